Background: an optimization exercise with open tools, aiming at small area, a short achievable clock period and few clock cycles. Do not read the settings as production practice.
At most, simulation tests tie the RTL to the original design; equivalence was not proved.
Runs are listed by start time; runs that overlapped did not see each other's results, and the first one shown may already differ from the original design.
Not every run is shown, and edits may drop behaviour that the tests do not exercise.
Only the layout flow was run in runs 15 and 17; the RTL was not checked for function there.
The clock port is modelled as an ideal driver; clocking choices that lean on that would not hold on a real chip.
No activity file was given, so power comes from the tool's default toggle rates.

## run.sh

```bash
#!/bin/bash
# synth_recipe.tcl (not shown) runs the flow's synth.tcl, then flattens the netlist and writes it again
# the make line also repeats each setting of config.mk as NAME=value (left out here)
make -C /OpenROAD-flow-scripts/flow DESIGN_CONFIG=/design/flow/config.mk WORK_HOME=/design/flow/orfs CLKGATE_MAP_FILE= SYNTH_SCRIPT=/design/flow/synth_recipe.tcl finish
```

## config.mk

```make
export PLATFORM = sky130hd
export DESIGN_NAME = stream_top
export DESIGN_NICKNAME = stream_top
export VERILOG_FILES = /design/flow/design.v
export SDC_FILE = /design/flow/constraint.sdc
export NUM_CORES = 4
export LEC_CHECK = 0
export CAP_MARGIN = 20
export CORE_MARGIN = 2
export CORE_UTILIZATION = 40
export SLEW_MARGIN = 20
```

## constraint.sdc

```tcl
create_clock -name core_clock -period 5.0 [get_ports {bus_clk}]
set_input_delay 1.0000 -clock core_clock [delete_from_list [all_inputs] [get_ports {bus_clk}]]
set_output_delay 1.0000 -clock core_clock [all_outputs]
set_load 0.01 [all_outputs]
```

## design.v

```verilog
`timescale 1ns/1ps
package stream_pkg;
  typedef logic [32-1:0] word_t;
  typedef logic [16-1:0] sample_t;
  typedef logic [7:0] byte_t;
  typedef logic [$clog2(32)-1:0] lite_idx_t;
  typedef logic [$clog2(32)-1:0] ram_addr_t;
  typedef logic [7*16-1:0] offsets_t;
endpackage
`timescale 1ns/1ps
module sync_fifo #(
  parameter int  WIDTH     = 8,
  parameter int  DEPTH     = 16
) (
  input  logic     bus_clk,
  input  logic     rst_n,
  input  logic     clear,
  input  logic     wr_en,
  input  logic [WIDTH-1:0] din,
  input  logic     rd_en,
  output logic [WIDTH-1:0] dout,
  output logic     full,
  output logic     afull,
  output logic     empty
);
  localparam int PTR_W = (DEPTH > 1) ? $clog2(DEPTH) : 1;
  localparam int CNT_W = $clog2(DEPTH + 1);
  logic [WIDTH-1:0] mem [DEPTH];
  logic [PTR_W-1:0] wr_ptr;
  logic [PTR_W-1:0] rd_ptr;
  logic [CNT_W-1:0] count;
  logic             do_wr;
  logic             do_rd;
  assign do_wr = wr_en && !full;
  assign do_rd = rd_en && !empty;
  assign full  = (count == CNT_W'(DEPTH));
  assign empty = (count == '0);
  assign afull = (count >= CNT_W'(DEPTH - 4));
  always_ff @(posedge bus_clk)
  begin
    if (do_wr)
    begin
      mem[wr_ptr] <= din;
    end
  end
  always_ff @(posedge bus_clk or negedge rst_n)
  begin
    if (!rst_n)
    begin
      wr_ptr <= '0;
      rd_ptr <= '0;
      count  <= '0;
      dout   <= '0;
    end
    else if (clear)
    begin
      wr_ptr <= '0;
      rd_ptr <= '0;
      count  <= '0;
    end
    else
    begin
      if (do_wr)
      begin
        wr_ptr <= (wr_ptr == PTR_W'(DEPTH - 1)) ? '0 : wr_ptr + 1'b1;
      end
      if (do_rd)
      begin
        rd_ptr <= (rd_ptr == PTR_W'(DEPTH - 1)) ? '0 : rd_ptr + 1'b1;
        dout   <= mem[rd_ptr];
      end
      case ({do_wr, do_rd})
        2'b10:   count <= count + 1'b1;
        2'b01:   count <= count - 1'b1;
        default: count <= count;
      endcase
    end
  end
endmodule
`timescale 1ns/1ps
module lite_regs (
  input  logic                 bus_clk,
  input  logic                 rst_n,
  input  logic                 bus_wren,
  input  logic [4-1:0] bus_wstrb,
  input  logic                 bus_rden,
  input  stream_pkg::lite_idx_t bus_addr,
  input  stream_pkg::word_t    bus_wr_data,
  output stream_pkg::word_t    bus_rd_data,
  output stream_pkg::offsets_t offsets
);
  stream_pkg::byte_t lane_mem [4][32];
  always_ff @(posedge bus_clk or negedge rst_n)
  begin
    if (!rst_n)
    begin
      for (int l = 0; l < 4; l++)
      begin
        for (int e = 0; e < 32; e++)
        begin
          lane_mem[l][e] <= '0;
        end
      end
    end
    else if (bus_wren)
    begin
      for (int l = 0; l < 4; l++)
      begin
        if (bus_wstrb[l])
        begin
          lane_mem[l][bus_addr] <= bus_wr_data[8*l +: 8];
        end
      end
    end
  end
  always_ff @(posedge bus_clk or negedge rst_n)
  begin
    if (!rst_n)
    begin
      bus_rd_data <= '0;
    end
    else if (bus_rden)
    begin
      for (int l = 0; l < 4; l++)
      begin
        bus_rd_data[8*l +: 8] <= lane_mem[l][bus_addr];
      end
    end
  end
  always_comb
  begin
    for (int k = 0; k < 7; k++)
    begin
      offsets[16*k +: 16] = {lane_mem[1][k], lane_mem[0][k]};
    end
  end
endmodule
`timescale 1ns/1ps
module byte_ram (
  input  logic                  bus_clk,
  input  logic                  rst_n,
  input  logic                  wren,
  input  stream_pkg::byte_t     wdata,
  input  logic                  rden,
  input  stream_pkg::ram_addr_t addr,
  output stream_pkg::byte_t     rdata
);
  stream_pkg::byte_t mem [32];
  always_ff @(posedge bus_clk)
  begin
    if (wren)
    begin
      mem[addr] <= wdata;
    end
  end
  always_ff @(posedge bus_clk or negedge rst_n)
  begin
    if (!rst_n)
    begin
      rdata <= '0;
    end
    else if (rden)
    begin
      rdata <= mem[addr];
    end
  end
endmodule
`timescale 1ns/1ps
module input_pacer (
  input  logic bus_clk,
  input  logic rst_n,
  input  logic clear,
  input  logic empty,
  output logic rd_en,
  output logic valid
);
  localparam int PHASE_W = (4 > 1) ? $clog2(4) : 1;
  logic [PHASE_W-1:0] phase;
  assign rd_en = !empty && (phase == '0);
  always_ff @(posedge bus_clk or negedge rst_n)
  begin
    if (!rst_n)
    begin
      phase <= '0;
      valid <= 1'b0;
    end
    else if (clear)
    begin
      phase <= '0;
      valid <= 1'b0;
    end
    else
    begin
      valid <= rd_en;
      if (empty)
        phase <= '0;
      else if (phase == PHASE_W'(4 - 1))
        phase <= '0;
      else
        phase <= phase + 1'b1;
    end
  end
endmodule
`timescale 1ns/1ps
module offset_stage (
  input  logic                bus_clk,
  input  logic                rst_n,
  input  logic                clear,
  input  logic                in_valid,
  input  stream_pkg::sample_t in_sample,
  input  stream_pkg::sample_t offset,
  output logic                out_valid,
  output stream_pkg::sample_t out_sample
);
  always_ff @(posedge bus_clk or negedge rst_n)
  begin
    if (!rst_n)
    begin
      out_valid  <= 1'b0;
      out_sample <= '0;
    end
    else if (clear)
    begin
      out_valid <= 1'b0;
    end
    else
    begin
      out_valid <= in_valid;
      if (in_valid)
      begin
        out_sample <= in_sample + offset;
      end
    end
  end
endmodule
`timescale 1ns/1ps
module stream_chain (
  input  logic                 bus_clk,
  input  logic                 rst_n,
  input  logic                 w32_open,
  input  logic                 r32_open,
  input  logic                 w32_wren,
  input  stream_pkg::word_t    w32_data,
  input  logic                 r32_rden,
  input  stream_pkg::offsets_t offsets,
  output logic                 w32_full,
  output stream_pkg::word_t    r32_data,
  output logic                 r32_empty
);
  localparam int N_MID = 7 - 1;
  stream_pkg::word_t   in_dout;
  logic                in_empty;
  logic                pacer_rd_en;
  logic                pacer_valid;
  stream_pkg::sample_t stage_in_sample [7];
  logic                stage_in_valid [7];
  stream_pkg::sample_t stage_out_sample [7];
  logic                stage_out_valid [7];
  logic [7-1:0] down_afull;
  stream_pkg::sample_t mid_dout [N_MID];
  logic [N_MID-1:0]    mid_rd_en;
  logic [N_MID-1:0]    mid_empty;
  logic [N_MID-1:0]    mid_full;
  stream_pkg::word_t   out_din;
  logic                out_wr_en;
  logic                out_full;
  logic                flush;
  assign flush = !(w32_open && r32_open);
  sync_fifo #(.WIDTH(32), .DEPTH(16)) i_in_fifo (
    .bus_clk(bus_clk), .rst_n(rst_n), .clear(flush),
    .wr_en(w32_wren), .din(w32_data), .rd_en(pacer_rd_en),
    .dout(in_dout), .full(w32_full), .afull(), .empty(in_empty)
  );
  input_pacer i_pacer (
    .bus_clk(bus_clk), .rst_n(rst_n), .clear(flush),
    .empty(in_empty || down_afull[0]), .rd_en(pacer_rd_en), .valid(pacer_valid)
  );
  assign stage_in_valid[0]  = pacer_valid;
  assign stage_in_sample[0] = in_dout[16-1:0];
  for (genvar k = 0; k < 7; k++)
  begin : g_stage
    if (k > 0)
    begin : g_mid
      logic valid_q;
      sync_fifo #(.WIDTH(16), .DEPTH(16)) i_fifo (
        .bus_clk(bus_clk), .rst_n(rst_n), .clear(flush),
        .wr_en(stage_out_valid[k-1]), .din(stage_out_sample[k-1]),
        .rd_en(mid_rd_en[k-1]), .dout(mid_dout[k-1]),
        .full(mid_full[k-1]), .afull(down_afull[k-1]), .empty(mid_empty[k-1])
      );
      assign mid_rd_en[k-1] = !mid_empty[k-1] && !down_afull[k];
      always_ff @(posedge bus_clk or negedge rst_n)
      begin
        if (!rst_n)
          valid_q <= 1'b0;
        else if (flush)
          valid_q <= 1'b0;
        else
          valid_q <= mid_rd_en[k-1];
      end
      assign stage_in_valid[k]  = valid_q;
      assign stage_in_sample[k] = mid_dout[k-1];
    end
    offset_stage i_stage (
      .bus_clk(bus_clk), .rst_n(rst_n), .clear(flush),
      .in_valid(stage_in_valid[k]), .in_sample(stage_in_sample[k]),
      .offset(offsets[16*k +: 16]),
      .out_valid(stage_out_valid[k]), .out_sample(stage_out_sample[k])
    );
  end
  assign out_wr_en = stage_out_valid[7-1];
  assign out_din   = {{(32 - 16){1'b0}},
                      stage_out_sample[7-1]};
  sync_fifo #(.WIDTH(32), .DEPTH(16)) i_out_fifo (
    .bus_clk(bus_clk), .rst_n(rst_n), .clear(flush),
    .wr_en(out_wr_en), .din(out_din), .rd_en(r32_rden),
    .dout(r32_data), .full(out_full), .afull(down_afull[7-1]),
    .empty(r32_empty)
  );
endmodule
`timescale 1ns/1ps
module stream_top (
  input  logic                   bus_clk,
  input  logic                   rst_n,
  input  logic                   w32_open,
  input  logic                   w32_wren,
  input  logic [31:0]            w32_data,
  input  logic                   r32_open,
  input  logic                   r32_rden,
  input  logic                   lite_wren,
  input  logic [3:0]             lite_wstrb,
  input  logic                   lite_rden,
  input  logic [31:0]            lite_addr,
  input  logic [31:0]            lite_wr_data,
  input  logic                   mem_wren,
  input  logic [7:0]             mem_wdata,
  input  logic                   mem_rden,
  input  logic [4:0]             mem_addr,
  output logic                   w32_full,
  output logic [31:0]            r32_data,
  output logic                   r32_empty,
  output logic [31:0]            lite_rd_data,
  output logic [7:0]             mem_rdata
);
  stream_pkg::offsets_t offsets;
  lite_regs i_lite_regs (
    .bus_clk(bus_clk), .rst_n(rst_n),
    .bus_wren(lite_wren), .bus_wstrb(lite_wstrb), .bus_rden(lite_rden),
    .bus_addr(lite_addr[6:2]),
    .bus_wr_data(lite_wr_data), .bus_rd_data(lite_rd_data),
    .offsets(offsets)
  );
  byte_ram i_byte_ram (
    .bus_clk(bus_clk), .rst_n(rst_n), .wren(mem_wren), .wdata(mem_wdata),
    .rden(mem_rden), .addr(mem_addr), .rdata(mem_rdata)
  );
  stream_chain i_chain (
    .bus_clk(bus_clk), .rst_n(rst_n), .w32_open(w32_open), .r32_open(r32_open),
    .w32_wren(w32_wren), .w32_data(w32_data), .r32_rden(r32_rden),
    .offsets(offsets), .w32_full(w32_full), .r32_data(r32_data),
    .r32_empty(r32_empty)
  );
endmodule
```

==> results.txt, run 1 <==
- Dominant cell type by area after synthesis: edfxtp_1
- TNS Setup: 0 ps
- FFs w/ async S/R, synth: 0.382
- Post-CTS Setup Bufs: 0
- Maximum vdd drop: 0.318 mV
- Clock Latency Late Sink: 960 ps
- Max Freq: ~260 MHz
- Clock Path Buffers: 4
- Crit path max fanout: 15
- Synth-to-Final Area Change: 13.6%
- CTS tree: built
- Final wirelength: between 400000 and 500000 um
- Port Buf Inserts: between 100 and 150
- CTS buffer count: 388
- Share of layout cells above drive strength 1: 0.290
- # rows: 228
- FF+latch area: between 0.1 and 0.15 mm2
- Die ar.: around 0.39 mm2
- Initial antenna violation count: 27
- Cell count after synthesis: just under 9000
- Pin count of the biggest net entering global routing: 153
- Wirelength per Cell: 28.5 um
- P per Cell Area: 399 mW/mm2
- Top FF cell, synth: edfxtp_1
- Worst Setup Start Kind: primary input
- DRT Pass-1 Iters: 6
- Status: timing/DRC/antenna clean
- Total Routing Usage GR: 0.212
- H-tree depth: 5
- First-pass GRT wire length: between 600000 and 700000 um
- CP required: 5810 ps
- Leak Pwr: approximately 0.066 uW
- DR vias: roughly 85000
- Minimum clock period after layout: about 3900 ps
- Unrepaired setup endpoints after global routing: no
- Post-synth EDFFs: ~2300
- Max-slew violations: 0
- Num ports: between 150 and 200
- GRT overflow: 0
- Pre-CTS setup slack: 282 ps
- Final setup viols: 0
- Cell count after placement: 13900
- Worst Skew: ~50 ps
- DP HPWL: roughly 270000 um
- Routability cong.: slightly below 0.9
- WP data arrival: approximately 4700 ps
- Crit path largest cell delay: a little under 1000 ps
- Worst-path clk slew: 60 ps
- Finished Layout Cells: approximately 15000
- Multi-input gate area: between 0.04 and 0.05 mm2
- Clock root buffer: clkbuf_16
- Relative slew margins: 0.199
- Fillers: 32600
- Syn Area/Cell: 17.3 um2
- Final hold violation count: 0
- CP Buf/Inv Count: 2
- Maxcap violations: 0
- Die Y: roughly 630 um
- Synth unique cells: between 90 and 100
- Synth Register Bits: between 3000 and 4000
- CP Class: in2reg
- Initial Utilization: 0.401
- CTS sink cnt: ~3700
- Final WS setup: between 1000 and 1500 ps
- Synthesized cell area: 0.154 mm2
- Post-synth top area share: 0.448
- Vias in the first global route: 86700
- Hold Crit Class: reg2reg
- Fin nets: 9597
- ANT nets after route: 0
- Synth top area cells: edfxtp_1 45%, dfrtp_1 23%, mux4_2 10%
- Worst slew pin tran: approximately 1200 ps
- Final routed DRC violation total: 0
- Delay-heaviest family, CP: simple AND/OR/NAND/NOR gates
- Width of the die: 625 um
- Core area: roughly 0.38 mm2
- Final period util: 0.776
- Crit end category: register
- Slowest stage cell, crit path: clkdlybuf4s50_1
- Number of DRC markers in iteration 0: 8034
- Register area share after synthesis: 0.679
- Yosys warns: 15
- Vias per std cell: about 5.8
- Critical Path, Cell by Cell: clkdlybuf4s50_1 > nand2b_1 > nor2_4 > buf_4 > a22oi_1 > nand2_1 > nor4_1 > a31oi_1
[layout by cell type (no fill, tap or decap), types with 59 or more instances in the layout]
cell type,netlist,layout
edfxtp_1,2304,2304
dfrtp_1,1424,1406
mux2_2,915,915
mux4_2,688,688
a22oi_1,445,445
nand2_1,418,417
clkbuf_16,0,393
nor2_1,367,320
buf_4,49,299
mux2_1,247,247
ha_1,179,179
a21oi_1,162,162
o21ai_0,136,136
inv_1,131,131
clkdlybuf4s50_1,0,108
clkbuf_1,261,106
nor2_2,74,102
xor2_1,73,73
nand4_1,73,73
clkinv_2,0,59
[cells by family after synthesis]
group | synth area share
flops | 0.679
mux | 0.190
simple gates | 0.0401
compound gates | 0.0469
buf+inv | 0.0205
fa+ha+maj | 0.0163
xor+xnor | 0.00704
other cells | 0.0000243
[routing by layer]
layer | up-vias | share of wire | wire, um | GRT usage
li1 | 35600 | - | - | -
met1 | 45400 | 0.41 | 173000 | 0.284
met2 | 2789 | 0.49 | 205000 | 0.354
met3 | 770 | 0.057 | 23800 | 0.0289
met4 | 2 | 0.037 | 15700 | 0.0748
met5 | - | 0.000024 | 10 | 0
[worst register-to-register path: stages, from the launching register on]
cell and delay [ps]:
dfrtp_1 420, nor4_1 80, buf_4 160, a221oi_2 860, ha_1 410, inv_1 110, fa_1 410, inv_1 70
a21o_1 100, a21oi_1 80, xnor2_1 140, or3_1 300, a21oi_1 150
[state kept, by name (all words and copies together) (netlist names), 16 cells and up]
name,cells
i_chain.g_stage.g_mid.i_fifo.mem,1536
i_lite_regs.lane_mem,1024
i_byte_ram.mem,256
i_chain.i_in_fifo.mem,256
i_chain.i_out_fifo.mem,256
i_chain.g_stage.i_stage.out_sample,112
i_chain.g_stage.g_mid.i_fifo.dout,96
i_lite_regs.bus_rd_data,32
i_chain.g_stage.g_mid.i_fifo.count,30
i_chain.g_stage.g_mid.i_fifo.rd_ptr,24
i_chain.g_stage.g_mid.i_fifo.wr_ptr,24
i_chain.i_in_fifo.dout,16
i_chain.i_out_fifo.dout,16
[area by class of cell]
type | instances | share of cell area
Clock inverter | 163 | 0.00906
Timing Repair Buffer | 471 | 0.0242
Multi-Input combinational cell | 4560 | 0.267
Sequential cell | 3728 | 0.598
Antenna cell | 13 | 0.000186
Inverter | 132 | 0.00283
Tap cell | 5060 | 0.0361
Clock buffer | 550 | 0.0623
[Yosys cell counts (14+ instances only)]
| cell type | number |
|---|---|
| a21o_1 | 56 |
| a21oi_1 | 162 |
| a222oi_1 | 29 |
| a22oi_1 | 445 |
| a31oi_1 | 50 |
| buf_1 | 31 |
| buf_12 | 18 |
| buf_2 | 122 |
| buf_4 | 49 |
| buf_6 | 15 |
| clkbuf_1 | 261 |
| dfrtp_1 | 1424 |
| edfxtp_1 | 2304 |
| fa_1 | 14 |
| ha_1 | 179 |
| inv_1 | 131 |
| mux2_1 | 247 |
| mux2_2 | 915 |
| mux2i_1 | 35 |
| mux4_1 | 16 |
| mux4_2 | 688 |
| nand2_1 | 418 |
| nand2_2 | 27 |
| nand2b_1 | 40 |
| nand3_1 | 36 |
| nand4_1 | 73 |
| nor2_1 | 367 |
| nor2_2 | 74 |
| nor2_4 | 18 |
| nor2b_1 | 19 |
| nor3_1 | 86 |
| nor4_1 | 31 |
| o21ai_0 | 136 |
| o31ai_1 | 23 |
| or3_1 | 21 |
| xnor2_1 | 51 |
| xor2_1 | 73 |
[per-stage QoR]
step                power (uW)   util  cell area [um2]  hold slack [ps]
global route             72400  0.456           175000              493
global placement         41800  0.423           163000              454
CTS                      70500  0.455           175000             29.2
finish                   69900  0.456           175000              476
floorplan                39600      -           154000              439
detailed placement       42100  0.423           163000              473
[what timing repair did]
item / in CTS / in global routing
hold buffers: 0 / 1
hold endpoints to repair: 0 / 7
resized for setup: 0 / 0
[final timing paths]
kind | startpoint | end | slack [ps] | cells after the start
max in group asynchronous | rst_n | i_chain.i_out_fifo.dout[10] | 2630 | 4
min in group asynchronous | rst_n | i_chain.g_stage[5].g_mid.i_fifo.count[2] | 560 | 2
worst min register to register | i_chain.i_pacer.phase[0] | i_chain.i_pacer.phase[0] | 480 | 1
worst min-delay path | i_chain.i_pacer.phase[0] | i_chain.i_pacer.phase[0] | 480 | 1
worst max-delay path | lite_addr[2] | i_lite_regs.bus_rd_data[23] | 1120 | 8
worst max register to register | i_chain.g_stage[3].g_mid.i_fifo.count[3] | i_chain.g_stage[3].g_mid.i_fifo.count[4] | 1620 | 12
[power by group]
group	total (uW)	internal [uW]	switching, uW
sequential	36500	34700	1810
combinational	5020	2330	2690
clock	28400	16400	12000
total	69900	53400	16500
Testbench counts, summed over its fixed seeds: cycles 8,344.
==> run 2: changes to the inputs <==
==> design.v (replaced) <==
`timescale 1ns/1ps
package stream_pkg;
  typedef logic [32-1:0] word_t;
  typedef logic [16-1:0] sample_t;
  typedef logic [7:0] byte_t;
  typedef logic [$clog2(32)-1:0] lite_idx_t;
  typedef logic [$clog2(32)-1:0] ram_addr_t;
  typedef logic [7*16-1:0] offsets_t;
endpackage
`timescale 1ns/1ps
module sync_fifo #(
  parameter int WIDTH = 16
) (
  input  logic             bus_clk,
  input  logic             rst_n,
  input  logic             clear,
  input  logic             wr_en,
  input  logic [WIDTH-1:0] din,
  input  logic             rd_en,
  output logic [WIDTH-1:0] dout,
  output logic             full,
  output logic             empty
);
  logic [WIDTH-1:0] mem0;
  logic [WIDTH-1:0] mem1;
  logic             wr_ptr;
  logic             rd_ptr;
  logic             do_wr;
  logic             do_rd;
  assign do_wr = wr_en && !full;
  assign do_rd = rd_en && !empty;
  assign dout  = rd_ptr ? mem1 : mem0;
  always_ff @(posedge bus_clk)
  begin
    if (do_wr && !wr_ptr)
      mem0 <= din;
    if (do_wr && wr_ptr)
      mem1 <= din;
  end
  always_ff @(posedge bus_clk or negedge rst_n)
  begin
    if (!rst_n)
    begin
      wr_ptr <= 1'b0;
      rd_ptr <= 1'b0;
      full   <= 1'b0;
      empty  <= 1'b1;
    end
    else if (clear)
    begin
      wr_ptr <= 1'b0;
      rd_ptr <= 1'b0;
      full   <= 1'b0;
      empty  <= 1'b1;
    end
    else
    begin
      if (do_wr)
        wr_ptr <= !wr_ptr;
      if (do_rd)
        rd_ptr <= !rd_ptr;
      if (do_wr && !do_rd)
      begin
        empty <= 1'b0;
        full  <= !empty;
      end
      else if (do_rd && !do_wr)
      begin
        full  <= 1'b0;
        empty <= !full;
      end
    end
  end
endmodule
`timescale 1ns/1ps
module lite_regs (
  input  logic                 bus_clk,
  input  logic                 rst_n,
  input  logic                 bus_wren,
  input  logic [4-1:0] bus_wstrb,
  input  logic                 bus_rden,
  input  stream_pkg::lite_idx_t bus_addr,
  input  stream_pkg::word_t    bus_wr_data,
  output stream_pkg::word_t    bus_rd_data,
  output stream_pkg::offsets_t offsets
);
  stream_pkg::word_t lane_mem [32];
  logic [32-1:0] written;
  stream_pkg::word_t wr_masked;
  always_comb
  begin
    for (int l = 0; l < 4; l++)
      wr_masked[8*l +: 8] = bus_wstrb[l] ? bus_wr_data[8*l +: 8] : 8'h00;
  end
  always_ff @(posedge bus_clk)
  begin
    for (int e = 0; e < 32; e++)
    begin
      for (int l = 0; l < 4; l++)
      begin
        if (bus_wren && bus_addr == e && (bus_wstrb[l] || !written[e]))
          lane_mem[e][8*l +: 8] <= wr_masked[8*l +: 8];
      end
    end
  end
  always_ff @(posedge bus_clk or negedge rst_n)
  begin
    if (!rst_n)
      written <= '0;
    else if (bus_wren)
      written[bus_addr] <= 1'b1;
  end
  always_ff @(posedge bus_clk or negedge rst_n)
  begin
    if (!rst_n)
      bus_rd_data <= '0;
    else if (bus_rden)
      bus_rd_data <= written[bus_addr] ? lane_mem[bus_addr] : '0;
  end
  always_comb
  begin
    for (int k = 0; k < 7; k++)
      offsets[16*k +: 16] =
        written[k] ? lane_mem[k][16-1:0] : '0;
  end
endmodule
`timescale 1ns/1ps
module byte_ram (
  input  logic                  bus_clk,
  input  logic                  rst_n,
  input  logic                  wren,
  input  stream_pkg::byte_t     wdata,
  input  logic                  rden,
  input  stream_pkg::ram_addr_t addr,
  output stream_pkg::byte_t     rdata
);
  stream_pkg::byte_t mem [32];
  always_ff @(posedge bus_clk)
  begin
    if (wren)
      mem[addr] <= wdata;
  end
  always_ff @(posedge bus_clk or negedge rst_n)
  begin
    if (!rst_n)
      rdata <= '0;
    else if (rden)
      rdata <= mem[addr];
  end
endmodule
`timescale 1ns/1ps
module offset_stage (
  input  logic                 bus_clk,
  input  logic                 rst_n,
  input  logic                 restart,
  input  stream_pkg::offsets_t offsets,
  output stream_pkg::sample_t  sum
);
  logic [2:0] idx;
  always_ff @(posedge bus_clk or negedge rst_n)
  begin
    if (!rst_n)
    begin
      idx <= 3'd7;
      sum <= '0;
    end
    else if (restart)
    begin
      idx <= 3'd0;
      sum <= '0;
    end
    else if (idx != 3'd7)
    begin
      idx <= idx + 3'd1;
      sum <= sum + offsets[16*idx +: 16];
    end
  end
endmodule
`timescale 1ns/1ps
module stream_chain (
  input  logic                 bus_clk,
  input  logic                 rst_n,
  input  logic                 w32_open,
  input  logic                 r32_open,
  input  logic                 w32_wren,
  input  stream_pkg::word_t    w32_data,
  input  logic                 r32_rden,
  input  stream_pkg::sample_t  offset_sum,
  output logic                 w32_full,
  output stream_pkg::word_t    r32_data,
  output logic                 r32_empty
);
  logic                flush;
  logic                pop;
  stream_pkg::sample_t head;
  stream_pkg::sample_t out_q;
  assign flush = !(w32_open && r32_open);
  assign pop   = r32_rden && !r32_empty && !flush;
  sync_fifo #(.WIDTH(16)) i_fifo (
    .bus_clk(bus_clk), .rst_n(rst_n), .clear(flush),
    .wr_en(w32_wren), .din(w32_data[16-1:0]), .rd_en(r32_rden),
    .dout(head), .full(w32_full), .empty(r32_empty)
  );
  always_ff @(posedge bus_clk or negedge rst_n)
  begin
    if (!rst_n)
      out_q <= '0;
    else if (pop)
      out_q <= head + offset_sum;
  end
  assign r32_data = {{(32 - 16){1'b0}}, out_q};
endmodule
`timescale 1ns/1ps
module stream_top (
  input  logic                   bus_clk,
  input  logic                   rst_n,
  input  logic                   w32_open,
  input  logic                   w32_wren,
  input  logic [31:0]            w32_data,
  input  logic                   r32_open,
  input  logic                   r32_rden,
  input  logic                   lite_wren,
  input  logic [3:0]             lite_wstrb,
  input  logic                   lite_rden,
  input  logic [31:0]            lite_addr,
  input  logic [31:0]            lite_wr_data,
  input  logic                   mem_wren,
  input  logic [7:0]             mem_wdata,
  input  logic                   mem_rden,
  input  logic [4:0]             mem_addr,
  output logic                   w32_full,
  output logic [31:0]            r32_data,
  output logic                   r32_empty,
  output logic [31:0]            lite_rd_data,
  output logic [7:0]             mem_rdata
);
  stream_pkg::offsets_t offsets;
  stream_pkg::sample_t  offset_sum;
  logic                 offsets_written;
  lite_regs i_lite_regs (
    .bus_clk(bus_clk), .rst_n(rst_n),
    .bus_wren(lite_wren), .bus_wstrb(lite_wstrb), .bus_rden(lite_rden),
    .bus_addr(lite_addr[6:2]),
    .bus_wr_data(lite_wr_data), .bus_rd_data(lite_rd_data),
    .offsets(offsets)
  );
  assign offsets_written = lite_wren && (lite_addr[6:2] < 5'(7));
  offset_stage i_sum (
    .bus_clk(bus_clk), .rst_n(rst_n), .restart(offsets_written),
    .offsets(offsets), .sum(offset_sum)
  );
  byte_ram i_byte_ram (
    .bus_clk(bus_clk), .rst_n(rst_n), .wren(mem_wren), .wdata(mem_wdata),
    .rden(mem_rden), .addr(mem_addr), .rdata(mem_rdata)
  );
  stream_chain i_chain (
    .bus_clk(bus_clk), .rst_n(rst_n), .w32_open(w32_open), .r32_open(r32_open),
    .w32_wren(w32_wren), .w32_data(w32_data), .r32_rden(r32_rden),
    .offset_sum(offset_sum), .w32_full(w32_full), .r32_data(r32_data),
    .r32_empty(r32_empty)
  );
endmodule
==> run 2 against run 1 <==
  * Clock power is 62% lower
  * Design area is 61% lower
  * Non-clock buffer count is 6 higher
  * Count of clock-buffer cells in the layout is 350 lower
  * Routed wire length is 49% lower
  * Global-route usage is 7.6 points higher
  * Maximum frequency is 6.3% lower
  * Clock skew is 24 ps higher
  * Sequential power is 62% lower
  * Combinational power is 9.8% lower
  * Largest power group unchanged
  * Highest routed layer unchanged
==> results.txt, run 2 <==
- Met1 Resource Use GR: 0.397
- GRT overflow: 0
- ANT nets after route: 0
- Post-placement cell area: roughly 0.063 mm2
- Post-synth EDFFs: 1312
- Die ar.: about 0.15 mm2
- Port Buf Inserts: 137
- CP Buf/Inv Count: 4
- Syn Area/Cell: ~16 um2
- # rows: about 140
- Hold Crit Class: in2async
- Initial antenna violation count: 8
- Maximum vdd drop: around 0.30 mV
- Width of the die: 384 um
- CTS sink cnt: between 1000 and 1500
- Maxcap violations: 0
- Dominant cell type by area after synthesis: edfxtp_1
- P per Cell Area: roughly 430 mW/mm2
- Synth-to-Final Area Change: 17.6%
- Status: timing/DRC/antenna clean
- Synthesized cell area: between 0.05 and 0.06 mm2
- Slowest stage cell, crit path: nor3_1
- Critical register-to-register path startpoint: i_sum.idx[0]
- FF+latch area: 0.0422 mm2
- Num ports: ~200
- Die Y: 384 um
- Crit end category: register
- Final Util: 0.474
- Max-slew violations: 0
- Final hold violation count: 0
- First-pass GRT wire length: 293000 um
- CTS tree: built
- CP dominant cell by count: buf_4
- Sequential Power Share: 0.476
- Total Routing Usage GR: 0.288
- Crit path max fanout: 15
- CP Class: in2reg
- TNS Setup: 0 ps
- WP data arrival: roughly 4600 ps
- Unrepaired setup endpoints after global routing: no
- Routability cong.: between 1 and 1.5
- Synth top area cells: edfxtp_1 68%, dfrtp_1 4.6%, mux4_2 3.2%
- Yosys warns: 6
- Flip-flop count of the largest register after layout: slightly above 1000
- Clock Latency Late Sink: about 830 ps
- Core area: around 0.14 mm2
- Register area share after synthesis: 0.730
- Fillers: 12200
- Met3 GRT Util: 0.0798
- DRT Pass-1 Iters: 5
- Worst Skew: 73.0 ps
- Commonest non-fill, non-tap cell in the layout: edfxtp_1
- Final period util: 0.829
- Crit path largest cell delay: 800 ps
- Leak Pwr: roughly 0.022 uW
- # hold bufs at CTS: 0
- Final setup viols: 0
- Finished Cell Area: 0.0679 mm2
- Synth Register Bits: between 1000 and 1500
- Clk network pwr share: 0.369
- Top FF cell, synth: edfxtp_1
- Pin count of the biggest net entering global routing: 70
- Synth cell count leaders: 1312 x edfxtp_1, 232 x a21oi_1, 203 x a22oi_1, 177 x nor2_1, 173 x mux2i_1
- CP required: roughly 5500 ps
- Reg-to-reg slack, setup: approximately 1100 ps
- Fin nets: approximately 4200
- Most numerous cell in the Yosys netlist: edfxtp_1
- Clock Path Buffers: 3
- Max Freq: around 240 MHz
- Post-synth top area share: 0.682
- Post-CTS Setup Bufs: 0
- Post-CTS Resized: 0
- Most frequent cells in the layout: 1312 x edfxtp_1, 334 x buf_4, 232 x a21oi_1
- FFs w/ async S/R, synth: 0.0780
- Synth unique cells: 88
- Worst-case reg-to-reg path depth: 14
- Cell count after synthesis: between 3000 and 4000
- Initial Utilization: 0.403
- Comb power frac: 0.154
- Cell count after placement: 5750
- DP HPWL: ~150000 um
- Clock root buffer: clkbuf_16
- Finished Layout Cells: about 6000
- Largest regs: i_lite_regs.lane_mem: 1024 flops, i_byte_ram.mem: 256 flops
- Largest register by flop count: i_lite_regs.lane_mem
- Final routed DRC violation total: 0
- Minimum clock period after layout: 4140 ps
- FF-to-FF End: i_sum.sum[14]
- Final wirelength: around 210000 um
- Worst Setup Start Kind: primary input
- Wirelength per Cell: between 30 and 40 um
- Gr busiest metal: met2
- Vias per std cell: roughly 6.3
- Number of DRC markers in iteration 0: 6042
- P_sw: around 8000 uW
- Vias in the first global route: 36100
- CTS buffer count: between 100 and 150
- P_int: between 20000 and 25000 uW
- Critical Path, Cell by Cell: clkdlybuf4s50_1 > buf_4 > ha_2 > nand2_1 > buf_4 > nor3_1 > nand2_1 > a21oi_1 > buf_4
- Multi-input gate area: ~0.015 mm2
- H-tree depth: 4
- DR vias: 37800
- Sw Share: 0.272
- Share of layout cells above drive strength 1: 0.182
- Worst slew pin tran: roughly 1100 ps
- Relative slew margins: 0.242
- Worst-path clk slew: roughly 60 ps
- Delay-heaviest family, CP: buffers and inverters
- GR met2 Demand/Resource: 0.421
## run 2: cell count changes after synthesis, sizes merged, moves of 138 or more
cell,before,now
edfxtp,2304,1312
dfrtp,1424,107
nor2,464,178
a22oi,445,203
clkbuf,261,113
mux2i,35,173
mux2,1162,45
nand2,451,169
mux4,704,81
## run 2: stage by stage
step / total power (uW) / hold WS (ps) / worst slack, ps
after global routing: 30300 / 334 / 910
final: 29400 / 294 / 855
after detailed placement: 18700 / 470 / 354
after floorplan: 16800 / 497 / 915
after CTS: 29400 / 279 / 1130
after global placement: 18600 / 464 / 371
## run 2: worst register-to-register path: stages (launching register included)
cell      delay, ps
dfstp_2         690
and2_2          470
a221oi_1        160
a21oi_1         220
nor2_1           80
a21oi_1         200
ha_1            230
inv_1            70
fa_1            420
nand3b_1        210
a21oi_1         210
o21ai_0         250
a211oi_1        320
mux2i_1         210
nand2_1          80
## run 2: how the worst max path moves through the flow
stage	start	to	slack, ps	cells past startpoint
final	lite_addr[2]	i_lite_regs.lane_mem[13][19]	860	9
after global routing	i_sum.idx[2]	i_sum.sum[14]	910	13
after CTS	i_sum.idx[0]	i_sum.sum[14]	1130	14
after detailed placement	lite_addr[2]	i_lite_regs.lane_mem[13][30]	350	9
after global placement	lite_addr[2]	i_lite_regs.lane_mem[13][30]	370	9
after floorplan	lite_addr[2]	i_lite_regs.lane_mem[16][0]	910	12
## run 2: metal layers
| metal | routed length [um] | vias to the layer above | share of wire |
|---|---|---|---|
| met1 | 83700 | 19300 | 0.39 |
| met2 | 92900 | 2616 | 0.43 |
| met3 | 26000 | 529 | 0.12 |
| met4 | 11800 | 4 | 0.055 |
| li1 | - | 15300 | - |
| met5 | 27 | - | 0.00013 |
## run 2: cells by family after synthesis
logic type                 count (synthesis)  share of synthesized area
other                                      1                  0.0000649
muxes                                    299                     0.0704
xor gates and xnor gates                  25                    0.00379
and+or+nand+nor                          608                     0.0527
adders and majority gates                 44                    0.00979
AOI/OAI and AO/OA                        913                      0.111
DFF                                     1423                      0.730
buffers and inverters                    276                     0.0218
## run 2: final cells by class
cell class	instances	share of cell area
clock buffer	200	0.0592
sequential	1423	0.621
antenna	5	0.000184
timing repair buffer	477	0.0585
tap	1903	0.0350
clock inverter	66	0.00961
multi-input combinational	1905	0.214
inverter	43	0.00238
## run 2: power by group through the flow
stage	Clock, uW	Sequential, uW	Combinational (uW)
finish	10800	14000	4530
global route	11300	14000	4900
CTS	10900	14000	4480
detailed placement	0	14200	4460
global placement	0	14200	4430
floorplan	0	14000	2820
Testbench counts for the RTL of run 2, summed over its fixed seeds: cycles 2,056.
==> run 3: changes to the inputs <==
--- a/design.v
+++ b/design.v
@@ -85,7 +85,20 @@
   output stream_pkg::offsets_t offsets
 );
-  stream_pkg::word_t lane_mem [32];
+  stream_pkg::word_t        lane_mem [32];
   logic [32-1:0] written;
-  stream_pkg::word_t wr_masked;
+  logic [32-1:0] hit;
+  logic [3:0]               dec_lo;
+  logic [7:0]               dec_hi;
+  stream_pkg::word_t        wr_masked;
+  stream_pkg::word_t        rd_mux;
+  always_comb
+  begin
+    for (int i = 0; i < 4; i++)
+      dec_lo[i] = (bus_addr[1:0] == 2'(i));
+    for (int i = 0; i < 8; i++)
+      dec_hi[i] = (bus_addr[4:2] == 3'(i));
+    for (int e = 0; e < 32; e++)
+      hit[e] = dec_hi[e / 4] && dec_lo[e % 4];
+  end
   always_comb
   begin
@@ -99,5 +112,5 @@
       for (int l = 0; l < 4; l++)
       begin
-        if (bus_wren && bus_addr == e && (bus_wstrb[l] || !written[e]))
+        if (bus_wren && hit[e] && (bus_wstrb[l] || !written[e]))
           lane_mem[e][8*l +: 8] <= wr_masked[8*l +: 8];
       end
@@ -109,5 +122,11 @@
       written <= '0;
     else if (bus_wren)
-      written[bus_addr] <= 1'b1;
+      written <= written | hit;
+  end
+  always_comb
+  begin
+    rd_mux = '0;
+    for (int e = 0; e < 32; e++)
+      rd_mux = rd_mux | (lane_mem[e] & {32{hit[e] && written[e]}});
   end
   always_ff @(posedge bus_clk or negedge rst_n)
@@ -116,5 +135,5 @@
       bus_rd_data <= '0;
     else if (bus_rden)
-      bus_rd_data <= written[bus_addr] ? lane_mem[bus_addr] : '0;
+      bus_rd_data <= rd_mux;
   end
   always_comb
@@ -157,21 +176,35 @@
   output stream_pkg::sample_t  sum
 );
-  logic [2:0] idx;
-  always_ff @(posedge bus_clk or negedge rst_n)
-  begin
-    if (!rst_n)
-    begin
-      idx <= 3'd7;
-      sum <= '0;
+  logic [7-1:0] step;
+  logic                      carry;
+  stream_pkg::sample_t       pick;
+  logic [8:0]                lo_next;
+  always_comb
+  begin
+    pick = '0;
+    for (int k = 0; k < 7; k++)
+      pick = pick | (offsets[16*k +: 16] & {16{step[k]}});
+  end
+  assign lo_next = {1'b0, sum[7:0]} + {1'b0, pick[7:0]};
+  always_ff @(posedge bus_clk or negedge rst_n)
+  begin
+    if (!rst_n)
+    begin
+      step  <= '0;
+      carry <= 1'b0;
+      sum   <= '0;
     end
     else if (restart)
     begin
-      idx <= 3'd0;
-      sum <= '0;
-    end
-    else if (idx != 3'd7)
-    begin
-      idx <= idx + 3'd1;
-      sum <= sum + offsets[16*idx +: 16];
+      step  <= 7'(1);
+      carry <= 1'b0;
+      sum   <= '0;
+    end
+    else
+    begin
+      step      <= step << 1;
+      carry     <= lo_next[8];
+      sum[7:0]  <= lo_next[7:0];
+      sum[15:8] <= sum[15:8] + pick[15:8] + 8'(carry);
     end
   end
@@ -199,6 +232,6 @@
   sync_fifo #(.WIDTH(16)) i_fifo (
     .bus_clk(bus_clk), .rst_n(rst_n), .clear(flush),
-    .wr_en(w32_wren), .din(w32_data[16-1:0]), .rd_en(r32_rden),
-    .dout(head), .full(w32_full), .empty(r32_empty)
+    .wr_en(w32_wren), .din(w32_data[16-1:0] + offset_sum),
+    .rd_en(r32_rden), .dout(head), .full(w32_full), .empty(r32_empty)
   );
   always_ff @(posedge bus_clk or negedge rst_n)
@@ -207,5 +240,5 @@
       out_q <= '0;
     else if (pop)
-      out_q <= head + offset_sum;
+      out_q <= head;
   end
   assign r32_data = {{(32 - 16){1'b0}}, out_q};
==> run 3 against run 2 <==
  * Final cell count decreased by 11%
  * Clock power about the same
  * Routed wire length decreased by 17%
  * Non-clock buffer count decreased by 107
  * Count of clock-buffer cells in the layout increased by 2
==> results.txt, run 3 <==
- H-tree depth: 4
- Dominant cell type by area after synthesis: edfxtp_1
- Leak Pwr: 0.0202 uW
- Cell count after synthesis: around 3100
- Register area share after synthesis: 0.773
- Post-synth top area share: 0.719
- Clock Path Buffers: 3
- Relative slew margins: 0.189
- DRT Pass-1 Iters: 7
- Max-slew violations: 0
- # hold bufs at CTS: 0
- FFs w/ async S/R, synth: 0.0812
- CP required: roughly 5700 ps
- Synth unique cells: a little over 60
- ANT nets after route: 0
- Initial Utilization: 0.404
- Commonest non-fill, non-tap cell in the layout: edfxtp_1
- # rows: around 140
- Crit path max fanout: 18
- TNS Setup: 0 ps
- Worst Setup Start Kind: primary input
- Top FF cell, synth: edfxtp_1
- Wirelength per Cell: between 30 and 40 um
- CTS tree: built
- Finished Cell Area: 0.0641 mm2
- Hold Crit Class: in2async
- Number of DRC markers in iteration 0: around 4900
- Width of the die: between 300 and 400 um
- Slowest stage cell, crit path: clkdlybuf4s50_1
- Post-synth EDFFs: between 1000 and 1500
- Largest register by flop count: i_lite_regs.lane_mem
- Vias per std cell: around 6.3
- CP Class: in2reg
- Num ports: ~200
- Status: timing/DRC/antenna clean
- Routability cong.: between 0.9 and 1
- Synth Register Bits: 1428
- Clock root buffer: clkbuf_16
- Maxcap violations: 0
- Maximum vdd drop: approximately 0.32 mV
- Syn Area/Cell: around 17 um2
- Delay-heaviest family, CP: simple AND/OR/NAND/NOR gates
- Share of layout cells above drive strength 1: 0.157
- Max Freq: 282 MHz
- Synth-to-Final Area Change: 17.0%
- Initial antenna violation count: 8
- Clock Latency Late Sink: slightly below 800 ps
- P per Cell Area: about 420 mW/mm2
- Yosys warns: 6
- DR vias: ~34000
- Largest regs: i_lite_regs.lane_mem: 1024 flops, i_byte_ram.mem: 256 flops
- Gr busiest metal: met2
- Pin count of the biggest net entering global routing: between 60 and 70
- Post-CTS Resized: 0
- Total Routing Usage GR: 0.252
- Xor and xnor area share after synthesis: 0.00368
- Worst-path clk slew: ~60 ps
- Core area: approximately 0.14 mm2
- Crit path largest cell delay: just under 800 ps
- Final period util: 0.708
- Minimum clock period after layout: 3540 ps
- Mux share of post-synthesis cell area: 0.0302
- Simple-gate portion of the synthesized area: 0.0483
- Critical Path, Cell by Cell: clkdlybuf4s50_1 > and2_1 > and3_2 > buf_12 > a22o_1 > a221oi_1 > nand4_1 > o32a_1
- Die ar.: between 0.1 and 0.15 mm2
- Final wirelength: between 150000 and 200000 um
- DP HPWL: approximately 110000 um
- Post-CTS Setup Bufs: 0
- Final routed DRC violation total: 0
- GR met2 Demand/Resource: 0.395
- GRT overflow: 0
- Final setup viols: 0
- Final hold violation count: 0
- Post-synthesis compound-gate area fraction: 0.115
- WP data arrival: ~4200 ps
- Post-synthesis adder-cell area fraction: 0.00832
- Crit end category: register
- Fillers: between 10000 and 15000
- CTS buffer count: roughly 150
- First-pass GRT wire length: approximately 250000 um
- Unrepaired setup endpoints after global routing: no
- Most numerous cell in the Yosys netlist: edfxtp_1
- Met1 Resource Use GR: 0.345
- Fin nets: between 3000 and 4000
- Most frequent cells in the layout: 1312 x edfxtp_1, 212 x buf_4, 177 x a22o_1
- Synth cell count leaders: 1312 x edfxtp_1, 177 x a22o_1, 168 x a221oi_1, 155 x a21oi_1, 151 x a22oi_1
- CTS sink cnt: approximately 1400
- Worst slew pin tran: about 1200 ps
- Flip-flop count of the largest register after layout: 1024
- Met3 GRT Util: 0.0608
- Post-placement cell area: roughly 0.059 mm2
- CP Buf/Inv Count: 2
- Synth top area cells: edfxtp_1 72%, dfrtp_1 5.3%, a22o_1 2.8%
- Vias in the first global route: between 30000 and 40000
- Worst Skew: 44.4 ps
- Port Buf Inserts: between 100 and 150
- Synthesized cell area: 0.0548 mm2
- Die Y: about 370 um
- Main combinational cell family by area after synthesis: compound AO/OA/AOI/OAI gates
run 3: changes by cell type after synthesis, sizes merged, moves of 26 or more:
cell	previous run	this run
a221oi	53	176
nand4	20	96
mux2i	173	37
a22o	25	177
a22oi	203	151
a21oi	232	155
nor2	178	73
o32ai	28	0
mux2	45	4
o32a	0	32
o22ai	63	2
mux4	81	55
nand2	169	123
and3	9	36
run 3: area by class of cell:
type                       instances  area [um2]  share of cell area
antenna                            1        2.50           0.0000390
clock buffer                     202        4100              0.0640
clock inverter                    69         592             0.00923
inverter                          23        86.3             0.00135
multi-input combinational       1491       11400               0.178
sequential                      1428       42300               0.660
tap                             1781        2230              0.0348
timing repair buffer             370        3400              0.0530
run 3: per-stage QoR:
stage | hold slack [ps] | power [uW] | worst slack [ps] | cells | util
6_report | 213 | 26700 | 1460 | 5365 | 0.472
5_1_grt | 231 | 27600 | 1390 | 5364 | 0.472
4_1_cts | 222 | 26800 | 1570 | 5362 | 0.472
3_5_place_dp | 468 | 16300 | 848 | 5091 | 0.438
3_3_place_gp | 452 | 16300 | 829 | 5091 | 0.438
2_1_floorplan | 444 | 15200 | 1750 | 3160 | -
run 3: layer usage:
metal / wire (um) / up-vias / part of all wire
met1: 70100 / 17300 / 0.39
met5: 54 / - / 0.00030
met3: 20000 / 431 / 0.11
met4: 6960 / 8 / 0.039
li1: - / 13600 / -
met2: 82000 / 2275 / 0.46
run 3: power by group:
group | leakage, uW | internal (uW) | switching (uW) | total (uW)
logic | 0.00578 | 898 | 1280 | 2180
clock network | 0.00229 | 6000 | 4660 | 10700
registers | 0.0121 | 13500 | 346 | 13900
run 3: cell families after synthesis:
group | count (synthesis)
flip-flops | 1428
other | 1
AO/OA/AOI/OAI | 812
buffers and inverters | 241
adder cells (fa/ha/maj) | 34
multiplexers | 96
AND/OR/NAND/NOR | 510
XOR/XNOR | 23
run 3: worst paths after layout:
path | startpoint | to | slack [ps] | cells after the start
worst min-delay path | rst_n | i_lite_regs.bus_rd_data[28] | 210 | 1
max in group asynchronous | rst_n | i_chain.i_fifo.empty | 3800 | 2
worst max-delay path | lite_addr[4] | i_lite_regs.bus_rd_data[6] | 1460 | 8
worst max register to register | i_lite_regs.written[1] | i_sum.sum[14] | 1540 | 13
min in group core_clock | i_chain.out_q[5] | i_chain.out_q[5] | 480 | 2
worst min register to register | i_chain.out_q[5] | i_chain.out_q[5] | 480 | 2
Testbench counts for the RTL of run 3, summed over its fixed seeds: cycles 2,056.
==> run 4: changes to the inputs <==
--- a/config.mk
+++ b/config.mk
@@ -9,3 +9,4 @@
 export CORE_MARGIN = 2
 export CORE_UTILIZATION = 40
+export SETUP_SLACK_MARGIN = 2.5
 export SLEW_MARGIN = 20
==> run 4 against run 3 <==
  * Design area is 6.0% higher
  * Total power grew 2.8%
  * Worst setup slack better by 920 ps
  * Register-to-register slack gained 850 ps
  * Still clean on timing, DRC and antenna
  * Final cell count is 1.5% higher
  * Global-route usage up 0.67 points
  * First-iteration DRC count grew 3.0%
  * Critical path depth fell by 2
  * Via count is 1.2% higher
  * Count of clock-buffer cells in the layout shrank 4
==> results.txt, run 4 <==
- Simple-gate portion of the synthesized area: 0.0483
- Maxcap violations: 0
- CP Buf/Inv Count: 3
- CP required: around 5400 ps
- Wirelength per Cell: 33.9 um
- Register area share after synthesis: 0.773
- Max Freq: 381 MHz
- Reg-to-reg slack, setup: 2390 ps
- Synth Register Bits: about 1400
- Synth top area cells: edfxtp_1 72%, dfrtp_1 5.3%, a22o_1 2.8%
- Hold Crit Class: in2async
- Delay-heaviest family, CP: buffers and inverters
- P per Cell Area: about 400 mW/mm2
- Share of layout cells above drive strength 1: 0.276
- TNS Setup: 0 ps
- Unrepaired setup endpoints after global routing: yes
- Hold WS: between 200 and 300 ps
- Post-synth EDFFs: roughly 1300
- Synth cell count leaders: 1312 x edfxtp_1, 177 x a22o_1, 168 x a221oi_1, 155 x a21oi_1, 151 x a22oi_1
- Pin count of the biggest net entering global routing: 55
- Vias in the first global route: 32500
- WP data arrival: 3060 ps
- Post-synth top area share: 0.719
- Top FF cell, synth: edfxtp_1
- Mux share of post-synthesis cell area: 0.0302
- Core area: roughly 0.14 mm2
- H-tree depth: 4
- Most frequent cells in the layout: 1312 x edfxtp_1, 206 x buf_4, 177 x a22o_1
- Main combinational cell family by area after synthesis: compound AO/OA/AOI/OAI gates
- Post-synthesis compound-gate area fraction: 0.115
- CP dominant cell by count: buf_4
- Relative slew margins: 0.268
- Crit path largest cell delay: around 670 ps
- Routability cong.: 0.955
- Clock Path Buffers: 3
- Commonest non-fill, non-tap cell in the layout: edfxtp_1
- Maximum vdd drop: roughly 0.33 mV
- CTS sink cnt: roughly 1400
- Max-slew violations: 0
- Initial Utilization: 0.404
- Minimum clock period after layout: ~2600 ps
- Post-synthesis adder-cell area fraction: 0.00832
- Final wirelength: between 150000 and 200000 um
- Xor and xnor area share after synthesis: 0.00368
- Initial antenna violation count: 12
- GRT overflow: 0
- Clock Latency Late Sink: between 700 and 800 ps
- Critical Path, Cell by Cell: clkdlybuf4s50_1 > nor3b_4 > buf_4 > buf_4 > nand3_2 > a21oi_4
- Largest regs: i_lite_regs.lane_mem: 1024 flops, i_byte_ram.mem: 256 flops
- # rows: roughly 140
- ANT nets after route: 0
- Fin nets: 3694
- Synthesized cell area: around 0.055 mm2
- Worst-path clk slew: roughly 60 ps
- Syn Area/Cell: roughly 17 um2
- Final WS setup: approximately 2400 ps
- CTS tree: built
- Width of the die: between 300 and 400 um
- Clock root buffer: clkbuf_16
- Die ar.: 0.140 mm2
- Worst Skew: 63.2 ps
- Final setup viols: 0
- Final period util: 0.525
- First-pass GRT wire length: ~250000 um
- Worst-case reg-to-reg path depth: 13
- Finished Layout Cells: between 5000 and 6000
- Status: timing/DRC/antenna clean
- Cell count after synthesis: 3145
- Synth-to-Final Area Change: 24.1%
- Crit path max fanout: 8
- DR vias: about 34000
- Num ports: approximately 200
- Worst slew pin tran: 1100 ps
- Vias per std cell: between 6 and 7
- Most numerous cell in the Yosys netlist: edfxtp_1
- Number of DRC markers in iteration 0: around 5000
- Fillers: 11000
- Cell count after placement: 5007
- Synth unique cells: 62
- Flip-flop count of the largest register after layout: slightly above 1000
- Pre-CTS setup slack: around 840 ps
- Final hold violation count: 0
- Slowest stage cell, crit path: clkdlybuf4s50_1
- Leak Pwr: 0.0212 uW
- DP HPWL: 106000 um
- Total Routing Usage GR: 0.259
- CP Class: in2reg
- Worst Setup Start Kind: primary input
- Crit end category: register
- DRT Pass-1 Iters: 6
- Yosys warns: 6
- Dominant cell type by area after synthesis: edfxtp_1
- Final routed DRC violation total: 0
- Port Buf Inserts: roughly 140
- Largest register by flop count: i_lite_regs.lane_mem
- FF-to-FF End: i_sum.sum[14]
- Die Y: around 370 um
- FFs w/ async S/R, synth: 0.0812
- Critical register-to-register path startpoint: i_lite_regs.written[0]
- CTS buffer count: about 150
run 4: cell count changes in the layout (fill, tap and decap cells not counted), sizes merged:
| cell | delta |
|---|---|
| and3 | +14 |
| clkdlybuf4s15 | +26 |
| clkinv | +2 |
| diode | +4 |
| buf | +75 |
| dlymetal6s2s | +2 |
| bufinv | +5 |
| dlygate4sd2 | +26 |
| clkdlybuf4s50 | -72 |
| clkinvlp | +3 |
| inv | -4 |
run 4: final cells by class:
class	count	area, um2	share of cell area
multi-input cells	1505	14000	0.206
well taps	1781	2230	0.0328
clock inverters	74	815	0.0120
flip-flops and latches	1428	42300	0.623
repair inverters	1	7.51	0.000110
repair buffers	431	4470	0.0657
inverters	23	95.1	0.00140
clock buffers	198	3990	0.0587
diodes	5	12.5	0.000184
run 4: logic make-up after synthesis:
kind of cell,Yosys count
DFF,1428
AOI/OAI and AO/OA,812
and+or+nand+nor,510
buffers and inverters,241
muxes,96
adders and majority gates,34
xor gates and xnor gates,23
other,1
run 4: worst max path at each step:
stage                                  endpoint  depth (start not counted)                   start
floorplan               i_chain.i_fifo.mem0[14]                          9             w32_data[0]
detailed placement  i_lite_regs.bus_rd_data[18]                          8            lite_addr[4]
CTS                               i_sum.sum[14]                         13  i_lite_regs.written[0]
finish              i_lite_regs.lane_mem[4][12]                          6               lite_wren
global route                      i_sum.sum[14]                         13  i_lite_regs.written[1]
global placement    i_lite_regs.bus_rd_data[17]                          9            lite_addr[4]
run 4: metal layers:
| metal | up-vias | GRT usage | routed length, um |
|---|---|---|---|
| li1 | 13800 | - | - |
| met1 | 17400 | 0.351 | 71300 |
| met2 | 2330 | 0.405 | 84900 |
| met3 | 460 | 0.0662 | 21000 |
| met4 | 10 | 0.0924 | 7230 |
| met5 | - | 0 | 72 |
run 4: repair_timing:
action | CTS | global route
setup buffers | 113 | 31
hold buffers | 0 | 0
pin swaps | 60 | 40
resized for setup | 375 | 52
cloned | 14 | 1
setup endpoints to repair | 1165 | 527
run 4: where the power goes:
part	total, uW	internal [uW]	switching, uW
combinational	2650	1090	1560
sequential	14000	13500	413
clock	10900	6140	4710
run 4: stage by stage:
step	power [uW]	cell area, um2	utilization
after floorplan	15400	56600	-
after detailed placement	16400	59900	0.442
after CTS	27400	67200	0.495
final	27500	68000	0.501
after global placement	16400	60000	0.442
after global routing	28300	68000	0.501
==> run 5: changes to the inputs <==
==> flow/run.sh (new file) <==
#!/bin/bash
# Standard layout, with the port buffers made from buf_4 instead of the
# default delay buffer, and sizing not held to each cell's footprint.
set -euo pipefail
bash standard.sh MATCH_CELL_FOOTPRINT=0 "BUFFER_PORTS_ARGS=-buffer_cell sky130_fd_sc_hd__buf_4" finish > standard_make.log 2>&1
==> standard.sh (new file) <==
#!/bin/bash
# synth_recipe.tcl (not shown) runs the flow's synth.tcl, then flattens the netlist and writes it again
# the make line also repeats each setting of config.mk as NAME=value (left out here)
make -C /OpenROAD-flow-scripts/flow DESIGN_CONFIG=/design/flow/config.mk WORK_HOME=/design/flow/orfs CLKGATE_MAP_FILE= SYNTH_SCRIPT=/design/flow/synth_recipe.tcl "${@:-finish}"
removed: run.sh
==> run 5 against run 4 <==
  * Still clean
  * First-iteration DRC count decreased by 3.6%
  * Die area unchanged
  * Register-to-register slack got worse by 80 ps
  * Via count decreased by 1.4%
  * Worst setup slack got worse by 63 ps
  * Sequential share of layout area increased by 1.7 points
==> results.txt, run 5 <==
- Final period util: 0.537
- Pin count of the biggest net entering global routing: 64
- Vias in the first global route: between 30000 and 40000
- CP Class: reg2reg
- Worst-case reg-to-reg path depth: 12
- Dominant cell type by area after synthesis: edfxtp_1
- Register area share after synthesis: 0.773
- Final wirelength: 185000 um
- DRT Pass-1 Iters: 6
- Fin nets: 3564
- P per Cell Area: 415 mW/mm2
- Post-synth top area share: 0.719
- Worst slew pin tran: roughly 1200 ps
- Clock Path Buffers: 3
- CTS sink cnt: approximately 1400
- Routability cong.: around 0.97
- Flip-flop count of the largest register after layout: ~1000
- Final hold violation count: 0
- # hold bufs at CTS: 0
- Syn Area/Cell: about 17 um2
- Fillers: between 10000 and 15000
- Num ports: 197
- Total Routing Usage GR: 0.255
- Crit path max fanout: 3
- Port Buf Inserts: roughly 140
- Synth top area cells: edfxtp_1 72%, dfrtp_1 5.3%, a22o_1 2.8%
- Synth Register Bits: between 1000 and 1500
- Most frequent cells in the layout: 1312 x edfxtp_1, 262 x buf_4, 177 x a22o_1
- Core area: 0.136 mm2
- Status: timing/DRC/antenna clean
- Top FF cell, synth: edfxtp_1
- Leak Pwr: 0.0204 uW
- TNS Setup: 0 ps
- Final Total Pwr: 27500 uW
- Initial antenna violation count: 5
- Worst-path clk slew: 60 ps
- # rows: 135
- FF-to-FF End: i_sum.sum[7]
- Slowest stage cell, crit path: dfrtp_2
- Relative slew margins: 0.210
- Cell count after synthesis: roughly 3100
- Width of the die: between 300 and 400 um
- Yosys warns: 6
- Pre-CTS setup slack: 1330 ps
- Synth-to-Final Area Change: 20.8%
- WP data arrival: ~3300 ps
- Commonest non-fill, non-tap cell in the layout: edfxtp_1
- Crit end category: register
- Synthesized cell area: about 0.055 mm2
- Post-synth EDFFs: between 1000 and 1500
- Synth cell count leaders: 1312 x edfxtp_1, 177 x a22o_1, 168 x a221oi_1, 155 x a21oi_1, 151 x a22oi_1
- Maximum vdd drop: between 0.3 and 0.4 mV
- Critical Path, Cell by Cell: and2_4 > buf_12 > buf_4 > buf_4 > a22oi_2 > nand4_1 > ha_4 > nand2_1 > o21ai_2 > o41ai_2 > xor2_1 > nor2_1
- Initial Utilization: 0.404
- Die Y: approximately 370 um
- Final WS setup: 2310 ps
- FFs w/ async S/R, synth: 0.0812
- Final Util: 0.488
- DR vias: between 30000 and 40000
- H-tree depth: 4
- Clock Latency Late Sink: 800 ps
- Minimum clock period after layout: roughly 2700 ps
- Share of layout cells above drive strength 1: 0.279
- CP required: about 5600 ps
- ANT nets after route: 0
- CP dominant cell by count: buf_4
- Reg-to-reg slack, setup: approximately 2300 ps
- Number of DRC markers in iteration 0: ~4900
- Maxcap violations: 0
- Die ar.: about 0.14 mm2
- Most numerous cell in the Yosys netlist: edfxtp_1
- Wirelength per Cell: between 30 and 40 um
- Max Freq: between 300 and 400 MHz
- First-pass GRT wire length: 250000 um
- Clock root buffer: clkbuf_16
- DP HPWL: around 110000 um
- Vias per std cell: about 6.3
- Max-slew violations: 0
- Unrepaired setup endpoints after global routing: yes
- Final setup viols: 0
- GRT overflow: 0
- Delay-heaviest family, CP: simple AND/OR/NAND/NOR gates
- CTS buffer count: 148
- Hold Crit Class: in2async
- Final routed DRC violation total: 0
- Synth unique cells: 62
- CP Buf/Inv Count: 3
- Largest regs: i_lite_regs.lane_mem: 1024 flops, i_byte_ram.mem: 256 flops
- Worst Setup Start Kind: register
- Worst Skew: a little under 60 ps
- CTS tree: built
- Largest register by flop count: i_lite_regs.lane_mem
- Crit path depth: 12
- Crit path largest cell delay: between 400 and 500 ps
- Critical register-to-register path startpoint: i_lite_regs.written[4]
-- run 5: logic make-up (layout without fill, tap and decap cells) --
kind of cell / after synthesis / in the layout / synth area share
AO/OA/AOI/OAI: 812 / 812 / 0.115
XOR/XNOR: 23 / 23 / 0.00368
adder cells (fa/ha/maj): 34 / 34 / 0.00832
buffers and inverters: 241 / 606 / 0.0220
flip-flops: 1428 / 1428 / 0.773
multiplexers: 96 / 96 / 0.0302
other: 1 / 17 / 0.0000685
AND/OR/NAND/NOR: 510 / 519 / 0.0483
-- run 5: what timing repair did --
action / CTS / global route
pin swaps: 25 / 54
setup endpoints to repair: 538 / 580
cloned: 2 / 7
resized for setup: 120 / 73
setup buffers: 27 / 54
-- run 5: worst register-to-register path, stage by stage (launching register included) --
cell and delay, ps:
dfrtp_2 430, and2_4 190, buf_12 130, buf_4 140, buf_4 130, a22oi_2 150, nand4_1 260, ha_4 350
nand2_1 100, o21ai_2 80, o41ai_2 310, xor2_1 180, nor2_1 60
-- run 5: cell type report --
class,count,area (um2),share of cell area
Sequential cell,1428,42300,0.640
Multi-Input combinational cell,1500,13900,0.210
Clock buffer,200,4060,0.0614
Timing Repair Buffer,306,2730,0.0413
Tap cell,1781,2230,0.0337
Clock inverter,77,805,0.0122
Inverter,23,97.6,0.00148
Antenna cell,1,2.50,0.0000378
-- run 5: where the power goes --
part           total (uW)  switching [uW]  internal (uW)
logic                2500            1500           1000
registers           14000             430          13500
clock network       11000            4840           6160
total               27500            6770          20700
-- run 5: metrics by stage --
stage | hold slack, ps | cells | instance area (um2)
3_3_place_gp | 449 | 4944 | 59300
2_1_floorplan | 445 | 3160 | 56700
5_1_grt | 248 | 5315 | 66100
3_5_place_dp | 464 | 4944 | 59300
6_report | 221 | 5316 | 66100
4_1_cts | 211 | 5250 | 64900
-- run 5: worst max-delay path by stage --
stage | slack [ps] | to | from
final | 2310 | i_sum.sum[7] | i_lite_regs.written[4]
after floorplan | 2220 | i_chain.i_fifo.mem0[14] | w32_data[0]
after CTS | 2290 | i_sum.sum[14] | i_lite_regs.written[0]
after global routing | 2190 | i_sum.sum[7] | i_lite_regs.written[4]
after global placement | 1330 | i_lite_regs.lane_mem[19][20] | lite_addr[6]
after detailed placement | 1330 | i_lite_regs.bus_rd_data[10] | lite_addr[2]
-- run 5: metal layers --
metal | up-vias | track usage | part of all wire | wire length, um
met3 | 390 | 0.0636 | 0.11 | 20700
met4 | 8 | 0.0855 | 0.034 | 6370
met5 | - | 0 | 0.00051 | 95
met1 | 17400 | 0.353 | 0.40 | 73300
li1 | 13500 | - | - | -
met2 | 2218 | 0.393 | 0.46 | 84400
==> run 6: changes to the inputs <==
--- a/design.v
+++ b/design.v
@@ -176,8 +176,9 @@
   output stream_pkg::sample_t  sum
 );
+  localparam int SLICES = 16 / 4;
   logic [7-1:0] step;
-  logic                      carry;
+  logic [SLICES-2:0]         carry;
   stream_pkg::sample_t       pick;
-  logic [8:0]                lo_next;
+  logic [4:0]                slice_next [SLICES];
   always_comb
   begin
@@ -185,6 +186,8 @@
     for (int k = 0; k < 7; k++)
       pick = pick | (offsets[16*k +: 16] & {16{step[k]}});
-  end
-  assign lo_next = {1'b0, sum[7:0]} + {1'b0, pick[7:0]};
+    for (int s = 0; s < SLICES; s++)
+      slice_next[s] = {1'b0, sum[4*s +: 4]} + {1'b0, pick[4*s +: 4]} +
+                      5'((s > 0) ? carry[(s > 0) ? s-1 : 0] : 1'b0);
+  end
   always_ff @(posedge bus_clk or negedge rst_n)
   begin
@@ -192,5 +195,5 @@
     begin
       step  <= '0;
-      carry <= 1'b0;
+      carry <= '0;
       sum   <= '0;
     end
@@ -198,13 +201,16 @@
     begin
       step  <= 7'(1);
-      carry <= 1'b0;
+      carry <= '0;
       sum   <= '0;
     end
     else
     begin
-      step      <= step << 1;
-      carry     <= lo_next[8];
-      sum[7:0]  <= lo_next[7:0];
-      sum[15:8] <= sum[15:8] + pick[15:8] + 8'(carry);
+      step <= step << 1;
+      for (int s = 0; s < SLICES; s++)
+      begin
+        sum[4*s +: 4] <= slice_next[s][3:0];
+        if (s < SLICES - 1)
+          carry[s] <= slice_next[s][4];
+      end
     end
   end
==> run 6 against run 5 <==
  * Global-route usage is 0.28 points lower
  * Combinational power is 9.6% lower
  * Utilization is 1.2 points lower
  * Synthesized cell count grew 1.3%
  * Count of clock-buffer cells in the layout increased by 6
  * Sequential share of layout area increased by 1.0 points
  * Synthesized area grew 0.56%
  * Sequential power about the same
  * Routed wire length decreased by 2.3%
  * Maximum frequency decreased by 3.0%
  * Critical path type is now in2reg
  * Largest cell class unchanged
  * Largest power group unchanged
==> results.txt, run 6 <==
- Hold Crit Class: in2async
- DRT Pass-1 Iters: 9
- Largest regs: i_lite_regs.lane_mem: 1024 flops, i_byte_ram.mem: 256 flops
- Yosys warns: 7
- CTS tree: built
- Cell count after synthesis: about 3200
- TNS Setup: 0 ps
- Relative slew margins: 0.252
- Status: timing/DRC/antenna clean
- Width of the die: between 300 and 400 um
- Register area share after synthesis: 0.769
- Port Buf Inserts: about 140
- Initial Utilization: 0.402
- Fin nets: between 3000 and 4000
- Worst slew pin tran: roughly 1100 ps
- Largest register by flop count: i_lite_regs.lane_mem
- Final hold violation count: 0
- Maximum vdd drop: roughly 0.40 mV
- Share of layout cells above drive strength 1: 0.235
- Reg-to-reg slack, setup: approximately 2400 ps
- DP HPWL: 104000 um
- FFs w/ async S/R, synth: 0.0825
- Most numerous cell in the Yosys netlist: edfxtp_1
- H-tree depth: 4
- Finished Layout Cells: 5320
- Max Freq: around 360 MHz
- WP data arrival: between 3000 and 4000 ps
- Final setup viols: 0
- Final routed DRC violation total: 0
- Slowest stage cell, crit path: a21oi_4
- Unrepaired setup endpoints after global routing: yes
- Crit end category: register
- Die Y: roughly 380 um
- Worst-path clk slew: ~60 ps
- Clock Latency Late Sink: slightly below 800 ps
- Vias per std cell: just over 6
- Synth cell count leaders: 1312 x edfxtp_1, 266 x a22oi_1, 156 x a21oi_1, 125 x nand2_1
- Commonest non-fill, non-tap cell in the layout: edfxtp_1
- Worst Setup Start Kind: primary input
- Synth-to-Final Area Change: 18.4%
- Synthesized cell area: approximately 0.055 mm2
- First-pass GRT wire length: 248000 um
- Crit path largest cell delay: around 700 ps
- Final period util: 0.554
- Cell count after placement: 4999
- Minimum clock period after layout: about 2800 ps
- Wirelength per Cell: 33.9 um
- Pin count of the biggest net entering global routing: 64
- CTS buffer count: 150
- Maxcap violations: 0
- Synth unique cells: 70
- Hold WS: 294 ps
- DR vias: 33200
- Num ports: ~200
- Clock Path Buffers: 3
- Post-synth top area share: 0.716
- CP Buf/Inv Count: 1
- CP required: ~5400 ps
- CP Class: in2reg
- Clock root buffer: clkbuf_16
- Synth top area cells: edfxtp_1 72%, dfrtp_1 5.3%, a22oi_1 3.6%
- Delay-heaviest family, CP: simple AND/OR/NAND/NOR gates
- Syn Area/Cell: between 15 and 20 um2
- Initial antenna violation count: 8
- Worst Skew: approximately 68 ps
- Top FF cell, synth: edfxtp_1
- Flip-flop count of the largest register after layout: around 1000
- Number of DRC markers in iteration 0: 4554
- Total Routing Usage GR: 0.252
- GRT overflow: 0
- Leak Pwr: about 0.02 uW
- Die ar.: 0.141 mm2
- CTS sink cnt: around 1400
- Max-slew violations: 0
- Final wirelength: roughly 180000 um
- Core area: between 0.1 and 0.15 mm2
- Crit path max fanout: 13
- Synth Register Bits: ~1400
- Critical Path, Cell by Cell: buf_4 > nor3b_2 > nand3_1 > a21oi_4
- Post-synth EDFFs: 1312
- # rows: ~140
- Routability cong.: roughly 1
- Most frequent cells in the layout: 1312 x edfxtp_1, 253 x a22oi_1, 228 x buf_4
- P per Cell Area: approximately 420 mW/mm2
- Vias in the first global route: between 30000 and 40000
- ANT nets after route: 0
- Dominant cell type by area after synthesis: edfxtp_1
## run 6: cell types whose count changed in the layout (fill, tap and decap cells not counted), moves of 9 or more
cell,change
a221oi_2,-58
a211oi_1,+9
nor2b_1,+17
and4_1,+11
a21oi_4,-13
a21oi_1,+11
a31oi_1,+9
inv_1,+9
o32a_1,-19
buf_4,-34
a22o_1,-60
nor2_1,+21
a22oi_1,+115
## run 6: logic make-up after synthesis
kind of cell	share of synthesized area
other	0.0000681
flip-flops	0.769
buffers and inverters	0.0255
XOR/XNOR	0.00334
AND/OR/NAND/NOR	0.0520
adder cells (fa/ha/maj)	0.00927
AO/OA/AOI/OAI	0.111
multiplexers	0.0297
## run 6: repair_timing
action,4_1_cts,5_1_grt
setup endpoints to repair,256,496
pin swaps,6,7
cloned,1,2
hold buffers,0,0
resized for setup,83,66
setup buffers,13,27
## run 6: final cells by class
class	count	area, um2
Fill cell	11500	71800
Sequential cell	1430	42400
Multi-Input combinational cell	1525	13100
Clock buffer	206	4190
Timing Repair Buffer	262	2310
Tap cell	1794	2240
Clock inverter	70	831
Inverter	31	123
Antenna cell	2	5.00
## run 6: final timing paths
kind	start	to	cells past startpoint
worst max register to register	i_lite_regs.written[8]	i_lite_regs.bus_rd_data[13]	6
max in group asynchronous	rst_n	i_lite_regs.written[26]	2
worst max-delay path	lite_addr[3]	i_lite_regs.lane_mem[20][9]	4
worst min register to register	i_chain.out_q[9]	i_chain.out_q[9]	2
worst min-delay path	rst_n	i_chain.i_fifo.wr_ptr	1
min in group core_clock	i_chain.out_q[9]	i_chain.out_q[9]	2
## run 6: power by group
part	internal, uW	switching (uW)
clock	6590	4780
sequential	13600	403
combinational	884	1380
total	21000	6550
## run 6: metal layers
layer	part of all wire	wire length, um	global-route usage
met2	0.46	82500	0.390
met1	0.39	71200	0.347
met4	0.039	7110	0.0940
met3	0.11	19500	0.0574
met5	0.0012	211	0.00652
## run 6: stage by stage
step | area (um2) | util | total power (uW) | worst slack, ps
6_report | 65200 | 0.476 | 27600 | 2230
3_5_place_dp | 58900 | 0.430 | 16300 | 1340
5_1_grt | 65200 | 0.476 | 28400 | 2300
4_1_cts | 64300 | 0.470 | 27600 | 2360
2_1_floorplan | 56200 | - | 15400 | 2290
3_3_place_gp | 58900 | 0.430 | 16300 | 1360
Testbench counts for the RTL of run 6, summed over its fixed seeds: cycles 2,056.
==> run 7: changes to the inputs <==
==> run.sh (new file) <==
#!/bin/bash
# synth_recipe.tcl (not shown) runs the flow's synth.tcl, then flattens the netlist and writes it again
# the make line also repeats each setting of config.mk as NAME=value (left out here)
make -C /OpenROAD-flow-scripts/flow DESIGN_CONFIG=/design/flow/config.mk WORK_HOME=/design/flow/orfs CLKGATE_MAP_FILE= SYNTH_SCRIPT=/design/flow/synth_recipe.tcl finish
removed: flow/run.sh
removed: standard.sh
==> run 7 against run 6 <==
  * Highest routed layer unchanged
  * Still clean
  * Design area up 3.2%
  * Critical endpoint is now i_lite_regs.bus_rd_data[11]
  * Combinational power up 7%
  * Clock power about the same
  * Routed wire length up 4.0%
==> results.txt, run 7 <==
- Initial Utilization: 0.402
- Crit end category: register
- Leak Pwr: about 0.021 uW
- Post-synth top area share: 0.716
- P_int: 21000 uW
- Commonest non-fill, non-tap cell in the layout: edfxtp_1
- Synth cell count leaders: 1312 x edfxtp_1, 266 x a22oi_1, 156 x a21oi_1, 125 x nand2_1
- Worst slew pin tran: 1090 ps
- Die ar.: about 0.14 mm2
- Top FF cell, synth: edfxtp_1
- Maxcap violations: 0
- Share of layout cells above drive strength 1: 0.245
- Wirelength per Cell: between 30 and 40 um
- Synth top area cells: edfxtp_1 72%, dfrtp_1 5.3%, a22oi_1 3.6%
- Clock Latency Late Sink: 790 ps
- Met3 GRT Util: 0.0712
- P per Cell Area: about 410 mW/mm2
- Yosys warns: 7
- Dominant cell type by area after synthesis: edfxtp_1
- Sw Share: 0.239
- Crit path largest cell delay: roughly 580 ps
- Sequential Power Share: 0.507
- Flip-flop count of the largest register after layout: 1024
- Cell count after synthesis: around 3200
- DP HPWL: around 100000 um
- Final period util: 0.513
- Port Buf Inserts: around 140
- Unrepaired setup endpoints after global routing: yes
- Core area: 0.137 mm2
- Synth-to-Final Area Change: 22.2%
- Hold Crit Class: in2async
- Final setup viols: 0
- # rows: roughly 140
- Synthesized cell area: between 0.05 and 0.06 mm2
- GR met2 Demand/Resource: 0.400
- Fin nets: between 3000 and 4000
- Met1 Resource Use GR: 0.360
- P_sw: between 6000 and 7000 uW
- WP data arrival: around 3200 ps
- Critical register-to-register path startpoint: i_lite_regs.written[28]
- Syn Area/Cell: roughly 17 um2
- CP Class: in2reg
- Worst Setup Start Kind: primary input
- Synth Register Bits: 1430
- Vias in the first global route: ~33000
- Vias per std cell: roughly 6.3
- GRT overflow: 0
- Clock root buffer: clkbuf_16
- Final wirelength: roughly 190000 um
- Crit path max fanout: 16
- CP required: 5660 ps
- CP Launch Point: lite_addr[2]
- Final routed DRC violation total: 0
- ANT nets after route: 0
- H-tree depth: 4
- Minimum clock period after layout: approximately 2600 ps
- Comb power frac: 0.088
- Relative slew margins: 0.276
- Register area share after synthesis: 0.769
- Final hold violation count: 0
- Max Freq: just under 400 MHz
- Gr busiest metal: met2
- Total Routing Usage GR: 0.263
- Initial antenna violation count: 11
- # hold bufs at CTS: 0
- Clk network pwr share: 0.406
- Number of DRC markers in iteration 0: 5252
- Critical Path, Cell by Cell: clkbuf_4 > and3b_4 > and3_2 > a221oi_1 > nand4_1 > o32a_1
- Routability cong.: between 0.9 and 1
- CTS buffer count: 150
- Largest regs: i_lite_regs.lane_mem: 1024 flops, i_byte_ram.mem: 256 flops
- CTS tree: built
- Final Total Pwr: roughly 28000 uW
- DRT Pass-1 Iters: 10
- Maximum vdd drop: around 0.33 mV
- Max-slew violations: 0
- CTS sink cnt: about 1400
- Worst-path clk slew: about 60 ps
- Worst Skew: roughly 48 ps
- Most frequent cells in the layout: 1312 x edfxtp_1, 252 x a22oi_1, 215 x buf_4
- Die Y: between 300 and 400 um
- Most numerous cell in the Yosys netlist: edfxtp_1
- DR vias: about 35000
- Slowest stage cell, crit path: and3_2
- FFs w/ async S/R, synth: 0.0825
- Width of the die: around 380 um
- Status: timing/DRC/antenna clean
- Num ports: between 150 and 200
- Synth unique cells: 70
- Clock Path Buffers: 3
- TNS Setup: 0 ps
- Pin count of the biggest net entering global routing: 65
- Largest register by flop count: i_lite_regs.lane_mem
- Post-synth EDFFs: 1312
- First-pass GRT wire length: 259000 um
[run 7: cell counts after synthesis]
Identical to the previous run, type by type.
[run 7: final cells by class]
| type | count | area, um2 |
|---|---|---|
| Clock inverter | 77 | 871 |
| Multi-Input combinational cell | 1539 | 13200 |
| Timing Repair inverter | 2 | 15.0 |
| Inverter | 31 | 125 |
| Sequential cell | 1430 | 42400 |
| Clock buffer | 199 | 4050 |
| Fill cell | 11300 | 69700 |
| Tap cell | 1794 | 2240 |
| Timing Repair Buffer | 430 | 4420 |
| Antenna cell | 2 | 5.00 |
[run 7: routing by layer]
| layer | share of wire | wire [um] |
|---|---|---|
| met5 | 0.00076 | 143 |
| met4 | 0.045 | 8400 |
| met3 | 0.12 | 22600 |
| met2 | 0.45 | 84400 |
| met1 | 0.38 | 72300 |
[run 7: repair_timing]
| action | in CTS | in global routing |
|---|---|---|
| pin swaps | 30 | 23 |
| gates resized for setup | 271 | 68 |
| setup buffers | 109 | 26 |
| gates cloned | 16 | 3 |
| endpoints found under the setup margin | 1245 | 564 |
[run 7: path summary, 6_finish.rpt]
kind	cells past startpoint	slack (ps)	to
setup / recovery	6	2440	i_lite_regs.bus_rd_data[11]
hold / removal	1	250	i_lite_regs.bus_rd_data[30]
setup reg to reg	6	2550	i_lite_regs.bus_rd_data[31]
hold reg to reg	2	470	i_chain.out_q[1]
max in group asynchronous	2	3730	i_chain.out_q[5]
min in group core_clock	2	470	i_chain.out_q[1]
[run 7: logic make-up (layout without fill, tap and decap cells)]
logic type               after synthesis  count (layout)  share of synthesized area
AND/OR/NAND/NOR                      539             556                     0.0520
XOR/XNOR                              21              21                    0.00334
AO/OA/AOI/OAI                        814             814                      0.111
flip-flops                          1430            1430                      0.769
other                                  1              18                  0.0000681
adder cells (fa/ha/maj)               36              36                    0.00927
multiplexers                          96              96                     0.0297
buffers and inverters                250             739                     0.0255
[run 7: per-stage QoR]
step	setup slack (ps)	cell area [um2]	cells	utilization	hold WS [ps]
2_1_floorplan	2290	56200	3202	-	455
3_3_place_gp	795	59700	5071	0.436	459
3_5_place_dp	767	59700	5072	0.436	472
4_1_cts	2250	66700	5473	0.487	241
5_1_grt	2490	67300	5502	0.491	270
6_report	2440	67300	5504	0.491	251
[run 7: critical path: cells and delay by family]
family	cells	cell delay, ps
AOI/OAI and AO/OA	2	890
buffers and inverters	1	280
and+or+nand+nor	3	1050
[run 7: power by group through the flow]
| stage | Combinational (uW) | Sequential (uW) | Clock [uW] |
|---|---|---|---|
| 2_1_floorplan | 1310 | 14100 | 0 |
| 3_3_place_gp | 2160 | 14200 | 0 |
| 3_5_place_dp | 2210 | 14200 | 0 |
| 4_1_cts | 2350 | 13900 | 11300 |
| 5_1_grt | 2620 | 14000 | 11800 |
| 6_report | 2410 | 13900 | 11200 |
==> run 8: changes to the inputs <==
--- a/config.mk
+++ b/config.mk
@@ -9,4 +9,7 @@
 export CORE_MARGIN = 2
 export CORE_UTILIZATION = 40
+export CTS_BUF_LIST = sky130_fd_sc_hd__clkbuf_16
+export CTS_CLUSTER_DIAMETER = 100
+export CTS_CLUSTER_SIZE = 20
 export SETUP_SLACK_MARGIN = 2.5
 export SLEW_MARGIN = 20
==> run 8 against run 7 <==
  * Critical path type unchanged
  * Maximum frequency down 0.20%
  * Sequential share of layout area increased by 2.3 points
  * Largest cell class unchanged
  * Still clean on timing, DRC and antenna
  * Synthesized area unchanged
  * Utilization decreased by 1.7 points
  * Critical endpoint is now i_lite_regs.bus_rd_data[1]
  * Synthesized cell count is the same
  * Sequential cell count is the same
==> results.txt, run 8 <==
- Die ar.: 0.141 mm2
- Syn Area/Cell: between 15 and 20 um2
- Cell count after synthesis: around 3200
- Total Routing Usage GR: 0.261
- Max-slew violations: 0
- Slowest stage cell, crit path: nor4_2
- Maximum vdd drop: 0.312 mV
- Flip-flop count of the largest register after layout: between 1000 and 1500
- Post-synth EDFFs: approximately 1300
- Reg-to-reg slack, setup: 2510 ps
- Final wirelength: between 150000 and 200000 um
- Worst-path clk slew: approximately 80 ps
- Initial Utilization: 0.402
- Die Y: between 300 and 400 um
- Wirelength per Cell: between 30 and 40 um
- Main combinational cell family by area after synthesis: compound AO/OA/AOI/OAI gates
- Largest regs: i_lite_regs.lane_mem: 1024 flops, i_byte_ram.mem: 256 flops
- CP required: 5610 ps
- Minimum clock period after layout: between 2000 and 3000 ps
- Vias in the first global route: 32800
- WP data arrival: approximately 3200 ps
- Largest register by flop count: i_lite_regs.lane_mem
- Port Buf Inserts: 137
- Num ports: between 150 and 200
- # rows: roughly 140
- Synth unique cells: 70
- Post-synthesis adder-cell area fraction: 0.00927
- Final setup viols: 0
- Mux share of post-synthesis cell area: 0.0297
- Clock Path Buffers: 3
- Synth cell count leaders: 1312 x edfxtp_1, 266 x a22oi_1, 156 x a21oi_1, 125 x nand2_1
- Met3 GRT Util: 0.0642
- Core area: roughly 0.14 mm2
- Register area share after synthesis: 0.769
- Post-synth top area share: 0.716
- Leak Pwr: about 0.02 uW
- Crit end category: register
- Max Freq: 389 MHz
- ANT nets after route: 0
- Status: timing/DRC/antenna clean
- Critical register-to-register path startpoint: i_lite_regs.written[0]
- Comb power frac: 0.104
- Share of layout cells above drive strength 1: 0.217
- P per Cell Area: 360 mW/mm2
- Vias per std cell: around 6.4
- Final Total Pwr: ~23000 uW
- Synthesized cell area: roughly 0.055 mm2
- CTS tree: built
- GRT overflow: 0
- Yosys warns: 7
- Sequential Power Share: 0.596
- TNS Setup: 0 ps
- Synth-to-Final Area Change: 17.9%
- Clock root buffer: clkbuf_16
- Width of the die: approximately 380 um
- H-tree depth: 3
- Worst Skew: 69.1 ps
- Met1 Resource Use GR: 0.361
- Fillers: between 10000 and 15000
- Pin count of the biggest net entering global routing: 65
- DR vias: about 34000
- Most numerous cell in the Yosys netlist: edfxtp_1
- Unrepaired setup endpoints after global routing: yes
- CTS sink cnt: approximately 1400
- FFs w/ async S/R, synth: 0.0825
- Commonest non-fill, non-tap cell in the layout: edfxtp_1
- Worst slew pin tran: around 1100 ps
- Most frequent cells in the layout: 1312 x edfxtp_1, 258 x a22oi_1, 225 x buf_4
- Delay-heaviest family, CP: simple AND/OR/NAND/NOR gates
- P_sw: 5780 uW
- Crit path max fanout: 12
- GR met2 Demand/Resource: 0.400
- Dominant cell type by area after synthesis: edfxtp_1
- Final hold violation count: 0
- Synth Register Bits: between 1000 and 1500
- Worst Setup Start Kind: primary input
- Crit path depth: 8
- Gr busiest metal: met2
- P_int: around 18000 uW
- Routability cong.: approximately 1
- DRT Pass-1 Iters: 9
- First-pass GRT wire length: 257000 um
- Final WS setup: between 2000 and 2500 ps
- Worst-case reg-to-reg path depth: 8
- Clk network pwr share: 0.300
- Xor and xnor area share after synthesis: 0.00334
- Post-synthesis compound-gate area fraction: 0.111
- Crit path largest cell delay: around 530 ps
- Final period util: 0.514
- Sw Share: 0.248
- Simple-gate portion of the synthesized area: 0.0520
- Fin nets: 3688
- Top FF cell, synth: edfxtp_1
- Critical Path, Cell by Cell: clkbuf_4 > nor2b_4 > buf_12 > and3_2 > a22oi_1 > nand2_1 > nor4_2 > a31oi_1
- CTS buffer count: between 80 and 90
- Final routed DRC violation total: 0
- FF-to-FF End: i_sum.sum[5]
- DP HPWL: 105000 um
- Relative slew margins: 0.269
- Clock Latency Late Sink: 750 ps
- CP Class: in2reg
- Synth top area cells: edfxtp_1 72%, dfrtp_1 5.3%, a22oi_1 3.6%
- Initial antenna violation count: 9
- Hold Crit Class: in2async
- # hold bufs at CTS: 0
- Maxcap violations: 0
- Number of DRC markers in iteration 0: 5606
- Pre-CTS setup slack: around 770 ps
- CP Buf/Inv Count: 2
[run 8: power groups by stage]
stage	logic, uW	clock network [uW]	registers, uW
2_1_floorplan	1310	0	14100
3_3_place_gp	2160	0	14200
3_5_place_dp	2210	0	14200
4_1_cts	2360	7080	13900
5_1_grt	2640	7490	14000
6_report	2430	6990	13900
[run 8: cells by family after synthesis]
logic type               Yosys count
AO/OA/AOI/OAI                    814
XOR/XNOR                          21
adder cells (fa/ha/maj)           36
buffers and inverters            250
flip-flops                      1430
multiplexers                      96
other                              1
AND/OR/NAND/NOR                  539
[run 8: worst max path at each step]
stage	startpoint	to	slack, ps
after floorplan	w32_data[0]	i_chain.i_fifo.mem0[14]	2290
after global placement	lite_addr[3]	i_lite_regs.bus_rd_data[20]	800
after detailed placement	lite_addr[3]	i_lite_regs.bus_rd_data[20]	770
after CTS	lite_addr[2]	i_lite_regs.bus_rd_data[20]	2370
final	lite_addr[5]	i_lite_regs.bus_rd_data[1]	2430
after global routing	lite_addr[5]	i_lite_regs.bus_rd_data[22]	2410
[run 8: layer usage]
layer | vias up | routed length [um] | share of wire
met5 | - | 86 | 0.00046
met1 | 17600 | 71700 | 0.38
li1 | 13700 | - | -
met4 | 12 | 8900 | 0.048
met2 | 2410 | 83600 | 0.45
met3 | 522 | 22200 | 0.12
[run 8: per-stage QoR]
stage,instance area (um2),hold WS (ps),cells,utilization
after floorplan,56200,455,3202,-
after global routing,64900,309,5392,0.474
after detailed placement,59700,472,5072,0.436
after global placement,59700,459,5071,0.436
after CTS,64500,290,5369,0.471
final,64900,297,5394,0.474
[run 8: final cells by class]
cell class,count,area [um2],share of cell area
Tap cell,1794,2240,0.0346
Timing Repair inverter,2,15.0,0.000231
Clock buffer,82,2050,0.0316
Antenna cell,2,5.00,0.0000771
Inverter,31,125,0.00193
Clock inverter,71,370,0.00571
Multi-Input combinational cell,1540,13200,0.204
Timing Repair Buffer,442,4520,0.0696
Sequential cell,1430,42400,0.653
[run 8: repair_timing]
action,4_1_cts,5_1_grt
gates resized for setup,266,51
cloned,19,2
endpoints found under the setup margin,1322,743
pin swaps,30,18
setup buffers,125,16
hold endpoints to repair,0,0
==> run 9: changes to the inputs <==
==> flow/run.sh (new file) <==
#!/bin/bash
# Standard layout, with the port buffers made from buf_4 instead of the
# default delay buffer.
set -euo pipefail
bash standard.sh "BUFFER_PORTS_ARGS=-buffer_cell sky130_fd_sc_hd__buf_4" finish > standard_make.log 2>&1
==> standard.sh (new file) <==
#!/bin/bash
# synth_recipe.tcl (not shown) runs the flow's synth.tcl, then flattens the netlist and writes it again
# the make line also repeats each setting of config.mk as NAME=value (left out here)
make -C /OpenROAD-flow-scripts/flow DESIGN_CONFIG=/design/flow/config.mk WORK_HOME=/design/flow/orfs CLKGATE_MAP_FILE= SYNTH_SCRIPT=/design/flow/synth_recipe.tcl "${@:-finish}"
removed: run.sh
==> run 9 against run 8 <==
  * Routed wire length fell by 0.72%
  * Final cell count is 1.7% lower
  * Sequential share of layout area increased by 1.3 points
  * Utilization fell by 0.90 points
  * Critical endpoint is now i_lite_regs.lane_mem[30][31]
  * Total power increased by 0.10%
  * Worst hold slack got worse by 50 ps
  * Maximum frequency decreased by 8.5%
  * Synthesized cell count unchanged
  * Still clean on timing, DRC and antenna
  * Critical path depth decreased by 3
  * Non-clock buffer count is 92 lower
  * Global-route usage is 0.67 points lower
==> results.txt, run 9 <==
- Top FF cell, synth: edfxtp_1
- CP dominant cell by count: nand2_1
- P per Cell Area: ~370 mW/mm2
- TNS Setup: 0 ps
- Syn Area/Cell: 17.3 um2
- Final routed DRC violation total: 0
- Met1 wire length: roughly 70000 um
- CTS sink cnt: about 1400
- CP required: between 5000 and 6000 ps
- Vias per std cell: ~6.4
- Clock root buffer: clkbuf_16
- Routability cong.: 0.978
- Relative slew margins: 0.221
- Hold WS: approximately 250 ps
- Minimum clock period after layout: ~2800 ps
- Unrepaired setup endpoints after global routing: yes
- DRT Pass-1 Iters: 7
- Worst Setup Start Kind: primary input
- Hold Crit Class: in2async
- Crit path max fanout: 13
- Pin count of the biggest net entering global routing: between 60 and 70
- Port Buf Inserts: approximately 140
- CP Class: in2reg
- Critical Path, Cell by Cell: buf_4 > nand2_1 > nor2_1 > nand2_1 > a21oi_2
- CTS buffer count: 83
- Final hold violation count: 0
- Worst Skew: between 40 and 50 ps
- Maximum vdd drop: approximately 0.31 mV
- Most frequent cells in the layout: 1312 x edfxtp_1, 293 x buf_4, 256 x a22oi_1
- Cell count after synthesis: 3187
- Initial Utilization: 0.402
- Wirelength per Cell: ~35 um
- Flip-flop count of the largest register after layout: 1024
- Number of DRC markers in iteration 0: just over 5000
- Post-synth EDFFs: roughly 1300
- Final wirelength: roughly 190000 um
- Fin nets: 3594
- Delay-heaviest family, CP: simple AND/OR/NAND/NOR gates
- Synth Register Bits: approximately 1400
- WP data arrival: between 3000 and 4000 ps
- Synth unique cells: 70
- Most numerous cell in the Yosys netlist: edfxtp_1
- Width of the die: 375 um
- Share of layout cells above drive strength 1: 0.228
- Worst-path clk slew: 80 ps
- WL met3: about 22000 um
- Commonest non-fill, non-tap cell in the layout: edfxtp_1
- H-tree depth: 3
- Pre-CTS setup slack: 1350 ps
- Final setup viols: 0
- ANT nets after route: 0
- Yosys warns: 7
- Die ar.: between 0.1 and 0.15 mm2
- Worst slew pin tran: around 1200 ps
- Final WS setup: 2190 ps
- CP Buf/Inv Count: 1
- Worst-case reg-to-reg path depth: 6
- Status: timing/DRC/antenna clean
- FFs w/ async S/R, synth: 0.0825
- Dominant cell type by area after synthesis: edfxtp_1
- Die Y: roughly 380 um
- Largest regs: i_lite_regs.lane_mem: 1024 flops, i_byte_ram.mem: 256 flops
- Final period util: 0.561
- First-pass GRT wire length: between 200000 and 250000 um
- Total Routing Usage GR: 0.255
- Synthesized cell area: approximately 0.055 mm2
- Slowest stage cell, crit path: a21oi_2
- Met2 routed WL: about 83000 um
- Top routing layer used: met5
- Synth top area cells: edfxtp_1 72%, dfrtp_1 5.3%, a22oi_1 3.6%
- Crit end category: register
- Synth cell count leaders: 1312 x edfxtp_1, 266 x a22oi_1, 156 x a21oi_1, 125 x nand2_1
- Max-slew violations: 0
- Core area: around 0.14 mm2
- Synth-to-Final Area Change: 15.6%
- Clock Latency Late Sink: approximately 730 ps
- Leak Pwr: a little under 0.02 uW
- Largest register by flop count: i_lite_regs.lane_mem
- Post-synth top area share: 0.716
- # hold bufs at CTS: 0
- GRT overflow: 0
- Crit path largest cell delay: 820 ps
- Finished Layout Cells: about 5300
- Vias in the first global route: 31500
- Cell count after placement: about 5000
- Maxcap violations: 0
- Num ports: roughly 200
- Max Freq: 356 MHz
- DP HPWL: between 100000 and 150000 um
- Final Util: 0.465
- CTS tree: built
- Clock Path Buffers: 3
- Initial antenna violation count: 5
- DR vias: between 30000 and 40000
- Register area share after synthesis: 0.769
- Crit path depth: 5
- # rows: ~140
## run 9: cell counts after synthesis
No cell type changed its count.
## run 9: layout make-up
| class | instances | area (um2) |
|---|---|---|
| Inverter | 31 | 118 |
| Multi-Input combinational cell | 1539 | 13200 |
| Clock inverter | 70 | 378 |
| Antenna cell | 4 | 10.0 |
| Sequential cell | 1430 | 42400 |
| Timing Repair Buffer | 350 | 3240 |
| Fill cell | 11600 | 73300 |
| Clock buffer | 84 | 2100 |
| Tap cell | 1794 | 2240 |
## run 9: repair_timing
item                                    4_1_cts  5_1_grt
resized for setup                            77       72
setup buffers                                31       95
endpoints found under the hold margin         0        0
endpoints found under the setup margin      266      581
pin swaps                                    12       14
gates cloned                                 13        4
## run 9: cells by family after synthesis
logic type / share of synthesized area
multiplexers: 0.0297
adder cells (fa/ha/maj): 0.00927
AND/OR/NAND/NOR: 0.0520
flip-flops: 0.769
XOR/XNOR: 0.00334
buffers and inverters: 0.0255
other: 0.0000681
AO/OA/AOI/OAI: 0.111
## run 9: layer usage
metal	vias to the layer above	GRT usage
li1	13500	-
met1	17400	0.348
met2	2321	0.391
met3	482	0.0647
met4	6	0.0992
met5	-	0
## run 9: path summary, 6_finish.rpt
kind	from	endpoint	slack, ps
setup / recovery	lite_addr[3]	i_lite_regs.lane_mem[30][31]	2190
hold / removal	rst_n	i_lite_regs.bus_rd_data[25]	250
setup reg to reg	i_lite_regs.written[25]	i_lite_regs.bus_rd_data[13]	2420
hold reg to reg	i_sum.step[0]	i_sum.step[1]	480
max in group asynchronous	rst_n	i_chain.i_fifo.empty	3630
min in group core_clock	i_sum.step[0]	i_sum.step[1]	480
## run 9: where the power goes
group	total, uW	switching, uW	internal, uW
Clock	7110	3990	3120
Sequential	13900	407	13500
Combinational	2310	1400	911
## run 9: stage by stage
step	area, um2	power [uW]
6_report	63700	23400
5_1_grt	63700	24100
4_1_cts	62000	23300
3_5_place_dp	58800	16300
3_3_place_gp	58800	16300
2_1_floorplan	56200	15400
==> run 10: changes to the inputs <==
--- a/design.v
+++ b/design.v
@@ -28,4 +28,6 @@
   logic             do_wr;
   logic             do_rd;
+  logic             not_empty;
+  assign empty = !not_empty;
   assign do_wr = wr_en && !full;
   assign do_rd = rd_en && !empty;
@@ -44,6 +46,6 @@
       wr_ptr <= 1'b0;
       rd_ptr <= 1'b0;
-      full   <= 1'b0;
-      empty  <= 1'b1;
+      full      <= 1'b0;
+      not_empty <= 1'b0;
     end
     else if (clear)
@@ -51,6 +53,6 @@
       wr_ptr <= 1'b0;
       rd_ptr <= 1'b0;
-      full   <= 1'b0;
-      empty  <= 1'b1;
+      full      <= 1'b0;
+      not_empty <= 1'b0;
     end
     else
@@ -62,11 +64,11 @@
       if (do_wr && !do_rd)
       begin
-        empty <= 1'b0;
-        full  <= !empty;
+        not_empty <= 1'b1;
+        full      <= not_empty;
       end
       else if (do_rd && !do_wr)
       begin
-        full  <= 1'b0;
-        empty <= !full;
+        full      <= 1'b0;
+        not_empty <= full;
       end
     end
==> run.sh (new file) <==
#!/bin/bash
# synth_recipe.tcl (not shown) runs the flow's synth.tcl, then flattens the netlist and writes it again
# the make line also repeats each setting of config.mk as NAME=value (left out here)
make -C /OpenROAD-flow-scripts/flow DESIGN_CONFIG=/design/flow/config.mk WORK_HOME=/design/flow/orfs CLKGATE_MAP_FILE= SYNTH_SCRIPT=/design/flow/synth_recipe.tcl finish
--- a/config.mk
+++ b/config.mk
@@ -8,5 +8,5 @@
 export CAP_MARGIN = 20
 export CORE_MARGIN = 2
-export CORE_UTILIZATION = 40
+export CORE_UTILIZATION = 70
 export CTS_BUF_LIST = sky130_fd_sc_hd__clkbuf_16
 export CTS_CLUSTER_DIAMETER = 100
removed: flow/run.sh
removed: standard.sh
==> run 10 against run 9 <==
  * Maximum frequency increased by 8.7%
  * Clock skew decreased by 15 ps
  * Non-clock buffer count increased by 78
==> results.txt, run 10 <==
- Synth Register Bits: approximately 1400
- Main combinational cell family by area after synthesis: compound AO/OA/AOI/OAI gates
- Unrepaired setup endpoints after global routing: yes
- Final period util: 0.516
- Register area share after synthesis: 0.772
- Crit end category: register
- Mux share of post-synthesis cell area: 0.0305
- Critical Path, Cell by Cell: buf_6 > nor3b_1 > and3_4 > buf_12 > a22o_1 > a221oi_2 > nand4_1 > o32a_1
- Largest regs: i_lite_regs.lane_mem: 1024 flops, i_byte_ram.mem: 256 flops
- Sequential Power Share: 0.602
- Post-synth EDFFs: between 1000 and 1500
- Total Routing Usage GR: 0.438
- Crit path largest cell delay: approximately 500 ps
- DR vias: between 30000 and 40000
- Comb power frac: 0.108
- Initial Utilization: 0.708
- Clock root buffer: clkbuf_16
- Slowest stage cell, crit path: nor3b_1
- Clock Path Buffers: 3
- Final hold violation count: 0
- Initial antenna violation count: 4
- Syn Area/Cell: 17.7 um2
- DP HPWL: roughly 100000 um
- Leak Pwr: ~0.020 uW
- Die Y: roughly 280 um
- Final routed DRC violation total: 0
- Post-synthesis compound-gate area fraction: 0.115
- Xor and xnor area share after synthesis: 0.00335
- P_sw: around 5600 uW
- Relative slew margins: 0.258
- Width of the die: around 280 um
- Status: timing/DRC/antenna clean
- Final setup viols: 0
- Yosys warns: 7
- WP data arrival: between 3000 and 4000 ps
- # rows: 102
- FFs w/ async S/R, synth: 0.0825
- Synthesized cell area: 0.0548 mm2
- Hold Crit Class: in2async
- Flip-flop count of the largest register after layout: approximately 1000
- Post-synth top area share: 0.718
- Pre-CTS setup slack: 824 ps
- Worst slew pin tran: roughly 1100 ps
- Num ports: 197
- Sw Share: 0.240
- Final WS setup: approximately 2400 ps
- Minimum clock period after layout: around 2600 ps
- TNS Setup: 0 ps
- CTS sink cnt: between 1000 and 1500
- Simple-gate portion of the synthesized area: 0.0463
- Pin count of the biggest net entering global routing: 64
- Final wirelength: 176000 um
- Maximum vdd drop: approximately 0.33 mV
- P per Cell Area: around 360 mW/mm2
- Share of layout cells above drive strength 1: 0.227
- CP Buf/Inv Count: 2
- Clk network pwr share: 0.291
- Worst Setup Start Kind: primary input
- Die ar.: between 0.08 and 0.09 mm2
- GRT overflow: 0
- CTS buffer count: just over 80
- Port Buf Inserts: between 100 and 150
- Max Freq: approximately 390 MHz
- Routability cong.: 1.03
- Dominant cell type by area after synthesis: edfxtp_1
- Most numerous cell in the Yosys netlist: edfxtp_1
- H-tree depth: 3
- Fin nets: 3587
- Crit path max fanout: 25
- Number of DRC markers in iteration 0: 6076
- CP required: 5590 ps
- Synth-to-Final Area Change: 16.1%
- CP Class: in2reg
- DRT Pass-1 Iters: 9
- First-pass GRT wire length: 246000 um
- Wirelength per Cell: roughly 39 um
- Delay-heaviest family, CP: simple AND/OR/NAND/NOR gates
- Cell count after synthesis: a little over 3000
- Most frequent cells in the layout: 1312 x edfxtp_1, 218 x buf_4, 183 x a22oi_1
- P_int: approximately 18000 uW
- Post-synthesis adder-cell area fraction: 0.00931
- Synth top area cells: edfxtp_1 72%, dfrtp_1 5.4%, a22o_1 2.7%
- Maxcap violations: 0
- Vias per std cell: 7.67
- Worst Skew: between 30 and 40 ps
- # hold bufs at CTS: 0
- Commonest non-fill, non-tap cell in the layout: edfxtp_1
- ANT nets after route: 0
- Synth unique cells: slightly below 60
- Largest register by flop count: i_lite_regs.lane_mem
- Vias in the first global route: around 34000
- Worst-path clk slew: around 90 ps
- Core area: ~0.077 mm2
- Synth cell count leaders: 1312 x edfxtp_1, 186 x a22oi_1, 166 x a22o_1, 150 x a21oi_1, 145 x a221oi_1
- Max-slew violations: 0
- Clock Latency Late Sink: around 680 ps
- CTS tree: built
- Top FF cell, synth: edfxtp_1
[run 10: what timing repair did]
item | in CTS | in global routing
setup buffers | 91 | 32
cloned | 15 | 1
pin swaps | 31 | 36
setup endpoints to repair | 1345 | 723
hold endpoints to repair | 0 | 0
gates resized for setup | 245 | 78
[run 10: power by group through the flow]
stage / clock network [uW] / registers [uW] / logic, uW
after global placement: 0 / 14100 / 2070
after global routing: 7120 / 14000 / 2670
after detailed placement: 0 / 14200 / 2160
after CTS: 6700 / 13900 / 2290
after floorplan: 0 / 14000 / 1300
final: 6730 / 13900 / 2490
[run 10: worst paths after layout]
path | to | cells past startpoint | slack, ps | from
setup / recovery | i_lite_regs.bus_rd_data[2] | 8 | 2420 | lite_addr[5]
hold / removal | i_byte_ram.rdata[1] | 1 | 410 | rst_n
setup reg to reg | i_sum.sum[11] | 8 | 2510 | i_lite_regs.written[5]
hold reg to reg | i_chain.out_q[7] | 2 | 480 | i_chain.out_q[7]
max in group asynchronous | i_lite_regs.written[5] | 2 | 3450 | rst_n
min in group core_clock | i_chain.out_q[7] | 2 | 480 | i_chain.out_q[7]
[run 10: area by class of cell]
type,count,area (um2)
sequential,1430,42400
fill,3783,13800
multi-input combinational,1460,13100
timing repair buffer,428,4380
clock buffer,83,2080
tap,1040,1300
clock inverter,66,269
inverter,23,101
timing repair inverter,4,30.0
antenna,3,7.51
[run 10: metal layers]
metal  GRT usage  wire length (um)
met5           0                95
met4       0.267             14700
met3       0.128             27300
met2       0.673             79900
met1       0.559             54500
[run 10: cell families after synthesis]
logic type	after synthesis
simple gates	477
flops	1430
fa+ha+maj	36
compound gates	804
xor+xnor	21
mux	95
buf+inv	241
other cells	1
[run 10: through the flow]
stage / instances / power [uW] / area [um2] / util / hold slack [ps]
floorplan: 3120 / 15400 / 56000 / - / 455
global placement: 4244 / 16200 / 58700 / 0.758 / 463
detailed placement: 4244 / 16300 / 58700 / 0.758 / 469
CTS: 4499 / 22900 / 63000 / 0.813 / 427
global route: 4535 / 23800 / 63600 / 0.822 / 426
finish: 4537 / 23200 / 63600 / 0.822 / 407
Testbench counts for the RTL of run 10, summed over its fixed seeds: cycles 2,056.
==> run 11: changes to the inputs <==
--- a/config.mk
+++ b/config.mk
@@ -8,5 +8,5 @@
 export CAP_MARGIN = 20
 export CORE_MARGIN = 2
-export CORE_UTILIZATION = 70
+export CORE_UTILIZATION = 60
 export CTS_BUF_LIST = sky130_fd_sc_hd__clkbuf_16
 export CTS_CLUSTER_DIAMETER = 100
==> run 11 against run 10 <==
  * Non-clock buffer count up 14
  * Worst setup slack improved by 20 ps
  * Critical path depth decreased by 1
  * Sequential power is essentially flat
  * Sequential share of layout area rose by 0.18 points
  * Worst hold slack worse by 59 ps
  * Combinational power shrank 2%
  * Synthesized area did not move
==> results.txt, run 11 <==
- DR vias: 33700
- WP data arrival: between 3000 and 4000 ps
- Final setup viols: 0
- Vias in the first global route: approximately 32000
- Number of DRC markers in iteration 0: roughly 5300
- Worst Setup Start Kind: primary input
- Synth-to-Final Area Change: 15.7%
- CP Class: in2reg
- DRT Pass-1 Iters: 6
- # rows: 110
- TNS Setup: 0 ps
- Syn Area/Cell: 17.7 um2
- Share of layout cells above drive strength 1: 0.223
- Initial antenna violation count: 5
- Width of the die: between 300 and 400 um
- Worst slew pin tran: roughly 1100 ps
- Worst-case reg-to-reg path depth: 9
- Yosys warns: 7
- Relative slew margins: 0.234
- DP HPWL: around 100000 um
- Final Total Pwr: between 20000 and 25000 uW
- ANT nets after route: 0
- Die Y: 306 um
- Post-synth EDFFs: roughly 1300
- First-pass GRT wire length: between 200000 and 250000 um
- Maximum vdd drop: 0.364 mV
- Final routed DRC violation total: 0
- Port Buf Inserts: 137
- Largest register by flop count: i_lite_regs.lane_mem
- Crit end category: register
- GRT overflow: 0
- Pin count of the biggest net entering global routing: slightly below 80
- Synth cell count leaders: 1312 x edfxtp_1, 186 x a22oi_1, 166 x a22o_1, 150 x a21oi_1, 145 x a221oi_1
- Top FF cell, synth: edfxtp_1
- Fillers: 5728
- Unrepaired setup endpoints after global routing: yes
- Initial Utilization: 0.607
- Final wirelength: around 180000 um
- Final period util: 0.513
- Synthesized cell area: about 0.055 mm2
- Crit path max fanout: 16
- Status: timing/DRC/antenna clean
- H-tree depth: 3
- Clock Latency Late Sink: 700 ps
- CTS tree: built
- CTS sink cnt: roughly 1400
- Worst-path clk slew: 80 ps
- Vias per std cell: around 7.2
- Clock root buffer: clkbuf_16
- Flip-flop count of the largest register after layout: 1024
- FFs w/ async S/R, synth: 0.0825
- Die ar.: 0.0938 mm2
- Post-synth top area share: 0.718
- CTS buffer count: 82
- Worst Skew: 27.1 ps
- Synth top area cells: edfxtp_1 72%, dfrtp_1 5.4%, a22o_1 2.7%
- Leak Pwr: approximately 0.020 uW
- Multi-input gate area: ~0.013 mm2
- Routability cong.: 0.961
- Most frequent cells in the layout: 1312 x edfxtp_1, 253 x buf_4, 182 x a22oi_1
- Minimum clock period after layout: approximately 2600 ps
- Synth Register Bits: 1430
- P per Cell Area: about 370 mW/mm2
- Max-slew violations: 0
- Largest regs: i_lite_regs.lane_mem: 1024 flops, i_byte_ram.mem: 256 flops
- Commonest non-fill, non-tap cell in the layout: edfxtp_1
- FF+latch area: approximately 0.042 mm2
- Fin nets: 3601
- Final hold violation count: 0
- Most numerous cell in the Yosys netlist: edfxtp_1
- Dominant cell type by area after synthesis: edfxtp_1
- Wirelength per Cell: 38.3 um
- Total Routing Usage GR: 0.382
- Maxcap violations: 0
- Num ports: 197
- Synth unique cells: 59
- Hold Crit Class: in2async
- Max Freq: between 300 and 400 MHz
- Core area: around 0.09 mm2
- CP required: about 5600 ps
- Register area share after synthesis: 0.772
- Clock Path Buffers: 3
- Cell count after synthesis: between 3000 and 4000
==> run 11: routing by layer <==
| layer | part of all wire | track usage | wire, um | vias to the layer above |
|---|---|---|---|---|
| met5 | 0.00027 | 0 | 49 | - |
| met4 | 0.061 | 0.185 | 11000 | 6 |
| met3 | 0.12 | 0.0913 | 21900 | 597 |
| met2 | 0.47 | 0.607 | 84100 | 2584 |
| met1 | 0.35 | 0.503 | 62400 | 17100 |
| li1 | - | - | - | 13500 |
==> run 11: power by group <==
| group | internal, uW | switching (uW) | leakage [uW] |
|---|---|---|---|
| sequential | 13500 | 352 | 0.0121 |
| clock | 3060 | 3810 | 0.00140 |
| combinational | 995 | 1440 | 0.00665 |
| total | 17600 | 5610 | 0.0202 |
==> run 11: cells by family after synthesis <==
| logic type | Yosys count | synth area share |
|---|---|---|
| DFF | 1430 | 0.772 |
| AOI/OAI and AO/OA | 804 | 0.115 |
| and+or+nand+nor | 477 | 0.0463 |
| buffers and inverters | 241 | 0.0227 |
| muxes | 95 | 0.0305 |
| adders and majority gates | 36 | 0.00931 |
| xor gates and xnor gates | 21 | 0.00335 |
| other | 1 | 0.0000684 |
==> run 11: timing repair <==
item | 4_1_cts | 5_1_grt
endpoints found under the setup margin | 1157 | 406
cloned | 13 | 2
hold buffers | 0 | 0
pin swaps | 37 | 25
resized for setup | 215 | 52
setup buffers | 81 | 37
==> run 11: path summary, 6_finish.rpt <==
| kind | start | endpoint | slack (ps) |
|---|---|---|---|
| min in group core_clock | i_chain.out_q[15] | i_chain.out_q[15] | 480 |
| setup / recovery | lite_addr[6] | i_lite_regs.bus_rd_data[12] | 2440 |
| hold / removal | rst_n | i_byte_ram.rdata[1] | 350 |
| setup reg to reg | i_lite_regs.written[1] | i_sum.sum[3] | 2590 |
| hold reg to reg | i_chain.out_q[15] | i_chain.out_q[15] | 480 |
| max in group asynchronous | rst_n | i_lite_regs.written[3] | 3710 |
==> run 11: cell type report <==
| type | instances | share of cell area |
|---|---|---|
| diodes | 1 | 0.0000394 |
| multi-input cells | 1462 | 0.204 |
| repair buffers | 442 | 0.0659 |
| clock buffers | 83 | 0.0327 |
| repair inverters | 1 | 0.000118 |
| clock inverters | 69 | 0.00524 |
| well taps | 1176 | 0.0232 |
| flip-flops and latches | 1430 | 0.667 |
| inverters | 23 | 0.00148 |
==> run 11: critical path, stage by stage <==
cell and delay, ps:
buf_4 210, and3b_2 320, and3_4 350, a22o_1 250, a221oi_2 290, nand4_1 290
o32a_1 420
==> run 11: per-stage QoR <==
stage	setup WS, ps	area (um2)	util	hold slack [ps]	cells
after floorplan	2230	56000	-	455	3120
after global placement	759	58900	0.653	463	4398
after detailed placement	757	58900	0.653	476	4398
after CTS	2250	62900	0.696	369	4644
after global routing	2390	63500	0.703	375	4686
final	2440	63500	0.703	348	4687
==> run 12: changes to the inputs <==
--- a/config.mk
+++ b/config.mk
@@ -12,4 +12,4 @@
 export CTS_CLUSTER_DIAMETER = 100
 export CTS_CLUSTER_SIZE = 20
-export SETUP_SLACK_MARGIN = 2.5
+export SETUP_SLACK_MARGIN = 3.0
 export SLEW_MARGIN = 20
==> run 12 against run 11 <==
  * Worst hold slack better by 31 ps
  * First-iteration DRC count grew 18%
  * Design area rose by 12%
  * Maximum frequency up 2.5%
  * Critical path depth increased by 4
  * Critical endpoint is now i_lite_regs.bus_rd_data[8]
  * Largest power group unchanged
==> results.txt, run 12 <==
- Status: timing/DRC/antenna clean
- Crit end category: register
- CTS sink cnt: ~1400
- Critical Path, Cell by Cell: buf_12 > buf_4 > buf_12 > nor3_4 > and3_4 > buf_4 > buf_12 > a22o_1 > a221oi_2 > nand4_1 > o32a_1
- Top FF cell, synth: edfxtp_1
- Initial Utilization: 0.607
- Routability cong.: roughly 0.97
- Dominant cell type by area after synthesis: edfxtp_1
- Clk network pwr share: 0.282
- Maxcap violations: 0
- Worst slew pin tran: ~1100 ps
- Unrepaired setup endpoints after global routing: yes
- Initial antenna violation count: 5
- DR vias: 36900
- Post-placement cell area: ~0.060 mm2
- TNS Setup: 0 ps
- Clock Latency Late Sink: around 700 ps
- CTS tree: built
- Synth Register Bits: roughly 1400
- Worst Setup Start Kind: primary input
- Max-slew violations: 0
- # rows: 110
- CP Buf/Inv Count: 5
- H-tree depth: 3
- Die Y: around 310 um
- Yosys warns: 7
- Sequential Power Share: 0.580
- Sw Share: 0.253
- Die ar.: approximately 0.094 mm2
- Post-synth top area share: 0.718
- Total Routing Usage GR: 0.421
- CP Class: in2reg
- Commonest non-fill, non-tap cell in the layout: edfxtp_1
- Finished Cell Area: roughly 0.071 mm2
- Wirelength per Cell: just over 40 um
- Core area: between 0.09 and 0.1 mm2
- Max Freq: 400 MHz
- Final Util: 0.786
- Clock Path Buffers: 3
- Crit path max fanout: 10
- Register area share after synthesis: 0.772
- Slowest stage cell, crit path: nor3_4
- P_sw: 6120 uW
- Vias per std cell: 7.35
- Port Buf Inserts: 137
- Flip-flop count of the largest register after layout: between 1000 and 1500
- Hold Crit Class: in2async
- Vias in the first global route: roughly 35000
- Synthesized cell area: around 0.055 mm2
- Number of DRC markers in iteration 0: about 6200
- Final setup viols: 0
- CP required: 5630 ps
- First-pass GRT wire length: 271000 um
- Leak Pwr: roughly 0.023 uW
- Final routed DRC violation total: 0
- Num ports: a little under 200
- ANT nets after route: 0
- DP HPWL: between 100000 and 150000 um
- Fin nets: about 3900
- # hold bufs at CTS: 0
- Largest regs: i_lite_regs.lane_mem: 1024 flops, i_byte_ram.mem: 256 flops
- Synth unique cells: 59
- Worst Skew: around 41 ps
- P_int: ~18000 uW
- Final period util: 0.500
- Finished Layout Cells: around 5000
- Maximum vdd drop: a little over 0.4 mV
- Width of the die: between 300 and 400 um
- Most numerous cell in the Yosys netlist: edfxtp_1
- Crit path largest cell delay: roughly 420 ps
- CTS buffer count: a little over 80
- CP dominant cell by count: buf_12
- FFs w/ async S/R, synth: 0.0825
- Pin count of the biggest net entering global routing: between 60 and 70
- Relative slew margins: 0.296
- Delay-heaviest family, CP: simple AND/OR/NAND/NOR gates
- Clock root buffer: clkbuf_16
- Largest register by flop count: i_lite_regs.lane_mem
- GRT overflow: 0
- DRT Pass-1 Iters: 6
- Comb power frac: 0.137
- Cell count after synthesis: just over 3000
- WP data arrival: between 3000 and 4000 ps
- Minimum clock period after layout: 2500 ps
- Synth cell count leaders: 1312 x edfxtp_1, 186 x a22oi_1, 166 x a22o_1, 150 x a21oi_1, 145 x a221oi_1
- Cell count after placement: ~4300
- Synth top area cells: edfxtp_1 72%, dfrtp_1 5.4%, a22o_1 2.7%
- Final wirelength: 202000 um
- Synth-to-Final Area Change: 29.4%
- Final hold violation count: 0
- Most frequent cells in the layout: 1312 x edfxtp_1, 338 x buf_4, 201 x buf_12
- Share of layout cells above drive strength 1: 0.386
- Post-synth EDFFs: about 1300
- Syn Area/Cell: between 15 and 20 um2
- P per Cell Area: between 300 and 400 mW/mm2
- Worst-path clk slew: around 80 ps
## run 12: path summary, 6_finish.rpt
| path | slack (ps) | depth (start not counted) | start | end |
|---|---|---|---|---|
| min in group core_clock | 500 | 2 | i_byte_ram.rdata[1] | i_byte_ram.rdata[1] |
| setup reg to reg | 2510 | 7 | i_lite_regs.written[3] | i_sum.carry[2] |
| setup / recovery | 2500 | 11 | lite_addr[5] | i_lite_regs.bus_rd_data[8] |
| max in group asynchronous | 3430 | 2 | rst_n | i_lite_regs.written[20] |
| hold reg to reg | 500 | 2 | i_byte_ram.rdata[1] | i_byte_ram.rdata[1] |
| hold / removal | 380 | 1 | rst_n | i_lite_regs.bus_rd_data[12] |
## run 12: cell type report
class                           instances  area (um2)
Antenna cell                            5        12.5
Clock buffer                           82        2050
Tap cell                             1176        1470
Inverter                               23         114
Multi-Input combinational cell       1472       15500
Sequential cell                      1430       42400
Clock inverter                         66         300
Timing Repair Buffer                  768        9090
Fill cell                            4763       19300
## run 12: per-layer routing
metal	up-vias	GRT usage	share of wire	wire length, um
met2	3329	0.644	0.45	90600
met4	10	0.272	0.089	18000
met3	1039	0.129	0.14	28600
met5	-	0	0.00083	168
li1	14200	-	-	-
met1	18300	0.527	0.32	65000
## run 12: power groups by stage
stage                     logic [uW]  clock network, uW  registers (uW)
final                           3330               6850           14100
after global routing            3500               7230           14100
after CTS                       2950               6780           14000
after detailed placement        2270                  0           14300
after global placement          2200                  0           14300
after floorplan                 1420                  0           14200
## run 12: cell families (layout without fill, tap and decap cells)
family | Yosys count | in the layout | share of synthesized area
buf+inv | 241 | 939 | 0.0227
other cells | 1 | 21 | 0.0000684
flops | 1430 | 1430 | 0.772
mux | 95 | 95 | 0.0305
xor+xnor | 21 | 21 | 0.00335
compound gates | 804 | 804 | 0.115
fa+ha+maj | 36 | 36 | 0.00931
simple gates | 477 | 500 | 0.0463
## run 12: per-stage QoR
stage	power (uW)	hold slack, ps	setup slack (ps)
finish	24200	379	2500
global route	24800	410	2530
CTS	23700	423	2620
detailed placement	16600	474	850
global placement	16500	468	853
floorplan	15600	455	2230
## run 12: timing repair
item,in CTS,in global routing
resized for setup,696,123
pin swaps,249,110
cloned,31,5
setup endpoints to repair,2521,1066
setup buffers,429,93
==> run 13: changes to the inputs <==
--- a/config.mk
+++ b/config.mk
@@ -12,4 +12,5 @@
 export CTS_CLUSTER_DIAMETER = 100
 export CTS_CLUSTER_SIZE = 20
-export SETUP_SLACK_MARGIN = 3.0
+export PLACE_DENSITY = 0.8
+export SETUP_SLACK_MARGIN = 2.5
 export SLEW_MARGIN = 20
==> run 13 against run 12 <==
  * Combinational power decreased by 27%
  * Via count decreased by 6.0%
  * First-iteration DRC count increased by 5.9%
  * Design area decreased by 11%
  * Synthesized area unchanged
  * Critical path type unchanged
  * Largest cell class unchanged
==> results.txt, run 13 <==
- TNS Setup: 0 ps
- Synth unique cells: 59
- Flip-flop count of the largest register after layout: 1024
- Post-synth top area share: 0.718
- Status: timing/DRC/antenna clean
- Final Util: 0.703
- GRT overflow: 0
- ANT nets after route: 0
- Final setup viols: 0
- DR vias: between 30000 and 40000
- DP HPWL: between 100000 and 150000 um
- Largest regs: i_lite_regs.lane_mem: 1024 flops, i_byte_ram.mem: 256 flops
- Post-placement cell area: slightly below 0.06 mm2
- Relative slew margins: 0.256
- Largest register by flop count: i_lite_regs.lane_mem
- P per Cell Area: around 370 mW/mm2
- Initial antenna violation count: 9
- Clock Latency Late Sink: 710 ps
- Crit path largest cell delay: approximately 800 ps
- Total Routing Usage GR: 0.377
- Synth Register Bits: 1430
- Worst slew pin tran: 1120 ps
- Die Y: slightly above 300 um
- Pin count of the biggest net entering global routing: 77
- Port Buf Inserts: roughly 140
- H-tree depth: 3
- Routability cong.: between 1 and 1.5
- Vias per std cell: roughly 7.5
- Num ports: about 200
- CTS sink cnt: ~1400
- Critical Path, Cell by Cell: buf_4 > nor2b_2 > and3_2 > a22oi_1 > nand4_1 > o32a_1
- DRT Pass-1 Iters: 10
- Synthesized cell area: 0.0548 mm2
- Top FF cell, synth: edfxtp_1
- Hold Crit Class: in2async
- Yosys warns: 7
- # rows: 110
- # hold bufs at CTS: 0
- Number of DRC markers in iteration 0: between 6000 and 7000
- Die ar.: ~0.094 mm2
- Maxcap violations: 0
- FFs w/ async S/R, synth: 0.0825
- Synth top area cells: edfxtp_1 72%, dfrtp_1 5.4%, a22o_1 2.7%
- Unrepaired setup endpoints after global routing: yes
- Dominant cell type by area after synthesis: edfxtp_1
- Clock Path Buffers: 3
- Worst Skew: approximately 40 ps
- Finished Cell Area: between 0.06 and 0.07 mm2
- Worst Setup Start Kind: primary input
- Post-synth EDFFs: approximately 1300
- Max Freq: just under 400 MHz
- Worst-path clk slew: approximately 80 ps
- First-pass GRT wire length: roughly 250000 um
- Synth cell count leaders: 1312 x edfxtp_1, 186 x a22oi_1, 166 x a22o_1, 150 x a21oi_1, 145 x a221oi_1
- Register area share after synthesis: 0.772
- Fin nets: ~3600
- Final hold violation count: 0
- Crit end category: register
- Most numerous cell in the Yosys netlist: edfxtp_1
- Commonest non-fill, non-tap cell in the layout: edfxtp_1
- Minimum clock period after layout: roughly 2500 ps
- WP data arrival: 3180 ps
- Initial Utilization: 0.607
- Max-slew violations: 0
- CP Class: in2reg
- Wirelength per Cell: 38.3 um
- CTS buffer count: just over 80
- Leak Pwr: between 0.015 and 0.02 uW
- Syn Area/Cell: approximately 18 um2
- Slowest stage cell, crit path: and3_2
- CTS tree: built
- Vias in the first global route: approximately 34000
- Maximum vdd drop: ~0.36 mV
- Final period util: 0.510
- Share of layout cells above drive strength 1: 0.221
- Clock root buffer: clkbuf_16
- Synth-to-Final Area Change: 15.8%
- Most frequent cells in the layout: 1312 x edfxtp_1, 204 x buf_4, 181 x a22oi_1
- Core area: about 0.09 mm2
- CP required: between 5000 and 6000 ps
- Final wirelength: 178000 um
- Crit path max fanout: 13
- Final routed DRC violation total: 0
- Cell count after synthesis: approximately 3100
- Width of the die: approximately 310 um
run 13: cell counts after synthesis:
No cell type changed its count.
run 13: area by class of cell:
type | instances | area (um2)
flip-flops and latches | 1430 | 42400
fillers | 5407 | 26800
multi-input cells | 1465 | 13200
repair buffers | 400 | 3920
clock buffers | 82 | 2050
well taps | 1176 | 1470
clock inverters | 69 | 373
inverters | 23 | 101
repair inverters | 2 | 15.0
diodes | 2 | 5.00
run 13: layer usage:
layer | global-route usage | wire (um)
met2 | 0.574 | 78500
met5 | 0.00310 | 133
met1 | 0.475 | 55800
met3 | 0.118 | 28400
met4 | 0.238 | 15100
run 13: through the flow:
step / worst slack, ps / power [uW] / instances / hold WS, ps
final: 2450 / 23200 / 4649 / 416
after global routing: 2420 / 23800 / 4648 / 450
after CTS: 2490 / 23100 / 4626 / 449
after detailed placement: 667 / 16300 / 4375 / 470
after global placement: 737 / 16200 / 4375 / 463
after floorplan: 2230 / 15400 / 3120 / 455
run 13: cells by family (layout without fill, tap and decap cells):
kind of cell / Yosys count / count (layout) / synth area share
muxes: 95 / 95 / 0.0305
xor gates and xnor gates: 21 / 21 / 0.00335
adders and majority gates: 36 / 36 / 0.00931
AOI/OAI and AO/OA: 804 / 804 / 0.115
and+or+nand+nor: 477 / 493 / 0.0463
other: 1 / 18 / 0.0000684
DFF: 1430 / 1430 / 0.772
buffers and inverters: 241 / 576 / 0.0227
run 13: final timing paths:
path	from	endpoint	slack, ps	cells after the start
max	lite_addr[4]	i_lite_regs.bus_rd_data[13]	2450	6
min	rst_n	i_lite_regs.bus_rd_data[14]	420	1
max reg2reg	i_lite_regs.written[10]	i_lite_regs.bus_rd_data[2]	2550	6
min reg2reg	i_chain.out_q[8]	i_chain.out_q[8]	480	2
max in group asynchronous	rst_n	i_lite_regs.bus_rd_data[29]	3420	2
min in group core_clock	i_chain.out_q[8]	i_chain.out_q[8]	480	2
run 13: power breakdown:
group	internal [uW]	total, uW	switching [uW]
clock	3030	6870	3830
sequential	13500	13900	402
combinational	995	2440	1440
run 13: worst max-delay path, delay by kind of cell:
family          cells  cell delay, ps
simple gates        3            1540
compound gates      2             420
buf+inv             1             210
run 13: repair_timing:
action | CTS | global route
endpoints found under the setup margin | 1305 | 479
gates cloned | 17 | 1
pin swaps | 36 | 26
setup buffers | 83 | 19
resized for setup | 264 | 59
hold endpoints to repair | 0 | 0
==> run 14: changes to the inputs <==
--- a/config.mk
+++ b/config.mk
@@ -12,5 +12,4 @@
 export CTS_CLUSTER_DIAMETER = 100
 export CTS_CLUSTER_SIZE = 20
-export PLACE_DENSITY = 0.8
-export SETUP_SLACK_MARGIN = 2.5
+export SETUP_SLACK_MARGIN = 2.3
 export SLEW_MARGIN = 20
==> run 14 against run 13 <==
  * Still clean on timing, DRC and antenna
  * Total power down 0.90%
  * Sequential power about the same
  * Clock power down 1%
  * Register-to-register slack worse by 270 ps
  * Critical endpoint is now i_lite_regs.bus_rd_data[11]
  * Highest routed layer unchanged
  * Worst hold slack better by 19 ps
  * Clock skew up 4.4 ps
==> results.txt, run 14 <==
- Worst Setup Start Kind: primary input
- Most numerous cell in the Yosys netlist: edfxtp_1
- FFs w/ async S/R, synth: 0.0825
- Share of layout cells above drive strength 1: 0.182
- Post-synth EDFFs: around 1300
- Synth top area cells: edfxtp_1 72%, dfrtp_1 5.4%, a22o_1 2.7%
- Post-synthesis adder-cell area fraction: 0.00931
- Unrepaired setup endpoints after global routing: yes
- CTS tree: built
- Core area: ~0.090 mm2
- Fillers: approximately 6000
- Critical Path, Cell by Cell: clkdlybuf4s18_2 > nor3_1 > and3_2 > a22oi_1 > nand4_1 > o32a_1
- Max-slew violations: 0
- Largest register by flop count: i_lite_regs.lane_mem
- Initial Utilization: 0.607
- Worst Skew: approximately 43 ps
- Synth Register Bits: 1430
- DR vias: ~34000
- Crit path largest cell delay: 900 ps
- Fin nets: approximately 3600
- CTS sink cnt: around 1400
- Status: timing/DRC/antenna clean
- Met1 wire length: 62800 um
- Largest regs: i_lite_regs.lane_mem: 1024 flops, i_byte_ram.mem: 256 flops
- WL met3: between 20000 and 25000 um
- Dominant cell type by area after synthesis: edfxtp_1
- CP Class: in2reg
- Yosys warns: 7
- CTS buffer count: 81
- Crit end category: register
- Register area share after synthesis: 0.772
- Xor and xnor area share after synthesis: 0.00335
- Vias in the first global route: 32500
- Clk network pwr share: 0.295
- Width of the die: between 300 and 400 um
- Initial antenna violation count: 3
- Minimum clock period after layout: between 2000 and 3000 ps
- Number of DRC markers in iteration 0: 5163
- DP HPWL: about 100000 um
- Main combinational cell family by area after synthesis: compound AO/OA/AOI/OAI gates
- Slowest stage cell, crit path: and3_2
- Syn Area/Cell: 17.7 um2
- Synth-to-Final Area Change: 13.4%
- Clock Latency Late Sink: roughly 700 ps
- P_int: 17500 uW
- Simple-gate portion of the synthesized area: 0.0463
- CP Buf/Inv Count: 1
- Hold Crit Class: in2async
- DRT Pass-1 Iters: 7
- Top routing layer used: met5
- GRT overflow: 0
- P per Cell Area: around 370 mW/mm2
- Final routed DRC violation total: 0
- Most frequent cells in the layout: 1312 x edfxtp_1, 227 x buf_4, 186 x a22oi_1
- Delay-heaviest family, CP: simple AND/OR/NAND/NOR gates
- Comb power frac: 0.102
- Worst slew pin tran: 1100 ps
- Sw Share: 0.239
- WP data arrival: around 3400 ps
- Num ports: just under 200
- Final wirelength: between 150000 and 200000 um
- Commonest non-fill, non-tap cell in the layout: edfxtp_1
- Crit path max fanout: 13
- Die Y: about 310 um
- ANT nets after route: 0
- Cell count after synthesis: between 3000 and 4000
- Port Buf Inserts: between 100 and 150
- Die ar.: around 0.094 mm2
- Clock Path Buffers: 3
- # rows: 110
- P_sw: ~5500 uW
- Worst-path clk slew: ~80 ps
- Hold WS: between 400 and 500 ps
- Vias per std cell: 7.25
- Maxcap violations: 0
- Final period util: 0.552
- Synthesized cell area: 0.0548 mm2
- Relative slew margins: 0.266
- Leak Pwr: about 0.02 uW
- Wirelength per Cell: approximately 38 um
- First-pass GRT wire length: between 200000 and 250000 um
- TNS Setup: 0 ps
- Mux share of post-synthesis cell area: 0.0305
- Post-synthesis compound-gate area fraction: 0.115
- Clock root buffer: clkbuf_16
- Synth unique cells: 59
- Final hold violation count: 0
- Max Freq: roughly 360 MHz
- Met2 routed WL: approximately 83000 um
- Pin count of the biggest net entering global routing: 68
- Maximum vdd drop: 0.309 mV
- Final setup viols: 0
- H-tree depth: 3
- Top FF cell, synth: edfxtp_1
- Synth cell count leaders: 1312 x edfxtp_1, 186 x a22oi_1, 166 x a22o_1, 150 x a21oi_1, 145 x a221oi_1
- Flip-flop count of the largest register after layout: about 1000
- Post-synth top area share: 0.718
- Total Routing Usage GR: 0.375
- CP required: 5600 ps
- Routability cong.: around 0.97
- Sequential Power Share: 0.603
==> run 14: cell counts after synthesis <==
No cell type changed its count.
==> run 14: layout make-up <==
cell class,instances,area [um2],area share
multi-input cells,1458,12200,0.196
flip-flops and latches,1430,42400,0.681
clock buffers,82,2050,0.0330
diodes,2,5.00,0.0000805
inverters,23,93.8,0.00151
clock inverters,62,302,0.00485
repair inverters,1,5.00,0.0000805
repair buffers,397,3690,0.0594
well taps,1176,1470,0.0237
==> run 14: cell families (layout without fill, tap and decap cells) <==
logic type,Yosys count,count (layout)
AND/OR/NAND/NOR,477,486
XOR/XNOR,21,21
multiplexers,95,95
adder cells (fa/ha/maj),36,36
AO/OA/AOI/OAI,804,804
flip-flops,1430,1430
buffers and inverters,241,565
other,1,18
==> run 14: final timing paths <==
kind	startpoint	endpoint	slack, ps	cells past startpoint
worst min-delay path	rst_n	i_byte_ram.rdata[5]	440	1
min in group core_clock	i_chain.out_q[5]	i_chain.out_q[5]	490	2
worst min register to register	i_chain.out_q[5]	i_chain.out_q[5]	490	2
max in group asynchronous	rst_n	i_sum.sum[9]	3440	2
worst max register to register	i_lite_regs.written[4]	i_sum.carry[0]	2280	10
worst max-delay path	lite_addr[6]	i_lite_regs.bus_rd_data[11]	2240	6
==> run 14: power groups by stage <==
stage / clock, uW / combinational, uW / sequential, uW
CTS: 6810 / 2240 / 13900
global placement: 0 / 2090 / 14100
finish: 6790 / 2350 / 13900
detailed placement: 0 / 2170 / 14100
floorplan: 0 / 1260 / 14000
global route: 7220 / 2530 / 13900
==> run 14: timing repair <==
| action | CTS | global route |
|---|---|---|
| hold buffers | 0 | 0 |
| setup buffers | 39 | 19 |
| setup endpoints to repair | 585 | 547 |
| pin swaps | 18 | 12 |
| gates resized for setup | 111 | 50 |
| cloned | 8 | 2 |
==> run 14: routing by layer <==
metal | vias to the layer above | track usage
met3 | 548 | 0.0763
met5 | - | 0
li1 | 13400 | -
met4 | 6 | 0.172
met1 | 17200 | 0.507
met2 | 2464 | 0.597
==> run 14: metrics by stage <==
step                      setup slack (ps)  instance area (um2)  power [uW]  cells  utilization
after floorplan                       2220                55200       15300   3120            -
after global placement                 820                58600       16200   4416        0.649
after detailed placement               792                58600       16300   4416        0.649
after CTS                             2110                61800       22900   4607        0.684
after global routing                  2190                62200       23700   4629        0.689
final                                 2240                62200       23000   4631        0.689
==> run 15: changes to the inputs <==
--- a/design.v
+++ b/design.v
@@ -128,7 +128,7 @@
   always_comb
   begin
-    rd_mux = '0;
+    rd_mux = bus_rd_data & {32{!bus_rden}};
     for (int e = 0; e < 32; e++)
-      rd_mux = rd_mux | (lane_mem[e] & {32{hit[e] && written[e]}});
+      rd_mux = rd_mux | (lane_mem[e] & {32{bus_rden && hit[e] && written[e]}});
   end
   always_ff @(posedge bus_clk or negedge rst_n)
@@ -136,5 +136,5 @@
     if (!rst_n)
       bus_rd_data <= '0;
-    else if (bus_rden)
+    else
       bus_rd_data <= rd_mux;
   end
@@ -157,4 +157,11 @@
 );
   stream_pkg::byte_t mem [32];
+  stream_pkg::byte_t rd_mux;
+  always_comb
+  begin
+    rd_mux = rdata & {8{!rden}};
+    for (int i = 0; i < 32; i++)
+      rd_mux = rd_mux | (mem[i] & {8{rden && addr == 5'(i)}});
+  end
   always_ff @(posedge bus_clk)
   begin
@@ -166,6 +173,6 @@
     if (!rst_n)
       rdata <= '0;
-    else if (rden)
-      rdata <= mem[addr];
+    else
+      rdata <= rd_mux;
   end
 endmodule
--- a/config.mk
+++ b/config.mk
@@ -12,4 +12,4 @@
 export CTS_CLUSTER_DIAMETER = 100
 export CTS_CLUSTER_SIZE = 20
-export SETUP_SLACK_MARGIN = 2.3
+export SETUP_SLACK_MARGIN = 2.5
 export SLEW_MARGIN = 20
==> run 15 against run 14 <==
  * Largest cell class unchanged
  * Die area up 0.92%
  * Worst setup slack gained 140 ps
  * Worst hold slack got worse by 110 ps
  * Sequential share of layout area shrank 3.7 points
  * Total power increased by 4.4%
  * Critical path depth unchanged
  * Critical path type is now reg2reg
  * Sequential power hardly changed
  * Still clean
  * Non-clock buffer count rose by 118
  * Global-route usage increased by 5.8 points
  * Synthesized cell count increased by 11%
==> results.txt, run 15 <==
- Worst Skew: around 27 ps
- Maxcap violations: 0
- Minimum clock period after layout: about 2600 ps
- Top FF cell, synth: edfxtp_1
- Routability cong.: 1.05
- Critical register-to-register path startpoint: i_lite_regs.written[20]
- Final hold violation count: 0
- Worst-case reg-to-reg path depth: 6
- First-pass GRT wire length: around 280000 um
- Clock root buffer: clkbuf_16
- Flip-flop count of the largest register after layout: 1024
- Pin count of the biggest net entering global routing: between 60 and 70
- Wirelength per Cell: between 40 and 50 um
- Final setup viols: 0
- Total Routing Usage GR: 0.433
- Dominant cell type by area after synthesis: edfxtp_1
- Die Y: 308 um
- TNS Setup: 0 ps
- Final routed DRC violation total: 0
- CTS tree: built
- Width of the die: approximately 310 um
- Crit end category: register
- Yosys warns: 7
- Port Buf Inserts: roughly 140
- Critical Path, Cell by Cell: nor4bb_4 > buf_4 > a22o_1 > a222oi_1 > nand4_1 > or4_4
- Reg-to-reg slack, setup: approximately 2400 ps
- Crit path largest cell delay: slightly below 600 ps
- Hold WS: 328 ps
- Clock Path Buffers: 3
- Fin nets: 3982
- CP Launch Point: i_lite_regs.written[20]
- # hold bufs at CTS: 0
- Most frequent cells in the layout: 1312 x edfxtp_1, 482 x a22oi_1, 299 x buf_4
- Core area: 0.0915 mm2
- CTS buffer count: ~80
- CP Class: reg2reg
- Slowest stage cell, crit path: dfrtp_1
- Relative slew margins: 0.299
- FF-to-FF End: i_lite_regs.bus_rd_data[8]
- Fillers: 5791
- Synth top area cells: edfxtp_1 71%, a22oi_1 6.7%, dfrtp_1 5.3%
- # rows: ~110
- DR vias: 37800
- GRT overflow: 0
- Unrepaired setup endpoints after global routing: yes
- DRT Pass-1 Iters: 10
- Num ports: around 200
- Synth unique cells: 72
- Synthesized cell area: 0.0554 mm2
- Number of DRC markers in iteration 0: between 6000 and 7000
- Max-slew violations: 0
- Final wirelength: between 200000 and 250000 um
- Max Freq: roughly 380 MHz
- Vias in the first global route: approximately 36000
- WP data arrival: between 3000 and 4000 ps
- Synth Register Bits: about 1400
- Initial Utilization: 0.605
- Worst setup path end: i_lite_regs.bus_rd_data[8]
- Final period util: 0.524
- Hold Crit Class: in2async
- Synth cell count leaders: 1312 x edfxtp_1, 494 x a22oi_1, 185 x a21oi_1, 174 x clkbuf_1, 143 x nand2_1
- Die ar.: 0.0947 mm2
- Maximum vdd drop: about 0.28 mV
- Commonest non-fill, non-tap cell in the layout: edfxtp_1
- P per Cell Area: ~370 mW/mm2
- Post-synth EDFFs: 1312
- Cell count after synthesis: 3452
- Syn Area/Cell: 16.0 um2
- Largest regs: i_lite_regs.lane_mem: 1024 flops, i_byte_ram.mem: 256 flops
- Share of layout cells above drive strength 1: 0.231
- Leak Pwr: about 0.021 uW
- Crit path max fanout: 6
- H-tree depth: 3
- DP HPWL: roughly 140000 um
- Synth-to-Final Area Change: 18.8%
- Worst Setup Start Kind: register
- ANT nets after route: 0
- Worst-path clk slew: 80 ps
- CTS sink cnt: approximately 1400
- Vias per std cell: about 7.4
- Worst slew pin tran: ~1100 ps
- Register area share after synthesis: 0.765
- Post-synth top area share: 0.712
- FFs w/ async S/R, synth: 0.0825
- CP required: ~5600 ps
- Status: timing/DRC/antenna clean
- Clock Latency Late Sink: between 600 and 700 ps
- Largest register by flop count: i_lite_regs.lane_mem
- Initial antenna violation count: 9
- Most numerous cell in the Yosys netlist: edfxtp_1
run 15: layout make-up:
cell class	count	area [um2]	share of cell area
Tap cell	1186	1480	0.0226
Timing Repair Buffer	515	4900	0.0745
Inverter	28	121	0.00185
Multi-Input combinational cell	1767	14500	0.220
Antenna cell	7	17.5	0.000266
Clock buffer	84	2100	0.0320
Clock inverter	64	287	0.00436
Sequential cell	1430	42400	0.644
run 15: how the worst min path moves through the flow:
| stage | start | to | cells past startpoint |
|---|---|---|---|
| floorplan | i_byte_ram.mem[4][5] | i_byte_ram.rdata[5] | 2 |
| global placement | i_byte_ram.mem[20][6] | i_byte_ram.rdata[6] | 2 |
| detailed placement | i_chain.out_q[8] | i_chain.out_q[8] | 2 |
| CTS | rst_n | i_byte_ram.rdata[2] | 1 |
| global route | rst_n | i_byte_ram.rdata[2] | 1 |
| finish | rst_n | i_byte_ram.rdata[2] | 1 |
run 15: logic make-up after synthesis:
logic type      after synthesis  synth area share
buf+inv                     271            0.0218
mux                          16           0.00289
simple gates                636            0.0622
compound gates             1041             0.135
flops                      1430             0.765
fa+ha+maj                    36           0.00922
xor+xnor                     21           0.00332
other cells                   1         0.0000677
run 15: through the flow:
step | setup WS [ps] | instance area [um2] | util | total power, uW | cells
2_1_floorplan | 2210 | 57400 | - | 15600 | 3467
3_3_place_gp | 808 | 60700 | 0.663 | 16900 | 4771
3_5_place_dp | 753 | 60700 | 0.663 | 17000 | 4771
4_1_cts | 2340 | 64800 | 0.708 | 23800 | 5020
5_1_grt | 2380 | 65800 | 0.718 | 24600 | 5074
6_report | 2380 | 65800 | 0.719 | 24000 | 5081
run 15: power breakdown:
part | internal [uW] | switching, uW
logic | 1210 | 1950
clock network | 3110 | 3810
registers | 13600 | 414
run 15: worst max-delay path: cells and delay by family (launching register included):
kind,cells,cell delay [ps]
AND/OR/NAND/NOR,3,1050
flip-flops,1,580
AO/OA/AOI/OAI,2,650
buffers and inverters,1,200
run 15: repair_timing:
| item | in CTS | in global routing |
|---|---|---|
| setup buffers | 99 | 49 |
| cloned | 2 | 4 |
| gates resized for setup | 337 | 97 |
| pin swaps | 44 | 42 |
| setup endpoints to repair | 1358 | 366 |
run 15: layer usage:
layer  up-vias  routed length [um]  global-route usage
li1      14800                   -                   -
met1     18800               69900               0.577
met2      3472               88500               0.622
met3       701               33000               0.155
met4        12               14700               0.247
met5         -                 121                   0
==> run 16: changes to the inputs <==
--- a/design.v
+++ b/design.v
@@ -128,7 +128,7 @@
   always_comb
   begin
-    rd_mux = bus_rd_data & {32{!bus_rden}};
+    rd_mux = '0;
     for (int e = 0; e < 32; e++)
-      rd_mux = rd_mux | (lane_mem[e] & {32{bus_rden && hit[e] && written[e]}});
+      rd_mux = rd_mux | (lane_mem[e] & {32{hit[e] && written[e]}});
   end
   always_ff @(posedge bus_clk or negedge rst_n)
@@ -136,5 +136,5 @@
     if (!rst_n)
       bus_rd_data <= '0;
-    else
+    else if (bus_rden)
       bus_rd_data <= rd_mux;
   end
@@ -157,11 +157,4 @@
 );
   stream_pkg::byte_t mem [32];
-  stream_pkg::byte_t rd_mux;
-  always_comb
-  begin
-    rd_mux = rdata & {8{!rden}};
-    for (int i = 0; i < 32; i++)
-      rd_mux = rd_mux | (mem[i] & {8{rden && addr == 5'(i)}});
-  end
   always_ff @(posedge bus_clk)
   begin
@@ -173,6 +166,6 @@
     if (!rst_n)
       rdata <= '0;
-    else
-      rdata <= rd_mux;
+    else if (rden)
+      rdata <= mem[addr];
   end
 endmodule
--- a/config.mk
+++ b/config.mk
@@ -14,2 +14,3 @@
 export SETUP_SLACK_MARGIN = 2.5
 export SLEW_MARGIN = 20
+export TNS_END_PERCENT = 10
==> run 16 against run 15 <==
  * Non-clock buffer count fell by 122
  * Count of clock-buffer cells in the layout shrank 1
  * Synthesized cell count down 10%
  * Combinational power decreased by 28%
  * Worst setup slack got worse by 94 ps
  * Critical path depth grew 1
  * Critical path type is now in2reg
  * Largest cell class unchanged
  * Highest routed layer unchanged
==> results.txt, run 16 <==
- Worst Skew: ~24 ps
- CTS buffer count: about 80
- Port Buf Inserts: ~140
- Worst Setup Start Kind: primary input
- Final wirelength: around 180000 um
- Clock Path Buffers: 3
- Syn Area/Cell: about 18 um2
- Initial antenna violation count: 6
- Synthesized cell area: between 0.05 and 0.06 mm2
- Commonest non-fill, non-tap cell in the layout: edfxtp_1
- Total Routing Usage GR: 0.373
- Pin count of the biggest net entering global routing: between 70 and 80
- Final routed DRC violation total: 0
- Share of layout cells above drive strength 1: 0.177
- Width of the die: between 300 and 400 um
- Die ar.: 0.0938 mm2
- Flip-flop count of the largest register after layout: a little over 1000
- Cell count after synthesis: between 3000 and 4000
- Yosys warns: 7
- Worst slew pin tran: between 1000 and 1500 ps
- Post-synth EDFFs: approximately 1300
- Final period util: 0.543
- Crit path max fanout: 14
- Leak Pwr: 0.0195 uW
- CP Class: in2reg
- Final Util: 0.689
- Register area share after synthesis: 0.772
- DRT Pass-1 Iters: 7
- Largest register by flop count: i_lite_regs.lane_mem
- FFs w/ async S/R, synth: 0.0825
- Maximum vdd drop: approximately 0.32 mV
- ANT nets after route: 0
- Num ports: between 150 and 200
- Die Y: just over 300 um
- WP data arrival: between 3000 and 4000 ps
- Final Total Pwr: around 23000 uW
- Synth-to-Final Area Change: 13.4%
- H-tree depth: 3
- Clock Latency Late Sink: 680 ps
- Wirelength per Cell: around 38 um
- Vias per std cell: just over 7
- Status: timing/DRC/antenna clean
- Max-slew violations: 0
- Post-synth top area share: 0.718
- Most frequent cells in the layout: 1312 x edfxtp_1, 218 x buf_4, 186 x a22oi_1
- Critical Path, Cell by Cell: buf_2 > nor3_1 > and3_2 > a22oi_1 > nand4_1 > or4_1 > o22a_1
- CTS tree: built
- Synth unique cells: 59
- Synth Register Bits: around 1400
- Worst-path clk slew: roughly 80 ps
- Fin nets: roughly 3500
- Clock root buffer: clkbuf_16
- Synth top area cells: edfxtp_1 72%, dfrtp_1 5.4%, a22o_1 2.7%
- Core area: roughly 0.09 mm2
- First-pass GRT wire length: 243000 um
- Dominant cell type by area after synthesis: edfxtp_1
- Hold Crit Class: in2async
- Relative slew margins: 0.251
- Vias in the first global route: roughly 33000
- Slowest stage cell, crit path: and3_2
- Final hold violation count: 0
- Top FF cell, synth: edfxtp_1
- Maxcap violations: 0
- Final setup viols: 0
- P per Cell Area: between 300 and 400 mW/mm2
- Crit path largest cell delay: roughly 950 ps
- CTS sink cnt: between 1000 and 1500
- Routability cong.: between 1 and 1.5
- Most numerous cell in the Yosys netlist: edfxtp_1
- CP required: roughly 5600 ps
- Synth cell count leaders: 1312 x edfxtp_1, 186 x a22oi_1, 166 x a22o_1, 150 x a21oi_1, 145 x a221oi_1
- Finished Layout Cells: 4630
- Number of DRC markers in iteration 0: between 5000 and 6000
- Crit end category: register
- # rows: 110
- Largest regs: i_lite_regs.lane_mem: 1024 flops, i_byte_ram.mem: 256 flops
- DR vias: around 34000
- GRT overflow: 0
- # hold bufs at CTS: 0
- Minimum clock period after layout: ~2700 ps
- Cell count after placement: 4413
- Initial Utilization: 0.607
- TNS Setup: 0 ps
- Max Freq: ~370 MHz
- DP HPWL: 104000 um
- Unrepaired setup endpoints after global routing: yes
## run 16: cell types whose count changed after synthesis, moves of 31 or more
cell,previous run,this run
a221oi_1,29,145
a22oi_1,494,186
buf_2,27,70
nand3_1,45,12
mux4_2,0,57
a21oi_1,185,150
a32oi_1,42,0
o32a_1,0,31
nor3_1,49,6
nand4_1,57,105
clkbuf_1,174,98
a22o_1,50,166
o22ai_1,82,0
nor2_1,105,71
## run 16: metrics by stage
stage / instance area [um2] / setup slack [ps] / hold WS [ps]
4_1_cts: 62000 / 2290 / 471
6_report: 62200 / 2280 / 418
2_1_floorplan: 55200 / 2220 / 455
3_3_place_gp: 58500 / 720 / 464
5_1_grt: 62200 / 2210 / 458
3_5_place_dp: 58600 / 801 / 476
## run 16: timing repair
item                                    in CTS  in global routing
gates resized for setup                    157                 19
endpoints found under the setup margin    1302               1133
setup buffers                               49                  7
pin swaps                                   23                  4
gates cloned                                 8                  1
## run 16: final timing paths
check	startpoint	end	slack [ps]	depth (start not counted)
max in group asynchronous	rst_n	i_lite_regs.bus_rd_data[23]	3520	2
hold / removal	rst_n	i_byte_ram.rdata[5]	420	1
setup reg to reg	i_lite_regs.written[0]	i_sum.sum[5]	2320	8
hold reg to reg	i_chain.out_q[6]	i_chain.out_q[6]	490	2
min in group core_clock	i_chain.out_q[6]	i_chain.out_q[6]	490	2
setup / recovery	lite_addr[6]	i_lite_regs.bus_rd_data[25]	2280	7
## run 16: final cells by class
cell class | count | area (um2)
Clock buffer | 83 | 2080
Inverter | 23 | 93.8
Timing Repair Buffer | 393 | 3700
Antenna cell | 1 | 2.50
Multi-Input combinational cell | 1457 | 12200
Sequential cell | 1430 | 42400
Fill cell | 5918 | 28100
Timing Repair inverter | 1 | 5.00
Tap cell | 1176 | 1470
Clock inverter | 66 | 310
## run 16: per-layer routing
metal | track usage | share of wire
met1 | 0.500 | 0.35
met4 | 0.164 | 0.054
met2 | 0.602 | 0.47
met3 | 0.0730 | 0.12
met5 | 0 | 0.00026
## run 16: where the power goes
group / internal, uW / switching, uW
clock: 3050 / 3790
sequential: 13500 / 376
combinational: 948 / 1330
total: 17500 / 5500
## run 16: logic make-up after synthesis
kind of cell	count (synthesis)	synth area share
XOR/XNOR	21	0.00335
flip-flops	1430	0.772
adder cells (fa/ha/maj)	36	0.00931
multiplexers	95	0.0305
buffers and inverters	241	0.0227
AO/OA/AOI/OAI	804	0.115
AND/OR/NAND/NOR	477	0.0463
other	1	0.0000684
## run 16: critical path: cells and delay by family
kind            cells  cell delay [ps]
simple gates        4             1840
buf+inv             1              190
compound gates      2              290
Testbench counts for the RTL of run 16, summed over its fixed seeds: cycles 2,056.
==> run 17: changes to the inputs <==
--- a/design.v
+++ b/design.v
@@ -126,10 +126,5 @@
       written <= written | hit;
   end
-  always_comb
-  begin
-    rd_mux = '0;
-    for (int e = 0; e < 32; e++)
-      rd_mux = rd_mux | (lane_mem[e] & {32{hit[e] && written[e]}});
-  end
+  assign rd_mux = written[bus_addr] ? lane_mem[bus_addr] : '0;
   always_ff @(posedge bus_clk or negedge rst_n)
   begin
--- a/config.mk
+++ b/config.mk
@@ -14,3 +14,2 @@
 export SETUP_SLACK_MARGIN = 2.5
 export SLEW_MARGIN = 20
-export TNS_END_PERCENT = 10
==> run 17 against run 16 <==
  * Still clean
  * Non-clock buffer count increased by 41
  * Total power increased by 2.6%
  * Die area increased by 1.2%
  * Sequential share of layout area decreased by 3.9 points
  * Worst hold slack got worse by 96 ps
  * Combinational power increased by 21%
  * Synthesized cell count increased by 6.8%
  * Clock power about the same
  * Clock skew increased by 10 ps
==> results.txt, run 17 <==
- Largest regs: i_lite_regs.lane_mem: 1024 flops, i_byte_ram.mem: 256 flops
- Synth unique cells: roughly 70
- Synth top area cells: edfxtp_1 71%, dfrtp_1 5.3%, a22oi_1 4.2%
- Core area: just over 0.09 mm2
- Pin count of the biggest net entering global routing: 64
- Finished Cell Area: 0.0660 mm2
- Top FF cell, synth: edfxtp_1
- Finished Layout Cells: 4890
- Die ar.: between 0.09 and 0.1 mm2
- Worst Skew: between 30 and 40 ps
- Commonest non-fill, non-tap cell in the layout: edfxtp_1
- Cell count after synthesis: roughly 3300
- Num ports: 197
- Final period util: 0.513
- Yosys warns: 7
- Vias per std cell: 7.17
- Post-placement cell area: about 0.061 mm2
- Synth Register Bits: about 1400
- CTS tree: built
- Syn Area/Cell: between 15 and 20 um2
- Crit end category: register
- Width of the die: roughly 310 um
- Share of layout cells above drive strength 1: 0.239
- Number of DRC markers in iteration 0: approximately 5500
- Port Buf Inserts: between 100 and 150
- Final hold violation count: 0
- Initial antenna violation count: 0
- Vias in the first global route: 33600
- # rows: roughly 110
- Fin nets: 3798
- DR vias: 35100
- GRT overflow: 0
- Clock Latency Late Sink: about 700 ps
- Max-slew violations: 0
- Largest register by flop count: i_lite_regs.lane_mem
- First-pass GRT wire length: 252000 um
- Flip-flop count of the largest register after layout: slightly above 1000
- TNS Setup: 0 ps
- Die Y: just over 300 um
- Maxcap violations: 0
- WP data arrival: ~2900 ps
- Total Routing Usage GR: 0.384
- Unrepaired setup endpoints after global routing: yes
- Status: timing/DRC/antenna clean
- Relative slew margins: 0.231
- Maximum vdd drop: between 0.3 and 0.4 mV
- Clock root buffer: clkbuf_16
- Final wirelength: between 150000 and 200000 um
- Cell count after placement: ~4600
- Post-synth top area share: 0.710
- Leak Pwr: just over 0.02 uW
- Final Util: 0.720
- Synth-to-Final Area Change: 18.9%
- Worst Setup Start Kind: primary input
- CP required: 5320 ps
- FFs w/ async S/R, synth: 0.0825
- Wirelength per Cell: around 37 um
- Initial Utilization: 0.605
- Routability cong.: around 1.1
- Synth cell count leaders: 1312 x edfxtp_1, 313 x a22oi_1, 199 x a21oi_1, 150 x nand2_1, 118 x dfrtp_1
- Hold Crit Class: in2async
- Post-synth EDFFs: 1312
- Clock Path Buffers: 3
- CP Class: in2reg
- Worst-path clk slew: approximately 80 ps
- CTS sink cnt: approximately 1400
- Max Freq: ~390 MHz
- H-tree depth: 3
- Synthesized cell area: between 0.05 and 0.06 mm2
- ANT nets after route: 0
- DP HPWL: 114000 um
- Final setup viols: 0
- Most frequent cells in the layout: 1312 x edfxtp_1, 293 x a22oi_1, 207 x buf_4
- DRT Pass-1 Iters: 8
- Minimum clock period after layout: 2560 ps
- CTS buffer count: 81
- Dominant cell type by area after synthesis: edfxtp_1
- # hold bufs at CTS: 0
- P per Cell Area: between 300 and 400 mW/mm2
- Worst slew pin tran: between 1000 and 1500 ps
- Final routed DRC violation total: 0
- Register area share after synthesis: 0.763
- Crit path max fanout: 25
- Most numerous cell in the Yosys netlist: edfxtp_1
==> run 17: changes by cell type after synthesis, moves of 28 or more <==
cell,change
and3_1,-31
a21oi_1,+49
o21ai_0,+29
nor2_1,+35
nor3_1,+31
a22o_1,-75
a221oi_1,-49
a22oi_1,+127
nand2_1,+34
nand3_1,+35
o32a_1,-31
a222oi_1,-28
==> run 17: layout make-up <==
class / count / area, um2
Inverter: 42 / 178
Clock buffer: 84 / 2100
Antenna cell: 1 / 2.50
Timing Repair Buffer: 434 / 4580
Tap cell: 1186 / 1480
Multi-Input combinational cell: 1650 / 15000
Clock inverter: 63 / 285
Fill cell: 5688 / 25700
Sequential cell: 1430 / 42400
==> run 17: per-layer routing <==
layer | vias up | part of all wire | wire length, um | global-route usage
li1 | 14000 | - | - | -
met1 | 17800 | 0.35 | 63000 | 0.504
met2 | 2609 | 0.46 | 84700 | 0.604
met3 | 638 | 0.12 | 22600 | 0.0908
met4 | 0 | 0.067 | 12200 | 0.201
met5 | - | 0 | 0 | 0
==> run 17: cells by family after synthesis <==
group                      count (synthesis)  share of synthesized area
AOI/OAI and AO/OA                        855                      0.109
xor gates and xnor gates                  23                    0.00363
adders and majority gates                 36                    0.00920
buffers and inverters                    251                     0.0220
DFF                                     1430                      0.763
muxes                                    119                     0.0379
other                                      1                  0.0000676
and+or+nand+nor                          600                     0.0549
==> run 17: power breakdown <==
group | total [uW] | internal (uW) | switching, uW
registers | 14000 | 13500 | 451
clock network | 6870 | 3110 | 3760
logic | 2760 | 1120 | 1650
total | 23600 | 17800 | 5860
==> run 17: critical path, cell delays in order <==
cell and delay (ps):
buf_6 230, or3b_4 500, nor2_4 250, buf_12 270, nand2_8 130, a21oi_4 440
==> run 17: path summary, 6_finish.rpt <==
| kind | start | to | slack [ps] | cells past startpoint |
|---|---|---|---|---|
| min in group core_clock | i_byte_ram.rdata[7] | i_byte_ram.rdata[7] | 480 | 1 |
| max in group asynchronous | rst_n | i_lite_regs.written[19] | 3690 | 2 |
| setup / recovery | lite_addr[4] | i_lite_regs.lane_mem[12][2] | 2440 | 6 |
| hold / removal | rst_n | i_byte_ram.rdata[2] | 320 | 1 |
| hold reg to reg | i_byte_ram.rdata[7] | i_byte_ram.rdata[7] | 480 | 1 |
| setup reg to reg | i_lite_regs.written[20] | i_lite_regs.bus_rd_data[13] | 2540 | 9 |
==> run 17: metrics by stage <==
stage	hold slack (ps)	setup WS, ps	total power (uW)
floorplan	455	2280	15700
global placement	461	927	16600
detailed placement	470	902	16700
CTS	366	2470	23500
global route	373	2470	24200
finish	322	2440	23600
==> run 17: timing repair <==
item | 4_1_cts | 5_1_grt
resized for setup | 196 | 50
endpoints found under the setup margin | 1338 | 326
hold endpoints to repair | 0 | 0
pin swaps | 46 | 31
setup buffers | 131 | 49
gates cloned | 2 | 0
==> run 18: changes to the inputs <==
--- a/design.v
+++ b/design.v
@@ -126,5 +126,10 @@
       written <= written | hit;
   end
-  assign rd_mux = written[bus_addr] ? lane_mem[bus_addr] : '0;
+  always_comb
+  begin
+    rd_mux = '0;
+    for (int e = 0; e < 32; e++)
+      rd_mux = rd_mux | (lane_mem[e] & {32{hit[e] && written[e]}});
+  end
   always_ff @(posedge bus_clk or negedge rst_n)
   begin
--- a/config.mk
+++ b/config.mk
@@ -14,2 +14,3 @@
 export SETUP_SLACK_MARGIN = 2.5
 export SLEW_MARGIN = 20
+export TNS_END_PERCENT = 40
==> run 18 against run 17 <==
  * Sequential power is essentially flat
  * Count of clock-buffer cells in the layout fell by 2
  * Clock power decreased by 0.9%
  * Largest power group unchanged
  * Critical path depth grew 1
  * Design area is 4.5% lower
  * Total power decreased by 1.9%
  * Synthesized area decreased by 1.2%
  * Final cell count decreased by 4.6%
  * Still clean
==> results.txt, run 18 <==
- Status: timing/DRC/antenna clean
- ANT nets after route: 0
- Post-synth EDFFs: between 1000 and 1500
- Syn Area/Cell: approximately 18 um2
- Flip-flop count of the largest register after layout: slightly above 1000
- CP Buf/Inv Count: 2
- Die ar.: about 0.094 mm2
- Leak Pwr: a little over 0.02 uW
- DRT Pass-1 Iters: 9
- Crit end category: register
- Yosys warns: 7
- Dominant cell type by area after synthesis: edfxtp_1
- Finished Layout Cells: approximately 4700
- Pin count of the biggest net entering global routing: 119
- CTS tree: built
- CTS sink cnt: approximately 1400
- Worst Setup Start Kind: primary input
- Initial antenna violation count: 5
- CTS buffer count: a little over 80
- Synth Register Bits: 1430
- Unrepaired setup endpoints after global routing: yes
- Delay-heaviest family, CP: simple AND/OR/NAND/NOR gates
- Worst Skew: about 32 ps
- Register area share after synthesis: 0.772
- TNS Setup: 0 ps
- Hold Crit Class: in2async
- Minimum clock period after layout: about 2500 ps
- Largest register by flop count: i_lite_regs.lane_mem
- Commonest non-fill, non-tap cell in the layout: edfxtp_1
- Post-synth top area share: 0.718
- First-pass GRT wire length: ~240000 um
- Crit path largest cell delay: about 400 ps
- # hold bufs at CTS: 0
- Crit path max fanout: 22
- CP required: about 5600 ps
- Clock root buffer: clkbuf_16
- FFs w/ async S/R, synth: 0.0825
- Synth unique cells: just under 60
- Clock Path Buffers: 3
- Synth top area cells: edfxtp_1 72%, dfrtp_1 5.4%, a22o_1 2.7%
- WP data arrival: about 3100 ps
- Core area: 0.0903 mm2
- DR vias: ~34000
- Max Freq: about 400 MHz
- Final setup viols: 0
- Vias in the first global route: approximately 32000
- Total Routing Usage GR: 0.378
- P per Cell Area: 368 mW/mm2
- Die Y: 306 um
- H-tree depth: 3
- Vias per std cell: roughly 7.2
- Synth-to-Final Area Change: 15.0%
- # rows: 110
- Share of layout cells above drive strength 1: 0.194
- GRT overflow: 0
- Most numerous cell in the Yosys netlist: edfxtp_1
- Relative slew margins: 0.257
- Final period util: 0.506
- Top FF cell, synth: edfxtp_1
- Synthesized cell area: about 0.055 mm2
- Cell count after synthesis: approximately 3100
- Number of DRC markers in iteration 0: about 5300
- Clock Latency Late Sink: 680 ps
- Critical Path, Cell by Cell: buf_4 > and3_4 > and3_4 > buf_4 > a221oi_1 > nand4_1 > o32a_1
- Maximum vdd drop: around 0.33 mV
- Slowest stage cell, crit path: a221oi_1
- Port Buf Inserts: 137
- Wirelength per Cell: 38.0 um
- Fillers: about 5800
- Final routed DRC violation total: 0
- Max-slew violations: 0
- Initial Utilization: 0.607
- CP Class: in2reg
- Num ports: roughly 200
- Worst-path clk slew: ~90 ps
- Final hold violation count: 0
- Maxcap violations: 0
- Largest regs: i_lite_regs.lane_mem: 1024 flops, i_byte_ram.mem: 256 flops
- DP HPWL: about 100000 um
- Cell count after placement: 4413
- Width of the die: 306 um
- Routability cong.: between 0.9 and 1
- Final wirelength: 177000 um
- Synth cell count leaders: 1312 x edfxtp_1, 186 x a22oi_1, 166 x a22o_1, 150 x a21oi_1, 145 x a221oi_1
- Worst slew pin tran: roughly 1100 ps
- Most frequent cells in the layout: 1312 x edfxtp_1, 234 x buf_4, 186 x a22oi_1
- Fin nets: around 3600
run 18: cell count changes after synthesis, moves of 34 or more:
cell / before / now
a22o_1: 91 / 166
nand2_1: 150 / 116
a221oi_1: 96 / 145
a21oi_1: 199 / 150
nor2_1: 106 / 71
nand3_1: 47 / 12
a22oi_1: 313 / 186
run 18: kinds of logic (layout without fill, tap and decap cells):
kind of cell	Yosys count	count (layout)	synth area share
xor+xnor	21	21	0.00335
buf+inv	241	597	0.0227
fa+ha+maj	36	36	0.00931
simple gates	477	486	0.0463
compound gates	804	804	0.115
other cells	1	18	0.0000684
flops	1430	1430	0.772
mux	95	95	0.0305
run 18: routing by layer:
layer	track usage	routed length, um
met5	0.00672	139
met3	0.0863	21400
met2	0.605	83400
met1	0.504	62800
met4	0.159	9570
run 18: worst reg2reg max path, stage by stage, from the launching register on:
cell     delay (ps)
dfrtp_2         490
and2_4          250
buf_4           230
nand2_1          90
nand4_1         470
ha_4            470
a21oi_1         150
xor2_1          160
nor2_1           70
run 18: repair_timing:
action	in CTS	in global routing
setup endpoints to repair	1403	924
resized for setup	178	101
gates cloned	10	0
setup buffers	78	11
pin swaps	31	18
run 18: cell type report:
| class | count | area, um2 | share of cell area |
|---|---|---|---|
| multi-input cells | 1458 | 12400 | 0.197 |
| diodes | 2 | 5.00 | 0.0000794 |
| clock inverters | 66 | 302 | 0.00478 |
| clock buffers | 82 | 2050 | 0.0325 |
| repair buffers | 425 | 4340 | 0.0688 |
| flip-flops and latches | 1430 | 42400 | 0.672 |
| well taps | 1176 | 1470 | 0.0233 |
| repair inverters | 1 | 7.51 | 0.000119 |
| inverters | 23 | 97.6 | 0.00155 |
run 18: worst paths after layout:
kind                                              from                     endpoint  slack [ps]  cells after the start
worst max register to register  i_lite_regs.written[0]                i_sum.sum[11]        2490                      8
worst min-delay path                             rst_n  i_lite_regs.bus_rd_data[14]         370                      2
worst min register to register        i_chain.out_q[9]             i_chain.out_q[9]         480                      2
max in group asynchronous                        rst_n             i_chain.out_q[4]        3820                      2
min in group core_clock               i_chain.out_q[9]             i_chain.out_q[9]         480                      2
worst max-delay path                      lite_addr[2]  i_lite_regs.bus_rd_data[27]        2470                      7
run 18: metrics by stage:
stage                     setup slack (ps)  cell area [um2]  utilization  total power, uW  hold WS [ps]
after floorplan                       2220            55200            -            15300           455
after global placement                 782            58700        0.650            16200           463
after detailed placement               787            58700        0.650            16300           475
after CTS                             2300            62600        0.693            23100           467
after global routing                  2420            63000        0.698            23900           448
final                                 2470            63100        0.698            23200           370
run 18: where the power goes:
group | switching (uW) | internal, uW
clock network | 3760 | 3050
registers | 353 | 13500
logic | 1440 | 1050
total | 5550 | 17600
Testbench counts for the RTL of run 18, summed over its fixed seeds: cycles 2,056.
==> run 19: changes to the inputs <==
--- a/config.mk
+++ b/config.mk
@@ -9,7 +9,7 @@
 export CORE_MARGIN = 2
 export CORE_UTILIZATION = 60
-export CTS_BUF_LIST = sky130_fd_sc_hd__clkbuf_16
-export CTS_CLUSTER_DIAMETER = 100
-export CTS_CLUSTER_SIZE = 20
+export CTS_BUF_LIST = sky130_fd_sc_hd__clkbuf_8
+export CTS_CLUSTER_DIAMETER = 80
+export CTS_CLUSTER_SIZE = 16
 export SETUP_SLACK_MARGIN = 2.5
 export SLEW_MARGIN = 20
==> run 19 against run 18 <==
  * Still clean
  * Synthesized cell count unchanged
  * Non-clock buffer count down 19
  * Sequential share of layout area up 1.3 points
  * Sequential power about the same
  * Synthesized area unchanged
  * Final cell count up 0.45%
  * Combinational power down 2%
  * Utilization down 1.4 points
  * Global-route usage down 0.42 points
  * Clock power down 18%
  * Critical endpoint is now i_lite_regs.lane_mem[27][0]
  * Largest cell class unchanged
==> results.txt, run 19 <==
- Number of DRC markers in iteration 0: ~5000
- Clock root buffer: clkbuf_8
- WP data arrival: around 3100 ps
- # rows: 110
- Clock Path Buffers: 3
- Vias in the first global route: around 32000
- DR vias: between 30000 and 40000
- ANT nets after route: 0
- Synth top area cells: edfxtp_1 72%, dfrtp_1 5.4%, a22o_1 2.7%
- Final hold violation count: 0
- Maxcap violations: 0
- Flip-flop count of the largest register after layout: approximately 1000
- Initial antenna violation count: 4
- Finished Layout Cells: 4684
- Pin count of the biggest net entering global routing: roughly 120
- Hold Crit Class: in2async
- Die ar.: around 0.094 mm2
- Relative slew margins: 0.252
- Maximum vdd drop: ~0.24 mV
- Synthesized cell area: approximately 0.055 mm2
- Largest register by flop count: i_lite_regs.lane_mem
- Unrepaired setup endpoints after global routing: yes
- CTS tree: built
- First-pass GRT wire length: roughly 240000 um
- DRT Pass-1 Iters: 6
- TNS Setup: 0 ps
- Pre-CTS setup slack: approximately 790 ps
- Final Util: 0.685
- CP Class: in2reg
- Commonest non-fill, non-tap cell in the layout: edfxtp_1
- Post-synth EDFFs: around 1300
- Post-placement cell area: 0.0587 mm2
- Port Buf Inserts: around 140
- Share of layout cells above drive strength 1: 0.195
- Final routed DRC violation total: 0
- Clock Latency Late Sink: 810 ps
- Most numerous cell in the Yosys netlist: edfxtp_1
- CP required: 5450 ps
- Wirelength per Cell: between 30 and 40 um
- DP HPWL: 104000 um
- Crit end category: register
- Worst slew pin tran: around 1100 ps
- Routability cong.: approximately 1
- Synth cell count leaders: 1312 x edfxtp_1, 186 x a22oi_1, 166 x a22o_1, 150 x a21oi_1, 145 x a221oi_1
- Status: timing/DRC/antenna clean
- Final wirelength: approximately 180000 um
- GRT overflow: 0
- Vias per std cell: 7.13
- H-tree depth: 3
- Synth Register Bits: about 1400
- Num ports: 197
- Syn Area/Cell: roughly 18 um2
- Cell count after placement: between 4000 and 5000
- Top FF cell, synth: edfxtp_1
- Width of the die: approximately 300 um
- Max-slew violations: 0
- P per Cell Area: 355 mW/mm2
- Crit path max fanout: 8
- Synth unique cells: 59
- Core area: 0.0903 mm2
- Most frequent cells in the layout: 1312 x edfxtp_1, 226 x buf_4, 186 x a22oi_1
- Fillers: 5945
- Fin nets: around 3600
- Initial Utilization: 0.607
- FFs w/ async S/R, synth: 0.0825
- Final setup viols: 0
- Worst-path clk slew: ~110 ps
- CTS buffer count: just under 100
- Synth-to-Final Area Change: 12.7%
- Finished Cell Area: slightly above 0.06 mm2
- Minimum clock period after layout: approximately 2600 ps
- Register area share after synthesis: 0.772
- Die Y: a little over 300 um
- Final period util: 0.527
- Dominant cell type by area after synthesis: edfxtp_1
- Leak Pwr: ~0.019 uW
- Worst Skew: about 38 ps
- Final WS setup: about 2400 ps
- Max Freq: 380 MHz
- Worst Setup Start Kind: primary input
- Total Routing Usage GR: 0.374
- Post-synth top area share: 0.718
- CTS sink cnt: between 1000 and 1500
- Cell count after synthesis: about 3100
- Yosys warns: 7
- Largest regs: i_lite_regs.lane_mem: 1024 flops, i_byte_ram.mem: 256 flops
-- run 19: cell count changes in the layout (fill, tap and decap cells not counted), sizes merged --
cell / before / now
inv: 83 / 103
diode: 2 / 6
and3: 44 / 42
clkinv: 2 / 0
clkbuf: 82 / 103
buf: 300 / 294
and2: 47 / 46
bufinv: 1 / 0
clkdlybuf4s15: 1 / 44
dlymetal6s2s: 63 / 6
clkinvlp: 4 / 7
clkdlybuf4s50: 52 / 59
dlygate4sd2: 9 / 1
-- run 19: worst paths after layout --
| check | startpoint | endpoint | slack (ps) | cells after the start |
|---|---|---|---|---|
| max in group asynchronous | rst_n | i_lite_regs.bus_rd_data[6] | 3940 | 2 |
| hold / removal | rst_n | i_lite_regs.bus_rd_data[14] | 290 | 2 |
| setup / recovery | lite_wren | i_lite_regs.lane_mem[27][0] | 2370 | 4 |
| setup reg to reg | i_lite_regs.written[0] | i_sum.sum[11] | 2460 | 8 |
| hold reg to reg | i_chain.out_q[9] | i_chain.out_q[9] | 490 | 2 |
| min in group core_clock | i_chain.out_q[9] | i_chain.out_q[9] | 490 | 2 |
-- run 19: layout make-up --
class / instances / area [um2] / share of cell area
repair inverters: 1 / 5.00 / 0.0000810
clock inverters: 86 / 353 / 0.00571
diodes: 6 / 15.0 / 0.000243
well taps: 1176 / 1470 / 0.0238
repair buffers: 406 / 3830 / 0.0619
clock buffers: 101 / 1390 / 0.0225
flip-flops and latches: 1430 / 42400 / 0.685
multi-input cells: 1455 / 12300 / 0.199
inverters: 23 / 93.8 / 0.00152
-- run 19: repair_timing --
item | in CTS | in global routing
gates resized for setup | 299 | 45
cloned | 6 | 1
setup buffers | 43 | 26
pin swaps | 20 | 18
hold buffers | 0 | 0
setup endpoints to repair | 958 | 587
-- run 19: power by group --
| group | total [uW] | switching (uW) | internal (uW) |
|---|---|---|---|
| logic | 2440 | 1430 | 1010 |
| clock network | 5590 | 3680 | 1910 |
| registers | 13900 | 349 | 13500 |
| total | 21900 | 5460 | 16500 |
-- run 19: per-layer routing --
metal,global-route usage,share of wire,up-vias
li1,-,-,13400
met1,0.502,0.36,17100
met2,0.596,0.47,2415
met3,0.0871,0.12,541
met4,0.153,0.054,2
met5,0,0.000074,-
-- run 19: kinds of logic (layout without fill, tap and decap cells) --
family                     Yosys count  in the layout  synth area share
AOI/OAI and AO/OA                  804            804             0.115
xor gates and xnor gates            21             21           0.00335
adders and majority gates           36             36           0.00931
buffers and inverters              241            617            0.0227
DFF                               1430           1430             0.772
muxes                               95             95            0.0305
other                                1             22         0.0000684
and+or+nand+nor                    477            483            0.0463
-- run 19: critical path: stages --
cell and delay (ps):
clkdlybuf4s50_1 700, and3_1 480, nand2_1 310, a21oi_4 570
-- run 19: per-stage QoR --
stage | hold WS (ps) | power [uW]
floorplan | 455 | 15300
global placement | 463 | 16200
detailed placement | 475 | 16300
CTS | 300 | 21800
global route | 330 | 22600
finish | 289 | 21900
==> run 20: changes to the inputs <==
==> flow/run.sh (new file) <==
#!/bin/bash
# Standard layout, with the delay-cell port buffers swapped for buf_4 after
# clock tree synthesis (flow/swap_io.tcl).
set -euo pipefail
here=$(pwd)
bash standard.sh "POST_CTS_TCL=$here/flow/swap_io.tcl" finish > standard_make.log 2>&1
==> flow/swap_io.tcl (new file) <==
# Runs at the end of the standard CTS step. The port buffers the standard
# flow inserts are delay cells (clkdlybuf4s50); sizing that keeps each
# cell's footprint cannot turn them into plain buffers, so swap them for
# buf_4 here, then repair timing and legalise again.
set n 0
foreach inst [get_cells *] {
  if {[string match "sky130_fd_sc_hd__clkdlybuf4s*" [get_property $inst ref_name]]} {
    replace_cell $inst sky130_fd_sc_hd__buf_4
    incr n
  }
}
puts "swap_io: replaced $n delay buffers with buf_4"
estimate_parasitics -placement
repair_timing_helper
detailed_placement
check_placement -verbose
==> standard.sh (new file) <==
#!/bin/bash
# synth_recipe.tcl (not shown) runs the flow's synth.tcl, then flattens the netlist and writes it again
# the make line also repeats each setting of config.mk as NAME=value (left out here)
make -C /OpenROAD-flow-scripts/flow DESIGN_CONFIG=/design/flow/config.mk WORK_HOME=/design/flow/orfs CLKGATE_MAP_FILE= SYNTH_SCRIPT=/design/flow/synth_recipe.tcl "${@:-finish}"
--- a/config.mk
+++ b/config.mk
@@ -9,7 +9,7 @@
 export CORE_MARGIN = 2
 export CORE_UTILIZATION = 60
-export CTS_BUF_LIST = sky130_fd_sc_hd__clkbuf_8
-export CTS_CLUSTER_DIAMETER = 80
-export CTS_CLUSTER_SIZE = 16
+export CTS_BUF_LIST = sky130_fd_sc_hd__clkbuf_16
+export CTS_CLUSTER_DIAMETER = 100
+export CTS_CLUSTER_SIZE = 20
 export SETUP_SLACK_MARGIN = 2.5
 export SLEW_MARGIN = 20
removed: run.sh
==> run 20 against run 19 <==
  * Die area unchanged
  * Largest power group unchanged
  * Sequential power about the same
  * Highest routed layer unchanged
  * Combinational power down 3%
  * Synthesized area unchanged
  * Still clean on timing, DRC and antenna
  * Critical endpoint is now i_lite_regs.bus_rd_data[0]
  * Synthesized cell count unchanged
  * First-iteration DRC count up 7.1%
==> results.txt, run 20 <==
- Status: timing/DRC/antenna clean
- Critical register-to-register path startpoint: i_sum.step[3]
- Final period util: 0.505
- Number of DRC markers in iteration 0: about 5400
- Core area: 0.0903 mm2
- WL met3: between 20000 and 25000 um
- Yosys warns: 7
- ANT nets after route: 0
- Total Routing Usage GR: 0.378
- DP HPWL: ~100000 um
- Share of layout cells above drive strength 1: 0.223
- Largest register by flop count: i_lite_regs.lane_mem
- Final wirelength: about 180000 um
- Fin nets: approximately 3600
- Maximum vdd drop: between 0.3 and 0.4 mV
- Flip-flop count of the largest register after layout: approximately 1000
- Commonest non-fill, non-tap cell in the layout: edfxtp_1
- Dominant cell type by area after synthesis: edfxtp_1
- Vias per std cell: roughly 7.2
- Die Y: ~300 um
- Clock Latency Late Sink: slightly below 700 ps
- Crit path max fanout: 21
- Fillers: 5917
- Initial antenna violation count: 4
- First-pass GRT wire length: 245000 um
- Sequential Power Share: 0.602
- Cell count after synthesis: just over 3000
- Worst-case reg-to-reg path depth: 9
- Synth top area cells: edfxtp_1 72%, dfrtp_1 5.4%, a22o_1 2.7%
- Crit path largest cell delay: ~370 ps
- Top routing layer used: met5
- Port Buf Inserts: ~140
- Die ar.: 0.0938 mm2
- Final setup viols: 0
- Width of the die: roughly 310 um
- Comb power frac: 0.103
- DRT Pass-1 Iters: 7
- Finished Layout Cells: around 4700
- Synth cell count leaders: 1312 x edfxtp_1, 186 x a22oi_1, 166 x a22o_1, 150 x a21oi_1, 145 x a221oi_1
- Worst-path clk slew: around 90 ps
- WP data arrival: 3090 ps
- FF-to-FF End: i_sum.sum[7]
- Met2 routed WL: 83800 um
- FFs w/ async S/R, synth: 0.0825
- Unrepaired setup endpoints after global routing: yes
- Sw Share: 0.239
- Post-synth top area share: 0.718
- CP Buf/Inv Count: 2
- TNS Setup: 0 ps
- Pin count of the biggest net entering global routing: 119
- Slowest stage cell, crit path: o32a_1
- Wirelength per Cell: roughly 38 um
- Vias in the first global route: ~32000
- CTS sink cnt: about 1400
- Final hold violation count: 0
- P per Cell Area: approximately 370 mW/mm2
- Met1 wire length: between 60000 and 70000 um
- DR vias: ~34000
- Hold Crit Class: in2async
- Final routed DRC violation total: 0
- Num ports: 197
- CP required: between 5000 and 6000 ps
- # rows: 110
- Worst slew pin tran: 1160 ps
- Delay-heaviest family, CP: compound AO/OA/AOI/OAI gates
- GRT overflow: 0
- Synth-to-Final Area Change: 14.0%
- Post-synth EDFFs: approximately 1300
- Relative slew margins: 0.229
- Synth unique cells: 59
- Top FF cell, synth: edfxtp_1
- Initial Utilization: 0.607
- Routability cong.: between 0.9 and 1
- Reg-to-reg slack, setup: 2520 ps
- Most frequent cells in the layout: 1312 x edfxtp_1, 350 x buf_4, 185 x a22oi_1
- Synth Register Bits: approximately 1400
- Crit end category: register
- Worst Setup Start Kind: primary input
- CTS tree: built
- Most numerous cell in the Yosys netlist: edfxtp_1
- Leak Pwr: a little under 0.02 uW
- Worst Skew: 35.9 ps
- Clk network pwr share: 0.295
- Cell count after placement: 4413
- CP Class: in2reg
- Register area share after synthesis: 0.772
- Synthesized cell area: 0.0548 mm2
- Largest regs: i_lite_regs.lane_mem: 1024 flops, i_byte_ram.mem: 256 flops
- Maxcap violations: 0
- Minimum clock period after layout: 2520 ps
- P_sw: ~5500 uW
- Syn Area/Cell: roughly 18 um2
- Critical Path, Cell by Cell: buf_4 > nor2b_4 > and3_4 > buf_12 > a22o_1 > a221oi_1 > nand4_1 > o32a_1
- Max-slew violations: 0
- P_int: around 18000 uW
- Max Freq: a little under 400 MHz
[run 20: cell counts after synthesis]
Identical to the previous run, type by type.
[run 20: per-layer routing]
layer / vias to the layer above / global-route usage
met1: 17100 / 0.505
met5: - / 0.00672
met3: 566 / 0.0852
met4: 8 / 0.158
met2: 2643 / 0.606
li1: 13400 / -
[run 20: kinds of logic (layout without fill, tap and decap cells)]
| group | after synthesis | count (layout) | synth area share |
|---|---|---|---|
| simple gates | 477 | 487 | 0.0463 |
| mux | 95 | 95 | 0.0305 |
| flops | 1430 | 1430 | 0.772 |
| buf+inv | 241 | 597 | 0.0227 |
| compound gates | 804 | 804 | 0.115 |
| fa+ha+maj | 36 | 36 | 0.00931 |
| xor+xnor | 21 | 21 | 0.00335 |
| other cells | 1 | 17 | 0.0000684 |
[run 20: through the flow]
stage	power, uW	util	setup WS, ps	area (um2)	hold slack, ps
floorplan	15300	-	2220	55200	455
global route	23700	0.693	2460	62500	458
global placement	16200	0.650	782	58700	463
finish	23100	0.693	2480	62500	387
detailed placement	16300	0.650	787	58700	475
[run 20: final cells by class]
cell class              count  area, um2  share of cell area
flip-flops and latches   1430      42400               0.678
multi-input cells        1459      12300               0.197
repair buffers            425       3910              0.0625
clock buffers              82       2050              0.0328
well taps                1176       1470              0.0235
clock inverters            66        302             0.00482
inverters                  23       97.6             0.00156
repair inverters            1       5.00           0.0000800
diodes                      1       2.50           0.0000400
[run 20: worst max-delay path by stage]
stage | start | to | slack (ps) | cells past startpoint
finish | lite_addr[4] | i_lite_regs.bus_rd_data[0] | 2480 | 8
global route | w32_data[0] | i_chain.i_fifo.mem0[15] | 2460 | 8
detailed placement | lite_addr[5] | i_lite_regs.bus_rd_data[20] | 790 | 8
global placement | lite_addr[5] | i_lite_regs.bus_rd_data[20] | 780 | 8
floorplan | w32_data[0] | i_chain.i_fifo.mem0[14] | 2220 | 9
[run 20: power by group through the flow]
stage               registers [uW]  logic (uW)  clock network, uW
global route                 13900        2540               7260
finish                       13900        2370               6810
detailed placement           14100        2170                  0
floorplan                    14000        1260                  0
global placement             14100        2100                  0
==> run 21: changes to the inputs <==
==> run.sh (new file) <==
#!/bin/bash
# synth_recipe.tcl (not shown) runs the flow's synth.tcl, then flattens the netlist and writes it again
# the make line also repeats each setting of config.mk as NAME=value (left out here)
make -C /OpenROAD-flow-scripts/flow DESIGN_CONFIG=/design/flow/config.mk WORK_HOME=/design/flow/orfs CLKGATE_MAP_FILE= SYNTH_SCRIPT=/design/flow/synth_recipe.tcl finish
--- a/config.mk
+++ b/config.mk
@@ -8,5 +8,5 @@
 export CAP_MARGIN = 20
 export CORE_MARGIN = 2
-export CORE_UTILIZATION = 60
+export CORE_UTILIZATION = 50
 export CTS_BUF_LIST = sky130_fd_sc_hd__clkbuf_16
 export CTS_CLUSTER_DIAMETER = 100
removed: flow/run.sh
removed: flow/swap_io.tcl
removed: standard.sh
==> run 21 against run 20 <==
  * Count of clock-buffer cells in the layout is 1 higher
  * Worst hold slack improved by 12 ps
  * Global-route usage shrank 5.8 points
  * Highest routed layer unchanged
  * Still clean on timing, DRC and antenna
  * Design area grew 1.7%
  * Sequential power is essentially flat
  * Combinational power is 3% higher
  * Die area grew 20%
  * Synthesized area stayed put
  * First-iteration DRC count down 13%
  * Register-to-register slack is essentially flat
  * Critical endpoint is now i_lite_regs.bus_rd_data[2]
==> results.txt, run 21 <==
- Worst slew pin tran: 1130 ps
- # rows: 121
- H-tree depth: 3
- Vias per std cell: between 6 and 7
- Synth-to-Final Area Change: 16.0%
- First-pass GRT wire length: roughly 250000 um
- Initial antenna violation count: 6
- Minimum clock period after layout: between 2000 and 3000 ps
- Commonest non-fill, non-tap cell in the layout: edfxtp_1
- Leak Pwr: between 0.02 and 0.025 uW
- Clock Path Buffers: 3
- Die Y: 335 um
- Worst Setup Start Kind: primary input
- Clock root buffer: clkbuf_16
- Final wirelength: around 180000 um
- Cell count after placement: around 4700
- WP data arrival: around 3100 ps
- CP Class: in2reg
- Hold WS: around 400 ps
- CTS sink cnt: 1430
- Final routed DRC violation total: 0
- GRT overflow: 0
- Cell count after synthesis: roughly 3100
- Worst-path clk slew: ~90 ps
- DRT Pass-1 Iters: 6
- Final period util: 0.510
- Clock Latency Late Sink: 700 ps
- Post-synth top area share: 0.718
- Fin nets: between 3000 and 4000
- # diodes: 0
- Wirelength per Cell: 36.6 um
- CTS buffer count: slightly above 80
- Max-slew violations: 0
- P per Cell Area: 365 mW/mm2
- Synth top area cells: edfxtp_1 72%, dfrtp_1 5.4%, a22o_1 2.7%
- Finished Layout Cells: ~4900
- Crit path max fanout: 8
- Met2 routed WL: 86000 um
- Final setup viols: 0
- Width of the die: about 340 um
- Pin count of the biggest net entering global routing: 80
- Maxcap violations: 0
- DP HPWL: roughly 110000 um
- Final hold violation count: 0
- ANT nets after route: 0
- Synth cell count leaders: 1312 x edfxtp_1, 186 x a22oi_1, 166 x a22o_1, 150 x a21oi_1, 145 x a221oi_1
- WL met3: between 20000 and 25000 um
- Fillers: between 8000 and 9000
- Worst Skew: just under 40 ps
- Largest regs: i_lite_regs.lane_mem: 1024 flops, i_byte_ram.mem: 256 flops
- Max Freq: slightly below 400 MHz
- Crit end category: register
- DR vias: ~34000
- CP required: 5590 ps
- Met1 wire length: between 60000 and 70000 um
- # hold bufs at CTS: 0
- TNS Setup: 0 ps
- Top routing layer used: met5
- Final Util: 0.584
- Vias in the first global route: approximately 33000
- Die ar.: ~0.11 mm2
- Register area share after synthesis: 0.772
- Pre-CTS setup slack: between 700 and 800 ps
- Share of layout cells above drive strength 1: 0.204
- Core area: 0.109 mm2
- FFs w/ async S/R, synth: 0.0825
- Total Routing Usage GR: 0.320
- CTS tree: built
- Hold Crit Class: in2async
- Routability cong.: 0.974
- Initial Utilization: 0.504
- Critical register-to-register path startpoint: i_lite_regs.written[3]
- Dominant cell type by area after synthesis: edfxtp_1
- Top FF cell, synth: edfxtp_1
- Largest register by flop count: i_lite_regs.lane_mem
- Synthesized cell area: between 0.05 and 0.06 mm2
- CP Launch Point: lite_addr[3]
- Most frequent cells in the layout: 1312 x edfxtp_1, 271 x buf_4, 182 x a22oi_1
- Status: timing/DRC/antenna clean
- Flip-flop count of the largest register after layout: between 1000 and 1500
- Synth unique cells: 59
- Unrepaired setup endpoints after global routing: yes
- Port Buf Inserts: between 100 and 150
- Yosys warns: 7
- Most numerous cell in the Yosys netlist: edfxtp_1
- Maximum vdd drop: between 0.2 and 0.3 mV
- Num ports: a little under 200
- Syn Area/Cell: ~18 um2
- Relative slew margins: 0.250
- Synth Register Bits: about 1400
- Post-synth EDFFs: about 1300
- Final WS setup: ~2500 ps
- Number of DRC markers in iteration 0: around 4700
run 21: cell counts after synthesis:
No cell type changed its count.
run 21: power breakdown:
part	internal, uW	switching (uW)	total, uW
registers	13500	338	13900
clock network	3060	3860	6920
logic	1030	1410	2440
run 21: cell families after synthesis:
logic type | synth area share
fa+ha+maj | 0.00931
buf+inv | 0.0227
compound gates | 0.115
flops | 0.772
simple gates | 0.0463
mux | 0.0305
other cells | 0.0000684
xor+xnor | 0.00335
run 21: repair_timing:
item	CTS	global route
setup endpoints to repair	1303	614
setup buffers	90	25
gates cloned	12	1
gates resized for setup	174	110
pin swaps	37	33
run 21: worst paths after layout:
check | slack (ps) | cells after the start | endpoint
max in group asynchronous | 3520 | 2 | i_lite_regs.bus_rd_data[12]
max reg2reg | 2530 | 10 | i_sum.carry[1]
max | 2450 | 9 | i_lite_regs.bus_rd_data[2]
min | 400 | 1 | i_byte_ram.rdata[5]
min in group core_clock | 490 | 2 | i_chain.out_q[15]
min reg2reg | 490 | 2 | i_chain.out_q[15]
run 21: final cells by class:
| cell class | count | area, um2 | area share |
|---|---|---|---|
| Timing Repair Buffer | 460 | 4530 | 0.0712 |
| Clock inverter | 69 | 338 | 0.00531 |
| Clock buffer | 83 | 2080 | 0.0327 |
| Timing Repair inverter | 3 | 22.5 | 0.000354 |
| Sequential cell | 1430 | 42400 | 0.666 |
| Multi-Input combinational cell | 1459 | 12400 | 0.195 |
| Inverter | 23 | 97.6 | 0.00153 |
| Tap cell | 1414 | 1770 | 0.0278 |
run 21: stage by stage:
stage | area [um2] | total power, uW
after global routing | 63600 | 24000
after detailed placement | 58900 | 16300
final | 63600 | 23200
after CTS | 63000 | 23300
after global placement | 58900 | 16200
after floorplan | 55200 | 15300
run 21: critical path, stage by stage:
cell	delay [ps]
clkbuf_4	190
and2_4	220
buf_12	140
and3_4	270
buf_12	160
a22o_1	180
a221oi_1	250
nand4_1	330
o32a_1	380
run 21: routing by layer:
layer	track usage	vias up
met5	0	-
met1	0.428	17300
met4	0.123	12
li1	-	13500
met2	0.522	2306
met3	0.0635	468
==> run 22: changes to the inputs <==
==> flow/run.sh (new file) <==
#!/bin/bash
# Standard layout, with the delay-cell port buffers swapped for buf_4 after
# clock tree synthesis (flow/swap_io.tcl).
set -euo pipefail
here=$(pwd)
bash standard.sh "POST_CTS_TCL=$here/flow/swap_io.tcl" finish > standard_make.log 2>&1
==> flow/swap_io.tcl (new file) <==
# Runs at the end of the standard CTS step. The port buffers the standard
# flow inserts are delay cells (clkdlybuf4s50); sizing that keeps each
# cell's footprint cannot turn them into plain buffers, so swap them for
# buf_4 here, then repair timing and legalise again.
set n 0
foreach inst [get_cells *] {
  if {[string match "sky130_fd_sc_hd__clkdlybuf4s*" [get_property $inst ref_name]]} {
    replace_cell $inst sky130_fd_sc_hd__buf_4
    incr n
  }
}
puts "swap_io: replaced $n delay buffers with buf_4"
estimate_parasitics -placement
repair_timing_helper
detailed_placement
check_placement -verbose
==> standard.sh (new file) <==
#!/bin/bash
# synth_recipe.tcl (not shown) runs the flow's synth.tcl, then flattens the netlist and writes it again
# the make line also repeats each setting of config.mk as NAME=value (left out here)
make -C /OpenROAD-flow-scripts/flow DESIGN_CONFIG=/design/flow/config.mk WORK_HOME=/design/flow/orfs CLKGATE_MAP_FILE= SYNTH_SCRIPT=/design/flow/synth_recipe.tcl "${@:-finish}"
removed: run.sh
==> run 22 against run 21 <==
  * Synthesized cell count unchanged
  * Sequential share of layout area up 0.47 points
  * First-iteration DRC count shrank 2.8%
==> results.txt, run 22 <==
- Top FF cell, synth: edfxtp_1
- Largest register by flop count: i_lite_regs.lane_mem
- Crit path max fanout: 13
- Wirelength per Cell: ~37 um
- Vias in the first global route: approximately 33000
- Crit end category: register
- GR met2 Demand/Resource: 0.521
- Post-synthesis adder-cell area fraction: 0.00931
- Status: timing/DRC/antenna clean
- CTS sink cnt: roughly 1400
- Largest regs: i_lite_regs.lane_mem: 1024 flops, i_byte_ram.mem: 256 flops
- Dominant cell type by area after synthesis: edfxtp_1
- Clk network pwr share: 0.298
- Final Util: 0.580
- Final setup viols: 0
- Relative slew margins: 0.244
- Post-synthesis compound-gate area fraction: 0.115
- Routability cong.: slightly below 1
- Synthesized cell area: around 0.055 mm2
- Final Total Pwr: 23200 uW
- TNS Setup: 0 ps
- Main combinational cell family by area after synthesis: compound AO/OA/AOI/OAI gates
- Port Buf Inserts: 137
- Yosys warns: 7
- Most numerous cell in the Yosys netlist: edfxtp_1
- Most frequent cells in the layout: 1312 x edfxtp_1, 389 x buf_4, 182 x a22oi_1
- DP HPWL: roughly 110000 um
- P per Cell Area: between 300 and 400 mW/mm2
- Die Y: between 300 and 400 um
- CTS tree: built
- Synth Register Bits: between 1000 and 1500
- WP data arrival: approximately 3100 ps
- CP required: 5590 ps
- Worst Skew: between 30 and 40 ps
- Leak Pwr: approximately 0.020 uW
- Syn Area/Cell: around 18 um2
- Initial Utilization: 0.504
- CP Class: in2reg
- Die ar.: between 0.1 and 0.15 mm2
- Max-slew violations: 0
- Mux share of post-synthesis cell area: 0.0305
- Post-synth top area share: 0.718
- Maximum vdd drop: approximately 0.3 mV
- Worst-path clk slew: approximately 80 ps
- DRT Pass-1 Iters: 6
- Sw Share: 0.242
- Num ports: 197
- Unrepaired setup endpoints after global routing: yes
- Final routed DRC violation total: 0
- Final wirelength: 182000 um
- Pin count of the biggest net entering global routing: 80
- FF-to-FF End: i_sum.carry[1]
- Post-synth EDFFs: between 1000 and 1500
- P_int: 17600 uW
- Minimum clock period after layout: around 2500 ps
- Simple-gate portion of the synthesized area: 0.0463
- Worst-case reg-to-reg path depth: 10
- Final period util: 0.508
- Commonest non-fill, non-tap cell in the layout: edfxtp_1
- P_sw: between 5000 and 6000 uW
- Number of DRC markers in iteration 0: ~4500
- Synth top area cells: edfxtp_1 72%, dfrtp_1 5.4%, a22o_1 2.7%
- Total Routing Usage GR: 0.320
- Met3 GRT Util: 0.0640
- Synth cell count leaders: 1312 x edfxtp_1, 186 x a22oi_1, 166 x a22o_1, 150 x a21oi_1, 145 x a221oi_1
- Final hold violation count: 0
- # rows: approximately 120
- Initial antenna violation count: 5
- Width of the die: 335 um
- Core area: ~0.11 mm2
- Register area share after synthesis: 0.772
- Fin nets: between 3000 and 4000
- Critical register-to-register path startpoint: i_lite_regs.written[6]
- Vias per std cell: 6.82
- DR vias: about 34000
- Worst Setup Start Kind: primary input
- Met1 Resource Use GR: 0.427
- Sequential Power Share: 0.598
- Clock Latency Late Sink: ~700 ps
- Worst slew pin tran: between 1000 and 1500 ps
- Synth unique cells: between 50 and 60
- Max Freq: about 400 MHz
- Synth-to-Final Area Change: 15.1%
- Maxcap violations: 0
- First-pass GRT wire length: between 200000 and 250000 um
- Cell count after synthesis: just over 3000
- Gr busiest metal: met2
- Reg-to-reg slack, setup: around 2500 ps
- Comb power frac: 0.103
- FFs w/ async S/R, synth: 0.0825
- Share of layout cells above drive strength 1: 0.235
- Xor and xnor area share after synthesis: 0.00335
- Hold Crit Class: in2async
- GRT overflow: 0
- Fillers: ~8300
- ANT nets after route: 0
- Flip-flop count of the largest register after layout: just over 1000
[run 22: changes by cell type in the layout (fill, tap and decap cells not counted), moves of 3 or more]
| cell | previous run | this run |
|---|---|---|
| and3_4 | 34 | 31 |
| a221oi_1 | 122 | 125 |
| a221oi_2 | 46 | 43 |
| and3_2 | 10 | 13 |
| clkdlybuf4s50_1 | 56 | 0 |
| buf_4 | 271 | 389 |
| dlymetal6s2s_1 | 56 | 0 |
[run 22: worst max-delay path by stage]
stage                                        start                           to  slack (ps)  cells after the start
final                                 lite_addr[2]   i_lite_regs.bus_rd_data[7]        2460                      9
after global routing      i_chain.i_fifo.not_empty                    r32_empty        2460                      2
after detailed placement              lite_addr[6]  i_lite_regs.bus_rd_data[12]         730                      7
after global placement                lite_addr[6]  i_lite_regs.bus_rd_data[12]         630                      7
after floorplan                        w32_data[0]      i_chain.i_fifo.mem0[14]        2220                      9
[run 22: layout make-up]
type,instances,area (um2),area share
Sequential cell,1430,42400,0.671
Clock inverter,69,338,0.00535
Inverter,23,97.6,0.00155
Timing Repair Buffer,461,4110,0.0651
Tap cell,1414,1770,0.0280
Clock buffer,83,2080,0.0329
Multi-Input combinational cell,1460,12400,0.196
Timing Repair inverter,3,22.5,0.000357
Antenna cell,2,5.00,0.0000793
[run 22: logic make-up (layout without fill, tap and decap cells)]
logic type / after synthesis / after routing
flip-flops: 1430 / 1430
AO/OA/AOI/OAI: 804 / 804
AND/OR/NAND/NOR: 477 / 488
buffers and inverters: 241 / 639
multiplexers: 95 / 95
adder cells (fa/ha/maj): 36 / 36
XOR/XNOR: 21 / 21
other: 1 / 18
[run 22: power by group through the flow]
stage               clock (uW)  combinational (uW)  sequential [uW]
floorplan                    0                1260            14000
global placement             0                2100            14100
detailed placement           0                2160            14100
global route              7420                2590            13900
finish                    6930                2400            13900
[run 22: stage by stage]
step                      instance area, um2  worst slack, ps  hold slack, ps  instances
after global placement                 58900              629             470       4660
final                                  63100             2460             394       4945
after detailed placement               58900              726             473       4660
after global routing                   63100             2460             415       4943
after floorplan                        55200             2220             455       3120
[run 22: layer usage]
| metal | vias up | wire length (um) |
|---|---|---|
| met4 | 10 | 8930 |
| met5 | - | 60 |
| met1 | 17500 | 66500 |
| met2 | 2202 | 86100 |
| li1 | 13500 | - |
| met3 | 473 | 20000 |
[run 22: worst max-delay path: stages]
cell	delay [ps]
buf_6	170
and3b_2	310
buf_4	160
and3_2	240
buf_4	170
a22o_1	170
a221oi_1	230
nand4_1	260
o32a_1	410
==> run 23: changes to the inputs <==
--- a/config.mk
+++ b/config.mk
@@ -8,9 +8,9 @@
 export CAP_MARGIN = 20
 export CORE_MARGIN = 2
-export CORE_UTILIZATION = 50
+export CORE_UTILIZATION = 60
 export CTS_BUF_LIST = sky130_fd_sc_hd__clkbuf_16
 export CTS_CLUSTER_DIAMETER = 100
 export CTS_CLUSTER_SIZE = 20
-export SETUP_SLACK_MARGIN = 2.5
+export SETUP_SLACK_MARGIN = 2.7
 export SLEW_MARGIN = 20
 export TNS_END_PERCENT = 40
==> run 23 against run 22 <==
  * Worst setup slack improved by 150 ps
  * Design area rose by 2.7%
  * Utilization rose by 14 points
  * Via count rose by 1.9%
  * Global-route usage rose by 6.4 points
  * Routed wire length fell by 0.35%
  * Worst hold slack got worse by 33 ps
  * Maximum frequency rose by 6.3%
  * Clock power fell by 2%
==> results.txt, run 23 <==
- Crit path largest cell delay: approximately 480 ps
- Relative slew margins: 0.195
- Worst slew pin tran: 1210 ps
- Hold Crit Class: in2async
- Final hold violation count: 0
- GRT overflow: 0
- Worst-path clk slew: approximately 90 ps
- Vias per std cell: ~7.2
- CP required: roughly 5600 ps
- Final routed DRC violation total: 0
- Post-synthesis compound-gate area fraction: 0.115
- Die ar.: roughly 0.094 mm2
- Reg-to-reg slack, setup: about 2600 ps
- Max Freq: 419 MHz
- Flip-flop count of the largest register after layout: roughly 1000
- Share of layout cells above drive strength 1: 0.291
- Total Routing Usage GR: 0.384
- CTS tree: built
- Mux share of post-synthesis cell area: 0.0305
- TNS Setup: 0 ps
- Largest register by flop count: i_lite_regs.lane_mem
- Post-placement cell area: between 0.05 and 0.06 mm2
- Top FF cell, synth: edfxtp_1
- CP Class: reg2reg
- Synth top area cells: edfxtp_1 72%, dfrtp_1 5.4%, a22o_1 2.7%
- Xor and xnor area share after synthesis: 0.00335
- ANT nets after route: 0
- Maxcap violations: 0
- Final wirelength: 181000 um
- Initial Utilization: 0.607
- Most numerous cell in the Yosys netlist: edfxtp_1
- Minimum clock period after layout: roughly 2400 ps
- Largest regs: i_lite_regs.lane_mem: 1024 flops, i_byte_ram.mem: 256 flops
- Synth cell count leaders: 1312 x edfxtp_1, 186 x a22oi_1, 166 x a22o_1, 150 x a21oi_1, 145 x a221oi_1
- Worst Setup Start Kind: register
- P per Cell Area: 360 mW/mm2
- Worst Skew: between 30 and 40 ps
- Width of the die: around 300 um
- Final Util: 0.719
- Clock Latency Late Sink: ~690 ps
- DR vias: roughly 34000
- CTS sink cnt: between 1000 and 1500
- Status: timing/DRC/antenna clean
- Yosys warns: 7
- Most frequent cells in the layout: 1312 x edfxtp_1, 379 x buf_4, 166 x a22o_1
- Cell count after synthesis: a little over 3000
- Die Y: 306 um
- Slowest stage cell, crit path: ha_4
- Worst-case reg-to-reg path depth: 9
- Hold WS: approximately 360 ps
- First-pass GRT wire length: roughly 250000 um
- Num ports: about 200
- Maximum vdd drop: roughly 0.27 mV
- Pin count of the biggest net entering global routing: 70
- Core area: around 0.09 mm2
- Vias in the first global route: about 33000
- # rows: 110
- Post-synth EDFFs: roughly 1300
- Final Total Pwr: between 20000 and 25000 uW
- Max-slew violations: 0
- Finished Cell Area: between 0.06 and 0.07 mm2
- Commonest non-fill, non-tap cell in the layout: edfxtp_1
- Synthesized cell area: around 0.055 mm2
- Dominant cell type by area after synthesis: edfxtp_1
- FF-to-FF End: i_sum.sum[15]
- Crit path max fanout: 5
- Fin nets: around 3700
- Synth unique cells: 59
- Port Buf Inserts: 137
- Synth-to-Final Area Change: 18.3%
- Routability cong.: 0.976
- Leak Pwr: approximately 0.021 uW
- Wirelength per Cell: about 38 um
- Syn Area/Cell: 17.7 um2
- Final period util: 0.478
- Synth Register Bits: approximately 1400
- CP dominant cell by count: xnor2_1
- DRT Pass-1 Iters: 8
- Register area share after synthesis: 0.772
- Main combinational cell family by area after synthesis: compound AO/OA/AOI/OAI gates
- Number of DRC markers in iteration 0: 5266
- Final setup viols: 0
- FFs w/ async S/R, synth: 0.0825
- Initial antenna violation count: 2
- Post-synth top area share: 0.718
- DP HPWL: between 100000 and 150000 um
- WP data arrival: between 2000 and 3000 ps
- Crit end category: register
- Unrepaired setup endpoints after global routing: yes
- Critical register-to-register path startpoint: i_sum.step[5]
- Post-synthesis adder-cell area fraction: 0.00931
- Critical Path, Cell by Cell: and2_4 > buf_12 > a22oi_2 > nand4_1 > ha_4 > a21oi_2 > xnor2_1 > xnor2_1 > nor2_1
- Simple-gate portion of the synthesized area: 0.0463
-- run 23: cell counts after synthesis --
Identical to the previous run, type by type.
-- run 23: stage by stage --
step	setup slack [ps]	instances
3_5_place_dp	823	4402
5_1_grt	2610	4784
2_1_floorplan	2220	3120
6_report	2610	4786
3_3_place_gp	852	4402
-- run 23: worst max path at each step --
stage / startpoint / to / slack, ps / cells after the start
floorplan: w32_data[0] / i_chain.i_fifo.mem0[14] / 2220 / 9
global placement: lite_addr[6] / i_lite_regs.bus_rd_data[6] / 850 / 8
detailed placement: lite_addr[6] / i_lite_regs.bus_rd_data[1] / 820 / 8
global route: i_sum.step[5] / i_sum.sum[15] / 2610 / 9
finish: i_sum.step[5] / i_sum.sum[15] / 2610 / 9
-- run 23: layout make-up --
class                      count  area, um2
antenna                        3       7.51
clock buffer                  83       2080
clock inverter                63        293
fill                        5693      25400
inverter                      23       93.8
multi-input combinational   1466      13400
sequential                  1430      42400
tap                         1176       1470
timing repair buffer         542       5160
-- run 23: kinds of logic (layout without fill, tap and decap cells) --
group,count (synthesis),count (layout)
xor gates and xnor gates,21,21
and+or+nand+nor,477,494
muxes,95,95
buffers and inverters,241,711
DFF,1430,1430
other,1,19
adders and majority gates,36,36
AOI/OAI and AO/OA,804,804
-- run 23: report_power, final --
part	internal (uW)	switching (uW)	leakage [uW]	total, uW
clock	3040	3760	0.00136	6810
sequential	13500	378	0.0121	13900
combinational	1140	1510	0.00734	2660
-- run 23: per-layer routing --
layer	share of wire	global-route usage	vias to the layer above	wire, um
met1	0.35	0.503	17300	62700
met3	0.12	0.0936	622	22500
met5	0.000072	0	-	13
met2	0.46	0.601	2699	84100
li1	-	-	13700	-
met4	0.064	0.206	2	11600
-- run 23: worst max-delay path, delay by kind of cell (launching register included) --
| kind | cells | cell delay, ps |
|---|---|---|
| flops | 1 | 410 |
| simple gates | 3 | 690 |
| buf+inv | 1 | 150 |
| fa+ha+maj | 1 | 480 |
| compound gates | 2 | 200 |
| xor+xnor | 2 | 320 |
==> run 24: changes to the inputs <==
--- a/config.mk
+++ b/config.mk
@@ -12,5 +12,5 @@
 export CTS_CLUSTER_DIAMETER = 100
 export CTS_CLUSTER_SIZE = 20
-export SETUP_SLACK_MARGIN = 2.7
+export SETUP_SLACK_MARGIN = 2.9
 export SLEW_MARGIN = 20
 export TNS_END_PERCENT = 40
==> run 24 against run 23 <==
  * Via count up 4.0%
  * Still clean on timing, DRC and antenna
  * Count of clock-buffer cells in the layout unchanged
  * Design area up 5.0%
  * Sequential power about the same
  * Synthesized area unchanged
  * Largest cell class unchanged
  * Critical path depth unchanged
  * Routed wire length up 5.5%
  * Clock power up 1%
  * Combinational power up 15%
  * Die area unchanged
  * Maximum frequency down 2.8%
  * Sequential cell count unchanged
==> results.txt, run 24 <==
- Clk network pwr share: 0.288
- Largest register by flop count: i_lite_regs.lane_mem
- Slowest stage cell, crit path: ha_1
- Cell count after placement: around 4400
- Register area share after synthesis: 0.772
- GRT overflow: 0
- Die Y: between 300 and 400 um
- Cell count after synthesis: between 3000 and 4000
- DR vias: 35700
- Yosys warns: 7
- Worst-path clk slew: around 90 ps
- TNS Setup: 0 ps
- Finished Layout Cells: slightly below 5000
- Most frequent cells in the layout: 1312 x edfxtp_1, 341 x buf_4, 165 x a22o_1
- Largest regs: i_lite_regs.lane_mem: 1024 flops, i_byte_ram.mem: 256 flops
- Crit path largest cell delay: 490 ps
- Worst Setup Start Kind: register
- CP required: about 5500 ps
- Relative slew margins: 0.243
- CTS sink cnt: around 1400
- Synth top area cells: edfxtp_1 72%, dfrtp_1 5.4%, a22o_1 2.7%
- Initial Utilization: 0.607
- Pre-CTS setup slack: around 800 ps
- Final hold violation count: 0
- Synth-to-Final Area Change: 24.2%
- Commonest non-fill, non-tap cell in the layout: edfxtp_1
- Maximum vdd drop: 0.315 mV
- First-pass GRT wire length: roughly 260000 um
- Core area: 0.0903 mm2
- P_int: roughly 18000 uW
- Share of layout cells above drive strength 1: 0.351
- Reg-to-reg slack, setup: 2540 ps
- Dominant cell type by area after synthesis: edfxtp_1
- Worst slew pin tran: roughly 1100 ps
- Num ports: 197
- # rows: 110
- Syn Area/Cell: ~18 um2
- P per Cell Area: 351 mW/mm2
- Post-synth top area share: 0.718
- Initial antenna violation count: 3
- Sw Share: 0.248
- Total Routing Usage GR: 0.404
- Clock Latency Late Sink: 690 ps
- FFs w/ async S/R, synth: 0.0825
- Synth unique cells: 59
- DRT Pass-1 Iters: 9
- Port Buf Inserts: about 140
- Final period util: 0.492
- Width of the die: between 300 and 400 um
- Minimum clock period after layout: around 2500 ps
- Max Freq: ~410 MHz
- Crit path max fanout: 5
- Flip-flop count of the largest register after layout: ~1000
- DP HPWL: between 100000 and 150000 um
- Vias in the first global route: between 30000 and 40000
- Post-synth EDFFs: about 1300
- CP dominant cell by count: xnor2_1
- Routability cong.: about 0.99
- Critical register-to-register path startpoint: i_sum.step[2]
- CP Class: reg2reg
- Critical Path, Cell by Cell: and2_4 > buf_12 > a22oi_2 > nand4_1 > ha_1 > a21oi_2 > xnor2_1 > xnor2_1 > nor2_1
- Status: timing/DRC/antenna clean
- Final setup viols: 0
- Worst Skew: roughly 31 ps
- Final routed DRC violation total: 0
- Maxcap violations: 0
- Fin nets: approximately 3800
- Comb power frac: 0.128
- Hold Crit Class: in2async
- Die ar.: around 0.094 mm2
- P_sw: between 5000 and 6000 uW
- Worst-case reg-to-reg path depth: 9
- ANT nets after route: 0
- WP data arrival: 3000 ps
- Max-slew violations: 0
- Final wirelength: 191000 um
- Number of DRC markers in iteration 0: 5695
- Synth cell count leaders: 1312 x edfxtp_1, 186 x a22oi_1, 166 x a22o_1, 150 x a21oi_1, 145 x a221oi_1
- FF-to-FF End: i_sum.sum[15]
- Pin count of the biggest net entering global routing: 64
- Unrepaired setup endpoints after global routing: yes
- Sequential Power Share: 0.585
- Leak Pwr: 0.0221 uW
- Synth Register Bits: approximately 1400
- Top FF cell, synth: edfxtp_1
- CTS tree: built
- Crit end category: register
- Vias per std cell: roughly 7.3
- Synthesized cell area: around 0.055 mm2
- Final WS setup: between 2000 and 3000 ps
- Most numerous cell in the Yosys netlist: edfxtp_1
- Wirelength per Cell: roughly 39 um
- Final Util: 0.754
==> run 24: changes by cell type in the layout (fill, tap and decap cells not counted), moves of 32 or more <==
cell      before  now
buf_6         31  128
buf_12        68  114
a21oi_1      100   62
buf_4        379  341
a221oi_1      71   39
==> run 24: per-layer routing <==
metal	vias up	wire length, um	track usage
met5	-	17	0
met1	18000	63900	0.518
met4	2	15100	0.244
li1	14000	-	-
met3	793	25700	0.108
met2	2940	86000	0.623
==> run 24: cell type report <==
cell class	count	area [um2]
sequential	1430	42400
clock buffer	83	2080
timing repair buffer	668	7270
antenna	4	10.0
tap	1176	1470
fill	5166	22200
clock inverter	66	310
multi-input combinational	1473	14500
inverter	23	93.8
==> run 24: cells by family (layout without fill, tap and decap cells) <==
group,after synthesis,count (layout),share of synthesized area
DFF,1430,1430,0.772
AOI/OAI and AO/OA,804,804,0.115
buffers and inverters,241,840,0.0227
muxes,95,95,0.0305
adders and majority gates,36,36,0.00931
xor gates and xnor gates,21,21,0.00335
other,1,20,0.0000684
and+or+nand+nor,477,501,0.0463
==> run 24: metrics by stage <==
stage / area [um2] / hold WS (ps) / total power [uW]
after floorplan: 56300 / 455 / 15400
after global placement: 59200 / 463 / 16300
after detailed placement: 59200 / 476 / 16400
after global routing: 68100 / 396 / 24500
final: 68100 / 345 / 23900
==> run 24: worst max-delay path by stage <==
stage | startpoint | endpoint | slack [ps] | depth (start not counted)
2_1_floorplan | w32_data[0] | i_chain.i_fifo.mem0[14] | 2230 | 9
3_3_place_gp | lite_addr[2] | i_lite_regs.bus_rd_data[23] | 880 | 8
3_5_place_dp | lite_addr[2] | i_lite_regs.bus_rd_data[23] | 800 | 8
5_1_grt | lite_addr[5] | i_lite_regs.lane_mem[18][31] | 2550 | 12
6_report | i_sum.step[2] | i_sum.sum[15] | 2540 | 9
==> run 24: critical path: cells and delay by family (launching register included) <==
kind / cells / cell delay (ps)
AOI/OAI and AO/OA: 2 / 300
DFF: 1 / 400
xor gates and xnor gates: 2 / 290
buffers and inverters: 1 / 150
adders and majority gates: 1 / 490
and+or+nand+nor: 3 / 700
==> run 24: power groups by stage <==
| stage | clock network (uW) | logic (uW) | registers (uW) |
|---|---|---|---|
| after floorplan | 0 | 1310 | 14100 |
| after global placement | 0 | 2110 | 14200 |
| after detailed placement | 0 | 2180 | 14200 |
| after global routing | 7300 | 3230 | 14000 |
| final | 6880 | 3050 | 14000 |

-- separate check: timing with driven ports --
In the flow no input, the clock included, has a driving cell. The finished layouts below were timed again as built, in two steps.
Step 1 (the two cells are an assumption about what drives the block):
set clk [get_ports {bus_clk}]
set_driving_cell -lib_cell sky130_fd_sc_hd__clkbuf_16 $clk
set_driving_cell -lib_cell sky130_fd_sc_hd__buf_2 [delete_from_list [all_inputs] $clk]
Step 2 also shifts input and output timing later by t, the mid clock arrival at the registers, as if the neighbouring blocks saw the same clock.
Slacks: no drivers / after step 1 / after step 2; pairs: no drivers / after step 1.
run	t (ns)	slack for setup (ns)	pins driven straight from the clock port
run 1	1.032	1.118 / 1.039 / 0.007	1
run 2	0.868	0.855 / 0.898 / 0.030	1
run 3	0.842	1.460 / 1.512 / 0.670	1
run 4	0.841	2.377 / 2.390 / 1.592	1
run 5	0.851	2.314 / 2.314 / 1.471	1
run 6	0.850	2.231 / 2.250 / 1.400	1
run 7	0.844	2.437 / 2.405 / 1.561	1
run 8	0.798	2.431 / 2.443 / 1.645	1
run 9	0.796	2.193 / 2.192 / 1.396	1
run 10	0.733	2.418 / 2.416 / 1.683	1
run 11	0.760	2.437 / 2.431 / 1.671	1
run 12	0.758	2.499 / 2.493 / 1.735	1
run 13	0.761	2.452 / 2.422 / 1.661	1
run 14	0.740	2.238 / 2.267 / 1.526	1
run 15	0.746	2.378 / 2.378 / 1.678	1
run 16	0.732	2.285 / 2.249 / 1.581	1
run 17	0.750	2.436 / 2.416 / 1.667	1
run 18	0.736	2.470 / 2.468 / 1.746	1
run 19	0.872	2.367 / 2.413 / 1.541	1
run 20	0.737	2.476 / 2.470 / 1.733	1
run 21	0.758	2.452 / 2.454 / 1.696	1
run 22	0.758	2.461 / 2.431 / 1.672	1
run 23	0.750	2.611 / 2.557 / 1.806	1
run 24	0.745	2.542 / 2.504 / 1.759	1
After both steps every run listed still meets setup and hold. For run 1, which loses most, drivers alone change the setup slack by -0.079 ns; drivers and shift together by -1.111 ns.
